From an optimization exercise on the open Yosys and OpenROAD flow, aimed at a short achievable clock period and few clock cycles; shortcuts taken in it are not production practice. RTL that was checked went through simulation tests only; none was proved equivalent to the original. Runs are listed by start time; runs that overlapped did not see each other's results, and the first one shown may already differ from the original design. Some runs may be left out. An edit can pass the tests and still lose a function that they never use. Function not checked in runs 2, 3 and 6: the RTL went through the layout flow alone. Power and IR drop assume default switching activity.

`flow/constraint.sdc`:
```
create_clock -name core_clock -period 10.5 [get_ports {clk}]
set_input_delay 2.1000 -clock core_clock [delete_from_list [all_inputs] [get_ports {clk}]]
set_output_delay 2.1000 -clock core_clock [all_outputs]
set_load 0.01 [all_outputs]
```
`flow/config.mk`:
```
export PLATFORM = sky130hd
export DESIGN_NAME = mips_core
export DESIGN_NICKNAME = mips_core
export VERILOG_FILES = /design/flow/design.v
export SDC_FILE = /design/flow/constraint.sdc
export NUM_CORES = 4
export LEC_CHECK = 0
export ABC_CLOCK_PERIOD_IN_PS = 3000
export CAP_MARGIN = 20
export CORE_MARGIN = 2
export CORE_UTILIZATION = 40
export SETUP_SLACK_MARGIN = 5
export SLEW_MARGIN = 20
export TNS_END_PERCENT = 100
```
`flow/design.v`:
```
`default_nettype none
module mips_core
(
   input  logic                    clk,
   input  logic                    reset,
   input  logic [32-1:0]  mem_data,
   output logic                    mem_read,
   output logic                    mem_write,
   output logic [32-1:0]  adr,
   output logic [32-1:0]  write_data,
   output logic                    halted
);
   localparam logic [5:0] OP_R = 6'b000000, OP_J = 6'b000010, OP_BEQ = 6'b000100,
                          OP_BNE = 6'b000101, OP_ADDI = 6'b001000, OP_ORI = 6'b001101,
                          OP_LW = 6'b100011, OP_SW = 6'b101011, OP_HALT = 6'b111111;
   localparam logic [5:0] F_SUB = 6'b100010, F_AND = 6'b100100, F_OR = 6'b100101,
                          F_XOR = 6'b100110, F_NOR = 6'b100111, F_SLT = 6'b101010;
   logic [5:0]  pc_f;
   logic        halted_r;
   logic        m_cyc;
   logic        m_st;
   logic [4:0]  m_rt;
   logic [31:0] maddr;
   logic [31:0] wdata_r;
   logic        d_v;
   logic [31:0] d_ir;
   logic [5:0]  d_pc;
   logic        d_pt;      
   logic        e_v;
   logic [31:0] e_a, e_b, e_t;    
   logic [4:0]  e_rs, e_rtn, e_dst;
   logic        e_bsel_reg;       
   logic        e_we, e_ld, e_st, e_br, e_bne, e_pt, e_halt;
   logic        e_sub, e_sel_sum, e_sel_and, e_sel_or, e_sel_xor, e_sel_nor, e_sel_slt;
   logic [5:0]  e_pc, e_tgt;
   logic        w_we;
   logic [4:0]  w_dst;
   logic [31:0] w_res;
   logic [31:0] rf [1:31];
   logic [31:0] b_eff, sum, res;
   logic        slt, eq, taken, mispred, e_go;
   assign b_eff = e_b ^ {32{e_sub}};
   assign sum   = e_a + b_eff + {31'b0, e_sub};
   assign slt   = (e_a[31] ^ e_b[31]) ? e_a[31] : sum[31];
   assign res   = ({32{e_sel_sum}} & sum)
                | ({32{e_sel_and}} & (e_a & e_b))
                | ({32{e_sel_or}}  & (e_a | e_b))
                | ({32{e_sel_xor}} & (e_a ^ e_b))
                | ({32{e_sel_nor}} & ~(e_a | e_b))
                | {31'b0, e_sel_slt & slt};
   assign eq      = (e_a == e_t);
   assign taken   = e_bne ? ~eq : eq;
   assign e_go    = e_v & ~m_cyc;                  
   assign mispred = e_go & e_br & (taken ^ e_pt);
   logic [5:0]  d_op, d_fn;
   logic [4:0]  d_rs, d_rt, d_rd;
   logic [31:0] d_zimm, d_av, d_tv;
   logic        d_is_r, d_is_imm;
   assign d_op   = d_ir[31:26];
   assign d_rs   = d_ir[25:21];
   assign d_rt   = d_ir[20:16];
   assign d_rd   = d_ir[15:11];
   assign d_fn   = d_ir[5:0];
   assign d_zimm = {16'b0, d_ir[15:0]};
   assign d_is_r = (d_op == OP_R);
   assign d_is_imm = (d_op == OP_ADDI) | (d_op == OP_ORI) | (d_op == OP_LW) | (d_op == OP_SW);
   logic [31:0] rf_a, rf_t;
   assign rf_a = (d_rs == 5'd0) ? '0 : rf[d_rs];
   assign rf_t = (d_rt == 5'd0) ? '0 : rf[d_rt];
   assign d_av = (e_v & e_we & (e_dst == d_rs)) ? res
               : (w_we & (w_dst == d_rs))       ? w_res : rf_a;
   assign d_tv = (e_v & e_we & (e_dst == d_rt)) ? res
               : (w_we & (w_dst == d_rt))       ? w_res : rf_t;
   logic [5:0] f_op;
   logic       f_pt, fetch_en, st_hit_e, st_hit_d;
   assign f_op = mem_data[31:26];
   assign f_pt = (f_op == OP_J)
               | ((f_op == OP_BEQ) & (mem_data[25:21] == mem_data[20:16]))
               | ((f_op == OP_BNE) & (mem_data[25:21] != mem_data[20:16]));
   assign fetch_en = ~m_cyc & ~halted_r;
   assign st_hit_e = m_cyc & m_st & e_v & (maddr[5:0] == e_pc);
   assign st_hit_d = m_cyc & m_st & d_v & (maddr[5:0] == d_pc);
   always_ff @(posedge clk)
   begin
      if (reset)
      begin
         pc_f     <= '0;
         halted_r <= 1'b0;
         m_cyc    <= 1'b0;
         d_v      <= 1'b0;
         e_v      <= 1'b0;
         w_we     <= 1'b0;
      end
      else if (~halted_r)
      begin
         w_we <= 1'b0;
         if (e_go & e_we)
         begin
            w_we  <= 1'b1;
            w_dst <= e_dst;
            w_res <= res;
         end
         if (m_cyc & ~m_st & (m_rt != 5'd0))
         begin
            w_we  <= 1'b1;
            w_dst <= m_rt;
            w_res <= mem_data;
         end
         if (m_cyc)
         begin
            m_cyc <= 1'b0;
            if (~m_st & (m_rt != 5'd0))
            begin
               if (e_rs == m_rt)                 e_a <= mem_data;
               if (e_bsel_reg & (e_rtn == m_rt)) e_b <= mem_data;
               if (e_rtn == m_rt)                e_t <= mem_data;
            end
            if (st_hit_e)
            begin
               e_v  <= 1'b0;
               d_v  <= 1'b0;
               pc_f <= e_pc;
            end
            else if (st_hit_d)
            begin
               d_v  <= 1'b0;
               pc_f <= d_pc;
            end
         end
         else
         begin
            if (e_go & (e_ld | e_st))
            begin
               m_cyc   <= 1'b1;
               m_st    <= e_st;
               m_rt    <= e_rtn;
               maddr   <= sum;
               wdata_r <= e_t;
            end
            if (e_go & e_halt)
               halted_r <= 1'b1;
            e_v        <= d_v & ~mispred;
            e_a        <= d_av;
            e_t        <= d_tv;
            e_b        <= d_is_r ? d_tv : d_zimm;
            e_bsel_reg <= d_is_r;
            e_rs       <= d_rs;
            e_rtn      <= d_rt;
            e_dst      <= d_is_r ? d_rd : d_rt;
            e_we       <= (d_is_r ? (d_rd != 5'd0) : (d_rt != 5'd0))
                        & (d_is_r | (d_op == OP_ADDI) | (d_op == OP_ORI));
            e_ld       <= (d_op == OP_LW);
            e_st       <= (d_op == OP_SW);
            e_br       <= (d_op == OP_BEQ) | (d_op == OP_BNE);
            e_bne      <= (d_op == OP_BNE);
            e_pt       <= d_pt;
            e_halt     <= (d_op == OP_HALT);
            e_pc       <= d_pc;
            e_tgt      <= d_ir[5:0];
            e_sub      <= d_is_r & ((d_fn == F_SUB) | (d_fn == F_SLT));
            e_sel_and  <= d_is_r & (d_fn == F_AND);
            e_sel_or   <= (d_is_r & (d_fn == F_OR)) | (d_op == OP_ORI);
            e_sel_xor  <= d_is_r & (d_fn == F_XOR);
            e_sel_nor  <= d_is_r & (d_fn == F_NOR);
            e_sel_slt  <= d_is_r & (d_fn == F_SLT);
            e_sel_sum  <= ~(d_is_r & ((d_fn == F_AND) | (d_fn == F_OR) | (d_fn == F_XOR)
                                      | (d_fn == F_NOR) | (d_fn == F_SLT)))
                          & (d_op != OP_ORI);
            d_v  <= ~mispred;
            d_ir <= mem_data;
            d_pc <= pc_f;
            d_pt <= f_pt;
            if (mispred)
               pc_f <= taken ? e_tgt : e_pc + 6'd1;
            else if (f_pt)
               pc_f <= mem_data[5:0];
            else
               pc_f <= pc_f + 6'd1;
         end
      end
   end
   always_ff @(posedge clk)
   begin
      if (w_we)
         rf[w_dst] <= w_res;
   end
   assign mem_write  = m_cyc & m_st;
   assign mem_read   = ~(m_cyc & m_st) & ~halted_r;
   assign adr        = {maddr[31:6], m_cyc ? maddr[5:0] : pc_f};
   assign write_data = wdata_r;
   assign halted     = halted_r;
endmodule
`default_nettype wire
```
`flow/run.sh`:
```
#!/bin/bash
# synth_recipe.tcl (not shown) runs the flow's synth.tcl, then flattens the netlist and writes it again
# the make line also repeats each setting of config.mk as NAME=value (left out here)
make -C /OpenROAD-flow-scripts/flow DESIGN_CONFIG=/design/flow/config.mk WORK_HOME=/design/flow/orfs CLKGATE_MAP_FILE= SYNTH_SCRIPT=/design/flow/synth_recipe.tcl finish
```
==> run summary, run 1 <==
- The count of nets left with antenna violations once routing finished came out at 0.
- The floorplan step defined a core boundary enclosing approximately 160,000 sq um.
- Of the total power, the clock network draws 0.363.
- The fraction of layout instances using a drive strength above 1 is 0.2334.
- The total power draw is between 10 and 15 mW.
- The clock skew is 0.02788 ns.
- When the netlist entered floorplanning its net count stood at roughly 4,100.
- The maximum number of pins on one net before global-route repair is between 100 and 150.
- The final worst setup slack is 5.691 ns.
- Of the synthesized area, sequential elements account for 0.6006.
- In this run the number of H-tree levels came out at 4.
- Power spread over the standard cell area amounts to 181.9 nW/um^2.
- The most common cell in the synthesized netlist is edfxtp_1.
- Counting flops with a built-in enable in the synthesized netlist gives approximately 1,300.
- The final period utilization is 0.4580.
- The initial antenna violation count is 6.
- Of the total power, registers draw 0.462.
- The number of maximum-capacitance violations is 0.
- The via count of the first global-routing pass came to approximately 38,000.
- 101 I/O pins were placed.
- The wire length of the first global-routing pass is 274,900 um.
- Setup repair after global routing left no endpoint under its margin.
- In this run the worst path has a maximum fanout of 50.
- The run finished with no timing, DRC or antenna violations.
- Of the post-synthesis cell area, the dominant cell type holds 0.5940.
- The worst endpoint required time is 8.40 ns.
- The register with the most flip-flops is rf.
- Synthesis handed over a netlist of roughly 3,900 instances.
- The final count of hold timing violations is 0.
- The aggregate global routing overflow is 0.
- The congestion estimate from routability-driven global placement came to slightly below 0.9.
- The primary flip-flop cell chosen by synthesis mapping is edfxtp_1.
- Dividing the synthesized area by the synthesized cell count gives 16.41 sq um.
- The average wire per cell in the routed design is between 30 and 40 um.
- STA classifies the critical path startpoint as a flip-flop.
- The power spent charging and discharging nets is between 3 and 4 mW.
- The number of distinct library cells after synthesis is 78.
- The combinational share of power is 0.175.
- The CTS root buffer is clkbuf_16.
- In this run the deepest clock path goes through 3 buffers.
- STA classifies the critical path endpoint as an output pin.
- At the later pin of the worst-skew pair, clock insertion delay measures 0.79 ns.
- The number of DRC markers after the initial detailed-route iteration is around 5,000.
- After detailed routing, the number of vias per cell comes to ~6.
- Internal power comes to roughly 9.6 mW.
- Summing every instance area after synthesis gives between 60,000 and 70,000 sq um.
- The final setup violation count is 0.
- Static timing analysis puts the maximum clock frequency at between 0.2 and 0.25 GHz.
- Across every metal layer, demand over resource in global routing totals 0.2334.
- The first-pass iteration count of the detailed router is 6.
- Headroom to the max-slew limit came out at 0.2413.
- The min-delay analysis places its worst path in the category reg2reg.
- The largest total area in the synthesized netlist belongs to edfxtp_1.
- After the last flow step, the layout net total stands at between 4,000 and 5,000.
- After clock tree synthesis, the clock-pin slew on the worst setup and hold paths is ~0.060 ns.
- The detailed-route DRC error count is 0.
- The setup total negative slack is 0 ns.
- The number of clock buffers added by TritonCTS is 137.
- Counting flops and latches in the post-synthesis netlist gives approximately 1,300.
- The worst IR drop on VDD is 0.0001850 V.
- The switching portion of total power is 0.2733.
- The number of flip-flops in the largest register is between 900 and 1,000.
- The floorplan has about 150 rows.
- CTS saw approximately 1,300 sinks.
- The total wire length is 192,300 um.
- The fraction of synthesis flops using an asynchronous set or reset pin is 0.
- Once detailed placement completed, the half-perimeter wirelength came to between 100,000 and 150,000 um.
- In this run the horizontal extent of the chip is ~410 um.
- Measured along the y axis, the die boundary spans ~410 um.
- The max-slew violation count is 0.
- The worst setup path is of the reg2out kind.
- The post-synthesis to final-layout area growth is 12.28%.
- The TritonCTS clock tree is done.
- The initial core utilization is 0.4022.
- The via total after detailed routing is about 38,000.
- Buffers added to address setup during post-CTS repair amount to 0.
- The routed design could run at a clock period as short as approximately 4.8 ns.
- Ranked by total cell area, the synthesized netlist is headed by edfxtp_1, mux4_2, mux2i_1.
- By count the netlist is led by edfxtp_1, mux4_2, nor2_1.
- The static leakage power is 23.77 nW.
- The transition at the pin with the smallest max-transition slack is approximately 1.1 ns.
- In this run, post-CTS repair resized a total of 0 instances.
- Before CTS, the worst setup slack after placement is about 5.4 ns.
- The worst register-to-register path has a depth of 8.
- The number of cells traversed by the worst hold path is 0.
- The cts-stage hold buffer count is 0.
- The synthesis warning total is 1.
- The number of port buffers is 100.
- The signal arrival time at the worst endpoint is roughly 2.7 ns.
- The die covers ~160,000 sq um.
critical path, cell delays in order (launching register included):
cell             delay (ns)
dfxtp_4                0.45
buf_4                  0.55
and2_1                 0.35
clkdlybuf4s50_1        0.58
metrics by stage:
step / hold WS (ns) / cell area (sq um) / instances / util
after CTS: 0.4315 / 72110 / 6217 / 0.4496
after detailed placement: 0.4181 / 67780 / 5973 / 0.4226
after floorplan: 0.4003 / 64520 / 3931 / -
after global placement: 0.4033 / 67780 / 5973 / 0.4226
final: 0.4267 / 72420 / 6236 / 0.4516
after global routing: 0.4419 / 72420 / 6235 / 0.4516
power groups by stage:
stage                     combinational [mW]  clock (mW)  sequential, mW
after floorplan                         1.65           0            6.06
after global placement                  2.24           0            6.21
after detailed placement                2.25           0            6.21
after CTS                               2.26        4.84            6.10
after global routing                    2.48        5.04            6.10
final                                   2.31        4.78            6.09
cells in the final DEF (no fill, tap or decap), types with 100 or more instances in the layout:
| cell type | netlist | final |
|---|---|---|
| edfxtp_1 | 1276 | 1276 |
| mux2i_1 | 172 | 172 |
| xor2_1 | 105 | 105 |
| a21oi_1 | 158 | 158 |
| nand2_1 | 177 | 176 |
| nor2_1 | 189 | 155 |
| clkbuf_16 | 0 | 144 |
| o21ai_0 | 112 | 112 |
| mux4_2 | 532 | 532 |
| clkdlybuf4s50_1 | 0 | 100 |
routing by layer:
metal / wire [um] / track usage
met2: 92960 / 0.3826
met3: 16400 / 0.04139
met1: 76400 / 0.3152
met5: 31 / 0
met4: 6458 / 0.07741
area by class of cell:
type | count | area [sq um]
Fill cell | 13820 | 87960
Sequential cell | 1297 | 38780
Multi-Input combinational cell | 2245 | 24270
Clock buffer | 176 | 3754
Tap cell | 2160 | 2703
Timing Repair Buffer | 205 | 2024
Clock inverter | 68 | 578.1
Inverter | 84 | 315.3
Antenna cell | 1 | 2.502
kinds of logic (layout without fill, tap and decap cells):
logic type	Yosys count	count (layout)	share of synthesized area
muxes	764	764	0.2229
DFF	1297	1297	0.6006
and+or+nand+nor	595	595	0.04277
other	0	1	0
adders and majority gates	99	99	0.01932
AOI/OAI and AO/OA	642	642	0.06648
xor gates and xnor gates	145	145	0.01990
buffers and inverters	389	533	0.02805
final timing paths:
check	from	endpoint	slack, ns
setup / recovery	m_cyc	mem_write	5.69
hold / removal	d_pt	e_pt	0.43
setup reg to reg	flip-flop	e_a[25]	5.82
hold reg to reg	d_pt	e_pt	0.43
Testbench counts, summed over its fixed seeds: cycles 9,597.
==> run 2: changes to the inputs <==
==> flow/design.v (replaced) <==
`default_nettype none
module mips_core
(
   input  logic                    clk,
   input  logic                    reset,
   input  logic [32-1:0]  mem_data,
   output logic                    mem_read,
   output logic                    mem_write,
   output logic [32-1:0]  adr,
   output logic [32-1:0]  write_data,
   output logic                    halted
);
   localparam logic [5:0] OP_R = 6'b000000, OP_J = 6'b000010, OP_BEQ = 6'b000100,
                          OP_BNE = 6'b000101, OP_ADDI = 6'b001000, OP_ORI = 6'b001101,
                          OP_LW = 6'b100011, OP_SW = 6'b101011, OP_HALT = 6'b111111;
   localparam logic [5:0] F_SUB = 6'b100010, F_AND = 6'b100100, F_OR = 6'b100101,
                          F_XOR = 6'b100110, F_NOR = 6'b100111, F_SLT = 6'b101010;
   localparam int PDW = 114;
   logic [5:0]  pc_f;
   logic        halted_r;
   logic [5:0]  adr_lo;
   logic        mem_read_r, mem_write_r;
   logic        m_cyc;
   logic        m_st;
   logic [4:0]  m_rt;
   logic [31:0] maddr;
   logic [31:0] wdata_r;
   logic           d_v, s_v;
   logic [PDW-1:0] d_pd, s_pd;
   logic        e_v;
   logic [31:0] e_a;     
   logic [31:0] e_b;     
   logic [31:0] e_bn;    
   logic [31:0] e_t;     
   logic [4:0]  e_dst;
   logic        e_we, e_ld, e_st, e_br, e_bne, e_pt, e_halt;
   logic        e_sel_add, e_sel_sub, e_sel_and, e_sel_or, e_sel_xor, e_sel_nor, e_sel_slt;
   logic [5:0]  e_pc, e_tgt;
   logic        w_we;
   logic [4:0]  w_dst;
   logic [31:0] w_res;
   logic [31:0] rf [1:31];
   logic [5:0]     f_op, f_fn;
   logic [4:0]     f_rs, f_rt, f_rd;
   logic [31:1]    f_rs_oh, f_rt_oh;
   logic           f_isr, f_pt, f_logic;
   logic [PDW-1:0] f_pd;
   assign f_op  = mem_data[31:26];
   assign f_rs  = mem_data[25:21];
   assign f_rt  = mem_data[20:16];
   assign f_rd  = mem_data[15:11];
   assign f_fn  = mem_data[5:0];
   assign f_isr = (f_op == OP_R);
   assign f_pt  = (f_op == OP_J)
                | ((f_op == OP_BEQ) & (f_rs == f_rt))
                | ((f_op == OP_BNE) & (f_rs != f_rt));
   assign f_logic = f_isr & ((f_fn == F_AND) | (f_fn == F_OR) | (f_fn == F_XOR)
                             | (f_fn == F_NOR) | (f_fn == F_SLT));
   always_comb
   begin
      for (int i = 1; i < 32; i++)
      begin
         f_rs_oh[i] = (f_rs == 5'(i));
         f_rt_oh[i] = (f_rt == 5'(i));
      end
   end
   assign f_pd = {
      f_pt,
      pc_f,
      f_rs_oh,
      f_rt_oh,
      f_rs,
      f_rt,
      f_isr ? f_rd : f_rt,    
      f_isr,
      (f_isr & (f_rd != 5'd0))
        | (((f_op == OP_ADDI) | (f_op == OP_ORI)) & (f_rt != 5'd0)),
      f_op == OP_LW,
      f_op == OP_SW,
      (f_op == OP_BEQ) | (f_op == OP_BNE),
      f_op == OP_BNE,
      f_op == OP_HALT,
      ~f_logic & ~(f_isr & (f_fn == F_SUB)) & (f_op != OP_ORI),
      f_isr & (f_fn == F_SUB),
      f_isr & (f_fn == F_AND),
      (f_isr & (f_fn == F_OR)) | (f_op == OP_ORI),
      f_isr & (f_fn == F_XOR),
      f_isr & (f_fn == F_NOR),
      f_isr & (f_fn == F_SLT),
      mem_data[15:0]
   };
   logic        d_pt, d_isr, d_we, d_ld, d_st, d_br, d_bne, d_halt;
   logic        d_sel_add, d_sel_sub, d_sel_and, d_sel_or, d_sel_xor, d_sel_nor, d_sel_slt;
   logic [5:0]  d_pc, s_pc;
   logic [31:1] d_rs_oh, d_rt_oh;
   logic [4:0]  d_rs, d_rt, d_dst;
   logic [15:0] d_imm;
   assign {d_pt, d_pc, d_rs_oh, d_rt_oh, d_rs, d_rt, d_dst, d_isr, d_we, d_ld, d_st,
           d_br, d_bne, d_halt, d_sel_add, d_sel_sub, d_sel_and, d_sel_or, d_sel_xor,
           d_sel_nor, d_sel_slt, d_imm} = d_pd;
   assign s_pc = s_pd[PDW-2:PDW-7];
   logic [31:0] sum_add, sum_sub, lres, lslt, res;
   logic        slt, eq, taken, mispred, e_go, go_m;
   assign sum_add = e_a + e_b;
   assign sum_sub = e_a + e_bn + 32'd1;
   assign slt     = (e_a[31] ^ e_t[31]) ? e_a[31] : sum_sub[31];
   assign lres    = ({32{e_sel_and}} & (e_a & e_b))
                  | ({32{e_sel_or}}  & (e_a | e_b))
                  | ({32{e_sel_xor}} & (e_a ^ e_b))
                  | ({32{e_sel_nor}} & ~(e_a | e_b));
   assign lslt    = lres | {31'b0, e_sel_slt & slt};
   assign res     = ({32{e_sel_add}} & sum_add) | ({32{e_sel_sub}} & sum_sub) | lslt;
   assign eq      = (e_a == e_t);
   assign taken   = e_bne ? ~eq : eq;
   assign e_go    = e_v;    
   assign mispred = e_go & e_br & (taken ^ e_pt);
   assign go_m    = e_go & (e_ld | e_st);
   logic [31:0] rf_a, rf_t, o_a, o_t, o_b, d_av, d_tv, d_bv;
   logic        f_a, f_t, f_b;
   logic        ld_now;
   always_comb
   begin
      rf_a = '0;
      rf_t = '0;
      for (int i = 1; i < 32; i++)
      begin
         rf_a = rf_a | ({32{d_rs_oh[i]}} & rf[i]);
         rf_t = rf_t | ({32{d_rt_oh[i]}} & rf[i]);
      end
   end
   assign ld_now = m_cyc & ~m_st & (m_rt != 5'd0);
   assign o_a = (ld_now & (m_rt == d_rs)) ? mem_data
              : (w_we & (w_dst == d_rs))  ? w_res : rf_a;
   assign o_t = (ld_now & (m_rt == d_rt)) ? mem_data
              : (w_we & (w_dst == d_rt))  ? w_res : rf_t;
   assign o_b = d_isr ? o_t : {16'b0, d_imm};
   assign f_a = e_v & e_we & (e_dst == d_rs);
   assign f_t = e_v & e_we & (e_dst == d_rt);
   assign f_b = f_t & d_isr;
   assign d_av = ({32{f_a & e_sel_add}} & sum_add) | ({32{f_a & e_sel_sub}} & sum_sub)
               | ({32{f_a}} & lslt) | ({32{~f_a}} & o_a);
   assign d_tv = ({32{f_t & e_sel_add}} & sum_add) | ({32{f_t & e_sel_sub}} & sum_sub)
               | ({32{f_t}} & lslt) | ({32{~f_t}} & o_t);
   assign d_bv = ({32{f_b & e_sel_add}} & sum_add) | ({32{f_b & e_sel_sub}} & sum_sub)
               | ({32{f_b}} & lslt) | ({32{~f_b}} & o_b);
   logic st_hit_d, st_hit_s;
   assign st_hit_d = m_st & d_v & (maddr[5:0] == d_pc);
   assign st_hit_s = m_st & s_v & (maddr[5:0] == s_pc);
   logic halt_now, kill;
   assign halt_now = (e_go & e_halt) | (m_cyc & d_v & d_halt & ~st_hit_d);
   assign kill     = halt_now | halted_r;
   logic d_to_e;
   assign d_to_e = m_cyc ? (d_v & ~st_hit_d) : (d_v & ~mispred & ~go_m);
   logic [5:0] pc_n;
   always_comb
   begin
      if (m_cyc)
         pc_n = st_hit_d ? d_pc : st_hit_s ? s_pc : pc_f;
      else if (mispred)
         pc_n = taken ? e_tgt : e_pc + 6'd1;
      else if (f_pt)
         pc_n = mem_data[5:0];
      else
         pc_n = pc_f + 6'd1;
   end
   always_ff @(posedge clk)
   begin
      if (reset)
      begin
         pc_f        <= '0;
         adr_lo      <= '0;
         mem_read_r  <= 1'b1;
         mem_write_r <= 1'b0;
         halted_r    <= 1'b0;
         m_cyc       <= 1'b0;
         m_st        <= 1'b0;
         d_v         <= 1'b0;
         s_v         <= 1'b0;
         e_v         <= 1'b0;
         w_we        <= 1'b0;
      end
      else
      begin
         pc_f        <= pc_n;
         adr_lo      <= go_m ? sum_add[5:0] : pc_n;
         mem_write_r <= go_m & e_st;
         mem_read_r  <= ~(go_m & e_st) & ~kill;
         halted_r    <= kill;
         m_cyc       <= go_m;
         m_st        <= go_m & e_st;
         e_v         <= d_to_e & ~kill;
         w_we        <= (e_go & e_we) | ld_now;
         if (m_cyc)
         begin
            d_v <= s_v & ~st_hit_d & ~st_hit_s & ~kill;
            s_v <= 1'b0;
         end
         else if (go_m)
         begin
            s_v <= ~kill;
         end
         else
         begin
            d_v <= ~mispred & ~kill;
         end
      end
   end
   always_ff @(posedge clk)
   begin
      if (m_cyc)
         d_pd <= s_pd;
      else if (~go_m)
         d_pd <= f_pd;
      if (go_m)
         s_pd <= f_pd;
   end
   always_ff @(posedge clk)
   begin
      maddr     <= sum_add;
      wdata_r   <= e_t;
      m_rt      <= e_dst;
      e_a       <= d_av;
      e_t       <= d_tv;
      e_b       <= d_bv;
      e_bn      <= ~d_tv;
      e_dst     <= d_dst;
      e_we      <= d_we;
      e_ld      <= d_ld;
      e_st      <= d_st;
      e_br      <= d_br;
      e_bne     <= d_bne;
      e_pt      <= d_pt;
      e_halt    <= d_halt;
      e_pc      <= d_pc;
      e_tgt     <= d_imm[5:0];
      e_sel_add <= d_sel_add;
      e_sel_sub <= d_sel_sub;
      e_sel_and <= d_sel_and;
      e_sel_or  <= d_sel_or;
      e_sel_xor <= d_sel_xor;
      e_sel_nor <= d_sel_nor;
      e_sel_slt <= d_sel_slt;
      w_dst     <= m_cyc ? m_rt : e_dst;
      w_res     <= m_cyc ? mem_data : res;
   end
   always_ff @(posedge clk)
   begin
      if (w_we)
         rf[w_dst] <= w_res;
   end
   assign mem_write  = mem_write_r;
   assign mem_read   = mem_read_r;
   assign adr        = {maddr[31:6], adr_lo};
   assign write_data = wdata_r;
   assign halted     = halted_r;
endmodule
`default_nettype wire
==> flow/flow/run.sh (new file) <==
#!/bin/bash
# Standard ORFS layout with a larger setup repair margin: the repair keeps
# working past the design's period so the achieved period is as short as it can make it.
set -euo pipefail
bash standard.sh SETUP_SLACK_MARGIN=7 finish > standard_flow.log 2>&1
==> flow/standard.sh (new file) <==
#!/bin/bash
# synth_recipe.tcl (not shown) runs the flow's synth.tcl, then flattens the netlist and writes it again
# the make line also repeats each setting of config.mk as NAME=value (left out here)
make -C /OpenROAD-flow-scripts/flow DESIGN_CONFIG=/design/flow/config.mk WORK_HOME=/design/flow/orfs CLKGATE_MAP_FILE= SYNTH_SCRIPT=/design/flow/synth_recipe.tcl "${@:-finish}"
removed: flow/run.sh
==> run 2 against run 1 <==
Still clean. Critical endpoint is now e_b[3]. Largest power group unchanged. Global-route usage up 10 points. Hold slack worse by 0.086 ns. Die area grew 1.9%. Register-to-register slack gained 1.0 ns. Largest cell class unchanged.
==> run summary, run 2 <==
- The net count of the mapped netlist was 5,053 (+24%).
- The average footprint of a synthesized cell came to 13.36 sq um (-19%).
- The aggregate global routing overflow is 0 (unchanged).
- The most area-hungry cell type in the Yosys netlist is edfxtp_1.
- Leaving out fill and tap cells, the most frequent cell in the layout is edfxtp_1.
- The residual antenna-violating net count after detailed routing is 0 (unchanged).
- The register with the most flip-flops in the final layout is rf.
- The area share of the largest cell type after synthesis is 0.5575 (-0.03654).
- The detailed-route DRC error count is 0 (unchanged).
- The worst setup path is launched from a flip-flop.
- The portion of total power attributed to sequential cells is 0.474 (+0.012).
- The worst endpoint required time is 11.22 ns (+2.82 ns).
- The total standard cell area after synthesis came to 65,710 sq um (+1.9%).
- The clock latency on the worst-skew pair was 0.85 ns (+0.06 ns).
- The TritonCTS clock tree is done.
- The maximum fanout count along the critical path is 26 (-48%).
- The proportion of synthesized chip area in sequential cells is 0.6443 (+0.04377).
- The deepest level of the CTS H-tree is 4 (unchanged).
- The number of maximum-capacitance violations is 0 (unchanged).
- The post-layout utilization of the core is 0.4627 (+0.01118).
- The count of pins on the block boundary was 101 (unchanged).
- The power spent charging and discharging nets is 5.399 mW (+50%).
- The total power draw came to 17.12 mW (+30%).
- The final critical path time including I/O delays and setup is 3.680 ns (-1.128 ns).
- The worst setup path is of the reg2reg kind.
- The worst IR drop on VDD is 0.0001667 V (-9.9%).
- The number of standard cells in the final layout excluding fillers is 7,318 (+17%).
- The via count of the first global-routing pass is 48,810 (+29%).
- The depth of the most critical reg-to-reg path is 10 (+2).
- The critical path capture point type is a flip-flop.
- The largest registers in the layout are rf (992), d_pd (114), s_pd (114).
- The total wire length is 291,700 um (+52%).
- The core area was 163,000 sq um (+1.6%).
- The number of flip-flops in the largest register is 992 (unchanged).
- The kind of path behind the tightest hold check is reg2reg.
- The clock share of power is 0.333 (-0.030).
- The half-perimeter wire length of the detailed placement result came to 162,200 um (+45%).
- The number of distinct library cells after synthesis is 95 (+22%).
- The clock slew seen by the registers of the worst setup and hold paths was 0.06 ns (about the same).
- The setup total negative slack is 0 ns (unchanged).
- The fill cell total of the finished layout is 14,330 (+3.7%).
- The synthesis warning total was 1 (unchanged).
- The fraction of layout instances using a drive strength above 1 is 0.1513 (-0.08211).
- The fraction of synthesis flops using an asynchronous set or reset pin is 0 (unchanged).
- Setup repair after global routing could not meet its margin everywhere.
- The number of clock sinks is 1,505 (+16%).
- The area occupied by multi-input gates was 22,220 sq um (-8.5%).
- The number of vias per cell after detailed routing was 7.241 (+17%).
- The flow ran to the end and the layout has no timing, DRC or antenna violations.
- The static leakage power is 25.48 nW (+7.2%).
- The total clock buffers created by CTS was 154 (+12%).
- The ratio of total power to cell area is 227.1 nW/um^2 (+25%).
- The final count of hold timing violations was 0 (unchanged).
- In the layout the commonest cells are edfxtp_1, a221oi_1, a22o_1.
- The number of cells traversed by the worst hold path came to 0 (unchanged).
- The layout net count came to 5,130 (+25%).
- The number of port buffers is 100 (unchanged).
- The register area is 42,390 sq um (+9.3%).
- The cell count after synthesis is 4,920 (+25%).
- The maximum frequency from static timing analysis is 0.2717 GHz (+31%).
- The initial antenna violation count came to 11 (+5).
- The final setup violation count came to 0 (unchanged).
- The maximum number of pins on one net before global-route repair was 102 (-6.4%).
- The average wire per cell in the routed design is 39.86 um (+29%).
- The die height is 409.3 um (+0.92%).
- The cell sitting at the root of the clock tree is a clkbuf_16.
- The most common cell in the synthesized netlist is edfxtp_1.
- The die width is 409.3 um (+0.92%).
- The number of synthesized flops with an enable pin is 1,220 (-4.4%).
- The combinational share of power was 0.192 (+0.017).
- The first-pass iteration count of the detailed router is 14 (+8).
- Relative to the synthesized area, the layout overhead comes to 14.75%.
- The internal power of the cells is 11.73 mW (+23%).
- The clock skew is 0.05333 ns (+0.02544 ns).
- The number of rows created at floorplan came to 148 (+0.68%).
- The synthesized flop and latch total came to 1,505 (+16%).
- The area of the die is 167,500 sq um (+1.9%).
- The max-slew violation count was 0 (unchanged).
- The initial core utilization is 0.4033 (+0.001084).
- The signal arrival time at the worst endpoint is 4.40 ns (+1.69 ns).
- The maximum buffer depth of the clock tree was 3 (unchanged).
- The transition at the pin with the smallest max-transition slack is 1.221 ns (+0.08306 ns).
- The final period utilization was 0.3505 (-0.1075).
- The reg-to-reg setup timing slack was 6.82 ns (+1.00 ns).
- The via total after detailed routing is 52,990 (+38%).
- After synthesis, the most frequently instantiated cells are edfxtp_1, a221oi_1, a22o_1.
- The worst slew margin relative to its limit is 0.1797 (-0.06164).
- By area the synthesized netlist is led by edfxtp_1, dfxtp_1, a221oi_1.
- The number of DRC markers after the initial detailed-route iteration is 11,700 (+140%).
- The number of cells after detailed placement came to 6,979 (+17%).
- The primary flip-flop cell chosen by synthesis mapping is edfxtp_1.
- The switching portion of total power is 0.3153 (+0.04199).
- The final weighted congestion in routability-driven placement is 0.9451 (+6.3%).
- The wire length of the first global-routing pass was 393,300 um (+43%).
- The global-route total usage across every layer is 0.3346 (+0.1012).
[run 2: cell families after synthesis]
logic type	synth area share
buffers and inverters	0.02993
DFF	0.6443
xor gates and xnor gates	0.01780
muxes	0.02188
and+or+nand+nor	0.07129
AOI/OAI and AO/OA	0.1957
adders and majority gates	0.01908
[run 2: final timing paths]
path / start / end
hold / removal: d_pd[26] / e_st
setup / recovery: d_pd[49] / e_b[3]
hold reg to reg: d_pd[26] / e_st
setup reg to reg: d_pd[49] / e_b[3]
[run 2: cell type report]
cell class | instances | share of cell area
inverters | 109 | 0.005542
multi-input cells | 2922 | 0.2947
well taps | 2175 | 0.03609
clock inverters | 91 | 0.01319
repair buffers | 305 | 0.03219
clock buffers | 198 | 0.05577
diodes | 13 | 0.0004314
flip-flops and latches | 1505 | 0.5621
[run 2: repair_timing]
action	CTS	global route
endpoints found under the setup margin	153	112
setup buffers	22	15
gates resized for setup	281	91
hold buffers	0	0
hold endpoints to repair	0	0
pin swaps	13	14
[run 2: worst max-delay path, stage by stage, from the launching register on]
cell and delay (ns):
edfxtp_1 0.35, buf_4 0.22, buf_4 0.41, a22o_1 0.32, a221oi_1 0.28, nand4_1 0.18
nor3_1 0.83, nor3_1 0.23, a21oi_1 0.18, o21ai_0 0.20, mux2_2 0.34
[run 2: stage by stage]
step | area, sq um | setup WS (ns) | hold slack [ns]
3_5_place_dp | 69520 | 5.224 | 0.3278
4_1_cts | 74990 | 6.948 | 0.3415
3_3_place_gp | 69510 | 5.279 | 0.3259
2_1_floorplan | 65890 | 6.558 | 0.3233
5_1_grt | 75390 | 6.929 | 0.3401
6_report | 75410 | 6.820 | 0.3410
[run 2: metal layers]
metal / up-vias / part of all wire / GRT usage
li1: 20260 / - / -
met1: 25650 / 0.34 / 0.4126
met2: 5528 / 0.41 / 0.4715
met3: 1530 / 0.17 / 0.1561
met4: 20 / 0.081 / 0.2061
met5: - / 0.0019 / 0.01466
[run 2: power by group through the flow]
stage / logic, mW / clock network, mW / registers, mW
final: 3.30 / 5.71 / 8.12
after global routing: 3.41 / 5.93 / 8.16
after CTS: 3.06 / 5.70 / 8.08
after detailed placement: 3.03 / 0 / 8.21
after global placement: 3.01 / 0 / 8.18
after floorplan: 1.83 / 0 / 7.88
==> run 3: changes to the inputs <==
--- a/flow/design.v
+++ b/flow/design.v
@@ -1,3 +1,36 @@
+`default_nettype none
+module mips_add32
+(
+   input  logic [31:0] a,
+   input  logic [31:0] b,
+   input  logic        cin,
+   output logic [31:0] s
+);
+   logic [31:0] x;
+   logic [31:0] g [0:5];
+   logic [31:0] p [0:5];
+   assign x    = a ^ b;
+   assign g[0] = (a & b) | {31'b0, x[0] & cin};
+   assign p[0] = x;
+   for (genvar k = 1; k <= 5; k++)
+   begin : g_lvl
+      for (genvar i = 0; i < 32; i++)
+      begin : g_bit
+         if (i >= (1 << (k - 1)))
+         begin : g_op
+            assign g[k][i] = g[k-1][i] | (p[k-1][i] & g[k-1][i - (1 << (k - 1))]);
+            assign p[k][i] = p[k-1][i] & p[k-1][i - (1 << (k - 1))];
+         end
+         else
+         begin : g_pass
+            assign g[k][i] = g[k-1][i];
+            assign p[k][i] = p[k-1][i];
+         end
+      end
+   end
+   assign s = x ^ {g[5][30:0], cin};
+endmodule
+`default_nettype wire
 `default_nettype none
 module mips_core
 (
@@ -101,8 +134,8 @@
    assign s_pc = s_pd[PDW-2:PDW-7];
    logic [31:0] sum_add, sum_sub, lres, lslt, res;
    logic        slt, eq, taken, mispred, e_go, go_m;
-   assign sum_add = e_a + e_b;
-   assign sum_sub = e_a + e_bn + 32'd1;
+   mips_add32 add_u (.a(e_a), .b(e_b),  .cin(1'b0), .s(sum_add));
+   mips_add32 sub_u (.a(e_a), .b(e_bn), .cin(1'b1), .s(sum_sub));
    assign slt     = (e_a[31] ^ e_t[31]) ? e_a[31] : sum_sub[31];
    assign lres    = ({32{e_sel_and}} & (e_a & e_b))
                   | ({32{e_sel_or}}  & (e_a | e_b))
==> run 3 against run 2 <==
Setup slack better by 0.034 ns. Non-clock buffer count up 12. Cell count barely moved. Register-to-register slack improved by 0.03 ns. Flip-flop and latch count is the same. Combinational power grew 6.4%. Power shrank 0.52%. Via count is 0.59% higher. Design area barely moved. Largest power group unchanged.
==> run summary, run 3 <==
- The flow ran to the end and the layout has no timing, DRC or antenna violations.
- The transition at the pin with the smallest max-transition slack is 1.211 ns (-0.01041 ns).
- The max-slew violation count is 0 (unchanged).
- The cts-stage hold buffer count was 0 (unchanged).
- The most common cell in the synthesized netlist is edfxtp_1.
- The total power draw is 17.04 mW (-0.52%).
- The depth of the most critical reg-to-reg path is 8 (-2).
- The worst-case hold slack was 0.3383 ns (-0.002730 ns).
- The count of pins on the block boundary is 101 (unchanged).
- The fraction of synthesis flops using an asynchronous set or reset pin is 0 (unchanged).
- The combinational share of power is 0.206 (+0.014).
- The instance area at placement is 69,610 sq um (+0.12%).
- The worst setup path is captured at a flip-flop.
- The commonest cells after synthesis are edfxtp_1, a221oi_1, a22o_1.
- The wire length of the first global-routing pass is 400,800 um (+1.9%).
- The ratio of total power to cell area is 226.1 nW/um^2 (-0.44%).
- The total wire length came to 298,000 um (+2.1%).
- The worst stage delay on the critical path was 0.92 ns (+0.09 ns).
- The reg-to-reg setup timing slack was 6.85 ns (+0.03 ns).
- The number of distinct library cells after synthesis was 96 (+1.1%).
- The signal arrival time at the worst endpoint is 4.36 ns (-0.04 ns).
- The design area was 75,350 sq um (about the same).
- The master of the slowest instance on the critical path is edfxtp_1.
- The worst register-to-register path begins at d_pd[77].
- The half-perimeter wire length of the detailed placement result was 170,700 um (+5.3%).
- The aggregate global routing overflow is 0 (unchanged).
- The number of rows created at floorplan is 148 (unchanged).
- The worst setup path is launched from a flip-flop.
- The TritonCTS clock tree is done.
- The number of vias per cell after detailed routing came to 7.289 (+0.67%).
- Leaving out fill and tap cells, the most frequent cells in the layout are edfxtp_1, a221oi_1, a22o_1.
- The maximum fanout count along the critical path was 25 (-3.8%).
- The proportion of synthesized chip area in sequential cells came to 0.6452 (+0.0009091).
- The largest registers in the layout are rf (992), d_pd (114), s_pd (114).
- Leaving out fill and tap cells, the most frequent cell in the layout is edfxtp_1.
- For hold timing, the worst endpoint is e_sel_sub.
- The static leakage power came to 25.43 nW (-0.18%).
- The final critical path time including I/O delays and setup is 3.646 ns (-0.03432 ns).
- The global-route total usage across every layer is 0.3428 (+0.008218).
- The setup total negative slack is 0 ns (unchanged).
- The critical path in this run is classified as reg2reg.
- Of all cell types, the one taking the most synthesized area is edfxtp_1.
- The final count of hold timing violations is 0 (unchanged).
- Traced cell by cell, the critical path runs through buf_4 > a22o_1 > a221oi_1 > nand4_1 > nor3_1 > a211oi_1 > a21oi_1 > o21ai_0.
- The clock skew came to 0.04298 ns (-0.01035 ns).
- The switching portion of total power is 0.3193 (+0.004027).
- The power spent charging and discharging nets came to 5.440 mW (+0.75%).
- The area of the die is 167,300 sq um (-0.14%).
- The average footprint of a synthesized cell was 13.39 sq um (+0.27%).
- The clock share of power came to 0.326 (-0.007).
- The maximum buffer depth of the clock tree is 3 (unchanged).
- By area the synthesized netlist is led by edfxtp_1, dfxtp_1, a221oi_1.
- The clock latency on the worst-skew pair came to 0.83 ns (-0.02 ns).
- The layout net count is 5,128 (-0.039%).
- The kind of path behind the tightest hold check is reg2reg.
- The total clock buffers created by CTS is 152 (-1.3%).
- The average wire per cell in the routed design is 40.75 um (+2.2%).
- The worst register-to-register path ends at e_a[2].
- The area occupied by multi-input gates is 22,160 sq um (-0.25%).
- The detailed-route DRC error count is 0 (unchanged).
- The initial antenna violation count is 19 (+8).
- The via total after detailed routing is 53,300 (+0.59%).
- The fraction of layout instances using a drive strength above 1 came to 0.1509 (-0.0003200).
- The portion of total power attributed to sequential cells came to 0.468 (-0.006).
- The total standard cell area after synthesis was 65,620 sq um (-0.14%).
- The worst IR drop on VDD was 0.0001765 V (+5.9%).
- The residual antenna-violating net count after detailed routing is 0 (unchanged).
- The final setup violation count is 0 (unchanged).
- The register area is 42,370 sq um (about the same).
- The clock slew seen by the registers of the worst setup and hold paths is 0.06 ns (about the same).
- The final period utilization is 0.3472 (-0.003269).
- The number of cells traversed by the worst hold path is 0 (unchanged).
- The area share of the largest cell type after synthesis came to 0.5583 (+0.0007866).
- The final weighted congestion in routability-driven placement came to 0.9782 (+3.5%).
- The via count of the first global-routing pass is 49,150 (+0.71%).
- Ranked by flip-flop count, first place goes to rf.
- The primary flip-flop cell chosen by synthesis mapping is edfxtp_1.
- The die width was 409.0 um (about the same).
- The maximum frequency from static timing analysis is 0.2743 GHz (+0.94%).
- The first-pass iteration count of the detailed router is 13 (-1).
- The post-synthesis to final-layout area growth came to 14.83% (about the same).
- Setup repair after global routing could not meet its margin everywhere.
- The maximum number of pins on one net before global-route repair is 119 (+17%).
- The number of clock sinks was 1,505 (unchanged).
- The die height is 409.0 um (about the same).
- The number of DRC markers after the initial detailed-route iteration is 12,230 (+4.5%).
- The core area is 162,800 sq um (-0.11%).
- The deepest level of the CTS H-tree came to 4 (unchanged).
- The number of synthesized flops with an enable pin is 1,220 (unchanged).
- The most critical setup path has its startpoint at d_pd[77].
- The internal power of the cells is 11.60 mW (-1.1%).
- The worst endpoint required time is 11.21 ns (about the same).
- The synthesized flop and latch total came to 1,505 (unchanged).
- The fill cell total of the finished layout is 14,240 (-0.65%).
- The net count of the mapped netlist was 5,033 (-0.40%).
- The number of maximum-capacitance violations came to 0 (unchanged).
- The synthesis warning total is 4 (+3).
- The startpoint identified for the worst hold timing path is d_pd[21].
- The CTS root buffer is clkbuf_16.
- The number of port buffers came to 100 (unchanged).
- The worst slew margin relative to its limit was 0.1929 (+0.01320).
- The number of flip-flops in the largest register is 992 (unchanged).
- The cell count after synthesis is 4,900 (-0.41%).
- The initial core utilization came to 0.4031 (about the same).
-- run 3: critical path: cells and delay by family, from the launching register on --
kind / cells / cell delay (ns)
flip-flops: 1 / 0.92
buffers and inverters: 1 / 0.74
AO/OA/AOI/OAI: 5 / 1.54
AND/OR/NAND/NOR: 2 / 0.33
-- run 3: kinds of logic after synthesis --
logic type                 after synthesis  synth area share
AOI/OAI and AO/OA                     1567            0.1900
xor gates and xnor gates               131           0.01769
adders and majority gates               99           0.01911
buffers and inverters                  501           0.03076
DFF                                   1505            0.6452
muxes                                  157           0.02605
and+or+nand+nor                        940           0.07112
-- run 3: final cells by class --
class | count | area share
inverters | 123 | 0.006210
multi-input cells | 2896 | 0.2941
clock inverters | 83 | 0.01064
clock buffers | 197 | 0.05518
diodes | 16 | 0.0005313
flip-flops and latches | 1505 | 0.5623
repair buffers | 317 | 0.03487
well taps | 2175 | 0.03612
-- run 3: layer usage --
metal | global-route usage | part of all wire | vias up | wire length [um]
met2 | 0.4878 | 0.41 | 5696 | 122600
met5 | 0.009195 | 0.0016 | - | 475
met1 | 0.4181 | 0.34 | 25810 | 100200
li1 | - | - | 20200 | -
met4 | 0.2136 | 0.080 | 24 | 23970
met3 | 0.1596 | 0.17 | 1568 | 50710
-- run 3: worst max path at each step --
stage | cells past startpoint | endpoint
6_report | 8 | e_a[2]
3_5_place_dp | 10 | adr_lo[3]
5_1_grt | 11 | adr_lo[3]
3_3_place_gp | 9 | adr_lo[3]
2_1_floorplan | 4 | d_pd[0]
4_1_cts | 10 | w_res[24]
-- run 3: power by group through the flow --
stage | sequential (mW) | combinational (mW) | clock (mW)
after floorplan | 7.89 | 1.82 | 0
after global placement | 8.05 | 3.22 | 0
after detailed placement | 8.06 | 3.23 | 0
after CTS | 7.94 | 3.25 | 5.54
after global routing | 8.01 | 3.62 | 5.77
final | 7.98 | 3.51 | 5.55
-- run 3: repair_timing --
action / CTS / global route
setup endpoints to repair: 173 / 162
pin swaps: 12 / 20
resized for setup: 260 / 101
cloned: 0 / 2
setup buffers: 16 / 11
endpoints found under the hold margin: 0 / 0
-- run 3: per-stage QoR --
step                      utilization  worst slack, ns  instances
after floorplan                     -            5.012       4900
after global placement         0.4275            5.226       6984
after detailed placement       0.4276            5.261       6985
after CTS                      0.4598            6.904       7281
after global routing           0.4627            6.907       7300
final                          0.4629            6.854       7312
==> run 4: changes to the inputs <==
--- a/flow/design.v
+++ b/flow/design.v
@@ -148,8 +148,7 @@
    assign e_go    = e_v;    
    assign mispred = e_go & e_br & (taken ^ e_pt);
    assign go_m    = e_go & (e_ld | e_st);
-   logic [31:0] rf_a, rf_t, o_a, o_t, o_b, d_av, d_tv, d_bv;
-   logic        f_a, f_t, f_b;
+   logic [31:0] rf_a, rf_t, d_av, d_tv, d_bv;
    logic        ld_now;
    always_comb
    begin
@@ -162,26 +161,48 @@
       end
    end
    assign ld_now = m_cyc & ~m_st & (m_rt != 5'd0);
-   assign o_a = (ld_now & (m_rt == d_rs)) ? mem_data
-              : (w_we & (w_dst == d_rs))  ? w_res : rf_a;
-   assign o_t = (ld_now & (m_rt == d_rt)) ? mem_data
-              : (w_we & (w_dst == d_rt))  ? w_res : rf_t;
-   assign o_b = d_isr ? o_t : {16'b0, d_imm};
+   logic f_a, f_t, f_b;              
+   logic l_a, l_t, l_b;              
+   logic w_a, w_t, w_b;              
+   logic r_a, r_t, r_b;              
+   logic i_b;                        
    assign f_a = e_v & e_we & (e_dst == d_rs);
    assign f_t = e_v & e_we & (e_dst == d_rt);
-   assign f_b = f_t & d_isr;
+   assign l_a = ~f_a & ld_now & (m_rt == d_rs);
+   assign l_t = ~f_t & ld_now & (m_rt == d_rt);
+   assign w_a = ~f_a & ~l_a & w_we & (w_dst == d_rs);
+   assign w_t = ~f_t & ~l_t & w_we & (w_dst == d_rt);
+   assign r_a = ~f_a & ~l_a & ~w_a;
+   assign r_t = ~f_t & ~l_t & ~w_t;
+   assign f_b = d_isr & f_t;
+   assign l_b = d_isr & l_t;
+   assign w_b = d_isr & w_t;
+   assign r_b = d_isr & r_t;
+   assign i_b = ~d_isr;
    assign d_av = ({32{f_a & e_sel_add}} & sum_add) | ({32{f_a & e_sel_sub}} & sum_sub)
-               | ({32{f_a}} & lslt) | ({32{~f_a}} & o_a);
+               | ({32{f_a}} & lslt) | ({32{l_a}} & mem_data) | ({32{w_a}} & w_res)
+               | ({32{r_a}} & rf_a);
    assign d_tv = ({32{f_t & e_sel_add}} & sum_add) | ({32{f_t & e_sel_sub}} & sum_sub)
-               | ({32{f_t}} & lslt) | ({32{~f_t}} & o_t);
+               | ({32{f_t}} & lslt) | ({32{l_t}} & mem_data) | ({32{w_t}} & w_res)
+               | ({32{r_t}} & rf_t);
    assign d_bv = ({32{f_b & e_sel_add}} & sum_add) | ({32{f_b & e_sel_sub}} & sum_sub)
-               | ({32{f_b}} & lslt) | ({32{~f_b}} & o_b);
+               | ({32{f_b}} & lslt) | ({32{l_b}} & mem_data) | ({32{w_b}} & w_res)
+               | ({32{r_b}} & rf_t) | ({32{i_b}} & {16'b0, d_imm});
    logic st_hit_d, st_hit_s;
    assign st_hit_d = m_st & d_v & (maddr[5:0] == d_pc);
    assign st_hit_s = m_st & s_v & (maddr[5:0] == s_pc);
    logic halt_now, kill;
    assign halt_now = (e_go & e_halt) | (m_cyc & d_v & d_halt & ~st_hit_d);
    assign kill     = halt_now | halted_r;
+   logic [31:0] z_b;
+   logic        z_cin, z_zero, z_case, z_taken, mispred_d;
+   assign z_b    = e_sel_sub ? e_bn : e_b;
+   assign z_cin  = e_sel_sub;
+   assign z_zero = ((e_a ^ z_b) == {(e_a[30:0] | z_b[30:0]), z_cin});
+   assign z_case = d_v & d_br & (e_sel_add | e_sel_sub)
+                 & (((d_rt == 5'd0) & f_a) | ((d_rs == 5'd0) & f_t));
+   assign z_taken   = d_bne ? ~z_zero : z_zero;
+   assign mispred_d = z_case & (z_taken ^ d_pt) & ~mispred & ~m_cyc;
    logic d_to_e;
    assign d_to_e = m_cyc ? (d_v & ~st_hit_d) : (d_v & ~mispred & ~go_m);
    logic [5:0] pc_n;
@@ -191,6 +212,8 @@
          pc_n = st_hit_d ? d_pc : st_hit_s ? s_pc : pc_f;
       else if (mispred)
          pc_n = taken ? e_tgt : e_pc + 6'd1;
+      else if (mispred_d)
+         pc_n = z_taken ? d_imm[5:0] : d_pc + 6'd1;
       else if (f_pt)
          pc_n = mem_data[5:0];
       else
@@ -234,7 +257,7 @@
          end
          else
          begin
-            d_v <= ~mispred & ~kill;
+            d_v <= ~mispred & ~mispred_d & ~kill;
          end
       end
    end
@@ -262,7 +285,7 @@
       e_st      <= d_st;
       e_br      <= d_br;
       e_bne     <= d_bne;
-      e_pt      <= d_pt;
+      e_pt      <= d_pt ^ mispred_d;    
       e_halt    <= d_halt;
       e_pc      <= d_pc;
       e_tgt     <= d_imm[5:0];
==> run 4 against run 3 <==
Highest routed layer unchanged. Synthesized cell count up 5.3%. Via count rose by 2.8%. Utilization barely moved. Power is 1.3% higher. Largest power group unchanged. Clock skew down 0.0015 ns. Sequential power up 1%. Die area grew 2.5%. Still clean. Critical path depth is 1 higher. Non-clock buffer count is 10 higher. Wire length rose by 1.4%.
==> run summary, run 4 <==
- The run finished with no timing, DRC or antenna violations.
- The category of the worst setup path launch point is a flip-flop.
- The instance area at placement is 71,250 sq um (+2.4%).
- The number of DRC markers after the initial detailed-route iteration was 13,120 (+7.3%).
- The ratio of total power to cell area was 223.3 nW/um^2 (-1.2%).
- The via count of the first global-routing pass is 50,130 (+2.0%).
- The number of port buffers came to 100 (unchanged).
- The switching portion of total power came to 0.3239 (+0.004628).
- The number of maximum-capacitance violations is 0 (unchanged).
- The final setup violation count is 0 (unchanged).
- The proportion of synthesized chip area in sequential cells is 0.6296 (-0.01560).
- The TritonCTS clock tree is done.
- Yosys attributes the largest share of cell area to edfxtp_1, dfxtp_1, a221oi_1.
- The final worst setup slack came to 6.654 ns (-0.2005 ns).
- The detailed-route DRC error count was 0 (unchanged).
- In the synthesized netlist, the cells that appear most often are edfxtp_1, a221oi_1, a22o_1.
- The number of cells after detailed placement is 7,268 (+4.1%).
- The primary flip-flop cell chosen by synthesis mapping is edfxtp_1.
- The max-slew violation count is 0 (unchanged).
- The final critical path time including I/O delays and setup is 3.846 ns (+0.2005 ns).
- The total power draw is 17.26 mW (+1.3%).
- The wire length of the first global-routing pass is 408,400 um (+1.9%).
- The signal arrival time at the worst endpoint came to 4.52 ns (+0.16 ns).
- The kind of path behind the tightest hold check is reg2reg.
- The portion of total power attributed to sequential cells was 0.467 (about the same).
- The cell count after synthesis was 5,162 (+5.3%).
- The area share of the largest cell type after synthesis is 0.5448 (-0.01349).
- The synthesis warning total is 4 (unchanged).
- The design area is 77,290 sq um (+2.6%).
- The number of standard cells in the final layout excluding fillers came to 7,600 (+3.9%).
- The via total after detailed routing is 54,790 (+2.8%).
- The average wire per cell in the routed design is 39.76 um (-2.4%).
- The most common cell in the synthesized netlist is edfxtp_1.
- The worst IR drop on VDD is 0.0001892 V (+7.2%).
- The first-pass iteration count of the detailed router is 12 (-1).
- The worst endpoint required time is 11.17 ns (-0.04 ns).
- Summed over all instances, the cell type with the most area after synthesis is edfxtp_1.
- The worst setup timing slack at the placement stage was 5.539 ns (+0.2781 ns).
- The final weighted congestion in routability-driven placement is 1.008 (+3.1%).
- The area of the die was 171,400 sq um (+2.5%).
- The residual antenna-violating net count after detailed routing is 0 (unchanged).
- The combinational share of power is 0.208 (+0.002).
- The synthesized flop and latch total is 1,505 (unchanged).
- The average footprint of a synthesized cell is 13.03 sq um (-2.7%).
- The maximum number of pins on one net before global-route repair is 99 (-17%).
- The global-route total usage across every layer came to 0.3383 (-0.004487).
- Setup repair after global routing could not meet its margin everywhere.
- Ranked by flip-flop count, first place goes to rf.
- The total clock buffers created by CTS is 155 (+2.0%).
- The final count of hold timing violations is 0 (unchanged).
- The maximum buffer depth of the clock tree was 3 (unchanged).
- The die width came to 414.0 um (+1.2%).
- The number of synthesized flops with an enable pin was 1,220 (unchanged).
- The critical path capture point type is a flip-flop.
- The clock slew seen by the registers of the worst setup and hold paths is 0.06 ns (about the same).
- The clock latency on the worst-skew pair came to 0.82 ns (about the same).
- The layout net count is 5,425 (+5.8%).
- The power spent charging and discharging nets is 5.591 mW (+2.8%).
- The maximum fanout count along the critical path was 23 (-8.0%).
- The number of rows created at floorplan is 150 (+1.4%).
- The post-synthesis to final-layout area growth is 14.94% (about the same).
- The post-layout utilization of the core was 0.4627 (about the same).
- The number of clock sinks came to 1,505 (unchanged).
- The type of the setup path with the least slack is reg2reg.
- The largest registers in the layout are rf (992), d_pd (114), s_pd (114).
- The aggregate global routing overflow is 0 (unchanged).
- The final period utilization is 0.3663 (+0.01910).
- The maximum frequency from static timing analysis was 0.2600 GHz (-5.2%).
- The total standard cell area after synthesis came to 67,250 sq um (+2.5%).
- The net count of the mapped netlist is 5,327 (+5.8%).
- The fraction of layout instances using a drive strength above 1 is 0.1431 (-0.007851).
- The transition at the pin with the smallest max-transition slack is 1.221 ns (+0.009850 ns).
- The internal power of the cells was 11.67 mW (+0.62%).
- The clock share of power came to 0.325 (about the same).
- The worst slew margin relative to its limit came to 0.1863 (-0.006567).
- The half-perimeter wire length of the detailed placement result is 174,300 um (+2.1%).
- The number of vias per cell after detailed routing was 7.209 (-1.1%).
- The initial core utilization is 0.4026 (-0.0005612).
- The deepest level of the CTS H-tree is 4 (unchanged).
- The static leakage power is 26.13 nW (+2.8%).
- The setup total negative slack was 0 ns (unchanged).
- The library cells used most frequently in the layout, excluding fill and tap cells, are edfxtp_1, a221oi_1, a22o_1.
- The clock skew is 0.04145 ns (-0.001532 ns).
- The die height is 414.0 um (+1.2%).
- The CTS root buffer is clkbuf_16.
- The core area is 167,000 sq um (+2.6%).
- The worst-case hold slack is 0.3417 ns (+0.003440 ns).
- The total wire length came to 302,100 um (+1.4%).
- The initial antenna violation count was 11 (-8).
- The count of pins on the block boundary came to 101 (unchanged).
- The number of flip-flops in the largest register was 992 (unchanged).
- The most common library cell in the layout ignoring fill and taps is edfxtp_1.
- The number of distinct library cells after synthesis is 93 (-3.1%).
- The fraction of synthesis flops using an asynchronous set or reset pin is 0 (unchanged).
## run 4: changes by cell type after synthesis, sizes merged, moves of 18 or more
cell	before	now
a22oi	209	272
nand3	64	110
xnor2	51	95
nor2	220	257
ha	97	129
mux2i	53	85
a221oi	378	349
a22o	358	331
nand2	239	261
nand4	161	142
o21ai	92	110
## run 4: worst max-delay path: stages (launching register included)
cell and delay (ns):
edfxtp_1 0.78, buf_4 0.52, a22o_1 0.28, a221oi_1 0.21, nand3_1 0.12, or4_1 0.50, mux2i_1 0.89, o21ai_0 0.16
nand2_1 0.12, o21ai_0 0.08
## run 4: metal layers
metal / vias to the layer above / global-route usage / share of wire
met5: - / 0.01334 / 0.0011
met4: 12 / 0.2100 / 0.081
met3: 1528 / 0.1520 / 0.17
met2: 5484 / 0.4779 / 0.41
met1: 26650 / 0.4200 / 0.35
li1: 21120 / - / -
## run 4: kinds of logic (layout without fill, tap and decap cells)
family,count (synthesis),count (layout),share of synthesized area
xor gates and xnor gates,163,163,0.02166
adders and majority gates,131,131,0.02460
muxes,172,172,0.02722
AOI/OAI and AO/OA,1615,1615,0.1882
and+or+nand+nor,1070,1070,0.07857
DFF,1505,1505,0.6296
other,0,8,0
buffers and inverters,506,732,0.03011
## run 4: final cells by class
cell class	count	area (sq um)
Fill cell	14890	89740
Sequential cell	1505	42380
Multi-Input combinational cell	3151	23820
Clock buffer	191	4126
Timing Repair Buffer	327	2805
Tap cell	2204	2758
Clock inverter	94	920.9
Inverter	120	457.9
Antenna cell	8	20.02
## run 4: repair_timing
item,in CTS,in global routing
pin swaps,11,22
resized for setup,258,100
hold buffers,0,0
endpoints found under the hold margin,0,0
cloned,1,1
setup endpoints to repair,218,158
setup buffers,21,15
## run 4: power groups by stage
| stage | sequential (mW) | combinational, mW | clock, mW |
|---|---|---|---|
| after floorplan | 7.89 | 1.96 | 0 |
| after global placement | 8.11 | 3.30 | 0 |
| after detailed placement | 8.13 | 3.32 | 0 |
| after CTS | 8.00 | 3.34 | 5.60 |
| after global routing | 8.07 | 3.72 | 5.83 |
| final | 8.06 | 3.59 | 5.61 |
## run 4: path summary, 6_finish.rpt
kind | startpoint | end | slack [ns] | depth (start not counted)
hold reg to reg | d_pd[22] | e_sel_add | 0.34 | 0
hold / removal | d_pd[22] | e_sel_add | 0.34 | 0
setup reg to reg | d_pd[100] | e_a[0] | 6.65 | 9
setup / recovery | d_pd[100] | e_a[0] | 6.65 | 9
Testbench counts for the RTL of run 4, summed over its fixed seeds: cycles 9,341.
==> run 5: changes to the inputs <==
--- a/flow/design.v
+++ b/flow/design.v
@@ -148,7 +148,8 @@
    assign e_go    = e_v;    
    assign mispred = e_go & e_br & (taken ^ e_pt);
    assign go_m    = e_go & (e_ld | e_st);
-   logic [31:0] rf_a, rf_t, d_av, d_tv, d_bv;
+   logic [31:0] rf_a, rf_t, o_a, o_t, o_b, d_av, d_tv, d_bv;
+   logic        f_a, f_t, f_b;
    logic        ld_now;
    always_comb
    begin
@@ -161,33 +162,20 @@
       end
    end
    assign ld_now = m_cyc & ~m_st & (m_rt != 5'd0);
-   logic f_a, f_t, f_b;              
-   logic l_a, l_t, l_b;              
-   logic w_a, w_t, w_b;              
-   logic r_a, r_t, r_b;              
-   logic i_b;                        
+   assign o_a = (ld_now & (m_rt == d_rs)) ? mem_data
+              : (w_we & (w_dst == d_rs))  ? w_res : rf_a;
+   assign o_t = (ld_now & (m_rt == d_rt)) ? mem_data
+              : (w_we & (w_dst == d_rt))  ? w_res : rf_t;
+   assign o_b = d_isr ? o_t : {16'b0, d_imm};
    assign f_a = e_v & e_we & (e_dst == d_rs);
    assign f_t = e_v & e_we & (e_dst == d_rt);
-   assign l_a = ~f_a & ld_now & (m_rt == d_rs);
-   assign l_t = ~f_t & ld_now & (m_rt == d_rt);
-   assign w_a = ~f_a & ~l_a & w_we & (w_dst == d_rs);
-   assign w_t = ~f_t & ~l_t & w_we & (w_dst == d_rt);
-   assign r_a = ~f_a & ~l_a & ~w_a;
-   assign r_t = ~f_t & ~l_t & ~w_t;
-   assign f_b = d_isr & f_t;
-   assign l_b = d_isr & l_t;
-   assign w_b = d_isr & w_t;
-   assign r_b = d_isr & r_t;
-   assign i_b = ~d_isr;
+   assign f_b = f_t & d_isr;
    assign d_av = ({32{f_a & e_sel_add}} & sum_add) | ({32{f_a & e_sel_sub}} & sum_sub)
-               | ({32{f_a}} & lslt) | ({32{l_a}} & mem_data) | ({32{w_a}} & w_res)
-               | ({32{r_a}} & rf_a);
+               | ({32{f_a}} & lslt) | ({32{~f_a}} & o_a);
    assign d_tv = ({32{f_t & e_sel_add}} & sum_add) | ({32{f_t & e_sel_sub}} & sum_sub)
-               | ({32{f_t}} & lslt) | ({32{l_t}} & mem_data) | ({32{w_t}} & w_res)
-               | ({32{r_t}} & rf_t);
+               | ({32{f_t}} & lslt) | ({32{~f_t}} & o_t);
    assign d_bv = ({32{f_b & e_sel_add}} & sum_add) | ({32{f_b & e_sel_sub}} & sum_sub)
-               | ({32{f_b}} & lslt) | ({32{l_b}} & mem_data) | ({32{w_b}} & w_res)
-               | ({32{r_b}} & rf_t) | ({32{i_b}} & {16'b0, d_imm});
+               | ({32{f_b}} & lslt) | ({32{~f_b}} & o_b);
    logic st_hit_d, st_hit_s;
    assign st_hit_d = m_st & d_v & (maddr[5:0] == d_pc);
    assign st_hit_s = m_st & s_v & (maddr[5:0] == s_pc);
==> run 5 against run 4 <==
Register-to-register slack better by 0.14 ns. Count of clock-buffer cells in the layout is 15 higher. Clock skew is 0.0085 ns higher. Critical endpoint is now e_a[17]. Wire length is 0.38% lower. Largest cell class unchanged. Power is 1.7% higher. Design area hardly changed. Clock power is 3% higher. Die area is 0.27% lower.
==> run summary, run 5 <==
- The max-slew violation count is 0 (unchanged).
- The proportion of synthesized chip area in sequential cells is 0.6313 (+0.001692).
- The type of the setup path with the least slack is reg2reg.
- The number of port buffers is 100 (unchanged).
- The critical path depth is 8 (-1).
- The layout net count came to 5,327 (-1.8%).
- The most critical setup path has its startpoint at d_pd[88].
- The cts-stage hold buffer count is 0 (unchanged).
- The net count of the mapped netlist came to 5,226 (-1.9%).
- The number of distinct library cells after synthesis was 97 (+4.3%).
- The final setup violation count is 0 (unchanged).
- The worst flop-to-flop path endpoint is e_a[17].
- The transition at the pin with the smallest max-transition slack is 1.209 ns (-0.01177 ns).
- The half-perimeter wire length of the detailed placement result is 171,500 um (-1.6%).
- The worst setup path is captured at a flip-flop.
- Setup repair after global routing could not meet its margin everywhere.
- The number of rows created at floorplan is 150 (unchanged).
- Traced cell by cell, the critical path runs through buf_4 > a22o_1 > a221oi_1 > nand4_1 > nor3_1 > a211oi_1 > a211oi_1 > a31oi_1.
- The average footprint of a synthesized cell is 13.25 sq um (+1.7%).
- The number of cells traversed by the worst hold path is 0 (unchanged).
- For this design, the slowest cell found on the critical path is a211oi_1.
- The clock latency on the worst-skew pair is 0.83 ns (about the same).
- The residual antenna-violating net count after detailed routing is 0 (unchanged).
- The via total after detailed routing is 54,400 (-0.72%).
- The number of clock sinks was 1,505 (unchanged).
- The category of the worst setup path launch point is a flip-flop.
- The via count of the first global-routing pass is 49,850 (-0.55%).
- The global-route total usage across every layer is 0.3405 (+0.002208).
- The most common library cell in the layout ignoring fill and taps is edfxtp_1.
- The clock skew is 0.04994 ns (+0.008493 ns).
- The worst endpoint required time came to 11.22 ns (+0.05 ns).
- The combined buffer and inverter count along the critical path is 1 (unchanged).
- The area share of the largest cell type after synthesis came to 0.5463 (+0.001464).
- The number of maximum-capacitance violations is 0 (unchanged).
- The signal arrival time at the worst endpoint is 4.43 ns (-0.09 ns).
- The detailed-route DRC error count is 0 (unchanged).
- The maximum buffer depth of the clock tree is 3 (unchanged).
- The number of vias per cell after detailed routing came to 7.250 (+0.56%).
- Ranked by total cell area, the synthesized netlist is headed by edfxtp_1, dfxtp_1, a221oi_1.
- The depth of the most critical reg-to-reg path is 8 (-1).
- The post-synthesis to final-layout area growth is 15.30%.
- The startpoint identified for the worst hold timing path is d_pd[19].
- The maximum fanout count along the critical path was 25 (+8.7%).
- The initial core utilization is 0.4020 (-0.0006270).
- The number of DRC markers after the initial detailed-route iteration was 12,040 (-8.2%).
- The fraction of synthesis flops using an asynchronous set or reset pin is 0 (unchanged).
- The reg-to-reg setup timing slack is 6.79 ns (+0.14 ns).
- The kind of path behind the tightest hold check is reg2reg.
- The core area is 166,800 sq um (-0.11%).
- Sorting the synthesized cells by how often they occur yields edfxtp_1, a221oi_1, a22o_1.
- The maximum number of pins on one net before global-route repair is 119 (+20%).
- The fill cell total of the finished layout came to 14,650 (-1.6%).
- The worst-case hold slack was 0.3368 ns (-0.004948 ns).
- The count of pins on the block boundary is 101 (unchanged).
- The total standard cell area after synthesis is 67,070 sq um (-0.27%).
- The aggregate global routing overflow was 0 (unchanged).
- The final weighted congestion in routability-driven placement is 0.9868 (-2.1%).
- The number of flip-flops in the largest register is 992 (unchanged).
- The setup total negative slack came to 0 ns (unchanged).
- The most area-hungry cell type in the Yosys netlist is edfxtp_1.
- The worst IR drop on VDD is 0.0001418 V (-25%).
- The most numerous cell type found on the critical path is a211oi_1.
- The number of synthesized flops with an enable pin is 1,220 (unchanged).
- The final worst setup slack is 6.791 ns (+0.1375 ns).
- The static leakage power is 26.24 nW (+0.40%).
- Among all flip-flop cells after synthesis, the most frequent one is edfxtp_1.
- The die height is 413.5 um (-0.13%).
- The die width is 413.5 um (-0.13%).
- The average wire per cell in the routed design is 40.12 um (+0.91%).
- The fraction of layout instances using a drive strength above 1 is 0.1502 (+0.007084).
- The clock slew seen by the registers of the worst setup and hold paths is 0.06 ns (about the same).
- The first-pass iteration count of the detailed router is 11 (-1).
- The register with the most flip-flops is rf.
- The wire length of the first global-routing pass is 404,800 um (-0.90%).
- The worst register-to-register path begins at d_pd[88].
- The ratio of total power to cell area was 227.0 nW/um^2 (+1.7%).
- The worst setup timing slack at the placement stage is 5.633 ns (+0.09360 ns).
- The total clock buffers created by CTS came to 156 (+0.65%).
- The total wire length came to 301,000 um (-0.38%).
- The synthesized flop and latch total is 1,505 (unchanged).
- The largest registers in the layout are rf (992), d_pd (114), s_pd (114).
- The total power draw is 17.56 mW (+1.7%).
- The sink of the worst hold path is e_sel_or.
- The deepest level of the CTS H-tree came to 4 (unchanged).
- The synthesis warning total is 4 (unchanged).
- The worst slew margin relative to its limit is 0.1923 (+0.005933).
- The library cells used most frequently in the layout, excluding fill and tap cells, are edfxtp_1, a221oi_1, a22o_1.
- The flow ran to the end and the layout has no timing, DRC or antenna violations.
- The final critical path time including I/O delays and setup is 3.709 ns (-0.1375 ns).
- The worst stage delay on the critical path is 0.98 ns (+0.09 ns).
- The post-layout utilization of the core was 0.4635 (+0.0007160).
- The root buffer cell chosen for the clock tree is clkbuf_16.
- The maximum frequency from static timing analysis is 0.2696 GHz (+3.7%).
- The final count of hold timing violations is 0 (unchanged).
- The final period utilization is 0.3532 (-0.01309).
- The cell count after synthesis was 5,061 (-2.0%).
- The area of the die is 171,000 sq um (-0.27%).
- The most common cell in the synthesized netlist is edfxtp_1.
- TritonCTS built the clock tree.
- The top cell family by delay on the critical path is compound AO/OA/AOI/OAI gates.
- The initial antenna violation count is 11 (unchanged).
-- run 5: cell types whose count changed in the layout (fill, tap and decap cells not counted), sizes merged, moves of 15 or more --
cell    change
a21oi      -18
a221oi     +51
a22o       +52
a22oi     -116
clkbuf     +15
nand2      -28
nand3      -39
nand4      +17
nor2       -19
o21ai      -18
-- run 5: kinds of logic (layout without fill, tap and decap cells) --
| group | Yosys count | in the layout | share of synthesized area |
|---|---|---|---|
| adder cells (fa/ha/maj) | 131 | 131 | 0.02466 |
| AND/OR/NAND/NOR | 979 | 979 | 0.07203 |
| flip-flops | 1505 | 1505 | 0.6313 |
| other | 0 | 12 | 0 |
| buffers and inverters | 509 | 735 | 0.03056 |
| multiplexers | 180 | 180 | 0.02873 |
| XOR/XNOR | 165 | 165 | 0.02198 |
| AO/OA/AOI/OAI | 1592 | 1592 | 0.1907 |
-- run 5: how the worst max path moves through the flow --
stage                      to  slack, ns
detailed placement  adr_lo[1]       5.63
global route        adr_lo[3]       6.97
CTS                 adr_lo[3]       6.91
finish                e_a[17]       6.79
floorplan             d_pd[0]       4.89
global placement    adr_lo[1]       5.63
-- run 5: worst register-to-register path: stages, from the launching register on --
cell and delay (ns):
edfxtp_1 0.87, buf_4 0.74, a22o_1 0.33, a221oi_1 0.08, nand4_1 0.14, nor3_1 0.08
a211oi_1 0.98, a211oi_1 0.17, a31oi_1 0.23
-- run 5: cell type report --
cell class / count / area [sq um] / area share
Multi-Input combinational cell: 3047 / 23640 / 0.3057
Clock inverter: 77 / 937.1 / 0.01212
Timing Repair Buffer: 329 / 2815 / 0.03641
Tap cell: 2204 / 2758 / 0.03566
Clock buffer: 206 / 4300 / 0.05561
Inverter: 123 / 465.4 / 0.006019
Antenna cell: 12 / 30.03 / 0.0003883
Sequential cell: 1505 / 42380 / 0.5481
-- run 5: per-stage QoR --
| step | cell area [sq um] | std cells |
|---|---|---|
| floorplan | 67280 | 5061 |
| global placement | 70980 | 7155 |
| detailed placement | 70980 | 7155 |
| CTS | 76580 | 7456 |
| global route | 77300 | 7494 |
| finish | 77330 | 7503 |
-- run 5: report_power, final --
part / total, mW / internal, mW / switching [mW] / leakage, nW
clock: 5.77 / 3.32 / 2.45 / 2.56
combinational: 3.75 / 1.26 / 2.49 / 10.0
sequential: 8.04 / 7.33 / 0.702 / 13.6
total: 17.6 / 11.9 / 5.64 / 26.2
-- run 5: repair_timing --
| action | 4_1_cts | 5_1_grt |
|---|---|---|
| cloned | 1 | 2 |
| setup buffers | 17 | 33 |
| gates resized for setup | 217 | 103 |
| pin swaps | 2 | 8 |
| endpoints found under the setup margin | 155 | 97 |
-- run 5: layer usage --
layer	wire, um	global-route usage	vias up	share of wire
li1	-	-	20830	-
met1	102800	0.4212	26350	0.34
met2	125100	0.4882	5631	0.42
met3	49090	0.1454	1567	0.16
met4	23800	0.2131	14	0.079
met5	214	0.001413	-	0.00071
Testbench counts for the RTL of run 5, summed over its fixed seeds: cycles 9,341.
==> run 6: changes to the inputs <==
--- a/flow/design.v
+++ b/flow/design.v
@@ -148,8 +148,7 @@
    assign e_go    = e_v;    
    assign mispred = e_go & e_br & (taken ^ e_pt);
    assign go_m    = e_go & (e_ld | e_st);
-   logic [31:0] rf_a, rf_t, o_a, o_t, o_b, d_av, d_tv, d_bv;
-   logic        f_a, f_t, f_b;
+   logic [31:0] rf_a, rf_t, d_av, d_tv, d_bv;
    logic        ld_now;
    always_comb
    begin
@@ -162,20 +161,68 @@
       end
    end
    assign ld_now = m_cyc & ~m_st & (m_rt != 5'd0);
-   assign o_a = (ld_now & (m_rt == d_rs)) ? mem_data
-              : (w_we & (w_dst == d_rs))  ? w_res : rf_a;
-   assign o_t = (ld_now & (m_rt == d_rt)) ? mem_data
-              : (w_we & (w_dst == d_rt))  ? w_res : rf_t;
-   assign o_b = d_isr ? o_t : {16'b0, d_imm};
-   assign f_a = e_v & e_we & (e_dst == d_rs);
-   assign f_t = e_v & e_we & (e_dst == d_rt);
-   assign f_b = f_t & d_isr;
-   assign d_av = ({32{f_a & e_sel_add}} & sum_add) | ({32{f_a & e_sel_sub}} & sum_sub)
-               | ({32{f_a}} & lslt) | ({32{~f_a}} & o_a);
-   assign d_tv = ({32{f_t & e_sel_add}} & sum_add) | ({32{f_t & e_sel_sub}} & sum_sub)
-               | ({32{f_t}} & lslt) | ({32{~f_t}} & o_t);
-   assign d_bv = ({32{f_b & e_sel_add}} & sum_add) | ({32{f_b & e_sel_sub}} & sum_sub)
-               | ({32{f_b}} & lslt) | ({32{~f_b}} & o_b);
+   logic sa_add, sa_sub, sa_e, sa_l, sa_w, sa_r;    
+   logic st_add, st_sub, st_e, st_l, st_w, st_r;    
+   logic sb_add, sb_sub, sb_e, sb_l, sb_w, sb_r, sb_i;    
+   logic [PDW-1:0] nd_pd;
+   logic [4:0]     nd_rs, nd_rt, nd_w_dst;
+   logic           nd_isr, n_e_v, n_ld_now, n_w_we;
+   logic           nf_a, nf_t, nl_a, nl_t, nw_a, nw_t;
+   assign nd_pd    = m_cyc ? s_pd : go_m ? d_pd : f_pd;
+   assign nd_rs    = nd_pd[44:40];
+   assign nd_rt    = nd_pd[39:35];
+   assign nd_isr   = nd_pd[29];
+   assign n_e_v    = d_to_e & ~kill;
+   assign n_ld_now = go_m & ~e_st & (e_dst != 5'd0);
+   assign n_w_we   = (e_go & e_we) | ld_now;
+   assign nd_w_dst = m_cyc ? m_rt : e_dst;
+   assign nf_a = n_e_v & d_we & (d_dst == nd_rs);
+   assign nf_t = n_e_v & d_we & (d_dst == nd_rt);
+   assign nl_a = ~nf_a & n_ld_now & (e_dst == nd_rs);
+   assign nl_t = ~nf_t & n_ld_now & (e_dst == nd_rt);
+   assign nw_a = ~nf_a & ~nl_a & n_w_we & (nd_w_dst == nd_rs);
+   assign nw_t = ~nf_t & ~nl_t & n_w_we & (nd_w_dst == nd_rt);
+   always_ff @(posedge clk)
+   begin
+      if (reset)
+      begin
+         {sa_add, sa_sub, sa_e, sa_l, sa_w} <= '0;
+         {st_add, st_sub, st_e, st_l, st_w} <= '0;
+         {sb_add, sb_sub, sb_e, sb_l, sb_w, sb_i} <= '0;
+         sa_r <= 1'b1;
+         st_r <= 1'b1;
+         sb_r <= 1'b1;
+      end
+      else
+      begin
+         sa_add <= nf_a & d_sel_add;
+         sa_sub <= nf_a & d_sel_sub;
+         sa_e   <= nf_a;
+         sa_l   <= nl_a;
+         sa_w   <= nw_a;
+         sa_r   <= ~nf_a & ~nl_a & ~nw_a;
+         st_add <= nf_t & d_sel_add;
+         st_sub <= nf_t & d_sel_sub;
+         st_e   <= nf_t;
+         st_l   <= nl_t;
+         st_w   <= nw_t;
+         st_r   <= ~nf_t & ~nl_t & ~nw_t;
+         sb_add <= nd_isr & nf_t & d_sel_add;
+         sb_sub <= nd_isr & nf_t & d_sel_sub;
+         sb_e   <= nd_isr & nf_t;
+         sb_l   <= nd_isr & nl_t;
+         sb_w   <= nd_isr & nw_t;
+         sb_r   <= nd_isr & ~nf_t & ~nl_t & ~nw_t;
+         sb_i   <= ~nd_isr;
+      end
+   end
+   assign d_av = ({32{sa_add}} & sum_add) | ({32{sa_sub}} & sum_sub) | ({32{sa_e}} & lslt)
+               | ({32{sa_l}} & mem_data) | ({32{sa_w}} & w_res) | ({32{sa_r}} & rf_a);
+   assign d_tv = ({32{st_add}} & sum_add) | ({32{st_sub}} & sum_sub) | ({32{st_e}} & lslt)
+               | ({32{st_l}} & mem_data) | ({32{st_w}} & w_res) | ({32{st_r}} & rf_t);
+   assign d_bv = ({32{sb_add}} & sum_add) | ({32{sb_sub}} & sum_sub) | ({32{sb_e}} & lslt)
+               | ({32{sb_l}} & mem_data) | ({32{sb_w}} & w_res) | ({32{sb_r}} & rf_t)
+               | ({32{sb_i}} & {16'b0, d_imm});
    logic st_hit_d, st_hit_s;
    assign st_hit_d = m_st & d_v & (maddr[5:0] == d_pc);
    assign st_hit_s = m_st & s_v & (maddr[5:0] == s_pc);
@@ -188,7 +235,7 @@
    assign z_cin  = e_sel_sub;
    assign z_zero = ((e_a ^ z_b) == {(e_a[30:0] | z_b[30:0]), z_cin});
    assign z_case = d_v & d_br & (e_sel_add | e_sel_sub)
-                 & (((d_rt == 5'd0) & f_a) | ((d_rs == 5'd0) & f_t));
+                 & (((d_rt == 5'd0) & sa_e) | ((d_rs == 5'd0) & st_e));
    assign z_taken   = d_bne ? ~z_zero : z_zero;
    assign mispred_d = z_case & (z_taken ^ d_pt) & ~mispred & ~m_cyc;
    logic d_to_e;
@@ -251,10 +298,7 @@
    end
    always_ff @(posedge clk)
    begin
-      if (m_cyc)
-         d_pd <= s_pd;
-      else if (~go_m)
-         d_pd <= f_pd;
+      d_pd <= nd_pd;
       if (go_m)
          s_pd <= f_pd;
    end
==> flow/flow/run.sh (replaced) <==
#!/bin/bash
# Standard ORFS layout, with the setup repair aiming past the design's period
# (so the achieved period is as short as the repair can make it) and free to
# resize cells to other footprints.
set -euo pipefail
bash standard.sh SETUP_SLACK_MARGIN=7 MATCH_CELL_FOOTPRINT=0 finish > standard_flow.log 2>&1
--- a/flow/config.mk
+++ b/flow/config.mk
@@ -6,9 +6,9 @@
 export NUM_CORES = 4
 export LEC_CHECK = 0
 export ABC_CLOCK_PERIOD_IN_PS = 3000
-export CAP_MARGIN = 20
+export CAP_MARGIN = 40
 export CORE_MARGIN = 2
 export CORE_UTILIZATION = 40
 export SETUP_SLACK_MARGIN = 5
-export SLEW_MARGIN = 20
+export SLEW_MARGIN = 60
 export TNS_END_PERCENT = 100
==> run 6 against run 5 <==
Wire length rose by 0.88%. Cell count grew 2.1%. Combinational power increased by 19%. Still clean.
==> run summary, run 6 <==
- The half-perimeter wire length of the detailed placement result was 176,400 um (+2.9%).
- The portion of total power attributed to sequential cells is 0.444 (-0.014).
- The combined buffer and inverter count along the critical path is 3 (+2).
- The area share of the largest cell type after synthesis was 0.5368 (-0.009462).
- The setup total negative slack is 0 ns (unchanged).
- The maximum buffer depth of the clock tree is 3 (unchanged).
- The post-layout utilization of the core is 0.4731 (+0.009630).
- The core area was 167,600 sq um (+0.45%).
- The final count of hold timing violations came to 0 (unchanged).
- The final setup violation count was 0 (unchanged).
- The deepest level of the CTS H-tree is 4 (unchanged).
- The max-slew violation count is 0 (unchanged).
- The most common library cell in the layout ignoring fill and taps is edfxtp_1.
- The number of standard cells in the final layout excluding fillers came to 7,663 (+2.1%).
- The number of port buffers is 100 (unchanged).
- The number of rows created at floorplan is 150 (unchanged).
- The layout net count is 5,487 (+3.0%).
- The number of flip-flops in the largest register was 992 (unchanged).
- The post-synthesis to final-layout area growth is 17.23%.
- The worst endpoint required time is 11.23 ns (about the same).
- The average wire per cell in the routed design is 39.62 um (-1.2%).
- The number of maximum-capacitance violations is 0 (unchanged).
- The maximum frequency from static timing analysis is 0.2627 GHz (-2.5%).
- The worst IR drop on VDD is 0.0001328 V (-6.3%).
- The static leakage power is 27.82 nW (+6.0%).
- On the critical path the largest part of the delay comes from compound AO/OA/AOI/OAI gates.
- The worst stage delay on the critical path came to 0.30 ns (-0.68 ns).
- Walking the worst path, the cells encountered are clkbuf_4 > nor2_4 > and4_1 > mux2_4 > a221oi_4 > buf_6 > buf_6 > mux2_4 > or2_0 > a31oi_1 > o221ai_1 > o22a_1.
- The aggregate global routing overflow is 0 (unchanged).
- The total standard cell area after synthesis is 67,630 sq um (+0.85%).
- The cell count after synthesis came to 5,168 (+2.1%).
- The initial core utilization is 0.4035 (+0.001581).
- The number of cells after detailed placement is 7,322 (+2.3%).
- The TritonCTS clock tree is done.
- The worst setup path is of the in2reg kind.
- The number of clock sinks is 1,524 (+1.3%).
- Sorting the synthesized cells by how often they occur yields edfxtp_1, a22oi_1, a22o_1.
- The cts-stage hold buffer count came to 0 (unchanged).
- The number of distinct library cells after synthesis came to 97 (unchanged).
- The fraction of layout instances using a drive strength above 1 is 0.1398 (-0.01039).
- edfxtp_1 is the most common cell in the netlist.
- The run finished with no timing, DRC or antenna violations.
- The switching portion of total power is 0.3362 (+0.01484).
- The power spent charging and discharging nets is 6.175 mW (+9.4%).
- The primary flip-flop cell chosen by synthesis mapping is edfxtp_1.
- The synthesized flop and latch total is 1,524 (+1.3%).
- The die width is 415.2 um (+0.42%).
- The register with the most flip-flops is rf.
- The area of the die is 172,400 sq um (+0.84%).
- The average footprint of a synthesized cell was 13.09 sq um (-1.2%).
- The via count of the first global-routing pass is 52,230 (+4.8%).
- The number of synthesized flops with an enable pin is 1,209 (-0.90%).
- The first-pass iteration count of the detailed router is 14 (+3).
- The clock share of power came to 0.312 (-0.017).
- On the critical path, the stage with the largest delay is an instance of mux2_4.
- The internal power of the cells came to 12.19 mW (+2.3%).
- The worst slew margin relative to its limit is 0.5323 (+0.3400).
- The fill cell total of the finished layout came to 14,500 (-1.0%).
- The detailed-route DRC error count is 0 (unchanged).
- The net count of the mapped netlist was 5,333 (+2.0%).
- The global-route total usage across every layer is 0.3394 (-0.001137).
- The clock latency on the worst-skew pair is 0.85 ns (+0.02 ns).
- The number of DRC markers after the initial detailed-route iteration is 13,760 (+14%).
- The proportion of synthesized chip area in sequential cells is 0.6300 (-0.001295).
- The residual antenna-violating net count after detailed routing is 0 (unchanged).
- The maximum number of pins on one net before global-route repair is 69 (-42%).
- The instance area at placement came to 72,810 sq um (+2.6%).
- In the layout the commonest cells are edfxtp_1, a22oi_1, a22o_1.
- STA classifies the critical path endpoint as a flip-flop.
- The final critical path time including I/O delays and setup is 3.806 ns (+0.09695 ns).
- The ratio of total power to cell area is 231.6 nW/um^2 (+2.0%).
- The initial antenna violation count is 20 (+9).
- The largest registers in the layout are rf (992), d_pd (114), s_pd (114).
- The final weighted congestion in routability-driven placement is 0.9501 (-3.7%).
- The clock skew is 0.05086 ns (+0.0009197 ns).
- Setup repair after global routing could not meet its margin everywhere.
- The maximum fanout count along the critical path is 8 (-68%).
- Clock tree synthesis selected as its root buffer the cell clkbuf_16.
- The combinational share of power is 0.244 (+0.030).
- The kind of path behind the tightest hold check is reg2reg.
- The via total after detailed routing is 55,730 (+2.4%).
- The transition at the pin with the smallest max-transition slack is 0.6969 ns (-0.5119 ns).
- The synthesized design spends more area on one cell type than any other, namely edfxtp_1.
- The signal arrival time at the worst endpoint is 4.53 ns (+0.10 ns).
- The die height is 415.2 um (+0.42%).
- The category of the worst setup path launch point is an input port.
- The clock slew seen by the registers of the worst setup and hold paths was 0.06 ns (about the same).
- The design area is 79,290 sq um (+2.5%).
- The total clock buffers created by CTS is 159 (+1.9%).
- Yosys attributes the largest share of cell area to edfxtp_1, dfxtp_1, a22o_1.
- The synthesis warning total came to 4 (unchanged).
- The number of vias per cell after detailed routing came to 7.272 (+0.31%).
- The count of pins on the block boundary is 101 (unchanged).
- The wire length of the first global-routing pass is 413,800 um (+2.2%).
- The final period utilization was 0.3625 (+0.009233).
- The fraction of synthesis flops using an asynchronous set or reset pin is 0 (unchanged).
- The total wire length was 303,600 um (+0.88%).
-- run 6: cell types whose count changed in the layout (fill, tap and decap cells not counted), sizes merged, moves of 84 or more --
cell / before / now
a221oi: 400 / 316
nand2: 233 / 319
nand3: 71 / 164
a22oi: 156 / 376
a222oi: 64 / 151
nor2: 238 / 154
mux2: 91 / 3
-- run 6: cells by family (layout without fill, tap and decap cells) --
family          count (synthesis)  in the layout  synth area share
compound gates               1677           1677            0.2010
xor+xnor                      175            175           0.02288
fa+ha+maj                     131            131           0.02446
buf+inv                       523            806           0.03108
flops                        1524           1524            0.6300
mux                            90             90           0.01343
other cells                     0              8                 0
simple gates                 1048           1048           0.07715
-- run 6: cell type report --
type	count	area, sq um	share of cell area
repair buffers	387	4177	0.05268
multi-input cells	3121	23920	0.3017
clock inverters	80	963.4	0.01215
clock buffers	210	4252	0.05362
flip-flops and latches	1524	42710	0.5386
inverters	129	493.0	0.006218
well taps	2204	2758	0.03478
diodes	8	20.02	0.0002525
-- run 6: power by group through the flow --
| stage | Sequential (mW) | Clock (mW) | Combinational, mW |
|---|---|---|---|
| 6_report | 8.16 | 5.72 | 4.48 |
| 5_1_grt | 8.19 | 5.97 | 4.69 |
| 4_1_cts | 8.11 | 5.74 | 4.19 |
| 3_5_place_dp | 8.24 | 0 | 4.12 |
| 3_3_place_gp | 8.23 | 0 | 3.94 |
| 2_1_floorplan | 8.09 | 0 | 2.29 |
-- run 6: routing by layer --
| layer | part of all wire | vias up | wire, um | GRT usage |
|---|---|---|---|---|
| li1 | - | 21450 | - | - |
| met1 | 0.34 | 26960 | 103500 | 0.4172 |
| met2 | 0.41 | 5703 | 124700 | 0.4831 |
| met3 | 0.17 | 1586 | 50160 | 0.1482 |
| met4 | 0.083 | 28 | 25090 | 0.2216 |
| met5 | 0.00079 | - | 239 | 0.002501 |
-- run 6: through the flow --
step,power [mW],setup slack [ns],hold WS [ns]
floorplan,10.38,6.253,0.3233
global placement,12.17,4.802,0.3269
detailed placement,12.36,4.996,0.3302
CTS,18.04,6.764,0.3404
global route,18.85,6.586,0.3537
finish,18.36,6.694,0.3388
-- run 6: worst paths after layout --
path	start	to	slack, ns	cells after the start
setup reg to reg	d_pd[60]	e_t[22]	7.01	8
setup / recovery	mem_data[31]	adr_lo[5]	6.69	12
hold reg to reg	d_pd[26]	e_st	0.34	0
hold / removal	d_pd[26]	e_st	0.34	0
-- run 6: what timing repair did --
item,CTS,global route
cloned,6,0
resized for setup,181,35
setup buffers,23,5
setup endpoints to repair,128,51
pin swaps,14,13
-- run 6: worst register-to-register path, delay by kind of cell (launching register included) --
| kind | cells | cell delay, ns |
|---|---|---|
| buffers and inverters | 2 | 0.46 |
| flip-flops | 1 | 0.61 |
| AND/OR/NAND/NOR | 2 | 0.81 |
| AO/OA/AOI/OAI | 4 | 1.51 |
==> run 7: changes to the inputs <==
--- a/flow/design.v
+++ b/flow/design.v
@@ -169,6 +169,9 @@
    logic           nd_isr, n_e_v, n_ld_now, n_w_we;
    logic           nf_a, nf_t, nl_a, nl_t, nw_a, nw_t;
    assign nd_pd    = m_cyc ? s_pd : go_m ? d_pd : f_pd;
+   logic [PDW-1:0] nd_pd_ao;
+   assign nd_pd_ao = ({PDW{m_cyc}} & s_pd) | ({PDW{~m_cyc & go_m}} & d_pd)
+                   | ({PDW{~m_cyc & ~go_m}} & f_pd);
    assign nd_rs    = nd_pd[44:40];
    assign nd_rt    = nd_pd[39:35];
    assign nd_isr   = nd_pd[29];
@@ -240,20 +243,20 @@
    assign mispred_d = z_case & (z_taken ^ d_pt) & ~mispred & ~m_cyc;
    logic d_to_e;
    assign d_to_e = m_cyc ? (d_v & ~st_hit_d) : (d_v & ~mispred & ~go_m);
-   logic [5:0] pc_n;
-   always_comb
-   begin
-      if (m_cyc)
-         pc_n = st_hit_d ? d_pc : st_hit_s ? s_pc : pc_f;
-      else if (mispred)
-         pc_n = taken ? e_tgt : e_pc + 6'd1;
-      else if (mispred_d)
-         pc_n = z_taken ? d_imm[5:0] : d_pc + 6'd1;
-      else if (f_pt)
-         pc_n = mem_data[5:0];
-      else
-         pc_n = pc_f + 6'd1;
-   end
+   logic [5:0] pc_n, pc_other, pc_inc, adr_n;
+   logic       p_fetch;
+   assign p_fetch  = ~m_cyc & ~mispred;
+   assign pc_inc   = pc_f + 6'd1;
+   assign pc_other = m_cyc ? (st_hit_d ? d_pc : st_hit_s ? s_pc : pc_f)
+                   : mispred ? (taken ? e_tgt : e_pc + 6'd1)
+                   : (z_taken ? d_imm[5:0] : d_pc + 6'd1);    
+   assign pc_n  = ({6{p_fetch & ~mispred_d & f_pt}}  & mem_data[5:0])
+                | ({6{p_fetch & ~mispred_d & ~f_pt}} & pc_inc)
+                | ({6{~p_fetch | mispred_d}}        & pc_other);
+   assign adr_n = ({6{go_m}} & sum_add[5:0])
+                | ({6{~go_m & p_fetch & ~mispred_d & f_pt}}  & mem_data[5:0])
+                | ({6{~go_m & p_fetch & ~mispred_d & ~f_pt}} & pc_inc)
+                | ({6{~go_m & (~p_fetch | mispred_d)}}      & pc_other);
    always_ff @(posedge clk)
    begin
       if (reset)
@@ -273,7 +276,7 @@
       else
       begin
          pc_f        <= pc_n;
-         adr_lo      <= go_m ? sum_add[5:0] : pc_n;
+         adr_lo      <= adr_n;
          mem_write_r <= go_m & e_st;
          mem_read_r  <= ~(go_m & e_st) & ~kill;
          halted_r    <= kill;
@@ -298,7 +301,7 @@
    end
    always_ff @(posedge clk)
    begin
-      d_pd <= nd_pd;
+      d_pd <= nd_pd_ao;
       if (go_m)
          s_pd <= f_pd;
    end
==> run 7 against run 6 <==
Wire length grew 1.8%. Hold slack better by 0.013 ns. Critical path type is now reg2reg. Still clean. Design area decreased by 0.34%. Die area shrank 0.22%. Synthesized cell count grew 4.7%. Non-clock buffer count is 40 lower. Flip-flop and latch count unchanged. Count of clock-buffer cells in the layout shrank 13. Cell count grew 2.5%.
==> run summary, run 7 <==
- The aggregate global routing overflow is 0 (unchanged).
- The number of port buffers is 100 (unchanged).
- The final setup violation count is 0 (unchanged).
- The kind of path behind the tightest hold check is reg2reg.
- The critical path capture point type is a flip-flop.
- The proportion of synthesized chip area in sequential cells is 0.6161 (-0.01390).
- The net count of the mapped netlist is 5,574 (+4.5%).
- The fraction of synthesis flops using an asynchronous set or reset pin was 0 (unchanged).
- The worst stage delay on the critical path is 0.44 ns (+0.14 ns).
- The static leakage power is 27.66 nW (-0.59%).
- The number of standard cells in the final layout excluding fillers came to 7,852 (+2.5%).
- The maximum frequency from static timing analysis is 0.2808 GHz (+6.9%).
- The depth of the most critical reg-to-reg path is 14 (+6).
- The reg-to-reg setup timing slack is 6.94 ns (-0.07 ns).
- Ranked by flip-flop count, first place goes to rf.
- The commonest cells after synthesis are edfxtp_1, dfxtp_1, a22oi_1.
- The fill cell total of the finished layout was 14,620 (+0.82%).
- The number of cells traversed by the worst hold path is 0 (unchanged).
- The most common library cell in the layout ignoring fill and taps is edfxtp_1.
- The number of maximum-capacitance violations is 0 (unchanged).
- The wire length of the first global-routing pass is 419,600 um (+1.4%).
- The clock skew came to 0.03821 ns (-0.01265 ns).
- The register area is 41,830 sq um (-2.1%).
- The via count of the first global-routing pass is 52,840 (+1.2%).
- The area of the die is 172,000 sq um (-0.22%).
- The worst endpoint required time is 11.20 ns (-0.03 ns).
- The via total after detailed routing is 57,160 (+2.6%).
- The setup path with the least slack is of type reg2reg.
- The area occupied by multi-input gates is 24,870 sq um (+4.0%).
- Setup repair after global routing could not meet its margin everywhere.
- The signal arrival time at the worst endpoint came to 4.27 ns (-0.26 ns).
- The die width is 414.7 um (-0.11%).
- The final weighted congestion in routability-driven placement is 0.9761 (+2.7%).
- The synthesized flop and latch total is 1,524 (unchanged).
- The area share of the largest cell type after synthesis was 0.4921 (-0.04466).
- The cts-stage hold buffer count is 0 (unchanged).
- The half-perimeter wire length of the detailed placement result is 176,800 um (+0.19%).
- The final period utilization is 0.3391 (-0.02334).
- The total clock buffers created by CTS is 161 (+1.3%).
- The average footprint of a synthesized cell is 12.48 sq um (-4.7%).
- The number of synthesized flops with an enable pin is 1,106 (-8.5%).
- The initial core utilization was 0.4031 (-0.0004295).
- The cell count after synthesis was 5,409 (+4.7%).
- The worst IR drop on VDD is 0.0001880 V (+42%).
- The parity-gate share of the synthesized area counting xor and xnor cells is 0.02355 (+0.0006619).
- TritonCTS built the clock tree.
- The synthesis warning total came to 4 (unchanged).
- The most area-hungry cell type in the Yosys netlist is edfxtp_1.
- The layout net count is 5,665 (+3.2%).
- The initial antenna violation count is 26 (+30%).
- The clock latency on the worst-skew pair was 0.83 ns (-0.02 ns).
- Sorting the synthesized cells by area gives the leading types as edfxtp_1, dfxtp_1, a22oi_1.
- The complex-gate fraction of the synthesized area is 0.2006 (-0.0004132).
- The clock slew seen by the registers of the worst setup and hold paths is 0.06 ns (about the same).
- The final count of hold timing violations was 0 (unchanged).
- The worst hold path begins at d_pd[20].
- The post-synthesis to final-layout area growth is 17.09%.
- The maximum fanout count along the critical path was 5 (-3).
- The post-synthesis share of cell area spent on full adders, half adders and majority gates is 0.02451 (+0.00005351).
- The category of the worst setup path launch point is a flip-flop.
- The number of clock sinks came to 1,524 (unchanged).
- The detailed-route DRC error count was 0 (unchanged).
- The number of rows created at floorplan was 150 (unchanged).
- The max-slew violation count is 0 (unchanged).
- The ratio of total power to cell area is 207.4 nW/um^2 (-10%).
- The critical register-to-register path startpoint is e_sel_sub.
- edfxtp_1 is the most common cell in the netlist.
- The total wire length is 309,200 um (+1.8%).
- The largest registers in the layout are rf (992), d_pd (114), s_pd (114).
- The number of DRC markers after the initial detailed-route iteration is 13,330 (-3.1%).
- The run finished with no timing, DRC or antenna violations.
- The transition at the pin with the smallest max-transition slack is 0.6921 ns (-0.004752 ns).
- The fraction of layout instances using a drive strength above 1 was 0.1467 (+0.006944).
- The number of vias per cell after detailed routing is 7.279 (about the same).
- The deepest level of the CTS H-tree was 4 (unchanged).
- The worst register-to-register path ends at adr_lo[5].
- The sink of the worst hold path is e_sel_and.
- The final critical path time including I/O delays and setup is 3.561 ns (-0.2450 ns).
- The number of cells after detailed placement came to 7,475 (+2.1%).
- The global-route total usage across every layer is 0.3451 (+0.005707).
- After synthesis, the largest family of logic cells by area is compound AO/OA/AOI/OAI gates.
- The maximum buffer depth of the clock tree is 3 (unchanged).
- The core area is 167,400 sq um (-0.11%).
- The residual antenna-violating net count after detailed routing is 0 (unchanged).
- The CTS root buffer is clkbuf_16.
- The maximum number of pins on one net before global-route repair came to 113 (+64%).
- The die height is 414.7 um (-0.11%).
- The worst slew margin relative to its limit is 0.5337 (+0.001409).
- The number of distinct library cells after synthesis is 92 (-5.2%).
- The setup total negative slack is 0 ns (unchanged).
- The critical path goes through buf_12 > buf_4 > mux2i_1 > ha_1 > xnor2_1 > nor3_1 > nand3_1 > nor4_4 > buf_6 > xnor2_4 > mux2_4 > a221o_1 > o211ai_1 > a21oi_1.
- The first-pass iteration count of the detailed router is 12 (-2).
- The basic-gate share of the synthesized area counting and, or, nand and nor cells is 0.08343 (+0.006287).
- Leaving out fill and tap cells, the most frequent cells in the layout are edfxtp_1, a22oi_1, nand2_1.
- For this run, the leading register cell type out of synthesis is edfxtp_1.
- The mux share of post-synthesis cell area was 0.02025 (+0.006815).
- The count of pins on the block boundary is 101 (unchanged).
- The number of flip-flops in the largest register came to 992 (unchanged).
- The total standard cell area after synthesis is 67,480 sq um (-0.22%).
- The average wire per cell in the routed design was 39.38 um (-0.61%).
- The master of the slowest instance on the critical path is dfxtp_4.
run 7: cell count changes after synthesis, sizes merged, moves of 45 or more:
cell	previous run	this run
nand2	319	370
o21ai	121	194
a21oi	110	179
mux2i	87	132
a22o	352	287
nor2	154	210
edfxtp	1209	1106
dfxtp	315	418
run 7: cell families (layout without fill, tap and decap cells):
group / after synthesis / count (layout)
compound gates: 1735 / 1735
other cells: 0 / 12
fa+ha+maj: 131 / 131
mux: 136 / 136
xor+xnor: 178 / 178
simple gates: 1164 / 1164
flops: 1524 / 1524
buf+inv: 541 / 768
run 7: area by class of cell:
| cell class | instances | area share |
|---|---|---|
| flip-flops and latches | 1524 | 0.5293 |
| multi-input cells | 3344 | 0.3148 |
| clock buffers | 197 | 0.05409 |
| repair buffers | 347 | 0.04787 |
| clock inverters | 102 | 0.01254 |
| inverters | 122 | 0.006081 |
| well taps | 2204 | 0.03490 |
| diodes | 12 | 0.0003800 |
run 7: worst max-delay path: cells and delay by family (launching register included):
family,cells,cell delay (ns)
simple gates,3,0.73
compound gates,3,0.59
xor+xnor,2,0.43
flops,1,0.44
fa+ha+maj,1,0.28
mux,2,0.50
buf+inv,3,0.44
run 7: per-layer routing:
metal	up-vias	wire length, um	GRT usage
met3	1608	50570	0.1492
met5	-	457	0.009725
met4	34	25010	0.2330
li1	21980	-	-
met2	5881	127500	0.4934
met1	27650	105600	0.4195
run 7: what timing repair did:
action,CTS,global route
resized for setup,141,85
setup endpoints to repair,158,77
pin swaps,23,36
cloned,2,1
setup buffers,29,20
run 7: report_power, final:
part / internal [mW] / switching [mW]
clock: 3.22 / 2.53
combinational: 0.932 / 1.81
sequential: 7.28 / 0.608
run 7: how the worst max path moves through the flow:
stage / from / to / slack [ns]
final: e_sel_sub / adr_lo[5] / 6.94
after global placement: e_sel_sub / adr_lo[0] / 5.25
after CTS: mem_data[19] / adr_lo[0] / 6.96
after floorplan: mem_data[30] / d_pd[19] / 6.70
after detailed placement: mem_data[28] / d_pd[19] / 5.73
after global routing: e_sel_sub / adr_lo[5] / 6.85
run 7: stage by stage:
stage / hold slack (ns) / utilization / total power, mW / setup WS (ns) / instance area [sq um]
global placement: 0.3414 / 0.4254 / 10.39 / 5.247 / 71210
CTS: 0.3545 / 0.4672 / 16.12 / 6.961 / 78220
detailed placement: 0.3383 / 0.4315 / 10.47 / 5.728 / 72240
global route: 0.3628 / 0.4718 / 16.76 / 6.852 / 78990
finish: 0.3523 / 0.4720 / 16.38 / 6.939 / 79020
floorplan: 0.3290 / - / 9.173 / 6.700 / 67650
Testbench counts for the RTL of run 7, summed over its fixed seeds: cycles 9,341.
==> run 8: changes to the inputs <==
==> flow/design.v: back to that of run 4 <==
==> run 8 against run 7 <==
Setup slack gained 0.080 ns. First-iteration DRC count down 2.1%. Sequential share of layout area grew 0.86 points. Cell count decreased by 2.6%. Via count shrank 3.1%. Global-route usage shrank 1.0 points. Power grew 7.1%. Critical endpoint is now w_res[22]. Utilization about the same. Register-to-register slack gained 0.08 ns. Largest power group unchanged. Design area fell by 0.16%. Area after synthesis down 0.35%. Count of clock-buffer cells in the layout shrank 11.
==> run summary, run 8 <==
- The setup total negative slack is 0 ns (unchanged).
- The aggregate global routing overflow is 0 (unchanged).
- The category of the worst setup path launch point is a flip-flop.
- The synthesis warning total is 4 (unchanged).
- The combined buffer and inverter count along the critical path is 0 (-3).
- The static leakage power is 27.28 nW (-1.3%).
- The maximum number of pins on one net before global-route repair was 91 (-19%).
- The final count of hold timing violations came to 0 (unchanged).
- The initial antenna violation count is 19 (-27%).
- The maximum frequency from static timing analysis is 0.2873 GHz (+2.3%).
- The most area-hungry cell type in the Yosys netlist is edfxtp_1.
- The via count of the first global-routing pass is 50,870 (-3.7%).
- The primary flip-flop cell chosen by synthesis mapping is edfxtp_1.
- The signal arrival time at the worst endpoint is 4.14 ns (-0.13 ns).
- The synthesized flop and latch total is 1,505 (-1.2%).
- The average wire per cell in the routed design came to 39.30 um (-0.21%).
- The fill cell total of the finished layout is 14,560 (-0.42%).
- The number of rows created at floorplan was 150 (unchanged).
- The die height is 414.0 um (-0.18%).
- The post-layout utilization of the core is 0.4723 (about the same).
- The first-pass iteration count of the detailed router was 10 (-2).
- The detailed-route DRC error count is 0 (unchanged).
- The most common library cell in the layout ignoring fill and taps is edfxtp_1.
- The worst stage delay on the critical path is 0.46 ns (+0.02 ns).
- The die width was 414.0 um (-0.18%).
- The total clock buffers created by CTS is 152 (-5.6%).
- TritonCTS built the clock tree.
- The cell count after synthesis is 5,162 (-4.6%).
- The fraction of synthesis flops using an asynchronous set or reset pin is 0 (unchanged).
- The kind of path behind the tightest hold check is reg2reg.
- The final period utilization is 0.3315 (-0.007630).
- The master of the slowest instance on the critical path is fa_1.
- The number of port buffers is 100 (unchanged).
- The register with the most flip-flops is rf.
- The final critical path time including I/O delays and setup is 3.481 ns (-0.08012 ns).
- The worst IR drop on VDD is 0.0001555 V (-17%).
- Yosys instantiated no cell more often than edfxtp_1.
- The cell that appears most often on the critical path is a21oi_2.
- The maximum buffer depth of the clock tree was 3 (unchanged).
- The deepest level of the CTS H-tree was 4 (unchanged).
- The worst slew margin relative to its limit is 0.5407 (+0.006972).
- The number of maximum-capacitance violations is 0 (unchanged).
- The worst endpoint required time is 11.16 ns (-0.04 ns).
- The total standard cell area after synthesis is 67,250 sq um (-0.35%).
- The transition at the pin with the smallest max-transition slack is 0.6877 ns (-0.004406 ns).
- The global-route total usage across every layer is 0.3349 (-0.01014).
- In the layout the commonest cells are edfxtp_1, a221oi_1, a22o_1.
- The core area was 167,000 sq um (-0.22%).
- The final setup violation count is 0 (unchanged).
- The count of pins on the block boundary came to 101 (unchanged).
- The total power draw was 17.54 mW (+7.1%).
- The maximum fanout count along the critical path is 6 (+1).
- The number of synthesized flops with an enable pin is 1,220 (+10%).
- The total wire length is 300,500 um (-2.8%).
- The layout net count is 5,465 (-3.5%).
- The final weighted congestion in routability-driven placement is 0.9680 (-0.83%).
- The cts-stage hold buffer count was 0 (unchanged).
- The proportion of synthesized chip area in sequential cells is 0.6296 (+0.01350).
- Setup repair after global routing could not meet its margin everywhere.
- The initial core utilization was 0.4026 (-0.0005248).
- The number of flip-flops in the largest register is 992 (unchanged).
- The via total after detailed routing is 55,400 (-3.1%).
- The run finished with no timing, DRC or antenna violations.
- The half-perimeter wire length of the detailed placement result came to 176,000 um (-0.43%).
- In the post-synthesis netlist, the biggest area contributors are edfxtp_1, dfxtp_1, a221oi_1.
- The clock slew seen by the registers of the worst setup and hold paths came to 0.06 ns (about the same).
- The residual antenna-violating net count after detailed routing was 0 (unchanged).
- The area of the die came to 171,400 sq um (-0.35%).
- Traced cell by cell, the critical path runs through ha_1 > fa_1 > a21o_1 > a221oi_4 > a211o_4 > a21oi_2 > a21oi_2 > mux2i_2 > or3_4 > mux2_2.
- The max-slew violation count is 0 (unchanged).
- The number of DRC markers after the initial detailed-route iteration is 13,040 (-2.1%).
- The ratio of total power to cell area is 222.4 nW/um^2 (+7.2%).
- The clock skew was 0.05368 ns (+0.01547 ns).
- The post-synthesis to final-layout area growth is 17.32%.
- The average footprint of a synthesized cell is 13.03 sq um (+4.4%).
- The setup path with the least slack is of type reg2reg.
- The wire length of the first global-routing pass is 405,500 um (-3.4%).
- The commonest cells after synthesis are edfxtp_1, a221oi_1, a22o_1.
- The area share of the largest cell type after synthesis is 0.5448 (+0.05266).
- The number of clock sinks is 1,505 (-1.2%).
- The critical path capture point type is a flip-flop.
- The number of vias per cell after detailed routing came to 7.246 (-0.46%).
- The clock latency on the worst-skew pair is 0.84 ns (about the same).
- The net count of the mapped netlist is 5,327 (-4.4%).
- The kind of cell with the highest combined delay along the critical path is compound AO/OA/AOI/OAI gates.
- The fraction of layout instances using a drive strength above 1 is 0.1578 (+0.01102).
- The number of distinct library cells after synthesis is 93 (+1.1%).
- The tree is rooted in a clkbuf_16.
- The largest registers in the layout are rf (992), d_pd (114), s_pd (114).
==> run 8: cells by family after synthesis <==
kind of cell             after synthesis  share of synthesized area
AO/OA/AOI/OAI                       1615                     0.1882
XOR/XNOR                             163                    0.02166
adder cells (fa/ha/maj)              131                    0.02460
buffers and inverters                506                    0.03011
flip-flops                          1505                     0.6296
multiplexers                         172                    0.02722
AND/OR/NAND/NOR                     1070                    0.07857
==> run 8: per-layer routing <==
layer / wire length [um] / vias to the layer above / track usage
met3: 49800 / 1567 / 0.1471
li1: - / 21220 / -
met4: 23540 / 18 / 0.2037
met2: 123600 / 5743 / 0.4785
met5: 179 / - / 0.001111
met1: 103400 / 26850 / 0.4162
==> run 8: area by class of cell <==
class                      instances  area [sq um]  area share
sequential                      1505         42440      0.5380
multi-input combinational       3151         24070      0.3051
clock buffer                     186          4034     0.05113
timing repair buffer             370          3904     0.04948
tap                             2204          2758     0.03495
clock inverter                    94          1189     0.01507
inverter                         120         457.9    0.005805
antenna                           16         40.04   0.0005075
==> run 8: report_power, final <==
part | total [mW] | switching [mW] | internal, mW
logic | 3.66 | 2.40 | 1.26
registers | 8.09 | 0.746 | 7.34
clock network | 5.79 | 2.48 | 3.30
total | 17.5 | 5.63 | 11.9
==> run 8: final timing paths <==
path	start	endpoint	slack, ns	cells after the start
min	d_pd[32]	e_dst[2]	0.30	0
max	e_b[0]	w_res[22]	7.02	10
min reg2reg	d_pd[32]	e_dst[2]	0.30	0
max reg2reg	e_b[0]	w_res[22]	7.02	10
==> run 8: what timing repair did <==
item,4_1_cts,5_1_grt
gates cloned,0,2
setup buffers,18,15
pin swaps,9,22
endpoints found under the setup margin,105,48
resized for setup,119,45
==> run 8: through the flow <==
| stage | instance area, sq um | worst slack (ns) | cells | hold slack (ns) |
|---|---|---|---|---|
| 2_1_floorplan | 67420 | 6.595 | 5162 | 0.3233 |
| 3_3_place_gp | 71240 | 5.400 | 7267 | 0.3239 |
| 3_5_place_dp | 72300 | 5.851 | 7301 | 0.3269 |
| 4_1_cts | 78050 | 7.000 | 7599 | 0.3049 |
| 5_1_grt | 78850 | 6.961 | 7631 | 0.3264 |
| 6_report | 78890 | 7.019 | 7646 | 0.3008 |
Testbench counts for the RTL of run 8, summed over its fixed seeds: cycles 9,341.
==> run 9: changes to the inputs <==
==> flow/flow/run.sh (replaced) <==
#!/bin/bash
# Standard ORFS layout, with the setup repair aiming past the design's period
# (so the achieved period is as short as the repair can make it) and free to
# resize cells to other footprints.
set -euo pipefail
bash standard.sh SETUP_SLACK_MARGIN=7.5 MATCH_CELL_FOOTPRINT=0 finish > standard_flow.log 2>&1
==> run 9 against run 8 <==
Sequential power is essentially flat. Design area up 2.4%. Global-route usage up 0.45 points. Critical path depth grew 3. Flip-flop and latch count is the same. Still clean. Power is 2.1% higher. Largest power group unchanged. Utilization up 1.1 points. Wire length is 1.5% higher.
==> run summary, run 9 <==
- The number of rows created at floorplan is 150 (unchanged).
- The critical path capture point type is a flip-flop.
- The most common cell in the synthesized netlist is edfxtp_1.
- The worst hold path terminates at e_ld.
- In the post-synthesis netlist, the biggest area contributors are edfxtp_1, dfxtp_1, a221oi_1.
- By count the netlist is led by edfxtp_1, a221oi_1, a22o_1.
- The kind of path behind the tightest hold check is reg2reg.
- The setup total negative slack is 0 ns (unchanged).
- The synthesis warning total was 4 (unchanged).
- TritonCTS built the clock tree.
- The fraction of synthesis flops using an asynchronous set or reset pin is 0 (unchanged).
- The worst IR drop on VDD was 0.0001589 V (+2.2%).
- The residual antenna-violating net count after detailed routing is 0 (unchanged).
- The initial antenna violation count is 14 (-5).
- The count of pins on the block boundary is 101 (unchanged).
- Summed over all instances, the cell type with the most area after synthesis is edfxtp_1.
- The average footprint of a synthesized cell is 13.03 sq um (unchanged).
- STA classifies the critical path startpoint as a flip-flop.
- The detailed-route DRC error count was 0 (unchanged).
- The final weighted congestion in routability-driven placement came to 0.9653 (-0.28%).
- The most common library cell in the layout ignoring fill and taps is edfxtp_1.
- The type of the setup path with the least slack is reg2reg.
- The die width is 414.0 um (unchanged).
- In the layout the commonest cells are edfxtp_1, a221oi_1, a22o_1.
- The final period utilization is 0.3248 (-0.006670).
- The number of clock sinks is 1,505 (unchanged).
- The final critical path time including I/O delays and setup is 3.411 ns (-0.07003 ns).
- The reg-to-reg setup timing slack came to 7.09 ns (+0.07 ns).
- The global-route total usage across every layer was 0.3394 (+0.004491).
- The number of cells traversed by the worst hold path is 0 (unchanged).
- The static leakage power is 27.32 nW (+0.14%).
- The aggregate global routing overflow is 0 (unchanged).
- The clock skew was 0.05073 ns (-0.002948 ns).
- In this run the most critical hold path is launched from d_pd[27].
- The internal power of the cells is 12.08 mW (+1.4%).
- The die height is 414.0 um (unchanged).
- The worst endpoint required time came to 11.17 ns (about the same).
- The maximum fanout count along the critical path came to 6 (unchanged).
- The largest registers in the layout are rf (992), d_pd (114), s_pd (114).
- The number of cells after detailed placement is 7,303 (+0.027%).
- The number of vias per cell after detailed routing was 7.218 (-0.38%).
- The average wire per cell in the routed design came to 39.55 um (+0.64%).
- The clock latency on the worst-skew pair is 0.83 ns (about the same).
- The net count of the mapped netlist was 5,327 (unchanged).
- The total wire length is 305,100 um (+1.5%).
- The transition at the pin with the smallest max-transition slack is 0.7697 ns (+0.08204 ns).
- The depth of the most critical reg-to-reg path was 13 (+3).
- The ratio of total power to cell area is 221.7 nW/um^2 (-0.30%).
- The half-perimeter wire length of the detailed placement result is 173,600 um (-1.4%).
- The final count of hold timing violations came to 0 (unchanged).
- The wire length of the first global-routing pass is 410,300 um (+1.2%).
- The first-pass iteration count of the detailed router is 12 (+2).
- The maximum buffer depth of the clock tree is 3 (unchanged).
- The cell count after synthesis came to 5,162 (unchanged).
- The flow ran to the end and the layout has no timing, DRC or antenna violations.
- The number of port buffers is 100 (unchanged).
- The core area is 167,000 sq um (unchanged).
- Setup repair after global routing could not meet its margin everywhere.
- The total standard cell area after synthesis is 67,250 sq um (unchanged).
- The CTS root buffer is clkbuf_16.
- The layout net count is 5,538 (+1.3%).
- The max-slew violation count is 0 (unchanged).
- The area of the die is 171,400 sq um (unchanged).
- Among all flip-flop cells after synthesis, the most frequent one is edfxtp_1.
- The number of standard cells in the final layout excluding fillers was 7,715 (+0.90%).
- The switching portion of total power is 0.3251 (+0.004079).
- The clock slew seen by the registers of the worst setup and hold paths is 0.06 ns (about the same).
- The deepest level of the CTS H-tree is 4 (unchanged).
- The number of maximum-capacitance violations is 0 (unchanged).
- The via count of the first global-routing pass is 50,990 (+0.24%).
- The proportion of synthesized chip area in sequential cells is 0.6296 (unchanged).
- The power spent charging and discharging nets came to 5.819 mW (+3.4%).
- The portion of total power attributed to sequential cells is 0.451 (-0.010).
- The maximum number of pins on one net before global-route repair is 83 (-8.8%).
- The maximum frequency from static timing analysis was 0.2932 GHz (+2.1%).
- The critical register-to-register path startpoint is e_sel_sub.
- The fraction of layout instances using a drive strength above 1 is 0.2210 (+0.06325).
- The number of synthesized flops with an enable pin is 1,220 (unchanged).
- The combinational share of power is 0.233 (+0.024).
- The worst flop-to-flop path endpoint is adr_lo[5].
- The area growth from synthesis to layout is 20.09%.
- The final setup violation count is 0 (unchanged).
- The worst slew margin relative to its limit came to 0.4868 (-0.05385).
- The number of distinct library cells after synthesis is 93 (unchanged).
- The clock share of power came to 0.316 (-0.014).
- The signal arrival time at the worst endpoint is 4.08 ns (-0.06 ns).
- The number of DRC markers after the initial detailed-route iteration is 12,710 (-2.6%).
- The cts-stage hold buffer count is 0 (unchanged).
- The synthesized flop and latch total is 1,505 (unchanged).
- The register with the most flip-flops is rf.
- The via total after detailed routing came to 55,690 (+0.52%).
- The total clock buffers created by CTS is 156 (+2.6%).
- The area share of the largest cell type after synthesis is 0.5448 (unchanged).
- The number of flip-flops in the largest register is 992 (unchanged).
- The initial core utilization came to 0.4026 (unchanged).
## run 9: changes by cell type in the layout (fill, tap and decap cells not counted), moves of 25 or more
| cell | before | now |
|---|---|---|
| a21oi_1 | 128 | 103 |
| buf_2 | 9 | 47 |
| buf_6 | 30 | 105 |
| dfxtp_1 | 256 | 197 |
| dfxtp_2 | 3 | 45 |
| dlymetal6s2s_1 | 73 | 10 |
| ha_1 | 128 | 92 |
| ha_4 | 0 | 28 |
## run 9: cell families after synthesis
| group | synth area share |
|---|---|
| buffers and inverters | 0.03011 |
| and+or+nand+nor | 0.07857 |
| xor gates and xnor gates | 0.02166 |
| adders and majority gates | 0.02460 |
| AOI/OAI and AO/OA | 0.1882 |
| muxes | 0.02722 |
| DFF | 0.6296 |
## run 9: worst max-delay path: stages (launching register included)
cell and delay, ns:
dfxtp_4 0.40, buf_8 0.15, clkbuf_16 0.18, mux2i_1 0.30, ha_1 0.30, xnor2_1 0.16
nor4_1 0.25, nand4_1 0.15, buf_6 0.17, o31a_1 0.39, nor2_4 0.23, a311oi_1 0.12
o211ai_1 0.32, a41oi_1 0.15
## run 9: metal layers
metal	GRT usage	wire, um	vias to the layer above	share of wire
met5	0.008614	465	-	0.0015
met4	0.2070	24250	30	0.079
met3	0.1538	50610	1604	0.17
met2	0.4821	124400	5697	0.41
met1	0.4202	105400	27030	0.35
li1	-	-	21330	-
## run 9: worst max path at each step
stage            startpoint  slack, ns        endpoint
2_1_floorplan  mem_data[29]       6.60        d_pd[22]
3_3_place_gp   mem_data[27]       5.35       adr_lo[2]
3_5_place_dp   mem_data[21]       5.71       adr_lo[5]
4_1_cts         wdata_r[31]       7.08  write_data[31]
5_1_grt           e_sel_sub       7.03       adr_lo[0]
6_report          e_sel_sub       7.09       adr_lo[5]
## run 9: through the flow
stage	instance area, sq um	hold WS [ns]	util	power [mW]	setup WS (ns)
after floorplan	67630	0.3233	-	9.852	6.595
after global placement	71230	0.3236	0.4264	11.41	5.353
after detailed placement	72310	0.3269	0.4329	11.54	5.709
after CTS	78750	0.3403	0.4714	17.23	7.078
after global routing	80730	0.3437	0.4833	18.28	7.025
final	80760	0.3373	0.4835	17.90	7.089
## run 9: cell type report
| class | instances | area (sq um) |
|---|---|---|
| antenna | 9 | 22.52 |
| clock buffer | 210 | 4382 |
| clock inverter | 77 | 725.7 |
| fill | 14450 | 86280 |
| inverter | 120 | 465.4 |
| multi-input combinational | 3151 | 25420 |
| sequential | 1505 | 42560 |
| tap | 2204 | 2758 |
| timing repair buffer | 439 | 4428 |
## run 9: timing repair
action / in CTS / in global routing
resized for setup: 522 / 283
gates cloned: 2 / 1
setup endpoints to repair: 257 / 197
pin swaps: 80 / 101
endpoints found under the hold margin: 0 / 0
setup buffers: 60 / 43
## run 9: power groups by stage
stage,logic [mW],clock network [mW],registers [mW]
finish,4.17,5.66,8.07
global route,4.32,5.87,8.08
CTS,3.59,5.65,8.00
detailed placement,3.43,0,8.11
global placement,3.32,0,8.09
floorplan,1.97,0,7.89
==> run 10: changes to the inputs <==
==> flow/design.v: back to that of run 7 <==
==> run 10 against run 9 <==
Area after synthesis is 0.36% higher. Flip-flop and latch count is 19 higher. First-iteration DRC count is 0.94% higher. Critical path depth is 4 higher. Global-route usage is 1.4 points higher. Utilization is 0.40 points higher. Power is 5.2% lower. Combinational power is 21% lower. Clock skew is 0.0014 ns lower. Design area is 1.1% higher. Non-clock buffer count is 35 higher.
==> run summary, run 10 <==
- The cts-stage hold buffer count is 0 (unchanged).
- The count of pins on the block boundary is 101 (unchanged).
- The initial antenna violation count is 20 (+6).
- The final count of hold timing violations is 0 (unchanged).
- The die height is 414.7 um (+0.18%).
- The via count of the first global-routing pass came to 54,110 (+6.1%).
- The worst stage delay on the critical path is 0.46 ns (+0.06 ns).
- The final weighted congestion in routability-driven placement is 1.044 (+8.1%).
- The area growth from synthesis to layout is 20.93%.
- Setup repair after global routing could not meet its margin everywhere.
- The primary flip-flop cell chosen by synthesis mapping is edfxtp_1.
- The wire length of the first global-routing pass is 430,600 um (+4.9%).
- The synthesized flop and latch total is 1,524 (+1.3%).
- The largest registers in the layout are rf (992), d_pd (114), s_pd (114).
- The total power draw is 16.97 mW (-5.2%).
- The clock slew seen by the registers of the worst setup and hold paths is 0.06 ns (about the same).
- The most area-hungry cell type in the Yosys netlist is edfxtp_1.
- The worst IR drop on VDD is 0.0001847 V (+16%).
- The setup total negative slack is 0 ns (unchanged).
- The net count of the mapped netlist is 5,574 (+4.6%).
- The number of vias per cell after detailed routing is 7.265 (+0.64%).
- The register with the most flip-flops is rf.
- The worst slew margin relative to its limit came to 0.5215 (+0.03467).
- The half-perimeter wire length of the detailed placement result was 186,200 um (+7.3%).
- The fraction of layout instances using a drive strength above 1 was 0.2224 (+0.001347).
- The number of synthesized flops with an enable pin came to 1,106 (-9.3%).
- The number of port buffers was 100 (unchanged).
- Walking the worst path, the cells encountered are buf_6 > clkbuf_16 > mux2i_2 > ha_1 > xnor2_2 > nor4_2 > nand4_1 > nor4_4 > buf_6 > buf_6 > xnor2_4 > buf_4 > buf_6 > mux2_4 > a222oi_1 > buf_4 > a21oi_1.
- The number of maximum-capacitance violations is 0 (unchanged).
- The initial core utilization came to 0.4031 (+0.0005248).
- The final setup violation count is 0 (unchanged).
- The transition at the pin with the smallest max-transition slack is 0.7177 ns (-0.05201 ns).
- In this run the critical register-to-register path is launched from e_sel_sub.
- Broken down by cell family, the worst path's largest delay share belongs to buffers and inverters.
- The min-delay analysis places its worst path in the category reg2reg.
- The most common cell in the synthesized netlist is edfxtp_1.
- The deepest level of the CTS H-tree is 4 (unchanged).
- The maximum buffer depth of the clock tree came to 3 (unchanged).
- The worst setup timing slack at the placement stage is 5.755 ns (+0.04644 ns).
- The static leakage power is 28.18 nW (+3.1%).
- The cell count after synthesis is 5,409 (+4.8%).
- The final worst setup slack is 6.936 ns (-0.1537 ns).
- The final critical path time including I/O delays and setup is 3.564 ns (+0.1537 ns).
- The maximum number of pins on one net before global-route repair is 88 (+6.0%).
- The number of distinct library cells after synthesis was 92 (-1.1%).
- The number of rows created at floorplan is 150 (unchanged).
- The area share of the largest cell type after synthesis is 0.4921 (-0.05266).
- The worst-case hold slack is 0.3483 ns (+0.01105 ns).
- The commonest cells after synthesis are edfxtp_1, dfxtp_1, a22oi_1.
- The number of clock sinks is 1,524 (+1.3%).
- The clock latency on the worst-skew pair is 0.84 ns (about the same).
- The total clock buffers created by CTS was 161 (+3.2%).
- In the layout the commonest cells are edfxtp_1, a22oi_1, nand2_1.
- The core area is 167,400 sq um (+0.23%).
- The total wire length is 317,800 um (+4.2%).
- The start point of the critical path is e_sel_sub.
- The type of the setup path with the least slack is reg2reg.
- The most common library cell in the layout ignoring fill and taps is edfxtp_1.
- The CTS root buffer is clkbuf_16.
- The number of flip-flops in the largest register is 992 (unchanged).
- The master of the slowest instance on the critical path is dfxtp_4.
- The reg-to-reg setup timing slack was 6.94 ns (-0.15 ns).
- The maximum fanout count along the critical path is 8 (+2).
- The maximum frequency from static timing analysis came to 0.2805 GHz (-4.3%).
- The startpoint identified for the worst hold timing path is d_pd[16].
- The first-pass iteration count of the detailed router is 14 (+2).
- The synthesis warning total was 4 (unchanged).
- The number of DRC markers after the initial detailed-route iteration is 12,830 (+0.94%).
- In the post-synthesis netlist, the biggest area contributors are edfxtp_1, dfxtp_1, a22oi_1.
- The post-layout utilization of the core is 0.4875 (+0.004020).
- The detailed-route DRC error count is 0 (unchanged).
- The ratio of total power to cell area is 208.0 nW/um^2 (-6.2%).
- The layout net count is 5,794 (+4.6%).
- The combined buffer and inverter count along the critical path was 7 (+4).
- The die width came to 414.7 um (+0.18%).
- The clock skew came to 0.04937 ns (-0.001366 ns).
- The average wire per cell in the routed design is 39.82 um (+0.68%).
- The area of the die is 172,000 sq um (+0.35%).
- The via total after detailed routing is 57,990 (+4.1%).
- The residual antenna-violating net count after detailed routing was 0 (unchanged).
- The fraction of synthesis flops using an asynchronous set or reset pin is 0 (unchanged).
- The global-route total usage across every layer is 0.3536 (+0.01418).
- Among the stages of the critical path, the cell type that occurs most often is buf_6.
- The final period utilization is 0.3395 (+0.01464).
- The signal arrival time at the worst endpoint was 4.29 ns (+0.21 ns).
- The category of the worst setup path launch point is a flip-flop.
- The TritonCTS clock tree is done.
- The aggregate global routing overflow is 0 (unchanged).
- The average footprint of a synthesized cell was 12.48 sq um (-4.2%).
- The flow ran to the end and the layout has no timing, DRC or antenna violations.
- The max-slew violation count is 0 (unchanged).
- The worst setup path is captured at a flip-flop.
- The proportion of synthesized chip area in sequential cells was 0.6161 (-0.01350).
- The worst endpoint required time was 11.22 ns (+0.05 ns).
- The total standard cell area after synthesis is 67,480 sq um (+0.36%).
[run 10: changes by cell type after synthesis, sizes merged, moves of 77 or more]
cell	previous run	this run
a222oi	64	148
a22oi	272	388
dfxtp	285	418
edfxtp	1220	1106
mux2	87	4
nand2	261	370
o21ai	110	194
o31ai	80	3
[run 10: path summary, 6_finish.rpt]
check,end,cells past startpoint
worst min register to register,e_sel_slt,0
worst min-delay path,e_sel_slt,0
worst max-delay path,pc_f[1],17
worst max register to register,pc_f[1],17
[run 10: power by group]
part           total [mW]  leakage (nW)  switching (mW)  internal, mW
clock                5.85          2.62            2.57          3.27
combinational        3.28          12.0            2.07          1.22
sequential           7.84          13.5           0.551          7.29
[run 10: repair_timing]
action,CTS,global route
hold endpoints to repair,0,0
gates resized for setup,582,234
gates cloned,6,3
setup buffers,107,44
endpoints found under the setup margin,266,205
pin swaps,127,112
[run 10: cell type report]
type	instances	area (sq um)
clock buffer	198	4268
fill	14450	85800
tap	2204	2758
timing repair buffer	474	4546
inverter	122	513.0
timing repair inverter	1	8.758
sequential	1524	41950
antenna	17	42.54
multi-input combinational	3345	26420
clock inverter	97	1109
[run 10: metal layers]
layer | vias to the layer above | global-route usage | wire length (um)
met5 | - | 0.01278 | 746
met4 | 34 | 0.2409 | 27260
met3 | 1643 | 0.1505 | 51260
met2 | 6000 | 0.5045 | 130000
met1 | 28080 | 0.4313 | 108600
li1 | 22230 | - | -
[run 10: stage by stage]
step | std cells | area (sq um)
after floorplan | 5409 | 68090
after global placement | 7462 | 71520
after detailed placement | 7505 | 72460
after CTS | 7913 | 79950
after global routing | 7967 | 81570
final | 7982 | 81610
[run 10: logic make-up after synthesis]
family | after synthesis | share of synthesized area
mux | 136 | 0.02025
buf+inv | 541 | 0.03157
compound gates | 1735 | 0.2006
simple gates | 1164 | 0.08343
fa+ha+maj | 131 | 0.02451
flops | 1524 | 0.6161
xor+xnor | 178 | 0.02355
Testbench counts for the RTL of run 10, summed over its fixed seeds: cycles 9,341.
==> run 11: changes to the inputs <==
--- a/flow/design.v
+++ b/flow/design.v
@@ -161,102 +161,63 @@
       end
    end
    assign ld_now = m_cyc & ~m_st & (m_rt != 5'd0);
-   logic sa_add, sa_sub, sa_e, sa_l, sa_w, sa_r;    
-   logic st_add, st_sub, st_e, st_l, st_w, st_r;    
-   logic sb_add, sb_sub, sb_e, sb_l, sb_w, sb_r, sb_i;    
-   logic [PDW-1:0] nd_pd;
-   logic [4:0]     nd_rs, nd_rt, nd_w_dst;
-   logic           nd_isr, n_e_v, n_ld_now, n_w_we;
-   logic           nf_a, nf_t, nl_a, nl_t, nw_a, nw_t;
-   assign nd_pd    = m_cyc ? s_pd : go_m ? d_pd : f_pd;
-   logic [PDW-1:0] nd_pd_ao;
-   assign nd_pd_ao = ({PDW{m_cyc}} & s_pd) | ({PDW{~m_cyc & go_m}} & d_pd)
-                   | ({PDW{~m_cyc & ~go_m}} & f_pd);
-   assign nd_rs    = nd_pd[44:40];
-   assign nd_rt    = nd_pd[39:35];
-   assign nd_isr   = nd_pd[29];
-   assign n_e_v    = d_to_e & ~kill;
-   assign n_ld_now = go_m & ~e_st & (e_dst != 5'd0);
-   assign n_w_we   = (e_go & e_we) | ld_now;
-   assign nd_w_dst = m_cyc ? m_rt : e_dst;
-   assign nf_a = n_e_v & d_we & (d_dst == nd_rs);
-   assign nf_t = n_e_v & d_we & (d_dst == nd_rt);
-   assign nl_a = ~nf_a & n_ld_now & (e_dst == nd_rs);
-   assign nl_t = ~nf_t & n_ld_now & (e_dst == nd_rt);
-   assign nw_a = ~nf_a & ~nl_a & n_w_we & (nd_w_dst == nd_rs);
-   assign nw_t = ~nf_t & ~nl_t & n_w_we & (nd_w_dst == nd_rt);
-   always_ff @(posedge clk)
-   begin
-      if (reset)
-      begin
-         {sa_add, sa_sub, sa_e, sa_l, sa_w} <= '0;
-         {st_add, st_sub, st_e, st_l, st_w} <= '0;
-         {sb_add, sb_sub, sb_e, sb_l, sb_w, sb_i} <= '0;
-         sa_r <= 1'b1;
-         st_r <= 1'b1;
-         sb_r <= 1'b1;
-      end
-      else
-      begin
-         sa_add <= nf_a & d_sel_add;
-         sa_sub <= nf_a & d_sel_sub;
-         sa_e   <= nf_a;
-         sa_l   <= nl_a;
-         sa_w   <= nw_a;
-         sa_r   <= ~nf_a & ~nl_a & ~nw_a;
-         st_add <= nf_t & d_sel_add;
-         st_sub <= nf_t & d_sel_sub;
-         st_e   <= nf_t;
-         st_l   <= nl_t;
-         st_w   <= nw_t;
-         st_r   <= ~nf_t & ~nl_t & ~nw_t;
-         sb_add <= nd_isr & nf_t & d_sel_add;
-         sb_sub <= nd_isr & nf_t & d_sel_sub;
-         sb_e   <= nd_isr & nf_t;
-         sb_l   <= nd_isr & nl_t;
-         sb_w   <= nd_isr & nw_t;
-         sb_r   <= nd_isr & ~nf_t & ~nl_t & ~nw_t;
-         sb_i   <= ~nd_isr;
-      end
-   end
-   assign d_av = ({32{sa_add}} & sum_add) | ({32{sa_sub}} & sum_sub) | ({32{sa_e}} & lslt)
-               | ({32{sa_l}} & mem_data) | ({32{sa_w}} & w_res) | ({32{sa_r}} & rf_a);
-   assign d_tv = ({32{st_add}} & sum_add) | ({32{st_sub}} & sum_sub) | ({32{st_e}} & lslt)
-               | ({32{st_l}} & mem_data) | ({32{st_w}} & w_res) | ({32{st_r}} & rf_t);
-   assign d_bv = ({32{sb_add}} & sum_add) | ({32{sb_sub}} & sum_sub) | ({32{sb_e}} & lslt)
-               | ({32{sb_l}} & mem_data) | ({32{sb_w}} & w_res) | ({32{sb_r}} & rf_t)
-               | ({32{sb_i}} & {16'b0, d_imm});
+   logic f_a, f_t, f_b;              
+   logic l_a, l_t, l_b;              
+   logic w_a, w_t, w_b;              
+   logic r_a, r_t, r_b;              
+   logic i_b;                        
+   assign f_a = e_v & e_we & (e_dst == d_rs);
+   assign f_t = e_v & e_we & (e_dst == d_rt);
+   assign l_a = ~f_a & ld_now & (m_rt == d_rs);
+   assign l_t = ~f_t & ld_now & (m_rt == d_rt);
+   assign w_a = ~f_a & ~l_a & w_we & (w_dst == d_rs);
+   assign w_t = ~f_t & ~l_t & w_we & (w_dst == d_rt);
+   assign r_a = ~f_a & ~l_a & ~w_a;
+   assign r_t = ~f_t & ~l_t & ~w_t;
+   assign f_b = d_isr & f_t;
+   assign l_b = d_isr & l_t;
+   assign w_b = d_isr & w_t;
+   assign r_b = d_isr & r_t;
+   assign i_b = ~d_isr;
+   assign d_av = ({32{f_a & e_sel_add}} & sum_add) | ({32{f_a & e_sel_sub}} & sum_sub)
+               | ({32{f_a}} & lslt) | ({32{l_a}} & mem_data) | ({32{w_a}} & w_res)
+               | ({32{r_a}} & rf_a);
+   assign d_tv = ({32{f_t & e_sel_add}} & sum_add) | ({32{f_t & e_sel_sub}} & sum_sub)
+               | ({32{f_t}} & lslt) | ({32{l_t}} & mem_data) | ({32{w_t}} & w_res)
+               | ({32{r_t}} & rf_t);
+   assign d_bv = ({32{f_b & e_sel_add}} & sum_add) | ({32{f_b & e_sel_sub}} & sum_sub)
+               | ({32{f_b}} & lslt) | ({32{l_b}} & mem_data) | ({32{w_b}} & w_res)
+               | ({32{r_b}} & rf_t) | ({32{i_b}} & {16'b0, d_imm});
    logic st_hit_d, st_hit_s;
    assign st_hit_d = m_st & d_v & (maddr[5:0] == d_pc);
    assign st_hit_s = m_st & s_v & (maddr[5:0] == s_pc);
    logic halt_now, kill;
    assign halt_now = (e_go & e_halt) | (m_cyc & d_v & d_halt & ~st_hit_d);
    assign kill     = halt_now | halted_r;
-   logic [31:0] z_b;
-   logic        z_cin, z_zero, z_case, z_taken, mispred_d;
-   assign z_b    = e_sel_sub ? e_bn : e_b;
-   assign z_cin  = e_sel_sub;
-   assign z_zero = ((e_a ^ z_b) == {(e_a[30:0] | z_b[30:0]), z_cin});
+   logic        z_add, z_sub, z_zero, z_case, z_taken, mispred_d;
+   assign z_add  = ((e_a ^ e_b)  == {(e_a[30:0] | e_b[30:0]),  1'b0});
+   assign z_sub  = ((e_a ^ e_bn) == {(e_a[30:0] | e_bn[30:0]), 1'b1});
+   assign z_zero = e_sel_sub ? z_sub : z_add;
    assign z_case = d_v & d_br & (e_sel_add | e_sel_sub)
-                 & (((d_rt == 5'd0) & sa_e) | ((d_rs == 5'd0) & st_e));
+                 & (((d_rt == 5'd0) & f_a) | ((d_rs == 5'd0) & f_t));
    assign z_taken   = d_bne ? ~z_zero : z_zero;
    assign mispred_d = z_case & (z_taken ^ d_pt) & ~mispred & ~m_cyc;
    logic d_to_e;
    assign d_to_e = m_cyc ? (d_v & ~st_hit_d) : (d_v & ~mispred & ~go_m);
-   logic [5:0] pc_n, pc_other, pc_inc, adr_n;
-   logic       p_fetch;
-   assign p_fetch  = ~m_cyc & ~mispred;
-   assign pc_inc   = pc_f + 6'd1;
-   assign pc_other = m_cyc ? (st_hit_d ? d_pc : st_hit_s ? s_pc : pc_f)
-                   : mispred ? (taken ? e_tgt : e_pc + 6'd1)
-                   : (z_taken ? d_imm[5:0] : d_pc + 6'd1);    
-   assign pc_n  = ({6{p_fetch & ~mispred_d & f_pt}}  & mem_data[5:0])
-                | ({6{p_fetch & ~mispred_d & ~f_pt}} & pc_inc)
-                | ({6{~p_fetch | mispred_d}}        & pc_other);
-   assign adr_n = ({6{go_m}} & sum_add[5:0])
-                | ({6{~go_m & p_fetch & ~mispred_d & f_pt}}  & mem_data[5:0])
-                | ({6{~go_m & p_fetch & ~mispred_d & ~f_pt}} & pc_inc)
-                | ({6{~go_m & (~p_fetch | mispred_d)}}      & pc_other);
+   logic [5:0] pc_n;
+   always_comb
+   begin
+      if (m_cyc)
+         pc_n = st_hit_d ? d_pc : st_hit_s ? s_pc : pc_f;
+      else if (mispred)
+         pc_n = taken ? e_tgt : e_pc + 6'd1;
+      else if (mispred_d)
+         pc_n = z_taken ? d_imm[5:0] : d_pc + 6'd1;
+      else if (f_pt)
+         pc_n = mem_data[5:0];
+      else
+         pc_n = pc_f + 6'd1;
+   end
    always_ff @(posedge clk)
    begin
       if (reset)
@@ -276,7 +237,7 @@
       else
       begin
          pc_f        <= pc_n;
-         adr_lo      <= adr_n;
+         adr_lo      <= go_m ? sum_add[5:0] : pc_n;
          mem_write_r <= go_m & e_st;
          mem_read_r  <= ~(go_m & e_st) & ~kill;
          halted_r    <= kill;
@@ -301,7 +262,10 @@
    end
    always_ff @(posedge clk)
    begin
-      d_pd <= nd_pd_ao;
+      if (m_cyc)
+         d_pd <= s_pd;
+      else if (~go_m)
+         d_pd <= f_pd;
       if (go_m)
          s_pd <= f_pd;
    end
==> run 11 against run 10 <==
Hold slack worse by 0.0098 ns. Wire length down 1.9%. Utilization up 0.44 points. Die area down 0.82%. Still clean. Global-route usage down 0.096 points. Area after synthesis down 0.83%. Setup slack better by 0.036 ns. Sequential power up 4.1%. Register-to-register slack better by 0.30 ns. First-iteration DRC count down 5.8%. Combinational power up 52%. Clock skew up 0.0096 ns.
==> run summary, run 11 <==
- The reg-to-reg setup timing slack is 7.24 ns (+0.30 ns).
- The final setup violation count is 0 (unchanged).
- The area of the die came to 170,600 sq um (-0.82%).
- The mux share of post-synthesis cell area is 0.02503 (+0.004786).
- The fraction of layout instances using a drive strength above 1 is 0.2524 (+0.03008).
- The final weighted congestion in routability-driven placement is 0.9721 (-6.9%).
- The worst setup path is launched from an input port.
- The initial core utilization came to 0.4016 (-0.001525).
- The fill cell total of the finished layout is 14,170 (-1.9%).
- The sum of met2 wire segment lengths after detailed routing is 127,900 um (-1.7%).
- The worst hold path terminates at e_dst[0].
- The number of clock sinks is 1,505 (-1.2%).
- The initial antenna violation count was 13 (-35%).
- The cts-stage hold buffer count came to 0 (unchanged).
- The transition at the pin with the smallest max-transition slack is 0.7129 ns (-0.004835 ns).
- The area occupied by multi-input gates was 25,890 sq um (-2.0%).
- The worst hold path startpoint is d_pd[30].
- The worst endpoint required time was 11.23 ns (about the same).
- The largest registers in the layout are rf (992), d_pd (114), s_pd (114).
- The worst setup timing slack at the placement stage is 5.312 ns (-0.4431 ns).
- The synthesis warning total is 4 (unchanged).
- The proportion of synthesized chip area in sequential cells is 0.6326 (+0.01649).
- The number of cells after detailed placement came to 7,201 (-4.1%).
- The met1 routed wirelength after detailed routing was 104,600 um (-3.6%).
- The global-route total usage across every layer is 0.3527 (-0.0009606).
- The most common cell in the synthesized netlist is edfxtp_1.
- The basic-gate share of the synthesized area counting and, or, nand and nor cells is 0.07162 (-0.01181).
- The number of standard cells in the final layout excluding fillers was 7,660 (-4.0%).
- The clock skew is 0.05897 ns (+0.009600 ns).
- The worst flop-to-flop path endpoint is w_res[24].
- The core area is 166,700 sq um (-0.45%).
- The parity-gate share of the synthesized area counting xor and xnor cells is 0.02600 (+0.002458).
- The number of synthesized flops with an enable pin is 1,220 (+10%).
- The aggregate global routing overflow is 0 (unchanged).
- The cell count after synthesis is 5,093 (-5.8%).
- The post-layout utilization of the core is 0.4919 (+0.004426).
- The highest metal layer used by the detailed router is met5.
- The number of rows created at floorplan is 150 (unchanged).
- The total standard cell area after synthesis was 66,930 sq um (-0.83%).
- The residual antenna-violating net count after detailed routing is 0 (unchanged).
- The post-synthesis share of cell area spent on full adders, half adders and majority gates is 0.02453 (about the same).
- The startpoint identified for the worst register-to-register timing path is e_a[0].
- The half-perimeter wire length of the detailed placement result is 177,300 um (-4.8%).
- The number of cells traversed by the worst hold path is 0 (unchanged).
- The library cells used most frequently in the layout, excluding fill and tap cells, are edfxtp_1, a221oi_1, a22o_1.
- Ranked by total cell area, the synthesized netlist is headed by edfxtp_1, dfxtp_1, a221oi_1.
- The critical path capture point type is a flip-flop.
- The number of vias per cell after detailed routing was 7.221 (-0.60%).
- The number of flip-flops in the largest register came to 992 (unchanged).
- The die width is 413.0 um (-0.41%).
- The register with the most flip-flops is rf.
- The number of distinct library cells after synthesis was 94 (+2.2%).
- The deepest level of the CTS H-tree came to 4 (unchanged).
- The count of pins on the block boundary was 101 (unchanged).
- The kind of path behind the tightest hold check is reg2reg.
- The setup total negative slack came to 0 ns (unchanged).
- The via count of the first global-routing pass is 51,020 (-5.7%).
- The area share of the largest cell type after synthesis is 0.5474 (+0.05524).
- The max-slew violation count is 0 (unchanged).
- The run finished with no timing, DRC or antenna violations.
- The CTS root buffer is clkbuf_16.
- The start point of the critical path is mem_data[21].
- The critical path in this run is classified as in2reg.
- For this run, the leading register cell type out of synthesis is edfxtp_1.
- The total met3 wirelength after detailed routing was 52,160 um (+1.8%).
- The static leakage power came to 28.01 nW (-0.62%).
- The final worst setup slack was 6.972 ns (+0.03618 ns).
- Summed over all instances, the cell type with the most area after synthesis is edfxtp_1.
- The post-synthesis to final-layout area growth is 22.50%.
- The wire length of the first global-routing pass came to 416,100 um (-3.4%).
- Leaving out fill and tap cells, the most frequent cell in the layout is edfxtp_1.
- The number of port buffers is 100 (unchanged).
- The synthesized flop and latch total came to 1,505 (-1.2%).
- The final count of hold timing violations is 0 (unchanged).
- The average footprint of a synthesized cell is 13.14 sq um (+5.3%).
- The final critical path time including I/O delays and setup is 3.528 ns (-0.03618 ns).
- The number of DRC markers after the initial detailed-route iteration was 12,080 (-5.8%).
- The worst slew margin relative to its limit is 0.5247 (+0.003223).
- The fraction of synthesis flops using an asynchronous set or reset pin is 0 (unchanged).
- The clock latency on the worst-skew pair is 0.86 ns (+0.02 ns).
- The average wire per cell in the routed design is 40.70 um (+2.2%).
- The layout net count is 5,479 (-5.4%).
- The ratio of total power to cell area is 231.0 nW/um^2 (+11%).
- The first-pass iteration count of the detailed router is 13 (-1).
- The complex-gate fraction of the synthesized area came to 0.1860 (-0.01452).
- The depth of the most critical reg-to-reg path is 14 (-3).
- After synthesis, the most frequently instantiated cells are edfxtp_1, a221oi_1, a22o_1.
- The maximum frequency from static timing analysis is 0.2834 GHz (+1.0%).
- The maximum fanout count along the critical path came to 3 (-5).
- TritonCTS built the clock tree.
- The die height is 413.0 um (-0.41%).
- The worst IR drop on VDD is 0.0001612 V (-13%).
- The maximum buffer depth of the clock tree is 3 (unchanged).
- Setup repair after global routing could not meet its margin everywhere.
- The total clock buffers created by CTS was 158 (-1.9%).
- The final period utilization is 0.3360 (-0.003446).
- The number of maximum-capacitance violations is 0 (unchanged).
- By area, the combinational part of the netlist is dominated by compound AO/OA/AOI/OAI gates.
- The clock slew seen by the registers of the worst setup and hold paths is 0.06 ns (about the same).
- The register area is 42,600 sq um (+1.6%).
- The maximum number of pins on one net before global-route repair is 107 (+22%).
- The detailed-route DRC error count is 0 (unchanged).
- The total wire length was 311,800 um (-1.9%).
- The via total after detailed routing is 55,310 (-4.6%).
- The net count of the mapped netlist came to 5,257 (-5.7%).
- The signal arrival time at the worst endpoint is 4.26 ns (-0.03 ns).
## run 11: changes by cell type in the layout (fill, tap and decap cells not counted), moves of 65 or more
cell and change:
a222oi_1 -84, a22oi_1 -95, dfxtp_1 -78, edfxtp_1 +114, mux2_2 +80, mux2i_1 -75
nand2_1 -145, nand3_1 -71, o21ai_0 -71, o31ai_1 +65
## run 11: power breakdown
group | switching [mW] | internal (mW) | leakage, nW | total [mW]
sequential | 0.775 | 7.39 | 13.7 | 8.16
clock | 2.53 | 3.27 | 2.60 | 5.80
combinational | 2.99 | 1.98 | 11.7 | 4.97
total | 6.30 | 12.6 | 28.0 | 18.9
## run 11: worst max path at each step
stage / end
finish: adr_lo[4]
global route: adr_lo[4]
CTS: adr_lo[4]
detailed placement: adr_lo[4]
global placement: adr_lo[4]
floorplan: d_pd[0]
## run 11: metrics by stage
step                instance area (sq um)  hold slack, ns  total power [mW]
global placement                    70790          0.3238             11.70
detailed placement                  71930          0.3268             11.80
finish                              81980          0.3385             18.94
floorplan                           67310          0.3232             9.979
CTS                                 79650          0.3270             18.06
global route                        81960          0.3358             19.30
## run 11: final cells by class
type / count / share of cell area
Tap cell: 2204 / 0.03364
Clock buffer: 221 / 0.05505
Timing Repair Buffer: 468 / 0.05870
Multi-Input combinational cell: 3028 / 0.3158
Sequential cell: 1505 / 0.5196
Clock inverter: 71 / 0.009584
Antenna cell: 9 / 0.0002747
Inverter: 154 / 0.007402
## run 11: logic make-up after synthesis
logic type,count (synthesis)
AOI/OAI and AO/OA,1575
xor gates and xnor gates,197
adders and majority gates,130
buffers and inverters,560
DFF,1505
muxes,154
and+or+nand+nor,972
## run 11: what timing repair did
action                                  CTS  global route
pin swaps                                88           116
gates resized for setup                 694           301
endpoints found under the setup margin  326           201
cloned                                    1             3
setup buffers                            76            70
## run 11: critical path, stage by stage
cell,delay (ns)
buf_6,0.09
buf_6,0.11
xor2_2,0.14
nor3_2,0.23
mux2_4,0.34
and2_4,0.14
o211ai_1,0.27
mux2i_1,0.14
mux2_4,0.27
a31o_1,0.22
o221a_1,0.20
## run 11: routing by layer
| layer | up-vias | GRT usage |
|---|---|---|
| met5 | - | 0.01187 |
| met4 | 24 | 0.2349 |
| met3 | 1667 | 0.1636 |
| met2 | 5739 | 0.5003 |
| met1 | 26980 | 0.4257 |
| li1 | 20910 | - |
Testbench counts for the RTL of run 11, summed over its fixed seeds: cycles 9,341.

==> what the ideal ports hide <==
How much do the figures lean on ideal ports? The routed layouts below were timed once more, with nothing changed but the port constraints.
Step 1 assumes that a clkbuf_16 drives the clock port and a buf_2 every other input.
Step 2 also shifts input and output timing later by t, the mid clock arrival at the registers, as if the neighbouring blocks saw the same clock.
Slacks: ideal / step 1 / step 2; pairs: ideal / step 1.
run | t (ns) | setup slack, ns | worst setup path after step 2 | worst slew at a driven data input, ns | cell pins on the clock port's net
run 1 | 0.860 | 5.691 / 5.605 / 5.366 | input to register | 0.12 | 1
run 2 | 0.901 | 6.820 / 6.820 / 6.216 | input to register | 0.05 | 1
run 3 | 0.893 | 6.854 / 6.854 / 6.134 | input to register | 0.04 | 1
run 4 | 0.881 | 6.654 / 6.654 / 6.223 | input to register | 0.11 | 1
run 5 | 0.887 | 6.791 / 6.791 / 6.213 | input to register | 0.15 | 1
run 6 | 0.902 | 6.694 / 6.740 / 5.838 | input to register | 0.07 | 1
run 7 | 0.903 | 6.939 / 6.939 / 6.143 | input to register | 0.11 | 1
run 8 | 0.889 | 7.019 / 6.965 / 6.264 | input to register | 0.05 | 1
run 9 | 0.889 | 7.089 / 7.038 / 6.262 | input to register | 0.07 | 1
run 10 | 0.913 | 6.936 / 6.936 / 6.407 | input to register | 0.08 | 1
run 11 | 0.923 | 6.972 / 7.003 / 6.104 | input to register | 0.06 | 1
After both steps every run listed still meets setup and hold. For run 11, which loses most, drivers alone change the setup slack by +0.031 ns; drivers and shift together by -0.868 ns.
